Source: an optimization exercise on an open RTL-to-GDS flow (aim: small area, a short achievable clock period and few clock cycles per item). Production flows keep margins and buffers that such runs may drop. Where RTL was checked, it was by simulation tests only, not by an equivalence proof against the original. The runs stand in the order in which they began. Some may have run side by side, so a run need not build on the results above it, and the first need not be the original design. Not every run is shown, and edits may drop behaviour that the tests do not exercise. No functional check of the RTL was part of runs 1, 2, 15, 16, 29 and 30.

<file path="flow/design.v">
`default_nettype none
package piccolo_pkg;
  function automatic logic [3:0] sbox(input logic [3:0] x);
    logic t0, t1, t2, t3;
    t0 = x[0] ^ ~(x[2] | x[3]);
    t3 = x[3] ^ ~(x[1] | x[2]);
    t2 = x[2] ^ ~(t0 | x[1]);
    t1 = x[1] ^ ~(t0 | t3);
    sbox = {t0, t3, ~t2, t1};
  endfunction
  function automatic logic [3:0] mul2(input logic [3:0] a);
    mul2 = {a[2:0], 1'b0} ^ (a[3] ? 4'h3 : 4'h0);
  endfunction
  function automatic logic [3:0] mul3(input logic [3:0] a);
    mul3 = mul2(a) ^ a;
  endfunction
  function automatic logic [15:0] mix_m(input logic [15:0] a);
    logic [3:0] a0, a1, a2, a3;
    a0 = a[15:12]; a1 = a[11:8]; a2 = a[7:4]; a3 = a[3:0];
    mix_m = {mul2(a0) ^ mul3(a1) ^ a2       ^ a3,
            a0       ^ mul2(a1) ^ mul3(a2) ^ a3,
            a0       ^ a1       ^ mul2(a2) ^ mul3(a3),
            mul3(a0) ^ a1       ^ a2       ^ mul2(a3)};
  endfunction
  function automatic logic [15:0] f_func(input logic [15:0] v);
    logic [15:0] a, m;
    a = {sbox(v[15:12]), sbox(v[11:8]), sbox(v[7:4]), sbox(v[3:0])};
    m = mix_m(a);
    f_func = {sbox(m[15:12]), sbox(m[11:8]), sbox(m[7:4]), sbox(m[3:0])};
  endfunction
  function automatic logic [31:0] con128(input logic [4:0] c);
    con128 = {c, 5'd0, c, 2'b00, c, 5'd0, c} ^ 32'h6547a98b;
  endfunction
  localparam logic [31:0] KS_E1 = 32'h53ac53ac;
  localparam logic [31:0] KS_E0 = 32'hc53ac53a;
  localparam logic [31:0] KS_O1 = 32'hac6ac6ac;
  localparam logic [31:0] KS_O0 = 32'h6ac6ac6a;
  function automatic logic [3:0] ksel(input logic [4:0] c);
    ksel = {KS_E1[c], KS_E0[c], KS_O1[c], KS_O0[c]};
  endfunction
  function automatic logic [63:0] rp_inv(input logic [63:0] v);
    rp_inv = {v[15:8], v[39:32], v[63:56], v[23:16], v[47:40], v[7:0], v[31:24], v[55:48]};
  endfunction
  function automatic logic [63:0] rp(input logic [63:0] v);
    rp = {v[47:40], v[7:0], v[31:24], v[55:48], v[15:8], v[39:32], v[63:56], v[23:16]};
  endfunction
endpackage
`default_nettype wire
`default_nettype none
module piccolo_round
(
  input  logic [63:0] x,
  input  logic [15:0] rk0,
  input  logic [15:0] rk1,
  output logic [63:0] y
);
  assign y = {x[63:48], x[47:32] ^ piccolo_pkg::f_func(x[63:48]) ^ rk0,
              x[31:16], x[15:0]  ^ piccolo_pkg::f_func(x[31:16]) ^ rk1};
endmodule
`default_nettype wire
`default_nettype none
module piccolo128_dec
(
  input  logic         clk,
  input  logic         reset,
  input  logic         start,
  input  logic [127:0] keyin,
  input  logic [63:0]  ciphertext,
  output logic         busy,
  output logic         done,
  output logic [63:0]  plaintext
);
  logic [127:0] r_key;
  logic [63:0]  r_s;
  logic [4:0]   r_c;           
  logic [15:0]  w_kin [8];
  logic [15:0]  w_k   [8];
  logic [3:0]   w_ksel;
  logic [31:0]  w_con;
  logic [15:0]  w_rk0, w_rk1;
  logic [63:0]  w_rnd;
  always_comb begin
    for (int j = 0; j < 8; j++) begin
      w_kin[j] = keyin[127-16*j -: 16];
      w_k[j]   = r_key[127-16*j -: 16];
    end
  end
  assign w_ksel = piccolo_pkg::ksel(r_c);
  assign w_con  = piccolo_pkg::con128(r_c);
  assign w_rk0  = w_k[{w_ksel[3:2], 1'b0}] ^ w_con[31:16];
  assign w_rk1  = w_k[{w_ksel[1:0], 1'b1}] ^ w_con[15:0];
  piccolo_round u_round (
    .x   (r_s),
    .rk0 (w_rk0),
    .rk1 (w_rk1),
    .y   (w_rnd)
  );
  assign plaintext = piccolo_pkg::rp(r_s) ^
                     {w_k[0][15:8], w_k[1][7:0], 16'h0, w_k[1][15:8], w_k[0][7:0], 16'h0};
  always_ff @(posedge clk) begin
    if (!busy) begin
      r_key <= keyin;
      r_s   <= ciphertext ^ {w_kin[4][15:8], w_kin[7][7:0], 16'h0,
                             w_kin[7][15:8], w_kin[4][7:0], 16'h0};
      r_c   <= 5'd31;
    end else begin
      r_s   <= piccolo_pkg::rp_inv(w_rnd);
      r_c   <= r_c - 5'd1;
    end
  end
  always_ff @(posedge clk) begin
    if (reset) begin
      busy <= 1'b0;
      done <= 1'b0;
    end else begin
      done <= busy && (r_c == 5'd1);
      if (!busy) busy <= start && !done;
      else if (r_c == 5'd1) busy <= 1'b0;
    end
  end
endmodule
`default_nettype wire
</file>
<file path="flow/run.sh">
#!/bin/bash
# synth_recipe.tcl (not shown) runs the flow's synth.tcl, then flattens the netlist and writes it again
# the make line also repeats each setting of config.mk as NAME=value (left out here)
make -C /OpenROAD-flow-scripts/flow DESIGN_CONFIG=/design/flow/config.mk WORK_HOME=/design/flow/orfs CLKGATE_MAP_FILE= SYNTH_SCRIPT=/design/flow/synth_recipe.tcl finish
</file>
<file path="flow/constraint.sdc">
create_clock -name core_clock -period 6.0 [get_ports {clk}]
set_input_delay 1.2000 -clock core_clock [delete_from_list [all_inputs] [get_ports {clk}]]
set_output_delay 1.2000 -clock core_clock [all_outputs]
set_load 0.01 [all_outputs]
</file>
<file path="flow/config.mk">
export PLATFORM = sky130hd
export DESIGN_NAME = piccolo128_dec
export DESIGN_NICKNAME = piccolo128_dec
export VERILOG_FILES = /design/flow/design.v
export SDC_FILE = /design/flow/constraint.sdc
export NUM_CORES = 4
export LEC_CHECK = 0
export CAP_MARGIN = 20
export CORE_MARGIN = 2
export CORE_UTILIZATION = 40
export SETUP_SLACK_MARGIN = 3.0
export SLEW_MARGIN = 20
</file>
==> results.cfg, run 1 <==
[run_status]
status = complete, no violations

[logic_synthesis]
ys_top_cells_by_count = 144 x xnor2_1, 128 x edfxtp_1, 99 x xor2_1
synth_xor_area_frac = 0.256
syn_inst = 899
synth_area_per_cell_um2 = 12.8
synth.area.top_cells = edfxtp_1 33%, dfxtp_1 12%, xnor2_1 11%, xor2_1 7.6%, mux2i_1 4.8%
ys.flop_type = edfxtp_1
yosys.area.top_type = edfxtp_1
ys_ff_latch = 199
synth.distinct_cells = 78
synth_edf_count = 128
yosys.area_share.simple = 0.0617
ys_warn_count = 4
async_flop_share = 0
ys_seq_area_frac = 0.459
synth_top_area_frac = 0.335
synth_compound_area_frac = 0.0584
yosysMostFrequentCell = xnor2_1
syn-num-nets = 1103
synthesis.area_um2 = 11500
muxShareOfSynthArea = 0.122
synth_fa_ha_area_frac = 0.0107
synth_comb_area_leader = XOR/XNOR gates

[drt]
vias = 7819
dr.pass1.iters = 5
wl_per_cell_um = 21.5
finalWirelength_mm = 33.9
drt-initial-drc-count = 424
ant_nets = 0
vias_per_cell = 4.96
drc = 0

[die]
die_area_um2 = 30100
top_level_ports = 261
rows = 62
die_h_um = 173
core_um2 = 28500
die_x_um = 173
initial_core_util = 0.403

[final_layout]
instances_no_fill = 1577
area_growth_pct = 41.0
fillers = 2392
drive_above_1_share = 0.247
final_nets = 1383

[worst_hold_path]
hp-class = flip-flop to flip-flop
holdPathEnd = r_c[0]$_SDFF_PN1_
holdPathStages = 1
hold_start = r_c[0]$_SDFF_PN1_

[place]
dpl.hpwl_mm = 24.7
routabilityCongestion = 0.872
port_buffers = 260
dp.cells = 1489

[clocking]
clk_pin_slew_worst_paths_ps = 80
clock_latency_ps = 450
clock-sinks = 199
clk_path_buf_depth = 2
cts_max_level = 4
numCtsBuffers = 17
root_buffer = clkbuf_16
cts_tree = built

[global_route]
antenna_found_initial = 1
grt_pass1_wl_mm = 50.4
grt_util_all_layers = 0.226
grt_max_degree = 98
grt_pass1_vias = 8084
overflow = 0

[worst_setup_path]
rr_worst_depth = 9
r2r-start = r_s[56]$_DFF_P_
regToRegSetupSlack_ps = 3010
critPathRequiredTime_ps = 6340
cp.arrival_ps = 3330
crit_fanout = 8
crit_path_end_kind = flip-flop
start_kind = flip-flop
crit_type = flip-flop to flip-flop
rr_endpoint = r_s[24]$_DFF_P_

[sta]
fin_setup_tns_ps = 0
finalHoldViolations = 0
rsz0062_at_grt = yes
worst_pin_slew_ps = 834
fin_hold_ws_ps = 499
period_share = 0.498
setup_viol = 0
fin_skew_ps = 17.4
max_slew_margin = 0.440
fmax_mhz = 335
fin_crit_ps = 2990
slew_viol_final = 0

[job]
drv_cap = 0
==> flip-flops by register name (all words and copies together) (netlist names) <==
name	flops
r_s	64
busy	1
r_c	5
done	1
r_key	128
==> layout make-up <==
class                   count  area, µm²  area share
diodes                      1       2.50    0.000155
inverters                   5       23.8     0.00147
flip-flops and latches    199       5380       0.332
clock buffers              18        439      0.0271
well taps                 384        480      0.0297
clock inverters            14        180      0.0111
multi-input cells         636       6570       0.406
repair buffers            320       3110       0.192
==> through the flow <==
stage | utilization | setup WS (ps) | cell area [µm²]
floorplan | - | 3000 | 11500
finish | 0.569 | 3010 | 16200
global route | 0.569 | 2940 | 16200
global placement | 0.504 | 2200 | 14300
detailed placement | 0.504 | 2240 | 14400
CTS | 0.548 | 2990 | 15600
==> repair_timing <==
action	in CTS	in global routing
endpoints found under the hold margin	0	0
pin swaps	26	28
setup buffers	37	18
resized for setup	80	82
hold buffers	0	0
setup endpoints to repair	32	22
==> layer usage <==
metal	GRT usage	part of all wire	wire length (µm)	up-vias
met5	0	0	0	-
met4	0.0569	0.015	515	0
met3	0.0428	0.046	1560	22
met2	0.387	0.50	16900	217
met1	0.296	0.44	14900	3844
li1	-	-	-	3736
==> layout by cell type (no fill, tap or decap), types with 4 or more instances in the layout <==
cell type,instances
xnor2_1,118
xnor3_1,16
a21oi_1,21
xor2_1,93
xor2_4,4
nor2_1,34
o21ai_0,24
clkdlybuf4s50_1,260
buf_4,53
xor2_2,4
edfxtp_1,128
dfxtp_1,34
nor2b_1,7
nor2_4,8
xnor2_2,24
o22ai_2,4
xnor3_2,4
mux4_2,17
buf_12,4
xnor2_4,17
a211oi_1,5
nand2_1,38
nor3_1,4
and2_1,4
clkbuf_16,17
inv_6,4
dfxtp_2,10
mux2i_1,54
ha_4,5
inv_8,5
mux2_2,37
nor3b_1,4
dfxtp_4,27
==> worst max-delay path, cell delays in order (launching register included) <==
cell and delay, ps:
dfxtp_4 390, or2_1 260, a221o_1 420, xnor3_2 320, xnor2_4 190, buf_4 150, and2_1 140, a2111o_1 350
or4b_1 520, o221a_2 130
==> cell families after synthesis <==
logic type | after synthesis
buf+inv | 64
flops | 199
mux | 113
xor+xnor | 282
fa+ha+maj | 10
simple gates | 138
compound gates | 93
==> worst max path at each step <==
stage,startpoint,end,slack [ps],cells after the start
CTS,r_s[17]$_DFF_P_,r_s[20]$_DFF_P_,2990,11
global placement,r_c[2]$_SDFF_PN1_,r_s[25]$_DFF_P_,2200,7
detailed placement,r_c[2]$_SDFF_PN1_,r_s[25]$_DFF_P_,2240,7
global route,r_s[58]$_DFF_P_,r_s[49]$_DFF_P_,2940,8
floorplan,r_s[23]$_DFF_P_,r_s[20]$_DFF_P_,3000,11
finish,r_s[56]$_DFF_P_,r_s[24]$_DFF_P_,3010,9
Power of run 1 is not shown: default switching activity piles up to over one toggle a cycle in this logic, so the estimate is an artifact.
==> inputs of run 2 (changes only) <==
--- a/flow/config.mk
+++ b/flow/config.mk
@@ -10,3 +10,2 @@
 export CORE_UTILIZATION = 40
-export SETUP_SLACK_MARGIN = 3.0
 export SLEW_MARGIN = 20
==> results.cfg, run 2 <==
[final_layout]
seq_area_um2 = 5270
final_nets = 1331
final_common_cell = clkdlybuf4s50_1
drive_above_1_share = 0.122
n_antenna_cell = 0
multi_input_area_um2 = 5880
area_growth_pct = 30.0
largest_register_ffs = 128
fillers = 2440
top_regs = r_key (128), r_s (64), r_c (5)
final_cell_mix = 260 x clkdlybuf4s50_1, 143 x xnor2_1, 128 x edfxtp_1
regMostFlops = r_key

[global_route]
antenna_found_initial = 1
grt_pass1_wl_mm = 48.8
overflow = 0
grt_max_degree = 65
grt_util_all_layers = 0.221
grt_pass1_vias = 7783

[logic_synthesis]
synthesis.area_um2 = 11500
synth.area.top_cells = edfxtp_1 33%, dfxtp_1 12%, xnor2_1 11%, xor2_1 7.6%, mux2i_1 4.8%
ys_top_cells_by_count = 144 x xnor2_1, 128 x edfxtp_1, 99 x xor2_1
yosys.area.top_type = edfxtp_1
synth_area_per_cell_um2 = 12.8
yosysMostFrequentCell = xnor2_1
ys_ff_latch = 199
ys_seq_area_frac = 0.459
synth_top_area_frac = 0.335
ys_warn_count = 4
synth.distinct_cells = 78
syn_inst = 899
syn-num-nets = 1103
async_flop_share = 0
ys.flop_type = edfxtp_1
synth_edf_count = 128

[worst_setup_path]
regToRegSetupSlack_ps = 2320
rr_worst_depth = 8
max_stage_delay_ps = 880
rr_endpoint = r_s[24]$_DFF_P_
crit_type = flip-flop to flip-flop
worst-path-buf-inv = 1
start_kind = flip-flop
crit_fanout = 14
crit_path_end_kind = flip-flop
slowest_stage = dfxtp_1
path_cells = mux2i_1, xnor2_4, buf_4, mux4_2, xor2_1, xnor2_1, or4b_1, o221a_2
r2r-start = r_c[2]$_SDFF_PN1_
cp.arrival_ps = 4020
path_delay_family = XOR/XNOR gates
critPathRequiredTime_ps = 6350

[clocking]
clk_pin_slew_worst_paths_ps = 90
clk_path_buf_depth = 2
postCtsResizedCells = 0
cts_hold_buf = 0
numCtsBuffers = 17
cts_setup_buffers = 0
cts_max_level = 4
clock_latency_ps = 460
root_buffer = clkbuf_16
cts_tree = built
clock-sinks = 199

[die]
die_area_um2 = 30100
die_x_um = 173
die_h_um = 173
core_um2 = 28500
rows = 62
top_level_ports = 261
initial_core_util = 0.403

[place]
port_buffers = 260
routabilityCongestion = 0.875
dpl.hpwl_mm = 25.3

[job]
drv_cap = 0

[sta]
rsz0062_at_grt = no
worst_pin_slew_ps = 846
max_slew_margin = 0.436
fin_setup_tns_ps = 0
fin_skew_ps = 23.1
fmax_mhz = 272
fin_crit_ps = 3680
setup_viol = 0
finalHoldViolations = 0
slew_viol_final = 0
period_share = 0.613

[drt]
vias_per_cell = 4.97
dr.pass1.iters = 5
drc = 0
wl_per_cell_um = 21.6
drt-initial-drc-count = 504
ant_nets = 0
finalWirelength_mm = 32.9
vias = 7576

[worst_hold_path]
holdPathStages = 3
holdPathEnd = busy$_SDFF_PP0_
hold_start = done$_SDFF_PP0_
hp-class = flip-flop to flip-flop

[run_status]
status = complete, no violations
[run 2: cell count changes in the layout (fill, tap and decap cells not counted), sizes merged]
cell      previous run  this run
buf                 60         8
bufinv               2         0
clkbuf              18        17
clkinv               3         7
clkinvlp             1         0
diode                1         0
[run 2: area by class of cell]
class / instances / share of cell area
clock buffer: 17 / 0.0285
clock inverter: 15 / 0.0127
inverter: 5 / 0.00159
tap: 384 / 0.0322
timing repair buffer: 268 / 0.178
sequential: 199 / 0.353
multi-input combinational: 636 / 0.394
[run 2: worst max path at each step]
stage | start | to | slack (ps) | cells past startpoint
after floorplan | busy$_SDFF_PP0_ | r_key[0]$_DFFE_PN_ | 890 | 4
after global placement | r_c[2]$_SDFF_PN1_ | r_s[24]$_DFF_P_ | 2280 | 8
after detailed placement | r_c[2]$_SDFF_PN1_ | r_s[24]$_DFF_P_ | 2300 | 8
after CTS | r_c[2]$_SDFF_PN1_ | r_s[24]$_DFF_P_ | 2280 | 8
after global routing | r_s[62]$_DFF_P_ | r_s[52]$_DFF_P_ | 2090 | 12
final | r_c[2]$_SDFF_PN1_ | r_s[24]$_DFF_P_ | 2320 | 8
[run 2: cell families (layout without fill, tap and decap cells)]
logic type / Yosys count / count (layout) / share of synthesized area
XOR/XNOR: 282 / 282 / 0.256
flip-flops: 199 / 199 / 0.459
AND/OR/NAND/NOR: 138 / 138 / 0.0617
multiplexers: 113 / 113 / 0.122
AO/OA/AOI/OAI: 93 / 93 / 0.0584
buffers and inverters: 64 / 305 / 0.0330
adder cells (fa/ha/maj): 10 / 10 / 0.0107
[run 2: stage by stage]
step / hold slack [ps] / cell area (µm²) / cells / worst slack (ps) / util
floorplan: 556 / 11500 / 899 / 886 / -
global placement: 555 / 14300 / 1492 / 2280 / 0.503
detailed placement: 574 / 14300 / 1492 / 2300 / 0.503
CTS: 588 / 14900 / 1524 / 2280 / 0.524
global route: 629 / 14900 / 1524 / 2090 / 0.524
finish: 575 / 14900 / 1524 / 2320 / 0.524
[run 2: metal layers]
layer,GRT usage,vias up,part of all wire
met3,0.0487,33,0.057
li1,-,3638,-
met5,0,-,0.00033
met2,0.363,238,0.48
met4,0.0653,2,0.021
met1,0.293,3665,0.44
[run 2: worst reg2reg max path: stages (launching register included)]
cell and delay (ps):
dfxtp_1 880, mux2i_1 320, xnor2_4 510, buf_4 350, mux4_2 540, xor2_1 250, xnor2_1 130, or4b_1 470
o221a_2 130
Power of run 2 is left out for the same reason.
==> inputs of run 3 (changes only) <==
--- a/flow/design.v
+++ b/flow/design.v
@@ -80,3 +80,3 @@
   logic [15:0]  w_rk0, w_rk1;
-  logic [63:0]  w_rnd;
+  logic [63:0]  w_rnd, w_wk;
   always_comb begin
@@ -97,4 +97,5 @@
   );
-  assign plaintext = piccolo_pkg::rp(r_s) ^
-                     {w_k[0][15:8], w_k[1][7:0], 16'h0, w_k[1][15:8], w_k[0][7:0], 16'h0};
+  assign w_wk = (r_c == 5'd1) ?
+                {w_k[0][15:8], w_k[1][7:0], 16'h0, w_k[1][15:8], w_k[0][7:0], 16'h0} : 64'h0;
+  assign plaintext = piccolo_pkg::rp(r_s);
   always_ff @(posedge clk) begin
@@ -106,3 +107,3 @@
     end else begin
-      r_s   <= piccolo_pkg::rp_inv(w_rnd);
+      r_s   <= piccolo_pkg::rp_inv(w_rnd ^ w_wk);
       r_c   <= r_c - 5'd1;
--- a/flow/config.mk
+++ b/flow/config.mk
@@ -10,2 +10,3 @@
 export CORE_UTILIZATION = 40
+export SETUP_SLACK_MARGIN = 3.0
 export SLEW_MARGIN = 20
==> results.cfg, run 3 <==
[final_layout]
stdcell_area_um2 = 15600
final_nets = 1440
fin_util = 0.566
n_antenna_cell = 0
largest_register_ffs = 128
regMostFlops = r_key
top_regs = r_key (128), r_s (64), r_c (5)
final_common_cell = clkdlybuf4s50_1
final_cell_mix = 260 x clkdlybuf4s50_1, 129 x xnor2_1, 128 x edfxtp_1
drive_above_1_share = 0.203
instances_no_fill = 1627
area_growth_pct = 39.8

[worst_setup_path]
cp.arrival_ps = 3230
path_cells = a21oi_1, o22ai_2, xor3_1, xnor2_2, nand2_1, xnor2_2, nor2_1, xnor2_1, mux2_2
crit_top_cell = xnor2_2
critPathRequiredTime_ps = 6320
start_kind = flip-flop
max_stage_delay_ps = 600
rr_worst_depth = 9
r2r-start = r_s[59]$_DFF_P_
rr_endpoint = r_s[24]$_DFF_P_
crit_cells = 9
crit_fanout = 10
worst-path-buf-inv = 0
crit_path_end_kind = flip-flop
slowest_stage = dfxtp_1
regToRegSetupSlack_ps = 3090
path_delay_family = XOR/XNOR gates
crit_type = flip-flop to flip-flop

[clocking]
numCtsBuffers = 17
root_buffer = clkbuf_16
clock_latency_ps = 440
cts_max_level = 4
cts_hold_buf = 0
cts_tree = built
clk_path_buf_depth = 2
clock-sinks = 199
clk_pin_slew_worst_paths_ps = 70

[logic_synthesis]
synthesis.area_um2 = 11200
synth_area_per_cell_um2 = 11.9
synth.area.top_cells = edfxtp_1 34%, dfxtp_1 13%, xnor2_1 12%, xor2_1 7.5%, xnor2_2 3.3%
yosys.area_share.simple = 0.0743
ys_top_cells_by_count = 156 x xnor2_1, 128 x edfxtp_1, 96 x xor2_1
async_flop_share = 0
muxShareOfSynthArea = 0.0812
synth_top_area_frac = 0.343
synth_xor_area_frac = 0.277
ys_seq_area_frac = 0.470
synth_edf_count = 128
synth_comb_area_leader = XOR/XNOR gates
synth_compound_area_frac = 0.0688
syn-num-nets = 1145
ys_warn_count = 4
yosys.area.top_type = edfxtp_1
ys_ff_latch = 199
yosysMostFrequentCell = xnor2_1
synth.distinct_cells = 59
synth_fa_ha_area_frac = 0.0110
syn_inst = 941
ys.flop_type = edfxtp_1

[global_route]
grt_max_degree = 98
grt_util_all_layers = 0.230
grt_pass1_wl_mm = 48.6
antenna_found_initial = 0
grt_pass1_vias = 8055
overflow = 0

[drt]
vias = 7963
vias_per_cell = 4.89
drc = 0
drt-initial-drc-count = 477
dr.pass1.iters = 5
ant_nets = 0
wl_per_cell_um = 20.7
finalWirelength_mm = 33.6

[sta]
setup_viol = 0
rsz0062_at_grt = yes
max_slew_margin = 0.398
worst_pin_slew_ps = 904
fin_setup_tns_ps = 0
fin_crit_ps = 2910
period_share = 0.485
slew_viol_final = 0
fin_skew_ps = 14.6
finalHoldViolations = 0
fmax_mhz = 344

[worst_hold_path]
hp-class = flip-flop to flip-flop
hold_start = r_c[0]$_SDFF_PN1_
holdPathStages = 1
holdPathEnd = r_c[0]$_SDFF_PN1_

[place]
port_buffers = 260
routabilityCongestion = 0.940
dp.cells = 1548
dpl.hpwl_mm = 25.5
post_dp_cell_area_um2 = 14200

[die]
top_level_ports = 261
rows = 61
initial_core_util = 0.405
die_h_um = 171
die_area_um2 = 29300
core_um2 = 27600
die_x_um = 171

[run_status]
status = complete, no violations

[job]
drv_cap = 0
-- run 3: worst reg2reg max path: cells and delay by family (launching register included) --
| kind | cells | cell delay (ps) |
|---|---|---|
| xor gates and xnor gates | 4 | 1220 |
| DFF | 1 | 600 |
| AOI/OAI and AO/OA | 2 | 450 |
| and+or+nand+nor | 2 | 280 |
| muxes | 1 | 250 |
-- run 3: through the flow --
step | hold slack, ps | worst slack, ps
6_report | 488 | 3090
5_1_grt | 514 | 2880
2_1_floorplan | 560 | 3050
4_1_cts | 535 | 2930
3_3_place_gp | 555 | 1890
3_5_place_dp | 556 | 1890
-- run 3: metal layers --
layer  routed length [µm]  vias up  track usage
li1                     -     3846            -
met1                13900     3852        0.284
met2                17300      241        0.404
met3                 2060       24       0.0605
met4                  363        0       0.0483
met5                    0        -            0
-- run 3: how the worst max path moves through the flow --
stage                                  from               to
after CTS                   r_s[51]$_DFF_P_  r_s[48]$_DFF_P_
after floorplan             r_s[31]$_DFF_P_  r_s[61]$_DFF_P_
after global placement    r_c[0]$_SDFF_PN1_  r_s[62]$_DFF_P_
after global routing        r_s[61]$_DFF_P_  r_s[48]$_DFF_P_
after detailed placement  r_c[0]$_SDFF_PN1_  r_s[62]$_DFF_P_
final                       r_s[59]$_DFF_P_  r_s[24]$_DFF_P_
-- run 3: area by class of cell --
| type | instances | area (µm²) |
|---|---|---|
| Fill cell | 2353 | 12000 |
| Sequential cell | 199 | 5350 |
| Tap cell | 378 | 473 |
| Inverter | 5 | 23.8 |
| Clock inverter | 13 | 155 |
| Clock buffer | 19 | 433 |
| Timing Repair Buffer | 314 | 3040 |
| Multi-Input combinational cell | 699 | 6170 |
-- run 3: kinds of logic after synthesis --
kind of cell	Yosys count
simple gates	194
mux	69
fa+ha+maj	10
flops	199
buf+inv	43
xor+xnor	299
compound gates	127
-- run 3: what timing repair did --
| action | in CTS | in global routing |
|---|---|---|
| setup buffers | 13 | 34 |
| setup endpoints to repair | 32 | 27 |
| gates resized for setup | 65 | 45 |
| pin swaps | 12 | 31 |
Testbench counts for the RTL of run 3, summed over its fixed seeds: cycles 8,440, blocks 256.
Power of run 3 is left out for the same reason.
==> inputs of run 4 (changes only) <==
==> flow/flow/run.sh (new file) <==
#!/bin/bash
# Standard ORFS layout, except that the port buffers are the smallest
# buffer cell instead of the delay buffer buffer_ports picks on its own.
set -euo pipefail
export BUFFER_PORTS_ARGS="-buffer_cell sky130_fd_sc_hd__buf_1"
bash standard.sh > standard_flow.log 2>&1
==> flow/standard.sh (new file) <==
#!/bin/bash
# synth_recipe.tcl (not shown) runs the flow's synth.tcl, then flattens the netlist and writes it again
# the make line also repeats each setting of config.mk as NAME=value (left out here)
make -C /OpenROAD-flow-scripts/flow DESIGN_CONFIG=/design/flow/config.mk WORK_HOME=/design/flow/orfs CLKGATE_MAP_FILE= SYNTH_SCRIPT=/design/flow/synth_recipe.tcl "${@:-finish}"
--- a/flow/config.mk
+++ b/flow/config.mk
@@ -10,3 +10,3 @@
 export CORE_UTILIZATION = 40
-export SETUP_SLACK_MARGIN = 3.0
+export SETUP_SLACK_MARGIN = 3.5
 export SLEW_MARGIN = 20
removed: flow/run.sh
==> results.cfg, run 4 <==
[run_status]
status = complete, no violations

[worst_setup_path]
crit_fanout = 5
cp.arrival_ps = 3080
worst-path-buf-inv = 1
critPathRequiredTime_ps = 6310
regToRegSetupSlack_ps = 3230
crit_path_end_kind = flip-flop
crit_top_cell = xnor2_4
max_stage_delay_ps = 440
path_cells = nor2_4, xnor2_4, ha_4, xnor2_4, xnor2_4, xor2_4, xor2_2, buf_4, nor2_1, a221oi_2, a31oi_2, xnor2_1, o21ai_1
start_kind = flip-flop
crit_type = flip-flop to flip-flop
slowest_stage = dfxtp_4
path_delay_family = XOR/XNOR gates

[drt]
drt-initial-drc-count = 579
finalWirelength_mm = 35.5
vias_per_cell = 4.96
dr.pass1.iters = 5
vias = 8567
wl_per_cell_um = 20.5
ant_nets = 0
drc = 0

[logic_synthesis]
async_flop_share = 0
ys.flop_type = edfxtp_1
synth.area.top_cells = edfxtp_1 34%, dfxtp_1 13%, xnor2_1 12%, xor2_1 7.5%, xnor2_2 3.3%
synth_area_per_cell_um2 = 11.9
synth_edf_count = 128
synth_top_area_frac = 0.343
synth.distinct_cells = 59
synthesis.area_um2 = 11200
syn-num-nets = 1145
ys_ff_latch = 199
ys_seq_area_frac = 0.470
ys_top_cells_by_count = 156 x xnor2_1, 128 x edfxtp_1, 96 x xor2_1
syn_inst = 941
yosysMostFrequentCell = xnor2_1
ys_warn_count = 4
yosys.area.top_type = edfxtp_1

[global_route]
grt_pass1_wl_mm = 50.3
grt_util_all_layers = 0.238
grt_max_degree = 86
antenna_found_initial = 2
grt_pass1_vias = 8381
overflow = 0

[sta]
max_slew_margin = 0.390
period_share = 0.461
fin_setup_tns_ps = 0
fin_skew_ps = 13.3
slew_viol_final = 0
fmax_mhz = 362
setup_viol = 0
finalHoldViolations = 0
fin_crit_ps = 2770
fin_hold_ws_ps = 578
worst_pin_slew_ps = 916
rsz0062_at_grt = yes

[place]
port_buffers = 260
dpl.hpwl_mm = 24.5
routabilityCongestion = 0.877

[final_layout]
final_nets = 1540
drive_above_1_share = 0.338
top_regs = r_key (128), r_s (64), r_c (5)
final_common_cell = buf_1
regMostFlops = r_key
final_cell_mix = 260 x buf_1, 128 x edfxtp_1, 119 x buf_4
fillers = 2299
area_growth_pct = 45.2
largest_register_ffs = 128

[die]
die_x_um = 171
rows = 61
die_h_um = 171
die_area_um2 = 29300
initial_core_util = 0.405
top_level_ports = 261
core_um2 = 27600

[worst_hold_path]
hp-class = flip-flop to flip-flop

[clocking]
clock_latency_ps = 450
root_buffer = clkbuf_16
clk_pin_slew_worst_paths_ps = 80
cts_max_level = 4
clk_path_buf_depth = 2
cts_hold_buf = 0
numCtsBuffers = 17
clock-sinks = 199
cts_tree = built

[job]
drv_cap = 0
-- run 4: cell counts after synthesis --
Identical to the previous run, type by type.
-- run 4: final cells by class --
cell class,count,area (µm²),area share
timing repair buffer,414,2430,0.149
inverter,5,23.8,0.00146
antenna,1,2.50,0.000154
clock inverter,14,164,0.0101
multi-input combinational,699,7330,0.451
clock buffer,18,439,0.0270
sequential,199,5390,0.332
tap,378,473,0.0291
-- run 4: worst paths after layout --
check | end | depth (start not counted) | start
worst min-delay path | busy$_SDFF_PP0_ | 3 | done$_SDFF_PP0_
worst min register to register | busy$_SDFF_PP0_ | 3 | done$_SDFF_PP0_
worst max-delay path | r_s[61]$_DFF_P_ | 13 | r_s[27]$_DFF_P_
worst max register to register | r_s[61]$_DFF_P_ | 13 | r_s[27]$_DFF_P_
-- run 4: cell families (layout without fill, tap and decap cells) --
family,after synthesis,after routing,share of synthesized area
XOR/XNOR,299,299,0.277
flip-flops,199,199,0.470
AND/OR/NAND/NOR,194,194,0.0743
AO/OA/AOI/OAI,127,127,0.0688
multiplexers,69,69,0.0812
buffers and inverters,43,451,0.0169
adder cells (fa/ha/maj),10,10,0.0110
other,0,1,0
-- run 4: repair_timing --
item                       CTS  global route
setup endpoints to repair   92            31
pin swaps                   90            92
setup buffers              101            44
gates cloned                 0             2
gates resized for setup    144            95
-- run 4: metal layers --
layer	wire length [µm]	track usage
met1	14900	0.303
met2	17600	0.406
met3	2110	0.0458
met4	946	0.0811
met5	0	0
-- run 4: worst reg2reg max path: stages, from the launching register on --
cell	delay [ps]
dfxtp_4	440
nor2_4	70
xnor2_4	130
ha_4	190
xnor2_4	300
xnor2_4	210
xor2_4	230
xor2_2	200
buf_4	130
nor2_1	40
a221oi_2	270
a31oi_2	90
xnor2_1	240
o21ai_1	80
-- run 4: metrics by stage --
step           std cells  utilization  cell area (µm²)  setup WS, ps
2_1_floorplan        941            -            11600          3320
3_3_place_gp        1548        0.469            12900          2490
3_5_place_dp        1548        0.469            12900          2290
4_1_cts             1681        0.551            15200          3260
5_1_grt             1727        0.588            16200          3130
6_report            1728        0.588            16200          3230
Power of run 4 is left out for the same reason.
==> inputs of run 5 (changes only) <==
--- a/flow/config.mk
+++ b/flow/config.mk
@@ -10,3 +10,3 @@
 export CORE_UTILIZATION = 40
-export SETUP_SLACK_MARGIN = 3.5
+export SETUP_SLACK_MARGIN = 4.0
 export SLEW_MARGIN = 20
==> results.cfg, run 5 <==
[worst_setup_path]
crit_path_end_kind = flip-flop
crit_fanout = 5
cp.arrival_ps = 3180
crit_type = flip-flop to flip-flop
crit_top_cell = xnor2_4
critPathRequiredTime_ps = 6310
path_cells = nor2_4, xnor2_4, ha_4, xnor2_4, buf_12, xnor2_4, xor2_4, xnor2_2, a31oi_1, o21ai_0, a21oi_2, xnor2_2, o21ai_1
slowest_stage = dfxtp_4
max_stage_delay_ps = 390
start_kind = flip-flop

[clocking]
numCtsBuffers = 17
clk_pin_slew_worst_paths_ps = 80
clk_path_buf_depth = 2
cts_max_level = 4
root_buffer = clkbuf_16
clock_latency_ps = 450
cts_hold_buf = 0
cts_tree = built
clock-sinks = 199

[logic_synthesis]
synth_area_per_cell_um2 = 11.9
ys_warn_count = 4
ys_top_cells_by_count = 156 x xnor2_1, 128 x edfxtp_1, 96 x xor2_1
synth.area.top_cells = edfxtp_1 34%, dfxtp_1 13%, xnor2_1 12%, xor2_1 7.5%, xnor2_2 3.3%
ys_ff_latch = 199
syn_inst = 941
synth_edf_count = 128
synth_top_area_frac = 0.343
yosys.area.top_type = edfxtp_1
ys_seq_area_frac = 0.470
yosysMostFrequentCell = xnor2_1
synth.distinct_cells = 59
synthesis.area_um2 = 11200
ys.flop_type = edfxtp_1
async_flop_share = 0
syn-num-nets = 1145

[final_layout]
largest_register_ffs = 128
final_common_cell = buf_1
regMostFlops = r_key
fillers = 2232
drive_above_1_share = 0.436
instances_no_fill = 1795
fin_util = 0.625
area_growth_pct = 54.4
top_regs = r_key (128), r_s (64), r_c (5)
final_nets = 1606
final_cell_mix = 197 x buf_1, 160 x buf_4, 128 x edfxtp_1

[drt]
finalWirelength_mm = 37.6
vias = 8749
dr.pass1.iters = 5
drt-initial-drc-count = 463
wl_per_cell_um = 21.0
ant_nets = 0
drc = 0
vias_per_cell = 4.87

[global_route]
overflow = 0
grt_pass1_wl_mm = 53.3
antenna_found_initial = 1
grt_pass1_vias = 8816
grt_util_all_layers = 0.255
grt_max_degree = 80

[sta]
fmax_mhz = 349
setup_viol = 0
finalHoldViolations = 0
slew_viol_final = 0
max_slew_margin = 0.457
period_share = 0.478
fin_crit_ps = 2870
fin_setup_tns_ps = 0
worst_pin_slew_ps = 809
rsz0062_at_grt = yes
fin_skew_ps = 17.4
finalWorstSetupSlack_ps = 3130

[die]
rows = 61
die_h_um = 171
die_area_um2 = 29300
die_x_um = 171
core_um2 = 27600
initial_core_util = 0.405
top_level_ports = 261

[worst_hold_path]
hp-class = flip-flop to flip-flop

[place]
dp_slack_ps = 2540
port_buffers = 260
routabilityCongestion = 0.869
dpl.hpwl_mm = 25.6
dp.cells = 1547

[job]
drv_cap = 0

[run_status]
status = complete, no violations
-- run 5: layer usage --
metal  wire [µm]  up-vias  global-route usage
li1            -     4181                   -
met1       15200     4244               0.317
met2       19400      281               0.447
met3        2050       43              0.0502
met4         937        0              0.0814
met5           0        -                   0
-- run 5: final cells by class --
class	count	area, µm²	share of cell area
Antenna cell	2	5.00	0.000290
Clock buffer	18	429	0.0248
Clock inverter	14	159	0.00920
Inverter	5	28.8	0.00167
Multi-Input combinational cell	700	7320	0.424
Sequential cell	199	5470	0.317
Tap cell	378	473	0.0274
Timing Repair Buffer	479	3380	0.196
-- run 5: kinds of logic after synthesis --
kind of cell,share of synthesized area
AO/OA/AOI/OAI,0.0688
adder cells (fa/ha/maj),0.0110
flip-flops,0.470
multiplexers,0.0812
AND/OR/NAND/NOR,0.0743
buffers and inverters,0.0169
XOR/XNOR,0.277
-- run 5: critical path, delay by kind of cell (launching register included) --
family	cells	cell delay [ps]
xor+xnor	6	1090
fa+ha+maj	1	190
simple gates	1	160
flops	1	390
compound gates	4	750
buf+inv	1	140
-- run 5: path summary, 6_finish.rpt --
check / to / slack, ps / cells past startpoint / from
min: busy$_SDFF_PP0_ / 600 / 3 / done$_SDFF_PP0_
min reg2reg: busy$_SDFF_PP0_ / 600 / 3 / done$_SDFF_PP0_
max reg2reg: r_s[60]$_DFF_P_ / 3130 / 13 / r_s[26]$_DFF_P_
max: r_s[60]$_DFF_P_ / 3130 / 13 / r_s[26]$_DFF_P_
-- run 5: metrics by stage --
stage / hold slack [ps] / area [µm²]
4_1_cts: 571 / 16500
3_5_place_dp: 538 / 13200
6_report: 601 / 17300
3_3_place_gp: 530 / 13200
5_1_grt: 648 / 17300
2_1_floorplan: 539 / 12000
-- run 5: what timing repair did --
item                                    4_1_cts  5_1_grt
endpoints found under the setup margin      188      140
gates cloned                                  2        0
setup buffers                               159       53
pin swaps                                    98       68
gates resized for setup                     296       82
Power of run 5 is left out for the same reason.
==> inputs of run 6 (changes only) <==
--- a/flow/config.mk
+++ b/flow/config.mk
@@ -10,3 +10,3 @@
 export CORE_UTILIZATION = 40
-export SETUP_SLACK_MARGIN = 4.0
+export SETUP_SLACK_MARGIN = 3.0
 export SLEW_MARGIN = 20
==> results.cfg, run 6 <==
[run_status]
status = complete, no violations

[sta]
finalWorstSetupSlack_ps = 3080
fin_skew_ps = 12.5
worst_pin_slew_ps = 1020
finalHoldViolations = 0
fin_setup_tns_ps = 0
period_share = 0.486
fin_crit_ps = 2920
slew_viol_final = 0
setup_viol = 0
max_slew_margin = 0.318
fin_hold_ws_ps = 586
fmax_mhz = 343
rsz0062_at_grt = yes

[worst_setup_path]
r2r-start = r_s[26]$_DFF_P_
crit_cells = 12
path_delay_family = XOR/XNOR gates
crit_type = flip-flop to flip-flop
crit_fanout = 6
regToRegSetupSlack_ps = 3080
crit_top_cell = xnor2_4
endpoint = r_s[61]$_DFF_P_
max_stage_delay_ps = 410
critPathRequiredTime_ps = 6290
slowest_stage = dfxtp_4
worstSetupStartpoint = r_s[26]$_DFF_P_
rr_worst_depth = 12
start_kind = flip-flop
crit_path_end_kind = flip-flop
cp.arrival_ps = 3210
rr_endpoint = r_s[61]$_DFF_P_
worst-path-buf-inv = 0
path_cells = nor2_4, xnor2_4, ha_4, xnor2_4, xnor2_4, xor2_2, xor2_2, nor2_1, a221oi_2, a31oi_2, xnor2_2, o21ai_1

[logic_synthesis]
ys_ff_latch = 199
syn-num-nets = 1145
ys_warn_count = 4
synth_top_area_frac = 0.343
ys_seq_area_frac = 0.470
synth_edf_count = 128
yosysMostFrequentCell = xnor2_1
synth.area.top_cells = edfxtp_1 34%, dfxtp_1 13%, xnor2_1 12%, xor2_1 7.5%, xnor2_2 3.3%
synth_area_per_cell_um2 = 11.9
yosys.area.top_type = edfxtp_1
async_flop_share = 0
ys_top_cells_by_count = 156 x xnor2_1, 128 x edfxtp_1, 96 x xor2_1
synthesis.area_um2 = 11200
synth.distinct_cells = 59
syn_inst = 941
ys.flop_type = edfxtp_1

[drt]
drt-initial-drc-count = 475
vias = 8062
wl_per_cell_um = 20.3
drc = 0
finalWirelength_mm = 32.9
ant_nets = 0
dr.pass1.iters = 5
vias_per_cell = 4.96

[clocking]
numCtsBuffers = 17
clk_path_buf_depth = 2
cts_max_level = 4
cts_hold_buf = 0
cts_tree = built
clock-sinks = 199
clk_pin_slew_worst_paths_ps = 80
clock_latency_ps = 440
root_buffer = clkbuf_16

[final_layout]
n_antenna_cell = 0
top_regs = r_key (128), r_s (64), r_c (5)
fin_util = 0.509
drive_above_1_share = 0.200
final_cell_mix = 260 x buf_1, 133 x xnor2_1, 128 x edfxtp_1
largest_register_ffs = 128
final_common_cell = buf_1
area_growth_pct = 25.7
regMostFlops = r_key
final_nets = 1439

[place]
dpl.hpwl_mm = 24.6
routabilityCongestion = 0.945
dp_slack_ps = 2260
port_buffers = 260

[global_route]
antenna_found_initial = 0
grt_pass1_vias = 7790
overflow = 0
grt_util_all_layers = 0.221
grt_max_degree = 95
grt_pass1_wl_mm = 46.7

[die]
initial_core_util = 0.405
top_level_ports = 261
core_um2 = 27600
rows = 61
die_area_um2 = 29300
die_x_um = 171
die_h_um = 171

[worst_hold_path]
hp-class = flip-flop to flip-flop

[job]
drv_cap = 0
==> run 6: cell count changes in the layout (fill, tap and decap cells not counted), moves of 17 or more <==
cell,delta
xnor2_1,+48
dfxtp_1,+39
buf_6,-95
nor2_1,+17
buf_1,+63
xnor2_2,-18
xnor2_4,-30
buf_4,-112
dfxtp_4,-29
==> run 6: worst min path at each step <==
stage | from | to | slack [ps] | cells after the start
2_1_floorplan | r_c[0]$_SDFF_PN1_ | r_c[0]$_SDFF_PN1_ | 560 | 2
3_3_place_gp | done$_SDFF_PP0_ | busy$_SDFF_PP0_ | 540 | 3
3_5_place_dp | done$_SDFF_PP0_ | busy$_SDFF_PP0_ | 550 | 3
4_1_cts | done$_SDFF_PP0_ | busy$_SDFF_PP0_ | 580 | 3
5_1_grt | r_c[0]$_SDFF_PN1_ | r_c[0]$_SDFF_PN1_ | 630 | 2
6_report | done$_SDFF_PP0_ | busy$_SDFF_PP0_ | 590 | 3
==> run 6: layout make-up <==
cell class | count | area [µm²]
timing repair buffer | 313 | 1430
sequential | 199 | 5350
fill | 2547 | 13600
clock inverter | 13 | 141
multi-input combinational | 699 | 6200
clock buffer | 19 | 443
tap | 378 | 473
inverter | 5 | 23.8
==> run 6: metal layers <==
layer  routed length, µm  GRT usage
met1               14000      0.279
met2               16100      0.374
met3                1880     0.0492
met4                 974     0.0777
met5                   0          0
==> run 6: cells by family after synthesis <==
group,count (synthesis),synth area share
AOI/OAI and AO/OA,127,0.0688
xor gates and xnor gates,299,0.277
and+or+nand+nor,194,0.0743
buffers and inverters,43,0.0169
adders and majority gates,10,0.0110
DFF,199,0.470
muxes,69,0.0812
==> run 6: worst min-delay path, stage by stage (launching register included) <==
cell and delay (ps):
dfxtp_1 350, nor3b_1 60, a21oi_1 110, nor2_1 40
==> run 6: what timing repair did <==
item	4_1_cts	5_1_grt
gates cloned	0	1
gates resized for setup	58	54
setup buffers	13	32
pin swaps	13	32
endpoints found under the setup margin	30	26
==> run 6: metrics by stage <==
stage               instances  cell area (µm²)
finish                   1626            14100
global route             1626            14100
CTS                      1593            13500
detailed placement       1548            12500
global placement         1548            12500
floorplan                 941            11200
Power of run 6 is left out for the same reason.
==> inputs of run 7 (changes only) <==
--- a/flow/config.mk
+++ b/flow/config.mk
@@ -10,3 +10,3 @@
 export CORE_UTILIZATION = 40
-export SETUP_SLACK_MARGIN = 3.0
+export SETUP_SLACK_MARGIN = 2.5
 export SLEW_MARGIN = 20
==> results.cfg, run 7 <==
[clocking]
clk_path_buf_depth = 2
clk_pin_slew_worst_paths_ps = 80
cts_tree = built
clock_latency_ps = 450
root_buffer = clkbuf_16
numCtsBuffers = 17
cts_max_level = 4
clock-sinks = 199

[worst_hold_path]
holdPathEnd = busy$_SDFF_PP0_
hp-class = flip-flop to flip-flop
holdPathStages = 3
hold_start = done$_SDFF_PP0_

[place]
routabilityCongestion = 0.932
port_buffers = 260
dpl.hpwl_mm = 24.9
post_dp_cell_area_um2 = 12500

[sta]
max_slew_margin = 0.391
fin_skew_ps = 17.7
setup_viol = 0
fmax_mhz = 296
fin_setup_tns_ps = 0
rsz0062_at_grt = yes
fin_crit_ps = 3380
period_share = 0.564
finalHoldViolations = 0
slew_viol_final = 0
worst_pin_slew_ps = 914

[worst_setup_path]
crit_fanout = 7
r2r-start = r_s[27]$_DFF_P_
max_stage_delay_ps = 590
worst-path-buf-inv = 0
slowest_stage = dfxtp_1
rr_worst_depth = 12
cp.arrival_ps = 3690
worstSetupStartpoint = r_s[27]$_DFF_P_
path_delay_family = XOR/XNOR gates
path_cells = nor2_2, xnor2_2, ha_1, xnor2_2, xnor2_2, xor2_1, xor2_2, nor2_1, a221oi_1, a31oi_1, xnor2_1, o21ai_1
crit_type = flip-flop to flip-flop
critPathRequiredTime_ps = 6300
rr_endpoint = r_s[61]$_DFF_P_
crit_top_cell = xnor2_2
start_kind = flip-flop
regToRegSetupSlack_ps = 2620
crit_path_end_kind = flip-flop

[logic_synthesis]
synthesis.area_um2 = 11200
yosysMostFrequentCell = xnor2_1
yosys.area.top_type = edfxtp_1
ys_ff_latch = 199
synth_top_area_frac = 0.343
synth_edf_count = 128
ys_top_cells_by_count = 156 x xnor2_1, 128 x edfxtp_1, 96 x xor2_1
syn_inst = 941
synth.distinct_cells = 59
synth_area_per_cell_um2 = 11.9
synth.area.top_cells = edfxtp_1 34%, dfxtp_1 13%, xnor2_1 12%, xor2_1 7.5%, xnor2_2 3.3%
ys_seq_area_frac = 0.470
ys_warn_count = 4
syn-num-nets = 1145
async_flop_share = 0
ys.flop_type = edfxtp_1

[final_layout]
area_growth_pct = 18.0
fillers = 2693
drive_above_1_share = 0.122
largest_register_ffs = 128
regMostFlops = r_key
final_common_cell = buf_1
stdcell_area_um2 = 13200
final_nets = 1398
top_regs = r_key (128), r_s (64), r_c (5)
final_cell_mix = 260 x buf_1, 151 x xnor2_1, 128 x edfxtp_1

[drt]
m1WireLength_mm = 13.5
wl_met2_mm = 16.0
vias_per_cell = 4.86
top_layer_used = met4
ant_nets = 0
finalWirelength_mm = 32.0
vias = 7704
wl_per_cell_um = 20.2
routed-wl-met3_mm = 1.80
drc = 0
drt-initial-drc-count = 564
dr.pass1.iters = 5

[die]
die_area_um2 = 29300
top_level_ports = 261
initial_core_util = 0.405
die_x_um = 171
rows = 61
die_h_um = 171
core_um2 = 27600

[global_route]
grt_util_all_layers = 0.220
overflow = 0
grt_pass1_vias = 7730
grt_max_degree = 92
antenna_found_initial = 1
grt_pass1_wl_mm = 46.3

[job]
drv_cap = 0

[run_status]
status = complete, no violations
## run 7: stage by stage
stage | cells | hold WS [ps] | worst slack [ps] | util
global route | 1585 | 595 | 2440 | 0.478
floorplan | 941 | 560 | 2990 | -
CTS | 1585 | 574 | 2500 | 0.476
global placement | 1547 | 544 | 2200 | 0.454
finish | 1586 | 567 | 2620 | 0.478
detailed placement | 1547 | 560 | 2200 | 0.454
## run 7: worst max-delay path by stage
stage,slack (ps),end,cells after the start
floorplan,2990,r_s[24]$_DFF_P_,12
global placement,2200,r_s[62]$_DFF_P_,12
detailed placement,2200,r_s[62]$_DFF_P_,12
CTS,2500,r_s[63]$_DFF_P_,11
global route,2440,r_s[63]$_DFF_P_,11
finish,2620,r_s[61]$_DFF_P_,12
## run 7: routing by layer
metal  up-vias  track usage
met2       238        0.379
met1      3670        0.277
li1       3755            -
met3        41       0.0437
met5         -            0
met4         0       0.0711
## run 7: cell families (layout without fill, tap and decap cells)
| logic type | after synthesis | in the layout | synth area share |
|---|---|---|---|
| XOR/XNOR | 299 | 299 | 0.277 |
| flip-flops | 199 | 199 | 0.470 |
| AND/OR/NAND/NOR | 194 | 194 | 0.0743 |
| AO/OA/AOI/OAI | 127 | 127 | 0.0688 |
| multiplexers | 69 | 69 | 0.0812 |
| buffers and inverters | 43 | 309 | 0.0169 |
| adder cells (fa/ha/maj) | 10 | 10 | 0.0110 |
| other | 0 | 1 | 0 |
## run 7: worst min-delay path, delay by kind of cell (launching register included)
kind / cells / cell delay (ps)
AOI/OAI and AO/OA: 1 / 100
DFF: 1 / 340
and+or+nand+nor: 2 / 100
## run 7: final cells by class
class                      count  area [µm²]  area share
timing repair buffer         272        1080      0.0817
tap                          378         473      0.0358
inverter                       5        23.8     0.00180
multi-input combinational    699        5800       0.439
clock buffer                  18         429      0.0325
antenna                        1        2.50    0.000189
clock inverter                14         119     0.00900
sequential                   199        5280       0.400
## run 7: timing repair
| item | CTS | global route |
|---|---|---|
| endpoints found under the setup margin | 11 | 9 |
| resized for setup | 4 | 11 |
| hold buffers | 0 | 0 |
| gates cloned | 0 | 0 |
| setup buffers | 6 | 0 |
| pin swaps | 1 | 0 |
Power of run 7 is left out for the same reason.
==> inputs of run 8 (changes only) <==
--- a/flow/design.v
+++ b/flow/design.v
@@ -17,8 +17,9 @@
   function automatic logic [15:0] mix_m(input logic [15:0] a);
-    logic [3:0] a0, a1, a2, a3;
+    logic [3:0] a0, a1, a2, a3, d0, d1, d2, d3;
     a0 = a[15:12]; a1 = a[11:8]; a2 = a[7:4]; a3 = a[3:0];
-    mix_m = {mul2(a0) ^ mul3(a1) ^ a2       ^ a3,
-            a0       ^ mul2(a1) ^ mul3(a2) ^ a3,
-            a0       ^ a1       ^ mul2(a2) ^ mul3(a3),
-            mul3(a0) ^ a1       ^ a2       ^ mul2(a3)};
+    d0 = a0 ^ a1; d1 = a1 ^ a2; d2 = a2 ^ a3; d3 = a3 ^ a0;
+    mix_m = {mul2(d0) ^ (a1 ^ d2),
+             mul2(d1) ^ (a2 ^ d3),
+             mul2(d2) ^ (a3 ^ d0),
+             mul2(d3) ^ (a0 ^ d1)};
   endfunction
--- a/flow/config.mk
+++ b/flow/config.mk
@@ -10,3 +10,3 @@
 export CORE_UTILIZATION = 40
-export SETUP_SLACK_MARGIN = 2.5
+export SETUP_SLACK_MARGIN = 3.0
 export SLEW_MARGIN = 20
==> results.cfg, run 8 <==
[worst_setup_path]
cp.arrival_ps = 3220
crit_fanout = 8
crit_type = flip-flop to flip-flop
crit_path_end_kind = flip-flop
worst-path-buf-inv = 0
regToRegSetupSlack_ps = 3090
start_kind = flip-flop
r2r-start = r_s[62]$_DFF_P_
max_stage_delay_ps = 500
path_cells = mux2_2, o22ai_4, xor2_4, xnor3_1, xnor2_2, mux2_1, o221ai_2, xnor2_1, a21oi_1
critPathRequiredTime_ps = 6310
slowest_stage = dfxtp_2
worstSetupStartpoint = r_s[62]$_DFF_P_
path_delay_family = XOR/XNOR gates

[drt]
drc = 0
vias_per_cell = 5.00
finalWirelength_mm = 32.6
wl_per_cell_um = 20.3
drt-initial-drc-count = 504
dr.pass1.iters = 5
ant_nets = 0
vias = 8059

[job]
drv_cap = 0

[sta]
finalHoldViolations = 0
slew_viol_final = 0
setup_viol = 0
fin_skew_ps = 14.6
rsz0062_at_grt = yes
worst_pin_slew_ps = 1050
max_slew_margin = 0.299
period_share = 0.485
fmax_mhz = 344
fin_crit_ps = 2910
fin_setup_tns_ps = 0

[final_layout]
n_antenna_cell = 0
top_regs = r_key (128), r_s (64), r_c (5)
area_growth_pct = 18.7
largest_register_ffs = 128
regMostFlops = r_key
final_common_cell = buf_1
drive_above_1_share = 0.153
final_nets = 1417
fillers = 2637
final_cell_mix = 260 x buf_1, 128 x edfxtp_1, 123 x xnor2_1

[clocking]
root_buffer = clkbuf_16
cts_max_level = 4
cts_tree = built
clk_pin_slew_worst_paths_ps = 80
cts_hold_buf = 0
clock-sinks = 199
clock_latency_ps = 460
numCtsBuffers = 17
clk_path_buf_depth = 2

[place]
port_buffers = 260
routabilityCongestion = 0.878
dpl.hpwl_mm = 23.9

[die]
die_x_um = 173
die_h_um = 173
initial_core_util = 0.409
rows = 61
top_level_ports = 261
die_area_um2 = 30000
core_um2 = 28000

[logic_synthesis]
synth.area.top_cells = edfxtp_1 34%, dfxtp_1 12%, xnor2_1 11%, xor2_1 7.6%, xnor3_1 3.5%
async_flop_share = 0
yosysMostFrequentCell = xnor2_1
synth.distinct_cells = 72
syn_inst = 989
synth_area_per_cell_um2 = 11.6
syn-num-nets = 1186
synth_top_area_frac = 0.335
ys_top_cells_by_count = 138 x xnor2_1, 128 x edfxtp_1, 99 x xor2_1
synthesis.area_um2 = 11500
ys_warn_count = 4
ys_seq_area_frac = 0.460
yosys.area.top_type = edfxtp_1
ys.flop_type = edfxtp_1
synth_edf_count = 128
ys_ff_latch = 199

[global_route]
grt_pass1_wl_mm = 47.9
grt_util_all_layers = 0.215
grt_max_degree = 113
antenna_found_initial = 0
grt_pass1_vias = 7970
overflow = 0

[run_status]
status = complete, no violations

[worst_hold_path]
hp-class = flip-flop to flip-flop
hold_start = r_c[0]$_SDFF_PN1_
run 8: cell types whose count changed in the layout (fill, tap and decap cells not counted), moves of 7 or more:
| cell | change |
|---|---|
| nor2_1 | +18 |
| mux2i_1 | -12 |
| inv_1 | +8 |
| dfxtp_2 | +16 |
| a21o_1 | +7 |
| dfxtp_1 | -20 |
| xnor3_1 | +8 |
| ha_1 | -7 |
| nor3_1 | +8 |
| xnor2_1 | -28 |
run 8: routing by layer:
layer | wire length (µm) | vias to the layer above | global-route usage
met5 | 0 | - | 0
met2 | 15300 | 278 | 0.343
met1 | 14300 | 3880 | 0.284
met4 | 1160 | 0 | 0.0957
li1 | - | 3863 | -
met3 | 1830 | 38 | 0.0447
run 8: area by class of cell:
cell class / instances / area, µm² / share of cell area
multi-input cells: 716 / 6140 / 0.452
inverters: 13 / 53.8 / 0.00396
repair buffers: 273 / 1070 / 0.0789
flip-flops and latches: 199 / 5320 / 0.391
well taps: 378 / 473 / 0.0348
clock buffers: 19 / 443 / 0.0326
clock inverters: 13 / 100 / 0.00736
run 8: logic make-up (layout without fill, tap and decap cells):
logic type,count (synthesis),after routing,share of synthesized area
adders and majority gates,9,9,0.00841
xor gates and xnor gates,277,277,0.252
DFF,199,199,0.460
AOI/OAI and AO/OA,144,146,0.0875
buffers and inverters,76,318,0.0327
muxes,65,65,0.0785
and+or+nand+nor,219,219,0.0816
run 8: repair_timing:
item,4_1_cts,5_1_grt
endpoints found under the setup margin,31,26
endpoints found under the hold margin,0,0
pin swaps,1,2
setup buffers,0,6
gates cloned,1,1
gates resized for setup,27,39
run 8: worst paths after layout:
kind	cells past startpoint	to
setup / recovery	9	r_s[52]$_DFF_P_
hold / removal	1	r_c[0]$_SDFF_PN1_
setup reg to reg	9	r_s[52]$_DFF_P_
hold reg to reg	1	r_c[0]$_SDFF_PN1_
run 8: through the flow:
stage	std cells	setup slack, ps	hold WS [ps]	utilization	area, µm²
after detailed placement	1571	2440	553	0.453	12700
after floorplan	989	3020	581	-	11500
after CTS	1604	2990	523	0.476	13300
after global routing	1611	2940	476	0.486	13600
final	1611	3090	466	0.486	13600
after global placement	1571	2520	555	0.453	12700
Testbench counts for the RTL of run 8, summed over its fixed seeds: cycles 8,440, blocks 256.
Power of run 8 is left out for the same reason.
==> inputs of run 9 (changes only) <==
--- a/flow/config.mk
+++ b/flow/config.mk
@@ -9,3 +9,3 @@
 export CORE_MARGIN = 2
-export CORE_UTILIZATION = 40
+export CORE_UTILIZATION = 60
 export SETUP_SLACK_MARGIN = 3.0
==> results.cfg, run 9 <==
[clocking]
clk_pin_slew_worst_paths_ps = 90
numCtsBuffers = 17
cts_tree = built
root_buffer = clkbuf_16
clk_path_buf_depth = 2
clock_latency_ps = 450
cts_max_level = 4
cts_hold_buf = 0
clock-sinks = 199

[worst_setup_path]
rr_endpoint = r_s[60]$_DFF_P_
rr_worst_depth = 9
cp.arrival_ps = 1700
regToRegSetupSlack_ps = 3110
r2r-start = r_s[22]$_DFF_P_
start_kind = flip-flop
crit_type = flip-flop to output pin
critPathRequiredTime_ps = 4800
crit_fanout = 54
crit_path_end_kind = output pin

[logic_synthesis]
synth.distinct_cells = 72
yosys.area.top_type = edfxtp_1
syn_inst = 989
synth_top_area_frac = 0.335
synth_edf_count = 128
ys_seq_area_frac = 0.460
synth.area.top_cells = edfxtp_1 34%, dfxtp_1 12%, xnor2_1 11%, xor2_1 7.6%, xnor3_1 3.5%
synthesis.area_um2 = 11500
syn-num-nets = 1186
ys_warn_count = 4
ys.flop_type = edfxtp_1
async_flop_share = 0
ys_ff_latch = 199
ys_top_cells_by_count = 138 x xnor2_1, 128 x edfxtp_1, 99 x xor2_1
synth_area_per_cell_um2 = 11.6
yosysMostFrequentCell = xnor2_1

[final_layout]
top_regs = r_key (128), r_s (64), r_c (5)
final_nets = 1423
n_antenna_cell = 0
largest_register_ffs = 128
drive_above_1_share = 0.161
area_growth_pct = 18.6
final_common_cell = buf_1
final_cell_mix = 260 x buf_1, 128 x edfxtp_1, 122 x xnor2_1
regMostFlops = r_key
stdcell_area_um2 = 13600

[place]
dpl.hpwl_mm = 22.1
post_dp_cell_area_um2 = 12500
dp_slack_ps = 2380
port_buffers = 260
routabilityCongestion = 0.854

[global_route]
grt_max_degree = 86
overflow = 0
grt_util_all_layers = 0.309
grt_pass1_wl_mm = 45.5
grt_pass1_vias = 7778
antenna_found_initial = 0

[die]
top_level_ports = 261
core_um2 = 18700
rows = 50
die_x_um = 142
die_h_um = 142
initial_core_util = 0.613
die_area_um2 = 20200

[sta]
fmax_mhz = 345
finalHoldViolations = 0
max_slew_margin = 0.293
finalWorstSetupSlack_ps = 3100
fin_setup_tns_ps = 0
worst_pin_slew_ps = 1060
slew_viol_final = 0
fin_skew_ps = 14.1
rsz0062_at_grt = yes
fin_crit_ps = 2900
setup_viol = 0
period_share = 0.484

[worst_hold_path]
holdPathStages = 3
hp-class = flip-flop to flip-flop
hold_start = done$_SDFF_PP0_
holdPathEnd = busy$_SDFF_PP0_

[drt]
ant_nets = 0
wl_per_cell_um = 21.4
vias = 8238
finalWirelength_mm = 31.5
drt-initial-drc-count = 586
vias_per_cell = 5.59
drc = 0
dr.pass1.iters = 5

[job]
drv_cap = 0

[run_status]
status = complete, no violations
[run 9: how the worst max path moves through the flow]
stage                      startpoint         endpoint  slack (ps)  depth (start not counted)
floorplan           r_c[0]$_SDFF_PN1_  r_s[23]$_DFF_P_        3020                         14
global placement    r_c[0]$_SDFF_PN1_  r_s[59]$_DFF_P_        2510                         11
detailed placement  r_c[0]$_SDFF_PN1_  r_s[59]$_DFF_P_        2380                         11
CTS                 r_c[0]$_SDFF_PN1_  r_s[59]$_DFF_P_        3010                         11
global route          r_s[63]$_DFF_P_  r_s[52]$_DFF_P_        2950                          9
finish                busy$_SDFF_PP0_             busy        3100                          2
[run 9: cell type report]
class | instances | area (µm²)
Clock inverter | 15 | 194
Tap cell | 234 | 293
Inverter | 13 | 53.8
Timing Repair Buffer | 278 | 1140
Sequential cell | 199 | 5330
Fill cell | 1419 | 5120
Multi-Input combinational cell | 717 | 6140
Clock buffer | 17 | 425
[run 9: timing repair]
item	in CTS	in global routing
pin swaps	2	5
endpoints found under the setup margin	31	23
setup buffers	1	10
gates resized for setup	36	42
gates cloned	2	1
[run 9: through the flow]
stage,std cells,hold WS (ps),util
floorplan,989,581,-
global placement,1427,556,0.668
detailed placement,1427,564,0.668
CTS,1462,520,0.711
global route,1473,634,0.726
finish,1473,593,0.726
[run 9: routing by layer]
| layer | routed length (µm) | GRT usage | vias up |
|---|---|---|---|
| met5 | 0 | 0 | - |
| met4 | 677 | 0.0974 | 0 |
| met3 | 1750 | 0.0498 | 40 |
| met2 | 15500 | 0.518 | 328 |
| met1 | 13600 | 0.414 | 3985 |
| li1 | - | - | 3885 |
[run 9: kinds of logic (layout without fill, tap and decap cells)]
| logic type | count (synthesis) | after routing | synth area share |
|---|---|---|---|
| simple gates | 219 | 219 | 0.0816 |
| mux | 65 | 65 | 0.0785 |
| xor+xnor | 277 | 277 | 0.252 |
| compound gates | 144 | 147 | 0.0875 |
| flops | 199 | 199 | 0.460 |
| fa+ha+maj | 9 | 9 | 0.00841 |
| buf+inv | 76 | 323 | 0.0327 |
[run 9: worst max-delay path, stage by stage (launching register included)]
cell	delay, ps
dfxtp_4	660
buf_8	370
buf_1	200
Power of run 9 is left out for the same reason.
==> inputs of run 10 (changes only) <==
--- a/flow/config.mk
+++ b/flow/config.mk
@@ -9,4 +9,4 @@
 export CORE_MARGIN = 2
-export CORE_UTILIZATION = 60
-export SETUP_SLACK_MARGIN = 3.0
+export CORE_UTILIZATION = 40
+export SETUP_SLACK_MARGIN = 3.25
 export SLEW_MARGIN = 20
==> results.cfg, run 10 <==
[final_layout]
drive_above_1_share = 0.238
fillers = 2535
regMostFlops = r_key
area_growth_pct = 28.2
top_regs = r_key (128), r_s (64), r_c (5)
n_antenna_cell = 0
final_cell_mix = 260 x buf_1, 128 x edfxtp_1, 106 x xnor2_1
largest_register_ffs = 128
final_common_cell = buf_1
seq_area_um2 = 5380
final_nets = 1486
multi_input_area_um2 = 6520

[die]
die_area_um2 = 30000
top_level_ports = 261
die_x_um = 173
initial_core_util = 0.409
rows = 61
die_h_um = 173
core_um2 = 28000

[drt]
wl_per_cell_um = 19.9
finalWirelength_mm = 33.5
vias_per_cell = 5.02
ant_nets = 0
drc = 0
drt-initial-drc-count = 600
vias = 8426
dr.pass1.iters = 5

[worst_setup_path]
crit_fanout = 8
cp.arrival_ps = 2980
rr_worst_depth = 12
crit_path_end_kind = flip-flop
critPathRequiredTime_ps = 6310
start_kind = flip-flop
crit_type = flip-flop to flip-flop

[logic_synthesis]
ys_ff_latch = 199
synth.distinct_cells = 72
yosys.area.top_type = edfxtp_1
synth_compound_area_frac = 0.0875
yosys.area_share.simple = 0.0816
synth_comb_area_leader = XOR/XNOR gates
syn_inst = 989
async_flop_share = 0
synth_area_per_cell_um2 = 11.6
yosysMostFrequentCell = xnor2_1
synth_fa_ha_area_frac = 0.00841
synth_top_area_frac = 0.335
ys.flop_type = edfxtp_1
ys_warn_count = 4
muxShareOfSynthArea = 0.0785
syn-num-nets = 1186
synth_edf_count = 128
ys_seq_area_frac = 0.460
ys_top_cells_by_count = 138 x xnor2_1, 128 x edfxtp_1, 99 x xor2_1
synth_xor_area_frac = 0.252
synthesis.area_um2 = 11500
synth.area.top_cells = edfxtp_1 34%, dfxtp_1 12%, xnor2_1 11%, xor2_1 7.6%, xnor3_1 3.5%

[clocking]
clk_pin_slew_worst_paths_ps = 80
numCtsBuffers = 17
root_buffer = clkbuf_16
cts_hold_buf = 0
clk_path_buf_depth = 2
clock_latency_ps = 440
clock-sinks = 199
cts_max_level = 4
cts_tree = built

[global_route]
grt_busiest_layer = met2
grt_max_degree = 99
grt_use_met3 = 0.0441
grt_util_met2 = 0.361
grt_util_met1 = 0.285
grt_pass1_vias = 8329
grt_util_all_layers = 0.219
antenna_found_initial = 0
grt_pass1_wl_mm = 49.0
overflow = 0

[sta]
slew_viol_final = 0
finalHoldViolations = 0
rsz0062_at_grt = yes
worst_pin_slew_ps = 859
setup_viol = 0
fin_setup_tns_ps = 0
max_slew_margin = 0.427
fmax_mhz = 374
period_share = 0.445
fin_crit_ps = 2670
fin_skew_ps = 9.94

[place]
port_buffers = 260
routabilityCongestion = 0.850
dpl.hpwl_mm = 23.5

[job]
drv_cap = 0

[run_status]
status = complete, no violations

[worst_hold_path]
hp-class = flip-flop to flip-flop
holdPathStages = 2
## run 10: cell counts after synthesis
Identical to the previous run, type by type.
## run 10: timing repair
| action | in CTS | in global routing |
|---|---|---|
| resized for setup | 94 | 74 |
| endpoints found under the setup margin | 32 | 27 |
| cloned | 3 | 0 |
| pin swaps | 18 | 33 |
| setup buffers | 26 | 49 |
## run 10: final timing paths
kind,from,to,slack (ps)
max,r_c[0]$_SDFF_PN1_,r_s[60]$_DFF_P_,3330
min,r_c[2]$_SDFF_PN1_,r_c[2]$_SDFF_PN1_,600
max reg2reg,r_c[0]$_SDFF_PN1_,r_s[60]$_DFF_P_,3330
min reg2reg,r_c[2]$_SDFF_PN1_,r_c[2]$_SDFF_PN1_,600
## run 10: cell families (layout without fill, tap and decap cells)
| logic type | count (synthesis) | after routing |
|---|---|---|
| xor+xnor | 277 | 277 |
| simple gates | 219 | 219 |
| flops | 199 | 199 |
| compound gates | 144 | 147 |
| buf+inv | 76 | 386 |
| mux | 65 | 65 |
| fa+ha+maj | 9 | 9 |
## run 10: critical path: stages, from the launching register on
cell     delay [ps]
dfxtp_4         360
inv_2            50
ha_4            240
mux2_2          260
a32o_2          290
a211o_4         400
buf_12          180
buf_4           130
mux2i_1         140
o21ai_1          90
xnor2_1         190
xnor2_1         140
o21ai_1          70
## run 10: layer usage
layer | vias up | wire length [µm]
met5 | - | 0
met4 | 0 | 1090
met3 | 48 | 1860
met2 | 296 | 16100
met1 | 4063 | 14400
li1 | 4019 | -
## run 10: area by class of cell
cell class	count	share of cell area
Multi-Input combinational cell	717	0.444
Timing Repair Buffer	341	0.113
Clock inverter	14	0.0113
Clock buffer	18	0.0292
Inverter	13	0.00366
Sequential cell	199	0.367
Tap cell	378	0.0322
## run 10: through the flow
step	util	area, µm²	cells	setup WS [ps]	hold WS, ps
after floorplan	-	11500	989	3250	529
after global placement	0.453	12700	1570	2630	545
after detailed placement	0.453	12700	1570	2550	553
after CTS	0.496	13900	1631	3230	619
after global routing	0.524	14700	1680	3190	626
final	0.524	14700	1680	3330	602
Power of run 10 is left out for the same reason.
==> inputs of run 11 (changes only) <==
--- a/flow/config.mk
+++ b/flow/config.mk
@@ -10,3 +10,4 @@
 export CORE_UTILIZATION = 40
-export SETUP_SLACK_MARGIN = 3.25
+export CTS_BUF_LIST = sky130_fd_sc_hd__clkbuf_8
+export SETUP_SLACK_MARGIN = 3.4
 export SLEW_MARGIN = 20
==> results.cfg, run 11 <==
[final_layout]
final_common_cell = buf_1
top_regs = r_key (128), r_s (64), r_c (5)
area_growth_pct = 33.4
drive_above_1_share = 0.295
final_cell_mix = 260 x buf_1, 128 x edfxtp_1, 106 x buf_4
fillers = 2481
regMostFlops = r_key
largest_register_ffs = 128
fin_util = 0.546
final_nets = 1531

[logic_synthesis]
synth_area_per_cell_um2 = 11.6
yosys.area_share.simple = 0.0816
syn_inst = 989
synthesis.area_um2 = 11500
muxShareOfSynthArea = 0.0785
ys_ff_latch = 199
ys_warn_count = 4
synth_compound_area_frac = 0.0875
ys_top_cells_by_count = 138 x xnor2_1, 128 x edfxtp_1, 99 x xor2_1
synth_top_area_frac = 0.335
ys_seq_area_frac = 0.460
yosys.area.top_type = edfxtp_1
ys.flop_type = edfxtp_1
synth.area.top_cells = edfxtp_1 34%, dfxtp_1 12%, xnor2_1 11%, xor2_1 7.6%, xnor3_1 3.5%
synth_fa_ha_area_frac = 0.00841
async_flop_share = 0
synth_comb_area_leader = XOR/XNOR gates
yosysMostFrequentCell = xnor2_1
synth.distinct_cells = 72
syn-num-nets = 1186
synth_xor_area_frac = 0.252
synth_edf_count = 128

[worst_setup_path]
rr_worst_depth = 11
slowest_stage = a211o_4
crit_path_end_kind = flip-flop
worst-path-buf-inv = 1
path_delay_family = compound AO/OA/AOI/OAI gates
regToRegSetupSlack_ps = 3260
start_kind = flip-flop
max_stage_delay_ps = 420
crit_type = flip-flop to flip-flop
cp.arrival_ps = 3090
critPathRequiredTime_ps = 6340
path_cells = inv_4, ha_4, mux2_4, a32o_2, a211o_4, mux2_4, nand2_2, o21ai_2, xnor2_2, xnor2_2, o21ai_1
r2r-start = r_c[0]$_SDFF_PN1_
crit_fanout = 8
rr_endpoint = r_s[57]$_DFF_P_

[worst_hold_path]
holdPathStages = 3
hold_start = done$_SDFF_PP0_
holdPathEnd = busy$_SDFF_PP0_
hp-class = flip-flop to flip-flop

[clocking]
numCtsBuffers = 17
cts_max_level = 4
cts_hold_buf = 0
clock_latency_ps = 480
clock-sinks = 199
clk_pin_slew_worst_paths_ps = 120
clk_path_buf_depth = 2
root_buffer = clkbuf_8
cts_tree = built

[drt]
finalWirelength_mm = 36.1
drt-initial-drc-count = 468
wl_per_cell_um = 20.9
dr.pass1.iters = 5
drc = 0
vias = 8698
vias_per_cell = 5.04
ant_nets = 0

[sta]
max_slew_margin = 0.231
fmax_mhz = 365
finalHoldViolations = 0
fin_skew_ps = 21.3
slew_viol_final = 0
fin_setup_tns_ps = 0
finalWorstSetupSlack_ps = 3260
rsz0062_at_grt = yes
worst_pin_slew_ps = 1150
period_share = 0.457
fin_crit_ps = 2740
setup_viol = 0

[global_route]
grt_pass1_vias = 8597
grt_max_degree = 121
antenna_found_initial = 2
grt_util_all_layers = 0.231
overflow = 0
grt_pass1_wl_mm = 51.6

[die]
rows = 61
die_area_um2 = 30000
top_level_ports = 261
core_um2 = 28000
die_x_um = 173
die_h_um = 173
initial_core_util = 0.409

[job]
drv_cap = 0

[place]
port_buffers = 260
routabilityCongestion = 0.854
dp_slack_ps = 2360
dpl.hpwl_mm = 24.2

[run_status]
status = complete, no violations
## run 11: what timing repair did
item | in CTS | in global routing
setup buffers | 81 | 41
endpoints found under the setup margin | 41 | 32
resized for setup | 159 | 64
pin swaps | 50 | 57
gates cloned | 2 | 0
## run 11: layout make-up
cell class / instances / area, µm² / area share
inverter: 13 / 58.8 / 0.00385
sequential: 199 / 5390 / 0.353
clock inverter: 14 / 139 / 0.00909
antenna: 1 / 2.50 / 0.000164
multi-input combinational: 716 / 6880 / 0.450
timing repair buffer: 387 / 2100 / 0.137
clock buffer: 18 / 248 / 0.0162
tap: 378 / 473 / 0.0309
## run 11: cell families after synthesis
family          after synthesis
flops                       199
xor+xnor                    277
mux                          65
buf+inv                      76
simple gates                219
fa+ha+maj                     9
compound gates              144
## run 11: worst max-delay path by stage
stage	to	slack (ps)	startpoint	cells after the start
global placement	r_s[27]$_DFF_P_	2410	r_c[2]$_SDFF_PN1_	7
finish	r_s[57]$_DFF_P_	3260	r_c[0]$_SDFF_PN1_	11
floorplan	r_s[52]$_DFF_P_	3310	r_s[58]$_DFF_P_	10
CTS	r_s[57]$_DFF_P_	3320	r_s[18]$_DFF_P_	9
global route	r_s[57]$_DFF_P_	3210	r_c[0]$_SDFF_PN1_	11
detailed placement	r_s[63]$_DFF_P_	2360	r_c[3]$_SDFF_PN1_	9
## run 11: routing by layer
layer  track usage  routed length [µm]  vias to the layer above
li1              -                   -                     4106
met1         0.301               15200                     4238
met2         0.390               17900                      326
met3        0.0454                2160                       26
met4        0.0660                 726                        2
met5             0                  16                        -
## run 11: worst reg2reg max path, cell delays in order, from the launching register on
cell and delay (ps):
dfxtp_4 380, inv_4 40, ha_4 230, mux2_4 250, a32o_2 270, a211o_4 420, mux2_4 340, nand2_2 70
o21ai_2 70, xnor2_2 280, xnor2_2 200, o21ai_1 80
## run 11: per-stage QoR
| stage | cells | hold WS [ps] | cell area, µm² |
|---|---|---|---|
| final | 1726 | 574 | 15300 |
| after global routing | 1725 | 612 | 15300 |
| after CTS | 1684 | 588 | 14600 |
| after detailed placement | 1569 | 568 | 12800 |
| after global placement | 1569 | 554 | 12800 |
| after floorplan | 989 | 538 | 11600 |
Power of run 11 is left out for the same reason.
==> inputs of run 12 (changes only) <==
--- a/flow/config.mk
+++ b/flow/config.mk
@@ -7,2 +7,3 @@
 export LEC_CHECK = 0
+export ABC_AREA = 1
 export CAP_MARGIN = 20
@@ -10,4 +11,3 @@
 export CORE_UTILIZATION = 40
-export CTS_BUF_LIST = sky130_fd_sc_hd__clkbuf_8
-export SETUP_SLACK_MARGIN = 3.4
+export SETUP_SLACK_MARGIN = 3.0
 export SLEW_MARGIN = 20
==> results.cfg, run 12 <==
[run_status]
status = complete, no violations

[logic_synthesis]
synth_fa_ha_area_frac = 0.00207
yosys.area.top_type = edfxtp_1
synth.area.top_cells = edfxtp_1 32%, nand2_1 16%, dfxtp_1 12%, xor2_1 7.3%, nand3_1 7.0%
ys_top_cells_by_count = 526 x nand2_1, 170 x nand3_1, 128 x edfxtp_1
syn_inst = 1495
synth_top_area_frac = 0.317
synth.distinct_cells = 49
ys_ff_latch = 199
synth_area_per_cell_um2 = 8.10
ys_seq_area_frac = 0.435
ys_warn_count = 4
async_flop_share = 0
synth_comb_area_leader = simple AND/OR/NAND/NOR gates
synth_edf_count = 128
yosysMostFrequentCell = nand2_1
ys.flop_type = edfxtp_1
syn-num-nets = 1692
muxShareOfSynthArea = 0
yosys.area_share.simple = 0.302
synth_compound_area_frac = 0.0643
synthesis.area_um2 = 12100
synth_xor_area_frac = 0.144

[clocking]
cts_tree = built
clock_latency_ps = 450
clock-sinks = 199
clk_path_buf_depth = 2
cts_max_level = 4
root_buffer = clkbuf_16
cts_hold_buf = 0
clk_pin_slew_worst_paths_ps = 80
numCtsBuffers = 17

[final_layout]
drive_above_1_share = 0.103
final_common_cell = nand2_1
fin_util = 0.482
top_regs = r_key (128), r_s (64), r_c (5)
n_antenna_cell = 0
largest_register_ffs = 128
regMostFlops = r_key
seq_area_um2 = 5290
final_nets = 1963
area_growth_pct = 18.3
final_cell_mix = 525 x nand2_1, 260 x buf_1, 168 x nand3_1
multi_input_area_um2 = 6280
fillers = 2950

[worst_setup_path]
r2r-start = r_s[26]$_DFF_P_
crit_top_cell = nand2_1
slowest_stage = dfxtp_2
path_delay_family = simple AND/OR/NAND/NOR gates
start_kind = flip-flop
crit_path_end_kind = flip-flop
max_stage_delay_ps = 400
crit_type = flip-flop to flip-flop
path_cells = inv_1, nand2_1, nand2_1, nand3_1, nand2_1, inv_1, nand2_1, nand2_1, nand2_1, nand2_1, inv_1, nand2_1, nand2_1, nand2_1, nor2_1, nand3_1, nand2_1, nand2_1, nand3_1, nand2_1
crit_fanout = 6
worst-path-buf-inv = 3
cp.arrival_ps = 3230
critPathRequiredTime_ps = 6330
worstSetupStartpoint = r_s[26]$_DFF_P_

[sta]
period_share = 0.483
worst_pin_slew_ps = 950
slew_viol_final = 0
fin_skew_ps = 11.4
fin_crit_ps = 2900
max_slew_margin = 0.367
fin_setup_tns_ps = 0
finalHoldViolations = 0
fin_hold_ws_ps = 475
rsz0062_at_grt = yes
fmax_mhz = 345
finalWorstSetupSlack_ps = 3100
setup_viol = 0

[place]
dp_slack_ps = 1920
routabilityCongestion = 0.946
dpl.hpwl_mm = 33.4
port_buffers = 260

[drt]
drt-initial-drc-count = 1141
vias = 11200
ant_nets = 0
drc = 0
vias_per_cell = 5.15
dr.pass1.iters = 5
wl_per_cell_um = 19.7
finalWirelength_mm = 42.7

[job]
drv_cap = 0

[global_route]
grt_max_degree = 150
antenna_found_initial = 1
grt_pass1_vias = 10200
grt_util_all_layers = 0.269
grt_pass1_wl_mm = 61.8
overflow = 0

[die]
core_um2 = 29700
rows = 63
die_area_um2 = 31700
top_level_ports = 261
die_x_um = 178
die_h_um = 178
initial_core_util = 0.407

[worst_hold_path]
hp-class = flip-flop to flip-flop
hold_start = r_c[0]$_SDFF_PN1_
-- run 12: cell types whose count changed in the layout (fill, tap and decap cells not counted), sizes merged, moves of 71 or more --
cell   delta
buf     -101
inv     +101
nand2   +484
nand3   +169
o21ai    +71
xnor2    -90
-- run 12: layer usage --
metal / track usage / share of wire / wire length, µm / up-vias
li1: - / - / - / 5398
met1: 0.366 / 0.44 / 18800 / 5290
met2: 0.450 / 0.47 / 20200 / 423
met3: 0.0296 / 0.057 / 2420 / 62
met4: 0.0850 / 0.029 / 1230 / 2
met5: 0 / 0.00042 / 18 / -
-- run 12: metrics by stage --
stage          std cells  cell area, µm²
6_report            2169           14300
5_1_grt             2169           14300
4_1_cts             2160           14200
3_5_place_dp        2113           13400
3_3_place_gp        2113           13400
2_1_floorplan       1495           12100
-- run 12: logic make-up (layout without fill, tap and decap cells) --
kind of cell | after synthesis | count (layout)
AND/OR/NAND/NOR | 829 | 829
flip-flops | 199 | 199
XOR/XNOR | 174 | 174
buffers and inverters | 153 | 435
AO/OA/AOI/OAI | 138 | 140
adder cells (fa/ha/maj) | 2 | 2
-- run 12: worst register-to-register path, stage by stage (launching register included) --
cell     delay, ps
dfxtp_2        400
inv_1          190
nand2_1        100
nand2_1         80
nand3_1         70
nand2_1        220
inv_1          120
nand2_1         80
nand2_1         90
nand2_1         70
nand2_1        160
inv_1          140
nand2_1         60
nand2_1         50
nand2_1        160
nor2_1         250
nand3_1        140
nand2_1         80
nand2_1         50
nand3_1        200
nand2_1         90
-- run 12: worst paths after layout --
check,end,slack [ps],depth (start not counted)
setup / recovery,r_s[56]$_DFF_P_,3100,20
hold / removal,r_c[0]$_SDFF_PN1_,470,1
setup reg to reg,r_s[56]$_DFF_P_,3100,20
hold reg to reg,r_c[0]$_SDFF_PN1_,470,1
-- run 12: cell type report --
cell class,count,share of cell area
clock inverter,14,0.0143
timing repair buffer,285,0.0824
clock buffer,18,0.0307
tap,390,0.0341
inverter,118,0.0316
multi-input combinational,1145,0.438
sequential,199,0.369
-- run 12: repair_timing --
action	4_1_cts	5_1_grt
setup buffers	14	8
resized for setup	11	16
gates cloned	1	1
pin swaps	6	5
endpoints found under the setup margin	31	39
Power of run 12 is left out for the same reason.
==> inputs of run 13 (changes only) <==
--- a/flow/config.mk
+++ b/flow/config.mk
@@ -11,3 +11,3 @@
 export CORE_UTILIZATION = 40
-export SETUP_SLACK_MARGIN = 3.0
+export SETUP_SLACK_MARGIN = 3.8
 export SLEW_MARGIN = 20
==> results.cfg, run 13 <==
[die]
top_level_ports = 261
core_um2 = 29700
die_h_um = 178
die_area_um2 = 31700
rows = 63
initial_core_util = 0.407
die_x_um = 178

[worst_setup_path]
critPathRequiredTime_ps = 6340
crit_top_cell = nand2_1
cp.arrival_ps = 2790
slowest_stage = dfxtp_4
crit_type = flip-flop to flip-flop
start_kind = flip-flop
crit_path_end_kind = flip-flop
worstSetupStartpoint = r_c[0]$_SDFF_PN1_
r2r-start = r_c[0]$_SDFF_PN1_
path_cells = inv_4, ha_4, inv_4, o211ai_1, nand2_1, nand2_4, nand2_8, nor2_4, nand2_1, nand2_2, o21ai_1, nand2_2, xor2_1, nand2_1, nand3_1, nand2_1
crit_fanout = 8
path_delay_family = simple AND/OR/NAND/NOR gates
max_stage_delay_ps = 370
worst-path-buf-inv = 2

[clocking]
clock-sinks = 199
cts_max_level = 4
cts_tree = built
clk_path_buf_depth = 2
root_buffer = clkbuf_16
numCtsBuffers = 17
clock_latency_ps = 450
clk_pin_slew_worst_paths_ps = 80

[sta]
slew_viol_final = 0
fin_crit_ps = 2450
finalHoldViolations = 0
rsz0062_at_grt = yes
period_share = 0.408
worst_pin_slew_ps = 745
max_slew_margin = 0.504
fin_skew_ps = 8.48
setup_viol = 0
fin_setup_tns_ps = 0
fmax_mhz = 408

[final_layout]
fillers = 2577
instances_no_fill = 2308
final_common_cell = nand2_1
final_cell_mix = 392 x nand2_1, 198 x buf_1, 128 x edfxtp_1
area_growth_pct = 46.8
top_regs = r_key (128), r_s (64), r_c (5)
n_antenna_cell = 0
final_nets = 2102
drive_above_1_share = 0.376
largest_register_ffs = 128
multi_input_area_um2 = 7970
seq_area_um2 = 5460
regMostFlops = r_key

[logic_synthesis]
synth_edf_count = 128
syn-num-nets = 1692
async_flop_share = 0
ys_top_cells_by_count = 526 x nand2_1, 170 x nand3_1, 128 x edfxtp_1
synth.distinct_cells = 49
synth_top_area_frac = 0.317
ys_ff_latch = 199
ys_seq_area_frac = 0.435
ys_warn_count = 4
yosys.area.top_type = edfxtp_1
yosysMostFrequentCell = nand2_1
synth_area_per_cell_um2 = 8.10
ys.flop_type = edfxtp_1
syn_inst = 1495
synth.area.top_cells = edfxtp_1 32%, nand2_1 16%, dfxtp_1 12%, xor2_1 7.3%, nand3_1 7.0%
synthesis.area_um2 = 12100

[drt]
finalWirelength_mm = 46.4
vias_per_cell = 5.22
wl_per_cell_um = 20.1
drc = 0
vias = 12000
ant_nets = 0
drt-initial-drc-count = 1048
dr.pass1.iters = 6

[global_route]
grt_pass1_vias = 11200
grt_pass1_wl_mm = 66.3
antenna_found_initial = 2
grt_util_all_layers = 0.286
overflow = 0
grt_max_degree = 121

[worst_hold_path]
hp-class = flip-flop to flip-flop
hold_start = done$_SDFF_PP0_

[run_status]
status = complete, no violations

[place]
dp.cells = 2113
dpl.hpwl_mm = 32.8
routabilityCongestion = 0.956
port_buffers = 260

[job]
drv_cap = 0
run 13: cell count changes in the layout (fill, tap and decap cells not counted), sizes merged:
cell and change:
clkbuf +15, nor2 +1, inv +1, o21ai -1
bufinv -2, bufbuf +2, nand2 +2, clkinv -1
buf +121, clkinvlp +1
run 13: final cells by class:
type                    instances  area share
flip-flops and latches        199       0.307
clock inverters                13     0.00605
inverters                     118      0.0268
well taps                     390      0.0275
clock buffers                  19      0.0261
multi-input cells            1147       0.448
repair buffers                422       0.158
run 13: repair_timing:
action	in CTS	in global routing
cloned	7	0
setup buffers	116	40
endpoints found under the setup margin	180	104
hold buffers	0	0
gates resized for setup	413	239
pin swaps	94	110
run 13: path summary, 6_finish.rpt:
kind,endpoint,slack (ps),cells past startpoint
min reg2reg,busy$_SDFF_PP0_,610,3
min,busy$_SDFF_PP0_,610,3
max,r_s[16]$_DFF_P_,3550,16
max reg2reg,r_s[16]$_DFF_P_,3550,16
run 13: kinds of logic after synthesis:
kind of cell | synth area share
simple gates | 0.302
flops | 0.435
xor+xnor | 0.144
buf+inv | 0.0527
compound gates | 0.0643
fa+ha+maj | 0.00207
run 13: per-stage QoR:
stage | instance area [µm²] | utilization | setup WS (ps) | hold WS, ps
after floorplan | 12200 | - | 3690 | 516
after global placement | 13500 | 0.453 | 2220 | 496
after detailed placement | 13500 | 0.453 | 2210 | 514
after CTS | 16600 | 0.558 | 3590 | 570
after global routing | 17800 | 0.598 | 3440 | 656
final | 17800 | 0.598 | 3550 | 607
run 13: tightest hold or removal path, stage by stage, from the launching register on:
cell	delay, ps
dfxtp_1	330
inv_1	40
a21oi_1	130
a211oi_1	70
run 13: layer usage:
layer	GRT usage	vias up	wire length (µm)
met5	0	-	15
met4	0.115	2	2050
met3	0.0586	106	4130
met2	0.452	609	21000
met1	0.382	5646	19200
li1	-	5681	-
Power of run 13 is left out for the same reason.
==> inputs of run 14 (changes only) <==
--- a/flow/config.mk
+++ b/flow/config.mk
@@ -11,3 +11,3 @@
 export CORE_UTILIZATION = 40
-export SETUP_SLACK_MARGIN = 3.8
+export SETUP_SLACK_MARGIN = 3.5
 export SLEW_MARGIN = 20
==> results.cfg, run 14 <==
[run_status]
status = complete, no violations

[die]
rows = 63
die_area_um2 = 31700
core_um2 = 29700
top_level_ports = 261
initial_core_util = 0.407
die_h_um = 178
die_x_um = 178

[logic_synthesis]
yosysMostFrequentCell = nand2_1
syn_inst = 1495
synth_edf_count = 128
async_flop_share = 0
yosys.area.top_type = edfxtp_1
ys_seq_area_frac = 0.435
synthesis.area_um2 = 12100
ys.flop_type = edfxtp_1
syn-num-nets = 1692
synth_area_per_cell_um2 = 8.10
synth.distinct_cells = 49
ys_ff_latch = 199
synth_top_area_frac = 0.317
ys_warn_count = 4
ys_top_cells_by_count = 526 x nand2_1, 170 x nand3_1, 128 x edfxtp_1
synth.area.top_cells = edfxtp_1 32%, nand2_1 16%, dfxtp_1 12%, xor2_1 7.3%, nand3_1 7.0%

[place]
dpl.hpwl_mm = 32.8
routabilityCongestion = 0.939
port_buffers = 260
post_dp_cell_area_um2 = 13400
dp.cells = 2113

[drt]
drt-initial-drc-count = 963
top_layer_used = met4
ant_nets = 0
vias_per_cell = 5.15
wl_met2_mm = 20.5
finalWirelength_mm = 43.0
drc = 0
m1WireLength_mm = 18.6
wl_per_cell_um = 19.4
vias = 11400
routed-wl-met3_mm = 2.48
dr.pass1.iters = 6

[final_layout]
stdcell_area_um2 = 15400
top_regs = r_key (128), r_s (64), r_c (5)
largest_register_ffs = 128
regMostFlops = r_key
instances_no_fill = 2213
fillers = 2793
drive_above_1_share = 0.196
seq_area_um2 = 5370
area_growth_pct = 27.5
final_common_cell = nand2_1
final_cell_mix = 488 x nand2_1, 260 x buf_1, 151 x nand3_1
n_antenna_cell = 0
final_nets = 2007
multi_input_area_um2 = 6900

[clocking]
cts_max_level = 4
clock_latency_ps = 450
cts_tree = built
root_buffer = clkbuf_16
cts_hold_buf = 0
clk_path_buf_depth = 2
clock-sinks = 199
clk_pin_slew_worst_paths_ps = 80
numCtsBuffers = 17

[worst_hold_path]
hp-class = flip-flop to flip-flop

[sta]
fin_skew_ps = 11.7
fin_setup_tns_ps = 0
max_slew_margin = 0.474
setup_viol = 0
worst_pin_slew_ps = 789
fmax_mhz = 394
slew_viol_final = 0
fin_crit_ps = 2540
period_share = 0.423
finalHoldViolations = 0
rsz0062_at_grt = yes

[worst_setup_path]
crit_type = flip-flop to flip-flop
crit_fanout = 7
critPathRequiredTime_ps = 6350
path_cells = nor2_4, xor2_1, nand2_1, nand2_1, nand2_1, nand3_1, nand2_2, inv_1, nand3_1, nand2_1, nand2_1, nand2_1, nand3_2, o21ai_0
slowest_stage = dfxtp_4
start_kind = flip-flop
crit_top_cell = nand2_1
cp.arrival_ps = 2890
crit_path_end_kind = flip-flop
max_stage_delay_ps = 410

[global_route]
grt_pass1_wl_mm = 61.2
grt_pass1_vias = 10300
antenna_found_initial = 0
grt_util_all_layers = 0.265
overflow = 0
grt_max_degree = 132

[job]
drv_cap = 0
-- run 14: changes by cell type in the layout (fill, tap and decap cells not counted), moves of 18 or more --
cell	delta
buf_1	+62
buf_2	-18
buf_4	-73
buf_6	-37
dfxtp_1	+32
dfxtp_4	-20
nand2_1	+96
nand2_2	-55
nand2_4	-37
nand3_1	+33
nand3_2	-25
o21ai_0	+19
-- run 14: worst paths after layout --
path                          start  cells after the start  slack (ps)                 to
setup / recovery    r_s[22]$_DFF_P_                     14        3460    r_s[62]$_DFF_P_
hold / removal    r_c[3]$_SDFF_PN1_                      1         600  r_c[3]$_SDFF_PN1_
setup reg to reg    r_s[22]$_DFF_P_                     14        3460    r_s[62]$_DFF_P_
hold reg to reg   r_c[3]$_SDFF_PN1_                      1         600  r_c[3]$_SDFF_PN1_
-- run 14: final cells by class --
type | instances | share of cell area
timing repair buffer | 328 | 0.105
inverter | 118 | 0.0299
clock inverter | 11 | 0.00657
clock buffer | 21 | 0.0319
tap | 390 | 0.0316
sequential | 199 | 0.348
multi-input combinational | 1146 | 0.447
-- run 14: worst max-delay path, delay by kind of cell, from the launching register on --
| family | cells | cell delay, ps |
|---|---|---|
| flops | 1 | 410 |
| simple gates | 11 | 1400 |
| compound gates | 1 | 140 |
| xor+xnor | 1 | 320 |
| buf+inv | 1 | 150 |
-- run 14: kinds of logic (layout without fill, tap and decap cells) --
| logic type | Yosys count | after routing | synth area share |
|---|---|---|---|
| buffers and inverters | 153 | 478 | 0.0527 |
| and+or+nand+nor | 829 | 830 | 0.302 |
| adders and majority gates | 2 | 2 | 0.00207 |
| xor gates and xnor gates | 174 | 174 | 0.144 |
| DFF | 199 | 199 | 0.435 |
| AOI/OAI and AO/OA | 138 | 140 | 0.0643 |
-- run 14: per-stage QoR --
stage          setup WS [ps]  utilization  hold WS (ps)
2_1_floorplan           3650            -           512
3_3_place_gp            2050        0.451           585
3_5_place_dp            2070        0.451           573
4_1_cts                 3460        0.490           595
5_1_grt                 3370        0.519           641
6_report                3460        0.519           601
-- run 14: routing by layer --
| layer | vias up | GRT usage |
|---|---|---|
| li1 | 5505 | - |
| met1 | 5396 | 0.357 |
| met2 | 432 | 0.436 |
| met3 | 62 | 0.0332 |
| met4 | 0 | 0.103 |
| met5 | - | 0 |
-- run 14: timing repair --
item	CTS	global route
endpoints found under the setup margin	71	32
pin swaps	23	54
setup buffers	26	38
gates cloned	3	1
resized for setup	94	141
Power of run 14 is left out for the same reason.
==> inputs of run 15 (changes only) <==
--- a/flow/design.v
+++ b/flow/design.v
@@ -82,2 +82,3 @@
   logic [63:0]  w_rnd, w_wk;
+  logic         r_idle;        
   always_comb begin
@@ -102,3 +103,3 @@
   always_ff @(posedge clk) begin
-    if (!busy) begin
+    if (r_idle) begin
       r_key <= keyin;
@@ -114,8 +115,14 @@
     if (reset) begin
-      busy <= 1'b0;
-      done <= 1'b0;
+      busy   <= 1'b0;
+      r_idle <= 1'b1;
+      done   <= 1'b0;
     end else begin
       done <= busy && (r_c == 5'd1);
-      if (!busy) busy <= start && !done;
-      else if (r_c == 5'd1) busy <= 1'b0;
+      if (!busy) begin
+        busy   <= start && !done;
+        r_idle <= !(start && !done);
+      end else if (r_c == 5'd1) begin
+        busy   <= 1'b0;
+        r_idle <= 1'b1;
+      end
     end
--- a/flow/config.mk
+++ b/flow/config.mk
@@ -7,3 +7,2 @@
 export LEC_CHECK = 0
-export ABC_AREA = 1
 export CAP_MARGIN = 20
@@ -11,3 +10,4 @@
 export CORE_UTILIZATION = 40
-export SETUP_SLACK_MARGIN = 3.5
+export CTS_BUF_LIST = sky130_fd_sc_hd__clkbuf_8
+export SETUP_SLACK_MARGIN = 3.25
 export SLEW_MARGIN = 20
==> results.cfg, run 15 <==
[clocking]
numCtsBuffers = 17
clk_pin_slew_worst_paths_ps = 110
cts_hold_buf = 0
root_buffer = clkbuf_8
cts_tree = built
clk_path_buf_depth = 2
clock-sinks = 200
clock_latency_ps = 490
cts_max_level = 4

[drt]
vias = 8714
dr.pass1.iters = 5
drt-initial-drc-count = 754
finalWirelength_mm = 36.3
ant_nets = 0
vias_per_cell = 5.05
drc = 0
wl_per_cell_um = 21.0

[worst_setup_path]
crit_cells = 9
regToRegSetupSlack_ps = 3240
worst-path-buf-inv = 1
slowest_stage = dfxtp_4
critPathRequiredTime_ps = 6350
start_kind = flip-flop
max_stage_delay_ps = 450
path_cells = mux2_2, a221oi_4, buf_4, xor2_2, xnor2_2, o21a_1, o211ai_1, xnor2_2, o21ai_1
crit_fanout = 7
crit_top_cell = xnor2_2
crit_type = flip-flop to flip-flop
rr_worst_depth = 9
r2r-start = r_s[52]$_DFF_P_
path_delay_family = compound AO/OA/AOI/OAI gates
crit_path_end_kind = flip-flop
rr_endpoint = r_s[25]$_DFF_P_
cp.arrival_ps = 3110

[sta]
setup_viol = 0
fin_setup_tns_ps = 0
fin_skew_ps = 14.3
rsz0062_at_grt = yes
fmax_mhz = 362
max_slew_margin = 0.368
period_share = 0.460
fin_hold_ws_ps = 512
worst_pin_slew_ps = 949
fin_crit_ps = 2760
finalHoldViolations = 0
slew_viol_final = 0

[final_layout]
largest_register_ffs = 128
fillers = 2462
final_common_cell = buf_1
multi_input_area_um2 = 6690
area_growth_pct = 32.0
drive_above_1_share = 0.260
final_cell_mix = 260 x buf_1, 128 x edfxtp_1, 118 x nand2_1
top_regs = r_key (128), r_s (64), r_c (5)
fin_util = 0.539
regMostFlops = r_key
seq_area_um2 = 5420
final_nets = 1531

[global_route]
overflow = 0
grt_max_degree = 198
grt_pass1_vias = 8422
antenna_found_initial = 3
grt_pass1_wl_mm = 51.6
grt_util_all_layers = 0.232

[logic_synthesis]
synth_comb_area_leader = XOR/XNOR gates
synth_top_area_frac = 0.337
ys_ff_latch = 200
synth.distinct_cells = 61
ys.flop_type = edfxtp_1
muxShareOfSynthArea = 0.0813
yosys.area.top_type = edfxtp_1
yosys.area_share.simple = 0.0780
ys_warn_count = 4
syn-num-nets = 1192
synth.area.top_cells = edfxtp_1 34%, dfxtp_1 13%, xnor2_1 12%, xor2_1 7.7%, nand2_1 3.9%
ys_seq_area_frac = 0.463
synthesis.area_um2 = 11400
syn_inst = 995
synth_edf_count = 128
synth_area_per_cell_um2 = 11.5
synth_xor_area_frac = 0.255
async_flop_share = 0
synth_compound_area_frac = 0.0902
synth_fa_ha_area_frac = 0.00482
ys_top_cells_by_count = 152 x xnor2_1, 128 x edfxtp_1, 118 x nand2_1
yosysMostFrequentCell = xnor2_1

[job]
drv_cap = 0

[place]
port_buffers = 260
dpl.hpwl_mm = 26.0
routabilityCongestion = 0.933

[worst_hold_path]
hp-class = flip-flop to flip-flop
hold_start = busy$_SDFF_PP0_
holdPathEnd = r_idle$_SDFFE_PP1P_
holdPathStages = 2

[die]
rows = 61
top_level_ports = 261
die_x_um = 173
die_area_um2 = 29900
initial_core_util = 0.408
die_h_um = 173
core_um2 = 27900

[run_status]
status = complete, no violations
-- run 15: cell count changes after synthesis, sizes merged, moves of 18 or more --
cell   before  now
xnor2      59  156
nand3     172    3
xnor3       1   19
a21oi      17   35
inv       116   11
nand2     566  118
mux2i       0   27
o21ai     104   77
mux2        0   26
-- run 15: cell families (layout without fill, tap and decap cells) --
| family | after synthesis | count (layout) |
|---|---|---|
| xor gates and xnor gates | 285 | 285 |
| and+or+nand+nor | 211 | 211 |
| DFF | 200 | 200 |
| AOI/OAI and AO/OA | 154 | 154 |
| buffers and inverters | 71 | 423 |
| muxes | 69 | 69 |
| adders and majority gates | 5 | 5 |
| other | 0 | 1 |
-- run 15: layout make-up --
cell class | count | share of cell area
multi-input cells | 724 | 0.444
diodes | 1 | 0.000166
clock buffers | 17 | 0.0155
inverters | 11 | 0.00299
clock inverters | 15 | 0.00798
repair buffers | 380 | 0.138
flip-flops and latches | 200 | 0.360
well taps | 378 | 0.0314
-- run 15: what timing repair did --
action,CTS,global route
setup buffers,53,58
pin swaps,32,56
gates cloned,1,1
endpoints found under the setup margin,32,25
gates resized for setup,128,87
-- run 15: worst max-delay path by stage --
stage,slack (ps),endpoint,startpoint
2_1_floorplan,3210,r_s[48]$_DFF_P_,r_s[56]$_DFF_P_
6_report,3240,r_s[25]$_DFF_P_,r_s[52]$_DFF_P_
3_5_place_dp,2030,r_s[17]$_DFF_P_,r_c[1]$_SDFF_PP1_
3_3_place_gp,2170,r_s[19]$_DFF_P_,r_c[1]$_SDFF_PP1_
5_1_grt,3120,r_s[25]$_DFF_P_,r_s[55]$_DFF_P_
4_1_cts,3220,r_s[16]$_DFF_P_,r_s[26]$_DFF_P_
-- run 15: per-stage QoR --
stage | area (µm²) | instances | worst slack [ps]
after floorplan | 11500 | 995 | 3210
after global placement | 12700 | 1580 | 2170
after detailed placement | 12700 | 1580 | 2030
after CTS | 14100 | 1666 | 3220
after global routing | 15100 | 1725 | 3120
final | 15100 | 1726 | 3240
-- run 15: layer usage --
layer  routed length (µm)  vias up  track usage
met5                   14        -            0
met4                  818        2       0.0717
met3                 2250       43       0.0449
met2                17700      302        0.378
met1                15500     4249        0.312
li1                     -     4118            -
-- run 15: worst reg2reg max path: stages, from the launching register on --
cell and delay (ps):
dfxtp_4 450, mux2_2 390, a221oi_4 360, buf_4 230, xor2_2 260, xnor2_2 140
o21a_1 120, o211ai_1 400, xnor2_2 200, o21ai_1 80
Power of run 15 is left out for the same reason.
==> inputs of run 16 (changes only) <==
--- a/flow/config.mk
+++ b/flow/config.mk
@@ -11,3 +11,3 @@
 export CTS_BUF_LIST = sky130_fd_sc_hd__clkbuf_8
-export SETUP_SLACK_MARGIN = 3.25
+export SETUP_SLACK_MARGIN = 3.5
 export SLEW_MARGIN = 20
==> results.cfg, run 16 <==
[place]
post_dp_cell_area_um2 = 13000
routabilityCongestion = 0.974
port_buffers = 260
dpl.hpwl_mm = 25.5
dp.cells = 1579

[logic_synthesis]
ys.flop_type = edfxtp_1
synth.distinct_cells = 61
async_flop_share = 0
synth_edf_count = 128
synth_top_area_frac = 0.337
synthesis.area_um2 = 11400
synth_area_per_cell_um2 = 11.5
yosys.area.top_type = edfxtp_1
yosysMostFrequentCell = xnor2_1
syn_inst = 995
ys_warn_count = 4
ys_seq_area_frac = 0.463
syn-num-nets = 1192
ys_ff_latch = 200
synth.area.top_cells = edfxtp_1 34%, dfxtp_1 13%, xnor2_1 12%, xor2_1 7.7%, nand2_1 3.9%
ys_top_cells_by_count = 152 x xnor2_1, 128 x edfxtp_1, 118 x nand2_1

[final_layout]
final_common_cell = buf_1
final_cell_mix = 256 x buf_1, 128 x edfxtp_1, 127 x buf_4
largest_register_ffs = 128
top_regs = r_key (128), r_s (64), r_c (5)
fillers = 2365
fin_util = 0.571
final_nets = 1587
regMostFlops = r_key
stdcell_area_um2 = 15900
drive_above_1_share = 0.321
instances_no_fill = 1782
area_growth_pct = 39.7

[worst_setup_path]
start_kind = flip-flop
critPathRequiredTime_ps = 6340
crit_fanout = 6
crit_type = flip-flop to flip-flop
crit_path_end_kind = flip-flop
cp.arrival_ps = 3100

[sta]
setup_viol = 0
finalHoldViolations = 0
fin_setup_tns_ps = 0
fmax_mhz = 362
rsz0062_at_grt = yes
fin_skew_ps = 24.6
slew_viol_final = 0
period_share = 0.460
worst_pin_slew_ps = 1040
max_slew_margin = 0.306
fin_crit_ps = 2760

[drt]
finalWirelength_mm = 37.8
vias_per_cell = 5.10
vias = 9092
dr.pass1.iters = 5
drt-initial-drc-count = 737
wl_per_cell_um = 21.2
ant_nets = 0
drc = 0

[global_route]
grt_util_all_layers = 0.241
overflow = 0
grt_pass1_wl_mm = 53.7
grt_max_degree = 173
grt_pass1_vias = 8972
antenna_found_initial = 1

[run_status]
status = complete, no violations

[clocking]
root_buffer = clkbuf_8
cts_hold_buf = 0
numCtsBuffers = 17
cts_max_level = 4
cts_tree = built
clock_latency_ps = 500
clk_pin_slew_worst_paths_ps = 120
clock-sinks = 200
clk_path_buf_depth = 2

[die]
core_um2 = 27900
die_x_um = 173
die_area_um2 = 29900
rows = 61
top_level_ports = 261
die_h_um = 173
initial_core_util = 0.408

[job]
drv_cap = 0

[worst_hold_path]
hp-class = flip-flop to flip-flop
[run 16: cell types whose count changed in the layout (fill, tap and decap cells not counted), sizes merged]
| cell | before | now |
|---|---|---|
| buf | 379 | 434 |
| clkinvlp | 3 | 2 |
| bufinv | 0 | 1 |
| clkinv | 7 | 6 |
| clkbuf | 18 | 19 |
| inv | 16 | 17 |
[run 16: stage by stage]
stage,hold WS [ps],setup slack [ps]
after floorplan,511,3440
after global placement,508,2510
after detailed placement,517,2440
after CTS,536,3310
after global routing,571,3120
final,524,3240
[run 16: final cells by class]
cell class                 instances  area, µm²  area share
multi-input combinational        724       6960       0.437
sequential                       200       5420       0.340
timing repair buffer             436       2670       0.168
tap                              378        473      0.0297
clock buffer                      17        234      0.0147
clock inverter                    15        129     0.00809
inverter                          11       45.0     0.00283
antenna                            1       2.50    0.000157
[run 16: worst paths after layout]
| path | from | endpoint | slack (ps) | cells past startpoint |
|---|---|---|---|---|
| setup / recovery | r_s[30]$_DFF_P_ | r_s[56]$_DFF_P_ | 3240 | 10 |
| hold / removal | busy$_SDFF_PP0_ | r_idle$_SDFFE_PP1P_ | 520 | 2 |
| setup reg to reg | r_s[30]$_DFF_P_ | r_s[56]$_DFF_P_ | 3240 | 10 |
| hold reg to reg | busy$_SDFF_PP0_ | r_idle$_SDFFE_PP1P_ | 520 | 2 |
[run 16: layer usage]
| metal | global-route usage | share of wire |
|---|---|---|
| met2 | 0.393 | 0.48 |
| met4 | 0.108 | 0.047 |
| met3 | 0.0504 | 0.064 |
| met1 | 0.310 | 0.41 |
| met5 | 0 | 0 |
[run 16: cells by family (layout without fill, tap and decap cells)]
group	after synthesis	after routing	share of synthesized area
other	0	1	0
DFF	200	200	0.463
and+or+nand+nor	211	211	0.0780
xor gates and xnor gates	285	285	0.255
buffers and inverters	71	479	0.0276
muxes	69	69	0.0813
AOI/OAI and AO/OA	154	154	0.0902
adders and majority gates	5	5	0.00482
[run 16: worst max-delay path: stages, from the launching register on]
cell      delay [ps]
dfxtp_4          410
mux2_4           320
o22ai_4          210
buf_4            160
buf_4            110
xnor3_1          450
xor2_4           200
o211a_1          230
a211oi_2         230
xnor2_2          190
o21ai_1           90
[run 16: timing repair]
| item | CTS | global route |
|---|---|---|
| cloned | 2 | 0 |
| resized for setup | 159 | 105 |
| pin swaps | 78 | 70 |
| hold endpoints to repair | 0 | 0 |
| setup buffers | 110 | 58 |
| endpoints found under the setup margin | 80 | 36 |
Power of run 16 is left out for the same reason.
==> inputs of run 17 (changes only) <==
--- a/flow/design.v
+++ b/flow/design.v
@@ -82,3 +82,2 @@
   logic [63:0]  w_rnd, w_wk;
-  logic         r_idle;        
   always_comb begin
@@ -103,3 +102,3 @@
   always_ff @(posedge clk) begin
-    if (r_idle) begin
+    if (!busy) begin
       r_key <= keyin;
@@ -115,14 +114,8 @@
     if (reset) begin
-      busy   <= 1'b0;
-      r_idle <= 1'b1;
-      done   <= 1'b0;
+      busy <= 1'b0;
+      done <= 1'b0;
     end else begin
       done <= busy && (r_c == 5'd1);
-      if (!busy) begin
-        busy   <= start && !done;
-        r_idle <= !(start && !done);
-      end else if (r_c == 5'd1) begin
-        busy   <= 1'b0;
-        r_idle <= 1'b1;
-      end
+      if (!busy) busy <= start && !done;
+      else if (r_c == 5'd1) busy <= 1'b0;
     end
--- a/flow/config.mk
+++ b/flow/config.mk
@@ -11,3 +11,3 @@
 export CTS_BUF_LIST = sky130_fd_sc_hd__clkbuf_8
-export SETUP_SLACK_MARGIN = 3.5
+export SETUP_SLACK_MARGIN = 3.25
 export SLEW_MARGIN = 20
==> results.cfg, run 17 <==
[final_layout]
final_cell_mix = 260 x buf_1, 128 x edfxtp_1, 108 x xnor2_1
stdcell_area_um2 = 14400
final_common_cell = buf_1
instances_no_fill = 1676
top_regs = r_key (128), r_s (64), r_c (5)
multi_input_area_um2 = 6520
final_nets = 1482
largest_register_ffs = 128
seq_area_um2 = 5390
regMostFlops = r_key
drive_above_1_share = 0.233
area_growth_pct = 26.1
fillers = 2553
n_antenna_cell = 0

[logic_synthesis]
yosysMostFrequentCell = xnor2_1
async_flop_share = 0
ys.flop_type = edfxtp_1
yosys.area.top_type = edfxtp_1
syn-num-nets = 1186
ys_ff_latch = 199
synth_area_per_cell_um2 = 11.6
synth_edf_count = 128
synth.distinct_cells = 72
ys_top_cells_by_count = 138 x xnor2_1, 128 x edfxtp_1, 99 x xor2_1
syn_inst = 989
ys_seq_area_frac = 0.460
synth.area.top_cells = edfxtp_1 34%, dfxtp_1 12%, xnor2_1 11%, xor2_1 7.6%, xnor3_1 3.5%
synth_top_area_frac = 0.335
ys_warn_count = 4
synthesis.area_um2 = 11500

[worst_setup_path]
slowest_stage = xnor3_2
critPathRequiredTime_ps = 6370
path_delay_family = XOR/XNOR gates
start_kind = flip-flop
path_cells = buf_4, nor2_1, maj3_1, a21oi_4, xnor3_2, xor2_4, or3_1, o211ai_2, xnor2_2, o21ai_1
cp.arrival_ps = 3050
crit_type = flip-flop to flip-flop
max_stage_delay_ps = 500
crit_fanout = 7
crit_path_end_kind = flip-flop
worst-path-buf-inv = 1

[sta]
worst_pin_slew_ps = 883
setup_viol = 0
finalHoldViolations = 0
fin_setup_tns_ps = 0
rsz0062_at_grt = yes
fmax_mhz = 373
slew_viol_final = 0
fin_skew_ps = 12.7
period_share = 0.447
max_slew_margin = 0.411
fin_crit_ps = 2680

[global_route]
antenna_found_initial = 0
overflow = 0
grt_busiest_layer = met2
grt_pass1_wl_mm = 49.4
grt_max_degree = 99
grt_use_met3 = 0.0452
grt_util_all_layers = 0.221
grt_pass1_vias = 8398
grt_util_met1 = 0.287
grt_util_met2 = 0.365

[clocking]
numCtsBuffers = 17
cts_hold_buf = 0
clk_path_buf_depth = 2
cts_tree = built
clk_pin_slew_worst_paths_ps = 110
cts_max_level = 4
clock-sinks = 199
root_buffer = clkbuf_8
clock_latency_ps = 490

[die]
initial_core_util = 0.409
die_h_um = 173
rows = 61
die_area_um2 = 30000
top_level_ports = 261
die_x_um = 173
core_um2 = 28000

[place]
dpl.hpwl_mm = 23.5
port_buffers = 260
post_dp_cell_area_um2 = 12700
dp.cells = 1570
routabilityCongestion = 0.850

[drt]
dr.pass1.iters = 5
drt-initial-drc-count = 536
finalWirelength_mm = 33.7
vias = 8397
wl_per_cell_um = 20.1
vias_per_cell = 5.01
drc = 0
ant_nets = 0

[worst_hold_path]
hp-class = flip-flop to flip-flop

[job]
drv_cap = 0

[run_status]
status = complete, no violations
==> run 17: cell types whose count changed in the layout (fill, tap and decap cells not counted), moves of 25 or more <==
cell | previous run | this run
o21ai_0 | 39 | 10
buf_4 | 127 | 68
nand2_1 | 112 | 80
nor2_1 | 42 | 93
buf_6 | 30 | 5
a21oi_1 | 30 | 62
==> run 17: tightest hold or removal path, cell delays in order, from the launching register on <==
cell and delay (ps):
dfxtp_4 440, xnor2_1 90, nand2_1 50
==> run 17: final cells by class <==
class                           count  area share
Sequential cell                   199       0.373
Multi-Input combinational cell    718       0.451
Clock inverter                     15      0.0118
Timing Repair Buffer              336       0.111
Tap cell                          378      0.0327
Clock buffer                       17      0.0162
Inverter                           13     0.00372
==> run 17: path summary, 6_finish.rpt <==
kind                      from  slack, ps                end  cells past startpoint
max            r_s[62]$_DFF_P_       3320    r_s[29]$_DFF_P_                     10
min          r_c[2]$_SDFF_PN1_        600  r_c[2]$_SDFF_PN1_                      2
max reg2reg    r_s[62]$_DFF_P_       3320    r_s[29]$_DFF_P_                     10
min reg2reg  r_c[2]$_SDFF_PN1_        600  r_c[2]$_SDFF_PN1_                      2
==> run 17: cells by family after synthesis <==
group           after synthesis  share of synthesized area
flops                       199                      0.460
fa+ha+maj                     9                    0.00841
compound gates              144                     0.0875
mux                          65                     0.0785
buf+inv                      76                     0.0327
simple gates                219                     0.0816
xor+xnor                    277                      0.252
==> run 17: what timing repair did <==
| item | CTS | global route |
|---|---|---|
| endpoints found under the hold margin | 0 | 0 |
| gates resized for setup | 94 | 80 |
| pin swaps | 15 | 36 |
| cloned | 4 | 0 |
| setup endpoints to repair | 32 | 27 |
| setup buffers | 32 | 38 |
==> run 17: metrics by stage <==
step,hold WS [ps],utilization,worst slack [ps]
2_1_floorplan,529,-,3250
4_1_cts,625,0.492,3250
3_5_place_dp,553,0.453,2550
3_3_place_gp,545,0.453,2630
5_1_grt,633,0.516,3200
6_report,601,0.516,3320
==> run 17: metal layers <==
layer  share of wire  vias to the layer above
met3           0.057                       40
met4           0.032                        0
met1            0.43                     4048
met5               0                        -
li1                -                     4012
met2            0.48                      297
Testbench counts for the RTL of run 17, summed over its fixed seeds: cycles 8,440, blocks 256.
Power of run 17 is left out for the same reason.
==> inputs of run 18 (changes only) <==
--- a/flow/config.mk
+++ b/flow/config.mk
@@ -11,2 +11,3 @@
 export CTS_BUF_LIST = sky130_fd_sc_hd__clkbuf_8
+export PLACE_DENSITY = 0.75
 export SETUP_SLACK_MARGIN = 3.25
==> results.cfg, run 18 <==
[run_status]
status = complete, no violations

[logic_synthesis]
ys_seq_area_frac = 0.460
ys_top_cells_by_count = 138 x xnor2_1, 128 x edfxtp_1, 99 x xor2_1
synth_area_per_cell_um2 = 11.6
yosysMostFrequentCell = xnor2_1
syn_inst = 989
syn-num-nets = 1186
ys.flop_type = edfxtp_1
synth.area.top_cells = edfxtp_1 34%, dfxtp_1 12%, xnor2_1 11%, xor2_1 7.6%, xnor3_1 3.5%
yosys.area.top_type = edfxtp_1
synth_edf_count = 128
ys_ff_latch = 199
async_flop_share = 0
synthesis.area_um2 = 11500
synth.distinct_cells = 72
ys_warn_count = 4
synth_top_area_frac = 0.335

[clocking]
root_buffer = clkbuf_8
numCtsBuffers = 17
cts_tree = built
cts_max_level = 4
clk_path_buf_depth = 2
clock_latency_ps = 510
clk_pin_slew_worst_paths_ps = 110
cts_hold_buf = 0
clock-sinks = 199

[drt]
drt-initial-drc-count = 718
dr.pass1.iters = 5
ant_nets = 0
drc = 0
finalWirelength_mm = 34.4
vias_per_cell = 5.14
wl_per_cell_um = 20.5
vias = 8593

[sta]
fin_crit_ps = 2750
rsz0062_at_grt = yes
period_share = 0.458
fmax_mhz = 364
fin_skew_ps = 15.3
fin_setup_tns_ps = 0
max_slew_margin = 0.419
worst_pin_slew_ps = 872
slew_viol_final = 0
setup_viol = 0
finalHoldViolations = 0
fin_hold_ws_ps = 584

[worst_setup_path]
slowest_stage = a211o_4
path_cells = inv_2, ha_4, mux2_4, a32o_2, a211o_4, mux2i_1, mux2i_1, xnor2_1, nand2_1, o311a_1
critPathRequiredTime_ps = 6390
worst-path-buf-inv = 1
crit_top_cell = mux2i_1
crit_type = flip-flop to flip-flop
start_kind = flip-flop
path_delay_family = compound AO/OA/AOI/OAI gates
rr_worst_depth = 10
crit_cells = 10
cp.arrival_ps = 3140
crit_path_end_kind = flip-flop
max_stage_delay_ps = 420
crit_fanout = 8

[final_layout]
regMostFlops = r_key
final_nets = 1479
drive_above_1_share = 0.224
instances_no_fill = 1673
multi_input_area_um2 = 6360
area_growth_pct = 24.4
fin_util = 0.509
seq_area_um2 = 5390
n_antenna_cell = 0
final_cell_mix = 260 x buf_1, 128 x edfxtp_1, 108 x xnor2_1
final_common_cell = buf_1
top_regs = r_key (128), r_s (64), r_c (5)
fillers = 2520
largest_register_ffs = 128

[die]
rows = 61
initial_core_util = 0.409
die_x_um = 173
top_level_ports = 261
die_h_um = 173
die_area_um2 = 30000
core_um2 = 28000

[global_route]
antenna_found_initial = 0
grt_pass1_wl_mm = 49.7
overflow = 0
grt_util_all_layers = 0.223
grt_pass1_vias = 8457
grt_max_degree = 69

[worst_hold_path]
hp-class = flip-flop to flip-flop
holdPathStages = 3

[place]
dpl.hpwl_mm = 24.1
routabilityCongestion = 0.883
port_buffers = 260
dp.cells = 1572

[job]
drv_cap = 0
run 18: cell counts after synthesis:
Identical to the previous run, type by type.
run 18: routing by layer:
layer	wire length, µm	vias to the layer above	share of wire	GRT usage
met5	0	-	0	0
met1	14100	4178	0.41	0.290
met4	794	0	0.023	0.0717
li1	-	3986	-	-
met3	2530	39	0.074	0.0463
met2	16900	390	0.49	0.373
run 18: final timing paths:
path                          start              end  slack (ps)
setup / recovery  r_c[1]$_SDFF_PN1_  r_s[56]$_DFF_P_        3250
setup reg to reg  r_c[1]$_SDFF_PN1_  r_s[56]$_DFF_P_        3250
hold / removal      done$_SDFF_PP0_  busy$_SDFF_PP0_         580
hold reg to reg     done$_SDFF_PP0_  busy$_SDFF_PP0_         580
run 18: worst min-delay path: cells and delay by family (launching register included):
family	cells	cell delay, ps
AOI/OAI and AO/OA	1	110
DFF	1	350
and+or+nand+nor	2	90
run 18: what timing repair did:
item | 4_1_cts | 5_1_grt
gates cloned | 2 | 0
pin swaps | 22 | 29
gates resized for setup | 90 | 50
setup endpoints to repair | 32 | 26
setup buffers | 22 | 45
run 18: cell families after synthesis:
group,Yosys count,share of synthesized area
buffers and inverters,76,0.0327
DFF,199,0.460
xor gates and xnor gates,277,0.252
and+or+nand+nor,219,0.0816
muxes,65,0.0785
adders and majority gates,9,0.00841
AOI/OAI and AO/OA,144,0.0875
run 18: per-stage QoR:
| stage | instance area [µm²] | worst slack, ps |
|---|---|---|
| 3_5_place_dp | 12700 | 2410 |
| 3_3_place_gp | 12700 | 2500 |
| 2_1_floorplan | 11500 | 3250 |
| 5_1_grt | 14200 | 3130 |
| 6_report | 14200 | 3250 |
| 4_1_cts | 13600 | 3220 |
run 18: layout make-up:
type	count	area share
flip-flops and latches	199	0.378
clock buffers	18	0.0174
clock inverters	14	0.0107
well taps	378	0.0332
inverters	13	0.00395
multi-input cells	716	0.446
repair buffers	335	0.111
Power of run 18 is left out for the same reason.
==> inputs of run 19 (changes only) <==
--- a/flow/config.mk
+++ b/flow/config.mk
@@ -10,4 +10,4 @@
 export CORE_UTILIZATION = 40
-export CTS_BUF_LIST = sky130_fd_sc_hd__clkbuf_8
-export PLACE_DENSITY = 0.75
+export CTS_BUF_LIST = sky130_fd_sc_hd__clkbuf_16
+export CTS_CLUSTER_SIZE = 50
 export SETUP_SLACK_MARGIN = 3.25
==> results.cfg, run 19 <==
[run_status]
status = complete, no violations

[logic_synthesis]
ys_ff_latch = 199
syn_inst = 989
ys_top_cells_by_count = 138 x xnor2_1, 128 x edfxtp_1, 99 x xor2_1
synthesis.area_um2 = 11500
syn-num-nets = 1186
ys_seq_area_frac = 0.460
yosys.area.top_type = edfxtp_1
ys_warn_count = 4
synth_area_per_cell_um2 = 11.6
synth_top_area_frac = 0.335
synth.area.top_cells = edfxtp_1 34%, dfxtp_1 12%, xnor2_1 11%, xor2_1 7.6%, xnor3_1 3.5%
async_flop_share = 0
yosysMostFrequentCell = xnor2_1
synth_edf_count = 128
synth.distinct_cells = 72
ys.flop_type = edfxtp_1

[worst_hold_path]
holdPathEnd = r_c[2]$_SDFF_PN1_
hold_start = r_c[2]$_SDFF_PN1_
holdPathStages = 2
hp-class = flip-flop to flip-flop

[drt]
wl_per_cell_um = 19.9
ant_nets = 0
drt-initial-drc-count = 592
drc = 0
vias = 8447
finalWirelength_mm = 33.5
vias_per_cell = 5.03
dr.pass1.iters = 5

[clocking]
clock-sinks = 199
clock_latency_ps = 440
numCtsBuffers = 17
cts_max_level = 4
clk_pin_slew_worst_paths_ps = 80
clk_path_buf_depth = 2
cts_tree = built
root_buffer = clkbuf_16
cts_hold_buf = 0

[final_layout]
n_antenna_cell = 0
drive_above_1_share = 0.238
area_growth_pct = 28.2
regMostFlops = r_key
largest_register_ffs = 128
multi_input_area_um2 = 6520
final_cell_mix = 260 x buf_1, 128 x edfxtp_1, 106 x xnor2_1
top_regs = r_key (128), r_s (64), r_c (5)
fillers = 2535
final_nets = 1486
final_common_cell = buf_1
seq_area_um2 = 5380

[sta]
slew_viol_final = 0
fin_setup_tns_ps = 0
finalHoldViolations = 0
fin_crit_ps = 2670
max_slew_margin = 0.427
period_share = 0.445
setup_viol = 0
fmax_mhz = 374
rsz0062_at_grt = yes
worst_pin_slew_ps = 859
finalWorstSetupSlack_ps = 3330
fin_skew_ps = 9.95

[die]
initial_core_util = 0.409
die_h_um = 173
die_area_um2 = 30000
top_level_ports = 261
core_um2 = 28000
rows = 61
die_x_um = 173

[worst_setup_path]
crit_type = flip-flop to flip-flop
crit_fanout = 8
r2r-start = r_c[0]$_SDFF_PN1_
critPathRequiredTime_ps = 6310
regToRegSetupSlack_ps = 3330
worstSetupStartpoint = r_c[0]$_SDFF_PN1_
crit_path_end_kind = flip-flop
rr_worst_depth = 12
cp.arrival_ps = 2990
rr_endpoint = r_s[60]$_DFF_P_
start_kind = flip-flop

[global_route]
overflow = 0
grt_util_all_layers = 0.219
grt_max_degree = 99
antenna_found_initial = 0
grt_pass1_vias = 8329
grt_pass1_wl_mm = 49.0

[place]
dp_slack_ps = 2550
routabilityCongestion = 0.850
dpl.hpwl_mm = 23.5
port_buffers = 260

[job]
drv_cap = 0
==> run 19: cell counts after synthesis <==
No cell type changed its count.
==> run 19: layout make-up <==
| type | count | share of cell area |
|---|---|---|
| Multi-Input combinational cell | 717 | 0.444 |
| Clock buffer | 17 | 0.0290 |
| Clock inverter | 15 | 0.0116 |
| Tap cell | 378 | 0.0322 |
| Sequential cell | 199 | 0.367 |
| Timing Repair Buffer | 341 | 0.113 |
| Inverter | 13 | 0.00366 |
==> run 19: how the worst max path moves through the flow <==
stage	to	cells after the start
after global placement	r_s[49]$_DFF_P_	8
after global routing	r_s[57]$_DFF_P_	9
after detailed placement	r_s[16]$_DFF_P_	11
after floorplan	r_s[62]$_DFF_P_	14
final	r_s[60]$_DFF_P_	12
after CTS	r_s[52]$_DFF_P_	9
==> run 19: what timing repair did <==
action                     4_1_cts  5_1_grt
setup buffers                   26       49
pin swaps                       18       33
cloned                           3        0
setup endpoints to repair       32       27
resized for setup               94       74
==> run 19: kinds of logic after synthesis <==
| logic type | count (synthesis) | synth area share |
|---|---|---|
| compound gates | 144 | 0.0875 |
| fa+ha+maj | 9 | 0.00841 |
| simple gates | 219 | 0.0816 |
| flops | 199 | 0.460 |
| mux | 65 | 0.0785 |
| buf+inv | 76 | 0.0327 |
| xor+xnor | 277 | 0.252 |
==> run 19: stage by stage <==
step           cell area (µm²)  hold slack, ps  std cells   util
2_1_floorplan            11500             529        989      -
3_3_place_gp             12700             545       1570  0.453
3_5_place_dp             12700             553       1570  0.453
4_1_cts                  13900             619       1631  0.496
5_1_grt                  14700             626       1680  0.524
6_report                 14700             604       1680  0.524
==> run 19: per-layer routing <==
layer,wire length [µm],share of wire,track usage
met4,1090,0.033,0.0837
met3,1860,0.056,0.0441
met2,16200,0.48,0.361
met1,14400,0.43,0.285
met5,0,0,0
==> run 19: worst max-delay path, cell delays in order, from the launching register on <==
cell     delay [ps]
dfxtp_4         360
inv_2            50
ha_4            240
mux2_2          260
a32o_2          290
a211o_4         400
buf_12          180
buf_4           130
mux2i_1         140
o21ai_1          90
xnor2_1         190
xnor2_1         140
o21ai_1          70
Power of run 19 is left out for the same reason.
==> inputs of run 20 (changes only) <==
--- a/flow/config.mk
+++ b/flow/config.mk
@@ -10,4 +10,4 @@
 export CORE_UTILIZATION = 40
-export CTS_BUF_LIST = sky130_fd_sc_hd__clkbuf_16
-export CTS_CLUSTER_SIZE = 50
+export CTS_BUF_LIST = sky130_fd_sc_hd__clkbuf_8
+export CTS_CLUSTER_SIZE = 30
 export SETUP_SLACK_MARGIN = 3.25
==> results.cfg, run 20 <==
[final_layout]
top_regs = r_key (128), r_s (64), r_c (5)
final_nets = 1482
fillers = 2553
largest_register_ffs = 128
drive_above_1_share = 0.233
stdcell_area_um2 = 14400
final_cell_mix = 260 x buf_1, 128 x edfxtp_1, 108 x xnor2_1
final_common_cell = buf_1
area_growth_pct = 26.1
n_antenna_cell = 0
regMostFlops = r_key

[worst_setup_path]
crit_path_end_kind = flip-flop
start_kind = flip-flop
critPathRequiredTime_ps = 6370
max_stage_delay_ps = 500
crit_fanout = 7
cp.arrival_ps = 3050
worst-path-buf-inv = 1
crit_type = flip-flop to flip-flop
path_cells = buf_4, nor2_1, maj3_1, a21oi_4, xnor3_2, xor2_4, or3_1, o211ai_2, xnor2_2, o21ai_1
worstSetupStartpoint = r_s[62]$_DFF_P_
slowest_stage = xnor3_2
path_delay_family = XOR/XNOR gates
r2r-start = r_s[62]$_DFF_P_

[global_route]
grt_util_all_layers = 0.221
antenna_found_initial = 0
grt_pass1_wl_mm = 49.4
grt_max_degree = 99
overflow = 0
grt_pass1_vias = 8398

[worst_hold_path]
hold_start = r_c[2]$_SDFF_PN1_
hp-class = flip-flop to flip-flop

[logic_synthesis]
ys.flop_type = edfxtp_1
yosys.area.top_type = edfxtp_1
syn_inst = 989
synth_edf_count = 128
ys_ff_latch = 199
ys_seq_area_frac = 0.460
ys_top_cells_by_count = 138 x xnor2_1, 128 x edfxtp_1, 99 x xor2_1
synth_area_per_cell_um2 = 11.6
synthesis.area_um2 = 11500
async_flop_share = 0
ys_warn_count = 4
synth.area.top_cells = edfxtp_1 34%, dfxtp_1 12%, xnor2_1 11%, xor2_1 7.6%, xnor3_1 3.5%
syn-num-nets = 1186
synth.distinct_cells = 72
yosysMostFrequentCell = xnor2_1
synth_top_area_frac = 0.335

[place]
dpl.hpwl_mm = 23.5
port_buffers = 260
post_dp_cell_area_um2 = 12700
routabilityCongestion = 0.850

[drt]
drc = 0
dr.pass1.iters = 5
wl_per_cell_um = 20.1
vias_per_cell = 5.01
finalWirelength_mm = 33.7
drt-initial-drc-count = 536
ant_nets = 0
vias = 8397

[clocking]
clock_latency_ps = 490
cts_tree = built
clk_pin_slew_worst_paths_ps = 110
numCtsBuffers = 17
clock-sinks = 199
cts_max_level = 4
root_buffer = clkbuf_8
clk_path_buf_depth = 2

[sta]
setup_viol = 0
fmax_mhz = 373
fin_hold_ws_ps = 601
worst_pin_slew_ps = 883
max_slew_margin = 0.411
fin_skew_ps = 12.7
fin_setup_tns_ps = 0
fin_crit_ps = 2680
period_share = 0.447
slew_viol_final = 0
rsz0062_at_grt = yes
finalHoldViolations = 0

[die]
die_x_um = 173
top_level_ports = 261
initial_core_util = 0.409
core_um2 = 28000
rows = 61
die_h_um = 173
die_area_um2 = 30000

[run_status]
status = complete, no violations

[job]
drv_cap = 0
run 20: stage by stage:
stage	util	instances	setup slack, ps
global route	0.516	1676	3200
finish	0.516	1676	3320
floorplan	-	989	3250
detailed placement	0.453	1570	2550
global placement	0.453	1570	2630
CTS	0.492	1638	3250
run 20: routing by layer:
layer,up-vias,GRT usage,wire (µm)
li1,4012,-,-
met1,4048,0.287,14500
met2,297,0.365,16200
met3,40,0.0452,1930
met4,0,0.0840,1080
met5,-,0,0
run 20: repair_timing:
action / in CTS / in global routing
pin swaps: 15 / 36
hold buffers: 0 / 0
gates resized for setup: 94 / 80
cloned: 4 / 0
setup endpoints to repair: 32 / 27
setup buffers: 32 / 38
run 20: worst reg2reg max path: stages (launching register included):
cell and delay, ps:
dfxtp_4 390, buf_4 140, nor2_1 50, maj3_1 390, a21oi_4 200, xnor3_2 500, xor2_4 190, or3_1 330
o211ai_2 130, xnor2_2 180, o21ai_1 80
run 20: kinds of logic (layout without fill, tap and decap cells):
logic type      after synthesis  count (layout)  synth area share
mux                          65              65            0.0785
fa+ha+maj                     9               9           0.00841
xor+xnor                    277             277             0.252
flops                       199             199             0.460
simple gates                219             219            0.0816
compound gates              144             148            0.0875
buf+inv                      76             381            0.0327
run 20: area by class of cell:
| cell class | instances | area (µm²) | share of cell area |
|---|---|---|---|
| Clock buffer | 17 | 234 | 0.0162 |
| Sequential cell | 199 | 5390 | 0.373 |
| Tap cell | 378 | 473 | 0.0327 |
| Multi-Input combinational cell | 718 | 6520 | 0.451 |
| Clock inverter | 15 | 170 | 0.0118 |
| Inverter | 13 | 53.8 | 0.00372 |
| Timing Repair Buffer | 336 | 1600 | 0.111 |
run 20: final timing paths:
check / end / slack [ps] / depth (start not counted)
worst max-delay path: r_s[29]$_DFF_P_ / 3320 / 10
worst min-delay path: r_c[2]$_SDFF_PN1_ / 600 / 2
worst max register to register: r_s[29]$_DFF_P_ / 3320 / 10
worst min register to register: r_c[2]$_SDFF_PN1_ / 600 / 2
Power of run 20 is left out for the same reason.
==> inputs of run 21 (changes only) <==
--- a/flow/config.mk
+++ b/flow/config.mk
@@ -11,4 +11,3 @@
 export CTS_BUF_LIST = sky130_fd_sc_hd__clkbuf_8
-export CTS_CLUSTER_SIZE = 30
-export SETUP_SLACK_MARGIN = 3.25
+export SETUP_SLACK_MARGIN = 3.1
 export SLEW_MARGIN = 20
==> results.cfg, run 21 <==
[clocking]
numCtsBuffers = 17
clock_latency_ps = 490
clk_path_buf_depth = 2
cts_max_level = 4
cts_tree = built
clk_pin_slew_worst_paths_ps = 110
clock-sinks = 199
cts_hold_buf = 0
root_buffer = clkbuf_8

[logic_synthesis]
async_flop_share = 0
synthesis.area_um2 = 11500
synth_xor_area_frac = 0.252
synth.area.top_cells = edfxtp_1 34%, dfxtp_1 12%, xnor2_1 11%, xor2_1 7.6%, xnor3_1 3.5%
synth_compound_area_frac = 0.0875
ys.flop_type = edfxtp_1
yosys.area.top_type = edfxtp_1
muxShareOfSynthArea = 0.0785
syn_inst = 989
synth.distinct_cells = 72
synth_edf_count = 128
yosysMostFrequentCell = xnor2_1
synth_comb_area_leader = XOR/XNOR gates
synth_fa_ha_area_frac = 0.00841
ys_top_cells_by_count = 138 x xnor2_1, 128 x edfxtp_1, 99 x xor2_1
ys_ff_latch = 199
yosys.area_share.simple = 0.0816
ys_warn_count = 4
ys_seq_area_frac = 0.460
synth_area_per_cell_um2 = 11.6
synth_top_area_frac = 0.335
syn-num-nets = 1186

[sta]
max_slew_margin = 0.406
rsz0062_at_grt = yes
finalHoldViolations = 0
fmax_mhz = 354
worst_pin_slew_ps = 892
fin_crit_ps = 2830
slew_viol_final = 0
period_share = 0.471
fin_skew_ps = 19.1
finalWorstSetupSlack_ps = 3170
setup_viol = 0
fin_setup_tns_ps = 0
fin_hold_ws_ps = 585

[worst_setup_path]
r2r-start = r_s[50]$_DFF_P_
start_kind = flip-flop
worst-path-buf-inv = 0
path_delay_family = XOR/XNOR gates
crit_type = flip-flop to flip-flop
critPathRequiredTime_ps = 6340
rr_endpoint = r_s[52]$_DFF_P_
max_stage_delay_ps = 470
cp.arrival_ps = 3160
crit_fanout = 8
path_cells = nor2_1, maj3_1, a21oi_4, xnor3_1, xnor2_2, mux2_1, o221ai_2, xnor2_1, a21oi_1
regToRegSetupSlack_ps = 3170
crit_path_end_kind = flip-flop
rr_worst_depth = 9
slowest_stage = dfxtp_4

[drt]
vias = 8179
dr.pass1.iters = 5
drc = 0
drt-initial-drc-count = 443
ant_nets = 0
wl_per_cell_um = 20.3
finalWirelength_mm = 33.2
vias_per_cell = 5.01

[final_layout]
final_common_cell = buf_1
area_growth_pct = 19.5
drive_above_1_share = 0.180
top_regs = r_key (128), r_s (64), r_c (5)
regMostFlops = r_key
final_nets = 1438
final_cell_mix = 260 x buf_1, 128 x edfxtp_1, 120 x xnor2_1
n_antenna_cell = 0
largest_register_ffs = 128

[die]
die_h_um = 173
core_um2 = 28000
rows = 61
top_level_ports = 261
die_x_um = 173
die_area_um2 = 30000
initial_core_util = 0.409

[global_route]
antenna_found_initial = 1
grt_max_degree = 100
grt_util_all_layers = 0.220
overflow = 0
grt_pass1_wl_mm = 49.0
grt_pass1_vias = 7995

[worst_hold_path]
hold_start = done$_SDFF_PP0_
hp-class = flip-flop to flip-flop
holdPathStages = 3
holdPathEnd = busy$_SDFF_PP0_

[job]
drv_cap = 0

[place]
routabilityCongestion = 0.893
dpl.hpwl_mm = 24.0
dp_slack_ps = 2320
port_buffers = 260

[run_status]
status = complete, no violations
[run 21: worst max path at each step]
stage | start | endpoint | slack (ps) | cells after the start
2_1_floorplan | r_c[0]$_SDFF_PN1_ | r_s[18]$_DFF_P_ | 3120 | 14
3_3_place_gp | r_c[0]$_SDFF_PN1_ | r_s[59]$_DFF_P_ | 2390 | 11
3_5_place_dp | r_c[0]$_SDFF_PN1_ | r_s[59]$_DFF_P_ | 2320 | 11
4_1_cts | r_s[60]$_DFF_P_ | r_s[29]$_DFF_P_ | 3090 | 9
5_1_grt | r_s[62]$_DFF_P_ | r_s[48]$_DFF_P_ | 3020 | 10
6_report | r_s[50]$_DFF_P_ | r_s[52]$_DFF_P_ | 3170 | 9
[run 21: cell type report]
class	count	area, µm²
Sequential cell	199	5350
Inverter	13	53.8
Tap cell	378	473
Fill cell	2627	14300
Clock inverter	15	140
Clock buffer	17	234
Multi-Input combinational cell	716	6190
Timing Repair Buffer	294	1250
[run 21: timing repair]
item / in CTS / in global routing
resized for setup: 62 / 34
pin swaps: 5 / 9
cloned: 2 / 0
endpoints found under the setup margin: 32 / 25
setup buffers: 7 / 19
[run 21: metrics by stage]
stage / util / cell area (µm²) / instances
floorplan: - / 11500 / 989
global placement: 0.453 / 12700 / 1572
detailed placement: 0.453 / 12700 / 1572
CTS: 0.477 / 13300 / 1613
global route: 0.489 / 13700 / 1632
finish: 0.489 / 13700 / 1632
[run 21: worst reg2reg max path, cell delays in order (launching register included)]
cell and delay, ps:
dfxtp_4 470, nor2_1 80, maj3_1 390, a21oi_4 210, xnor3_1 470, xnor2_2 240
mux2_1 360, o221ai_2 180, xnor2_1 190, a21oi_1 100
[run 21: metal layers]
metal,wire length [µm],GRT usage,vias up,share of wire
li1,-,-,3915,-
met1,14500,0.289,3922,0.44
met2,15600,0.356,299,0.47
met3,1900,0.0469,41,0.057
met4,1150,0.0911,2,0.035
met5,14,0,-,0.00042
[run 21: logic make-up (layout without fill, tap and decap cells)]
logic type               Yosys count  in the layout
XOR/XNOR                         277            277
AND/OR/NAND/NOR                  219            219
flip-flops                       199            199
AO/OA/AOI/OAI                    144            146
buffers and inverters             76            339
multiplexers                      65             65
adder cells (fa/ha/maj)            9              9
Power of run 21 is left out for the same reason.
==> inputs of run 22 (changes only) <==
--- a/flow/config.mk
+++ b/flow/config.mk
@@ -11,3 +11,4 @@
 export CTS_BUF_LIST = sky130_fd_sc_hd__clkbuf_8
-export SETUP_SLACK_MARGIN = 3.1
+export SETUP_SLACK_MARGIN = 3.25
 export SLEW_MARGIN = 20
+export TNS_END_PERCENT = 0
==> results.cfg, run 22 <==
[logic_synthesis]
yosys.area.top_type = edfxtp_1
ys_ff_latch = 199
ys_warn_count = 4
synthesis.area_um2 = 11500
async_flop_share = 0
ys_seq_area_frac = 0.460
yosysMostFrequentCell = xnor2_1
syn-num-nets = 1186
synth.area.top_cells = edfxtp_1 34%, dfxtp_1 12%, xnor2_1 11%, xor2_1 7.6%, xnor3_1 3.5%
synth_edf_count = 128
ys_top_cells_by_count = 138 x xnor2_1, 128 x edfxtp_1, 99 x xor2_1
ys.flop_type = edfxtp_1
synth_top_area_frac = 0.335
syn_inst = 989
synth.distinct_cells = 72
synth_area_per_cell_um2 = 11.6

[drt]
dr.pass1.iters = 4
vias = 8218
drt-initial-drc-count = 565
drc = 0
wl_per_cell_um = 20.2
finalWirelength_mm = 33.1
vias_per_cell = 5.01
ant_nets = 0

[final_layout]
multi_input_area_um2 = 6160
seq_area_um2 = 5370
regMostFlops = r_key
final_common_cell = buf_1
n_antenna_cell = 0
drive_above_1_share = 0.178
largest_register_ffs = 128
final_nets = 1446
fillers = 2637
final_cell_mix = 260 x buf_1, 128 x edfxtp_1, 121 x xnor2_1
instances_no_fill = 1640
area_growth_pct = 20.1
top_regs = r_key (128), r_s (64), r_c (5)

[die]
top_level_ports = 261
initial_core_util = 0.409
die_area_um2 = 30000
rows = 61
die_x_um = 173
core_um2 = 28000
die_h_um = 173

[worst_setup_path]
cp.arrival_ps = 3200
worst-path-buf-inv = 0
crit_path_end_kind = flip-flop
path_cells = mux2_2, o22ai_4, xor2_2, xnor3_1, xnor2_2, mux2_1, o221ai_2, xnor2_1, a21oi_1
critPathRequiredTime_ps = 6360
start_kind = flip-flop
crit_fanout = 5
slowest_stage = dfxtp_4
path_delay_family = XOR/XNOR gates
crit_type = flip-flop to flip-flop
max_stage_delay_ps = 420

[sta]
period_share = 0.473
worst_pin_slew_ps = 1000
slew_viol_final = 0
fin_crit_ps = 2840
max_slew_margin = 0.333
fin_skew_ps = 21.1
fmax_mhz = 352
fin_hold_ws_ps = 576
rsz0062_at_grt = yes
setup_viol = 0
finalHoldViolations = 0
fin_setup_tns_ps = 0

[clocking]
root_buffer = clkbuf_8
cts_max_level = 4
clock-sinks = 199
clk_path_buf_depth = 2
clk_pin_slew_worst_paths_ps = 120
numCtsBuffers = 17
clock_latency_ps = 490
cts_tree = built

[place]
dpl.hpwl_mm = 23.7
routabilityCongestion = 0.847
port_buffers = 260
dp.cells = 1571

[global_route]
grt_max_degree = 104
grt_util_all_layers = 0.220
overflow = 0
grt_pass1_wl_mm = 49.2
antenna_found_initial = 1
grt_pass1_vias = 8220

[run_status]
status = complete, no violations

[worst_hold_path]
hp-class = flip-flop to flip-flop

[job]
drv_cap = 0
==> run 22: cell families (layout without fill, tap and decap cells) <==
logic type	count (synthesis)	count (layout)	share of synthesized area
and+or+nand+nor	219	219	0.0816
DFF	199	199	0.460
adders and majority gates	9	9	0.00841
AOI/OAI and AO/OA	144	146	0.0875
muxes	65	65	0.0785
xor gates and xnor gates	277	277	0.252
buffers and inverters	76	347	0.0327
==> run 22: metal layers <==
layer	global-route usage	vias up	part of all wire
met5	0	-	0.00039
met4	0.0484	2	0.014
met3	0.0379	34	0.049
met2	0.371	280	0.48
met1	0.297	3974	0.46
li1	-	3928	-
==> run 22: timing repair <==
item                       CTS  global route
pin swaps                    8            10
setup endpoints to repair   32            28
gates cloned                 2             0
resized for setup           74            19
hold buffers                 0             0
setup buffers               18            17
==> run 22: worst paths after layout <==
kind	slack (ps)	endpoint	startpoint	cells after the start
worst max-delay path	3160	r_s[52]$_DFF_P_	r_s[62]$_DFF_P_	9
worst max register to register	3160	r_s[52]$_DFF_P_	r_s[62]$_DFF_P_	9
worst min-delay path	580	busy$_SDFF_PP0_	done$_SDFF_PP0_	3
worst min register to register	580	busy$_SDFF_PP0_	done$_SDFF_PP0_	3
==> run 22: worst min-delay path: cells and delay by family, from the launching register on <==
kind | cells | cell delay [ps]
compound gates | 1 | 110
flops | 1 | 350
simple gates | 2 | 100
==> run 22: metrics by stage <==
step,util,cell area (µm²),setup WS [ps]
2_1_floorplan,-,11500,3170
3_3_place_gp,0.453,12700,2530
3_5_place_dp,0.453,12700,2480
4_1_cts,0.483,13500,3160
5_1_grt,0.491,13800,3050
6_report,0.491,13800,3160
==> run 22: final cells by class <==
| class | instances | share of cell area |
|---|---|---|
| multi-input cells | 716 | 0.448 |
| flip-flops and latches | 199 | 0.390 |
| repair buffers | 302 | 0.0951 |
| well taps | 378 | 0.0344 |
| clock buffers | 17 | 0.0170 |
| clock inverters | 15 | 0.0119 |
| inverters | 13 | 0.00391 |
Power of run 22 is left out for the same reason.
==> inputs of run 23 (changes only) <==
--- a/flow/design.v
+++ b/flow/design.v
@@ -81,3 +81,3 @@
   logic [15:0]  w_rk0, w_rk1;
-  logic [63:0]  w_rnd, w_wk;
+  logic [63:0]  w_rnd;
   always_comb begin
@@ -98,5 +98,4 @@
   );
-  assign w_wk = (r_c == 5'd1) ?
-                {w_k[0][15:8], w_k[1][7:0], 16'h0, w_k[1][15:8], w_k[0][7:0], 16'h0} : 64'h0;
-  assign plaintext = piccolo_pkg::rp(r_s);
+  assign plaintext = piccolo_pkg::rp(r_s) ^
+                     {w_k[0][15:8], w_k[1][7:0], 16'h0, w_k[1][15:8], w_k[0][7:0], 16'h0};
   always_ff @(posedge clk) begin
@@ -108,3 +107,3 @@
     end else begin
-      r_s   <= piccolo_pkg::rp_inv(w_rnd ^ w_wk);
+      r_s   <= piccolo_pkg::rp_inv(w_rnd);
       r_c   <= r_c - 5'd1;
--- a/flow/config.mk
+++ b/flow/config.mk
@@ -13,2 +13 @@
 export SLEW_MARGIN = 20
-export TNS_END_PERCENT = 0
==> results.cfg, run 23 <==
[drt]
drt-initial-drc-count = 525
drc = 0
dr.pass1.iters = 5
finalWirelength_mm = 31.7
ant_nets = 0
vias = 7925
wl_per_cell_um = 19.8
vias_per_cell = 4.95

[die]
initial_core_util = 0.407
die_area_um2 = 29800
die_x_um = 173
core_um2 = 27900
top_level_ports = 261
die_h_um = 173
rows = 61

[worst_setup_path]
critPathRequiredTime_ps = 6330
crit_fanout = 8
rr_worst_depth = 11
crit_type = flip-flop to flip-flop
crit_path_end_kind = flip-flop
rr_endpoint = r_s[56]$_DFF_P_
r2r-start = r_c[0]$_SDFF_PN1_
cp.arrival_ps = 3080
regToRegSetupSlack_ps = 3250
start_kind = flip-flop

[final_layout]
regMostFlops = r_key
area_growth_pct = 23.6
top_regs = r_key (128), r_s (64), r_c (5)
stdcell_area_um2 = 14100
final_cell_mix = 260 x buf_1, 128 x edfxtp_1, 118 x xnor2_1
fin_util = 0.504
largest_register_ffs = 128
n_antenna_cell = 0
final_nets = 1408
final_common_cell = buf_1
drive_above_1_share = 0.262

[logic_synthesis]
ys_top_cells_by_count = 151 x xnor2_1, 128 x edfxtp_1, 91 x xor2_1
ys.flop_type = edfxtp_1
async_flop_share = 0
syn_inst = 935
synth_edf_count = 128
synth_top_area_frac = 0.338
yosys.area.top_type = edfxtp_1
synth_area_per_cell_um2 = 12.2
ys_seq_area_frac = 0.463
yosysMostFrequentCell = xnor2_1
ys_warn_count = 4
synth.area.top_cells = edfxtp_1 34%, dfxtp_1 12%, xnor2_1 12%, xor2_1 7.0%, mux2_2 5.8%
ys_ff_latch = 199
synth.distinct_cells = 64
syn-num-nets = 1132
synthesis.area_um2 = 11400

[sta]
setup_viol = 0
fin_setup_tns_ps = 0
fin_skew_ps = 22.3
fmax_mhz = 364
worst_pin_slew_ps = 991
slew_viol_final = 0
max_slew_margin = 0.340
rsz0062_at_grt = yes
finalHoldViolations = 0
period_share = 0.458
fin_crit_ps = 2750

[place]
post_dp_cell_area_um2 = 12500
routabilityCongestion = 0.884
dpl.hpwl_mm = 22.4
port_buffers = 260

[clocking]
root_buffer = clkbuf_8
numCtsBuffers = 17
clk_path_buf_depth = 2
clock_latency_ps = 480
cts_tree = built
clock-sinks = 199
cts_max_level = 4
clk_pin_slew_worst_paths_ps = 120
cts_hold_buf = 0

[run_status]
status = complete, no violations

[global_route]
overflow = 0
grt_max_degree = 105
grt_pass1_wl_mm = 46.2
grt_pass1_vias = 7865
antenna_found_initial = 0
grt_util_all_layers = 0.207

[worst_hold_path]
holdPathStages = 3
hp-class = flip-flop to flip-flop
holdPathEnd = busy$_SDFF_PP0_
hold_start = done$_SDFF_PP0_

[job]
drv_cap = 0
==> run 23: cell count changes after synthesis, moves of 5 or more <==
cell      delta
xnor2_1     +13
clkbuf_1     -9
nand2_1     -28
xor2_1       -8
inv_1        -6
nor2_1      -36
a21oi_2      -5
buf_6        -5
mux2_2      +39
xnor2_2      -5
a21oi_1     -19
buf_4       +27
==> run 23: cells by family after synthesis <==
group | share of synthesized area
simple gates | 0.0597
buf+inv | 0.0400
xor+xnor | 0.248
compound gates | 0.0718
fa+ha+maj | 0.00484
mux | 0.113
flops | 0.463
==> run 23: worst max-delay path, stage by stage, from the launching register on <==
cell	delay, ps
dfxtp_4	410
inv_4	40
ha_4	210
mux2_4	260
a22o_4	250
a221o_4	440
mux2_4	320
nand2_1	60
o21ai_1	100
xnor2_2	180
xnor2_1	240
o21ai_1	80
==> run 23: routing by layer <==
metal	vias to the layer above	share of wire	track usage	wire (µm)
met5	-	0	0	0
met4	0	0.017	0.0583	553
met3	15	0.058	0.0442	1830
met2	247	0.49	0.349	15600
met1	3871	0.43	0.270	13700
li1	3792	-	-	-
==> run 23: area by class of cell <==
class,count,area (µm²)
Sequential cell,199,5370
Clock buffer,17,234
Inverter,7,33.8
Multi-Input combinational cell,656,6280
Tap cell,378,473
Clock inverter,15,156
Fill cell,2558,13900
Timing Repair Buffer,330,1520
==> run 23: how the worst max path moves through the flow <==
stage / slack [ps] / endpoint / depth (start not counted) / start
after CTS: 3220 / r_s[56]$_DFF_P_ / 11 / r_c[0]$_SDFF_PN1_
final: 3250 / r_s[56]$_DFF_P_ / 11 / r_c[0]$_SDFF_PN1_
after floorplan: 3260 / r_s[17]$_DFF_P_ / 10 / r_s[26]$_DFF_P_
after global placement: 2470 / r_s[62]$_DFF_P_ / 11 / r_c[1]$_SDFF_PN1_
after global routing: 3190 / r_s[56]$_DFF_P_ / 11 / r_c[1]$_SDFF_PN1_
after detailed placement: 2430 / r_s[62]$_DFF_P_ / 11 / r_c[1]$_SDFF_PN1_
==> run 23: per-stage QoR <==
stage          hold WS, ps  setup WS, ps  std cells
3_5_place_dp           552          2430       1502
3_3_place_gp           552          2470       1502
4_1_cts                582          3220       1551
6_report               587          3250       1602
5_1_grt                617          3190       1602
2_1_floorplan          552          3260        935
==> run 23: what timing repair did <==
| action | CTS | global route |
|---|---|---|
| setup endpoints to repair | 32 | 29 |
| pin swaps | 20 | 33 |
| setup buffers | 15 | 51 |
| cloned | 2 | 0 |
| resized for setup | 91 | 64 |
Testbench counts for the RTL of run 23, summed over its fixed seeds: cycles 8,440, blocks 256.
Power of run 23 is left out for the same reason.
==> inputs of run 24 (changes only) <==
--- a/flow/config.mk
+++ b/flow/config.mk
@@ -10,3 +10,2 @@
 export CORE_UTILIZATION = 40
-export CTS_BUF_LIST = sky130_fd_sc_hd__clkbuf_8
 export SETUP_SLACK_MARGIN = 3.25
==> results.cfg, run 24 <==
[sta]
fin_skew_ps = 15.9
period_share = 0.459
rsz0062_at_grt = yes
finalHoldViolations = 0
fin_crit_ps = 2750
fin_setup_tns_ps = 0
fmax_mhz = 363
max_slew_margin = 0.352
worst_pin_slew_ps = 972
slew_viol_final = 0
setup_viol = 0

[worst_setup_path]
crit_fanout = 8
worst-path-buf-inv = 1
path_cells = inv_4, ha_4, mux2_4, a22o_4, a221o_4, mux2_4, nand2_1, o21ai_2, xnor2_2, xnor2_2, a21oi_1
cp.arrival_ps = 3060
path_delay_family = compound AO/OA/AOI/OAI gates
start_kind = flip-flop
critPathRequiredTime_ps = 6310
crit_type = flip-flop to flip-flop
crit_path_end_kind = flip-flop
slowest_stage = a221o_4
max_stage_delay_ps = 450

[logic_synthesis]
synth_edf_count = 128
syn_inst = 935
syn-num-nets = 1132
yosysMostFrequentCell = xnor2_1
synth.area.top_cells = edfxtp_1 34%, dfxtp_1 12%, xnor2_1 12%, xor2_1 7.0%, mux2_2 5.8%
synthesis.area_um2 = 11400
ys_seq_area_frac = 0.463
ys_ff_latch = 199
yosys.area.top_type = edfxtp_1
synth_area_per_cell_um2 = 12.2
synth_top_area_frac = 0.338
ys.flop_type = edfxtp_1
async_flop_share = 0
synth.distinct_cells = 64
ys_top_cells_by_count = 151 x xnor2_1, 128 x edfxtp_1, 91 x xor2_1
ys_warn_count = 4

[final_layout]
multi_input_area_um2 = 6330
seq_area_um2 = 5370
top_regs = r_key (128), r_s (64), r_c (5)
regMostFlops = r_key
largest_register_ffs = 128
drive_above_1_share = 0.258
final_cell_mix = 260 x buf_1, 128 x edfxtp_1, 117 x xnor2_1
fillers = 2530
n_antenna_cell = 0
final_common_cell = buf_1
final_nets = 1400
stdcell_area_um2 = 14200
area_growth_pct = 25.1

[place]
port_buffers = 260
post_dp_cell_area_um2 = 12500
routabilityCongestion = 0.884
dpl.hpwl_mm = 22.4

[drt]
vias_per_cell = 4.96
drt-initial-drc-count = 479
dr.pass1.iters = 5
ant_nets = 0
wl_per_cell_um = 20.1
vias = 7900
finalWirelength_mm = 32.1
drc = 0

[global_route]
grt_util_all_layers = 0.209
antenna_found_initial = 0
grt_max_degree = 105
grt_pass1_vias = 7868
overflow = 0
grt_pass1_wl_mm = 46.6

[job]
drv_cap = 0

[die]
die_x_um = 173
die_h_um = 173
initial_core_util = 0.407
top_level_ports = 261
rows = 61
die_area_um2 = 29800
core_um2 = 27900

[clocking]
cts_tree = built
clk_path_buf_depth = 2
root_buffer = clkbuf_16
clock-sinks = 199
numCtsBuffers = 17
cts_max_level = 4
clock_latency_ps = 440
clk_pin_slew_worst_paths_ps = 80
cts_hold_buf = 0

[worst_hold_path]
hp-class = flip-flop to flip-flop

[run_status]
status = complete, no violations
## run 24: cell counts after synthesis
Identical to the previous run, type by type.
## run 24: area by class of cell
type                       instances  share of cell area
tap                              378              0.0332
clock inverter                    15              0.0110
multi-input combinational        657               0.445
timing repair buffer             321               0.102
inverter                           7             0.00237
clock buffer                      17              0.0299
sequential                       199               0.377
## run 24: cell families (layout without fill, tap and decap cells)
group                      Yosys count  count (layout)  share of synthesized area
muxes                              101             101                      0.113
adders and majority gates            5               5                    0.00484
buffers and inverters               82             360                     0.0400
and+or+nand+nor                    153             153                     0.0597
AOI/OAI and AO/OA                  120             123                     0.0718
DFF                                199             199                      0.463
xor gates and xnor gates           275             275                      0.248
## run 24: timing repair
action                     4_1_cts  5_1_grt
setup endpoints to repair       32       29
pin swaps                       20       37
setup buffers                   15       42
cloned                           2        1
gates resized for setup         97       62
## run 24: path summary, 6_finish.rpt
path | from | to | slack (ps) | cells after the start
worst max register to register | r_c[0]$_SDFF_PN1_ | r_s[62]$_DFF_P_ | 3250 | 11
worst min register to register | done$_SDFF_PP0_ | busy$_SDFF_PP0_ | 580 | 3
worst min-delay path | done$_SDFF_PP0_ | busy$_SDFF_PP0_ | 580 | 3
worst max-delay path | r_c[0]$_SDFF_PN1_ | r_s[62]$_DFF_P_ | 3250 | 11
## run 24: layer usage
metal,GRT usage,up-vias,routed length [µm],share of wire
li1,-,3786,-,-
met1,0.277,3833,14100,0.44
met2,0.348,263,15600,0.49
met3,0.0444,18,1830,0.057
met4,0.0572,0,548,0.017
met5,0,-,0,0
## run 24: metrics by stage
stage	setup WS [ps]	utilization	instances	hold WS [ps]
detailed placement	2430	0.446	1502	552
global route	3200	0.510	1594	615
global placement	2470	0.446	1502	552
finish	3250	0.510	1594	582
floorplan	3260	-	935	552
CTS	3220	0.487	1551	575
## run 24: worst min-delay path: stages, from the launching register on
cell     delay [ps]
dfxtp_1         330
inv_1            50
a21oi_1          50
nor3_1          110
Power of run 24 is left out for the same reason.
==> inputs of run 25 (changes only) <==
--- a/flow/config.mk
+++ b/flow/config.mk
@@ -10,3 +10,3 @@
 export CORE_UTILIZATION = 40
-export SETUP_SLACK_MARGIN = 3.25
+export SETUP_SLACK_MARGIN = 3.1
 export SLEW_MARGIN = 20
==> results.cfg, run 25 <==
[die]
die_h_um = 173
die_x_um = 173
die_area_um2 = 29800
rows = 61
top_level_ports = 261
core_um2 = 27900
initial_core_util = 0.407

[final_layout]
drive_above_1_share = 0.200
final_common_cell = buf_1
area_growth_pct = 19.6
final_nets = 1353
largest_register_ffs = 128
final_cell_mix = 260 x buf_1, 129 x xnor2_1, 128 x edfxtp_1
top_regs = r_key (128), r_s (64), r_c (5)
n_antenna_cell = 0
regMostFlops = r_key

[clocking]
clk_pin_slew_worst_paths_ps = 80
clock-sinks = 199
cts_tree = built
clock_latency_ps = 450
clk_path_buf_depth = 2
cts_hold_buf = 0
root_buffer = clkbuf_16
cts_max_level = 4
numCtsBuffers = 17

[drt]
drc = 0
dr.pass1.iters = 6
finalWirelength_mm = 31.6
vias = 7676
wl_per_cell_um = 20.4
vias_per_cell = 4.96
ant_nets = 0
drt-initial-drc-count = 516

[logic_synthesis]
synth_comb_area_leader = XOR/XNOR gates
ys_ff_latch = 199
synth_fa_ha_area_frac = 0.00484
synth_compound_area_frac = 0.0718
syn-num-nets = 1132
ys_warn_count = 4
yosys.area.top_type = edfxtp_1
muxShareOfSynthArea = 0.113
ys_top_cells_by_count = 151 x xnor2_1, 128 x edfxtp_1, 91 x xor2_1
async_flop_share = 0
syn_inst = 935
synth_top_area_frac = 0.338
synth_area_per_cell_um2 = 12.2
synth.distinct_cells = 64
synthesis.area_um2 = 11400
ys_seq_area_frac = 0.463
synth.area.top_cells = edfxtp_1 34%, dfxtp_1 12%, xnor2_1 12%, xor2_1 7.0%, mux2_2 5.8%
ys.flop_type = edfxtp_1
yosysMostFrequentCell = xnor2_1
yosys.area_share.simple = 0.0597
synth_xor_area_frac = 0.248
synth_edf_count = 128

[sta]
setup_viol = 0
finalHoldViolations = 0
fin_setup_tns_ps = 0
fmax_mhz = 356
period_share = 0.468
rsz0062_at_grt = yes
worst_pin_slew_ps = 975
fin_crit_ps = 2810
max_slew_margin = 0.350
slew_viol_final = 0
fin_skew_ps = 15.8

[global_route]
overflow = 0
grt_pass1_vias = 7723
grt_util_all_layers = 0.211
grt_max_degree = 105
antenna_found_initial = 0
grt_pass1_wl_mm = 46.6

[worst_setup_path]
max_stage_delay_ps = 450
r2r-start = r_s[18]$_DFF_P_
crit_path_end_kind = flip-flop
crit_type = flip-flop to flip-flop
critPathRequiredTime_ps = 6300
regToRegSetupSlack_ps = 3190
rr_endpoint = r_s[57]$_DFF_P_
crit_fanout = 9
start_kind = flip-flop
path_cells = mux2_2, o22ai_4, xor2_4, xnor3_1, xnor2_2, o21ba_2, o22ai_1, xnor2_1, o21ai_1
cp.arrival_ps = 3110
slowest_stage = dfxtp_4
rr_worst_depth = 9

[job]
drv_cap = 0

[place]
routabilityCongestion = 0.882
dpl.hpwl_mm = 23.0
port_buffers = 260

[worst_hold_path]
holdPathEnd = busy$_SDFF_PP0_
hold_start = done$_SDFF_PP0_
hp-class = flip-flop to flip-flop
holdPathStages = 3

[run_status]
status = complete, no violations
run 25: cell counts after synthesis:
Identical to the previous run, type by type.
run 25: area by class of cell:
type                            count  area, µm²
Inverter                            7       31.3
Sequential cell                   199       5340
Multi-Input combinational cell    656       6100
Timing Repair Buffer              275       1100
Fill cell                        2562      14300
Tap cell                          378        473
Clock buffer                       17        425
Clock inverter                     15        154
run 25: worst max-delay path by stage:
stage	from	to	slack, ps	cells past startpoint
CTS	r_s[55]$_DFF_P_	r_s[24]$_DFF_P_	3070	9
finish	r_s[18]$_DFF_P_	r_s[57]$_DFF_P_	3190	9
global route	r_s[63]$_DFF_P_	r_s[28]$_DFF_P_	3060	9
detailed placement	r_c[0]$_SDFF_PN1_	r_s[62]$_DFF_P_	2530	11
global placement	r_c[0]$_SDFF_PN1_	r_s[60]$_DFF_P_	2620	11
floorplan	r_c[0]$_SDFF_PN1_	r_s[57]$_DFF_P_	3110	14
run 25: logic make-up (layout without fill, tap and decap cells):
family	count (synthesis)	in the layout
AOI/OAI and AO/OA	120	122
xor gates and xnor gates	275	275
adders and majority gates	5	5
buffers and inverters	82	314
DFF	199	199
muxes	101	101
and+or+nand+nor	153	153
run 25: metrics by stage:
stage               cells   util  cell area [µm²]  worst slack, ps  hold slack, ps
floorplan             935      -            11400             3110             560
global placement     1503  0.446            12500             2620             574
detailed placement   1503  0.446            12500             2530             600
CTS                  1543  0.477            13300             3070             615
global route         1547  0.487            13600             3060             638
finish               1547  0.487            13600             3190             613
run 25: metal layers:
layer | up-vias | track usage | share of wire
met5 | - | 0.0224 | 0.0030
met4 | 2 | 0.0724 | 0.024
met3 | 29 | 0.0411 | 0.061
met2 | 253 | 0.348 | 0.48
met1 | 3696 | 0.277 | 0.43
li1 | 3696 | - | -
run 25: worst max-delay path: cells and delay by family (launching register included):
| family | cells | cell delay [ps] |
|---|---|---|
| XOR/XNOR | 4 | 1060 |
| AO/OA/AOI/OAI | 4 | 770 |
| multiplexers | 1 | 380 |
| flip-flops | 1 | 450 |
run 25: repair_timing:
| item | in CTS | in global routing |
|---|---|---|
| setup buffers | 6 | 4 |
| gates resized for setup | 50 | 52 |
| endpoints found under the setup margin | 31 | 26 |
| cloned | 2 | 0 |
| pin swaps | 4 | 15 |
Power of run 25 is left out for the same reason.
==> inputs of run 26 (changes only) <==
--- a/flow/config.mk
+++ b/flow/config.mk
@@ -10,3 +10,3 @@
 export CORE_UTILIZATION = 40
-export SETUP_SLACK_MARGIN = 3.1
+export SETUP_SLACK_MARGIN = 3.0
 export SLEW_MARGIN = 20
==> results.cfg, run 26 <==
[die]
die_area_um2 = 29800
initial_core_util = 0.407
rows = 61
die_h_um = 173
core_um2 = 27900
die_x_um = 173
top_level_ports = 261

[logic_synthesis]
synth_edf_count = 128
async_flop_share = 0
ys_warn_count = 4
syn_inst = 935
ys.flop_type = edfxtp_1
yosysMostFrequentCell = xnor2_1
synth_area_per_cell_um2 = 12.2
ys_ff_latch = 199
synth.area.top_cells = edfxtp_1 34%, dfxtp_1 12%, xnor2_1 12%, xor2_1 7.0%, mux2_2 5.8%
syn-num-nets = 1132
synthesis.area_um2 = 11400
yosys.area.top_type = edfxtp_1
ys_seq_area_frac = 0.463
synth_top_area_frac = 0.338
ys_top_cells_by_count = 151 x xnor2_1, 128 x edfxtp_1, 91 x xor2_1
synth.distinct_cells = 64

[global_route]
grt_util_all_layers = 0.206
grt_pass1_wl_mm = 45.8
overflow = 0
antenna_found_initial = 1
grt_pass1_vias = 7803
grt_max_degree = 114

[clocking]
cts_tree = built
clk_path_buf_depth = 2
clock_latency_ps = 460
numCtsBuffers = 17
cts_max_level = 4
clock-sinks = 199
root_buffer = clkbuf_16
clk_pin_slew_worst_paths_ps = 90
cts_hold_buf = 0

[final_layout]
final_common_cell = buf_1
n_antenna_cell = 0
fillers = 2611
largest_register_ffs = 128
stdcell_area_um2 = 13500
regMostFlops = r_key
area_growth_pct = 19.0
drive_above_1_share = 0.191
instances_no_fill = 1548
final_nets = 1354
top_regs = r_key (128), r_s (64), r_c (5)
final_cell_mix = 260 x buf_1, 133 x xnor2_1, 128 x edfxtp_1

[sta]
setup_viol = 0
max_slew_margin = 0.313
rsz0062_at_grt = yes
finalHoldViolations = 0
fin_setup_tns_ps = 0
fmax_mhz = 347
worst_pin_slew_ps = 1030
period_share = 0.480
slew_viol_final = 0
finalWorstSetupSlack_ps = 3120
fin_skew_ps = 16.5
fin_crit_ps = 2880

[place]
routabilityCongestion = 0.856
dpl.hpwl_mm = 22.6
dp_slack_ps = 2120
dp.cells = 1502
port_buffers = 260
post_dp_cell_area_um2 = 12500

[worst_setup_path]
worstSetupStartpoint = r_s[58]$_DFF_P_
critPathRequiredTime_ps = 6320
endpoint = r_s[31]$_DFF_P_
start_kind = flip-flop
cp.arrival_ps = 3200
r2r-start = r_s[58]$_DFF_P_
regToRegSetupSlack_ps = 3120
crit_type = flip-flop to flip-flop
rr_worst_depth = 8
rr_endpoint = r_s[31]$_DFF_P_
crit_path_end_kind = flip-flop
crit_fanout = 9

[drt]
wl_per_cell_um = 20.1
vias_per_cell = 5.01
drc = 0
finalWirelength_mm = 31.1
vias = 7749
ant_nets = 0
drt-initial-drc-count = 496
dr.pass1.iters = 5

[run_status]
status = complete, no violations

[worst_hold_path]
hp-class = flip-flop to flip-flop

[job]
drv_cap = 0
[run 26: how the worst min path moves through the flow]
stage | from | to | slack [ps] | depth (start not counted)
floorplan | done$_SDFF_PP0_ | busy$_SDFF_PP0_ | 570 | 3
global placement | done$_SDFF_PP0_ | busy$_SDFF_PP0_ | 570 | 3
detailed placement | done$_SDFF_PP0_ | busy$_SDFF_PP0_ | 570 | 3
CTS | done$_SDFF_PP0_ | busy$_SDFF_PP0_ | 590 | 3
global route | r_s[26]$_DFF_P_ | r_s[10]$_DFF_P_ | 630 | 1
finish | done$_SDFF_PP0_ | busy$_SDFF_PP0_ | 580 | 3
[run 26: timing repair]
action,4_1_cts,5_1_grt
setup buffers,9,3
pin swaps,4,9
endpoints found under the setup margin,28,27
resized for setup,34,48
cloned,1,1
[run 26: through the flow]
stage,util,hold WS [ps]
finish,0.485,585
global route,0.485,631
CTS,0.475,592
detailed placement,0.446,572
global placement,0.446,574
floorplan,-,571
[run 26: area by class of cell]
| type | instances | area, µm² | area share |
|---|---|---|---|
| sequential | 199 | 5330 | 0.393 |
| clock buffer | 17 | 425 | 0.0314 |
| inverter | 7 | 31.3 | 0.00231 |
| multi-input combinational | 656 | 6020 | 0.444 |
| timing repair buffer | 276 | 1100 | 0.0812 |
| tap | 378 | 473 | 0.0349 |
| clock inverter | 15 | 171 | 0.0127 |
[run 26: cell families after synthesis]
logic type               Yosys count  synth area share
flip-flops                       199             0.463
buffers and inverters             82            0.0400
adder cells (fa/ha/maj)            5           0.00484
XOR/XNOR                         275             0.248
AND/OR/NAND/NOR                  153            0.0597
AO/OA/AOI/OAI                    120            0.0718
multiplexers                     101             0.113
[run 26: critical path: stages, from the launching register on]
cell	delay, ps
dfxtp_2	440
mux2_2	360
o22ai_2	260
xor2_2	270
xor3_2	440
or2_2	310
xor2_1	170
xnor2_1	380
a21oi_1	120
[run 26: metal layers]
metal,part of all wire,global-route usage,vias to the layer above,wire length [µm]
li1,-,-,3698,-
met1,0.43,0.264,3756,13400
met2,0.48,0.336,254,14800
met3,0.062,0.0512,39,1930
met4,0.029,0.0830,2,900
met5,0.00042,0,-,13
Power of run 26 is left out for the same reason.
==> inputs of run 27 (changes only) <==
--- a/flow/config.mk
+++ b/flow/config.mk
@@ -10,3 +10,3 @@
 export CORE_UTILIZATION = 40
-export SETUP_SLACK_MARGIN = 3.0
+export SETUP_SLACK_MARGIN = 3.15
 export SLEW_MARGIN = 20
==> results.cfg, run 27 <==
[run_status]
status = complete, no violations

[worst_setup_path]
crit_type = flip-flop to flip-flop
cp.arrival_ps = 3130
crit_fanout = 5
critPathRequiredTime_ps = 6300
crit_path_end_kind = flip-flop
start_kind = flip-flop

[logic_synthesis]
ys_top_cells_by_count = 151 x xnor2_1, 128 x edfxtp_1, 91 x xor2_1
yosys.area.top_type = edfxtp_1
ys_seq_area_frac = 0.463
synth_edf_count = 128
synth.distinct_cells = 64
synth_top_area_frac = 0.338
syn-num-nets = 1132
synth_area_per_cell_um2 = 12.2
yosysMostFrequentCell = xnor2_1
syn_inst = 935
ys.flop_type = edfxtp_1
ys_ff_latch = 199
async_flop_share = 0
synthesis.area_um2 = 11400
ys_warn_count = 4
synth.area.top_cells = edfxtp_1 34%, dfxtp_1 12%, xnor2_1 12%, xor2_1 7.0%, mux2_2 5.8%

[sta]
fin_skew_ps = 10.8
slew_viol_final = 0
fin_crit_ps = 2830
period_share = 0.471
max_slew_margin = 0.432
rsz0062_at_grt = yes
fin_setup_tns_ps = 0
setup_viol = 0
finalHoldViolations = 0
fmax_mhz = 354
worst_pin_slew_ps = 853

[drt]
drt-initial-drc-count = 569
ant_nets = 0
vias = 7802
vias_per_cell = 4.95
finalWirelength_mm = 32.0
wl_per_cell_um = 20.3
drc = 0
dr.pass1.iters = 5

[final_layout]
area_growth_pct = 23.7
fillers = 2620
n_antenna_cell = 0
final_common_cell = buf_1
drive_above_1_share = 0.234
regMostFlops = r_key
instances_no_fill = 1577
stdcell_area_um2 = 14100
largest_register_ffs = 128
final_cell_mix = 260 x buf_1, 128 x edfxtp_1, 123 x xnor2_1
final_nets = 1383
top_regs = r_key (128), r_s (64), r_c (5)

[worst_hold_path]
hp-class = flip-flop to flip-flop

[die]
initial_core_util = 0.407
rows = 61
top_level_ports = 261
die_x_um = 173
die_area_um2 = 29800
core_um2 = 27900
die_h_um = 173

[clocking]
clk_pin_slew_worst_paths_ps = 80
cts_hold_buf = 0
clock_latency_ps = 440
clock-sinks = 199
root_buffer = clkbuf_16
cts_max_level = 4
numCtsBuffers = 17
clk_path_buf_depth = 2
cts_tree = built

[place]
dpl.hpwl_mm = 22.9
port_buffers = 260
post_dp_cell_area_um2 = 12500
routabilityCongestion = 0.868
dp.cells = 1502

[global_route]
overflow = 0
grt_max_degree = 93
antenna_found_initial = 0
grt_pass1_vias = 7839
grt_util_all_layers = 0.212
grt_pass1_wl_mm = 47.1

[job]
drv_cap = 0
run 27: cell counts after synthesis:
Identical to the previous run, type by type.
run 27: stage by stage:
| stage | utilization | hold WS, ps | setup WS (ps) |
|---|---|---|---|
| final | 0.504 | 586 | 3170 |
| after CTS | 0.485 | 580 | 3120 |
| after floorplan | - | 560 | 3130 |
| after detailed placement | 0.446 | 611 | 2160 |
| after global placement | 0.446 | 587 | 2180 |
| after global routing | 0.504 | 593 | 3110 |
run 27: path summary, 6_finish.rpt:
kind                     startpoint           endpoint  slack, ps  cells after the start
setup / recovery  r_c[1]$_SDFF_PN1_    r_s[56]$_DFF_P_       3170                     12
hold reg to reg   r_c[0]$_SDFF_PN1_  r_c[0]$_SDFF_PN1_        590                      2
hold / removal    r_c[0]$_SDFF_PN1_  r_c[0]$_SDFF_PN1_        590                      2
setup reg to reg  r_c[1]$_SDFF_PN1_    r_s[56]$_DFF_P_       3170                     12
run 27: cell families (layout without fill, tap and decap cells):
logic type      Yosys count  after routing  share of synthesized area
compound gates          120            122                     0.0718
mux                     101            101                      0.113
simple gates            153            153                     0.0597
fa+ha+maj                 5              5                    0.00484
xor+xnor                275            275                      0.248
flops                   199            199                      0.463
buf+inv                  82            344                     0.0400
run 27: routing by layer:
metal,vias to the layer above,global-route usage,wire length (µm)
met1,3737,0.273,13700
met3,35,0.0376,1830
met2,272,0.361,15700
met5,-,0,0
li1,3758,-,-
met4,0,0.0685,824
run 27: cell type report:
class | instances | area (µm²) | area share
clock inverters | 14 | 156 | 0.0111
inverters | 7 | 36.3 | 0.00258
flip-flops and latches | 199 | 5360 | 0.380
well taps | 378 | 473 | 0.0336
repair buffers | 305 | 1420 | 0.101
multi-input cells | 656 | 6210 | 0.441
clock buffers | 18 | 429 | 0.0305
run 27: worst max-delay path: stages, from the launching register on:
cell and delay (ps):
dfxtp_4 360, inv_4 40, ha_4 240, mux2_2 270, a22o_4 230, a221o_4 400, buf_12 160, mux2_2 280
nand2_2 70, o21ai_2 80, xnor2_2 270, xnor2_2 190, o21ai_1 80
run 27: what timing repair did:
action | 4_1_cts | 5_1_grt
setup endpoints to repair | 31 | 28
resized for setup | 83 | 60
cloned | 1 | 1
setup buffers | 17 | 24
pin swaps | 13 | 39
Power of run 27 is left out for the same reason.
==> inputs of run 28 (changes only) <==
--- a/flow/config.mk
+++ b/flow/config.mk
@@ -9,4 +9,4 @@
 export CORE_MARGIN = 2
-export CORE_UTILIZATION = 40
-export SETUP_SLACK_MARGIN = 3.15
+export CORE_UTILIZATION = 50
+export SETUP_SLACK_MARGIN = 3.1
 export SLEW_MARGIN = 20
==> results.cfg, run 28 <==
[run_status]
status = complete, no violations

[drt]
vias_per_cell = 5.29
drc = 0
finalWirelength_mm = 29.5
wl_per_cell_um = 20.1
drt-initial-drc-count = 574
ant_nets = 0
dr.pass1.iters = 5
vias = 7744

[global_route]
grt_max_degree = 86
antenna_found_initial = 1
grt_pass1_vias = 7693
grt_pass1_wl_mm = 44.1
overflow = 0
grt_util_all_layers = 0.247

[die]
die_h_um = 155
die_x_um = 155
rows = 55
core_um2 = 22500
initial_core_util = 0.506
die_area_um2 = 24000
top_level_ports = 261

[logic_synthesis]
ys_seq_area_frac = 0.463
synth_top_area_frac = 0.338
synth.distinct_cells = 64
synth_area_per_cell_um2 = 12.2
synth.area.top_cells = edfxtp_1 34%, dfxtp_1 12%, xnor2_1 12%, xor2_1 7.0%, mux2_2 5.8%
synthesis.area_um2 = 11400
syn_inst = 935
ys_ff_latch = 199
syn-num-nets = 1132
async_flop_share = 0
ys_warn_count = 4
synth_edf_count = 128
yosysMostFrequentCell = xnor2_1
ys.flop_type = edfxtp_1
ys_top_cells_by_count = 151 x xnor2_1, 128 x edfxtp_1, 91 x xor2_1
yosys.area.top_type = edfxtp_1

[worst_hold_path]
hp-class = flip-flop to flip-flop

[final_layout]
top_regs = r_key (128), r_s (64), r_c (5)
drive_above_1_share = 0.206
largest_register_ffs = 128
area_growth_pct = 19.7
final_cell_mix = 260 x buf_1, 133 x xnor2_1, 128 x edfxtp_1
regMostFlops = r_key
final_common_cell = buf_1
final_nets = 1363

[clocking]
clock_latency_ps = 440
numCtsBuffers = 17
root_buffer = clkbuf_16
clk_pin_slew_worst_paths_ps = 80
cts_max_level = 4
clk_path_buf_depth = 2
cts_tree = built
clock-sinks = 199

[worst_setup_path]
cp.arrival_ps = 3140
critPathRequiredTime_ps = 6290
crit_fanout = 10
path_cells = mux2_2, o22ai_4, xor2_2, xnor3_1, xor2_2, a21boi_0, o221ai_1, xnor2_1, o21ai_0
slowest_stage = xnor3_1
crit_type = flip-flop to flip-flop
crit_path_end_kind = flip-flop
crit_top_cell = xor2_2
max_stage_delay_ps = 470
start_kind = flip-flop

[sta]
fin_crit_ps = 2850
rsz0062_at_grt = yes
worst_pin_slew_ps = 762
fin_setup_tns_ps = 0
finalHoldViolations = 0
slew_viol_final = 0
max_slew_margin = 0.492
fin_skew_ps = 8.77
fmax_mhz = 351
setup_viol = 0
period_share = 0.475

[place]
dpl.hpwl_mm = 21.2
routabilityCongestion = 0.828
port_buffers = 260

[job]
drv_cap = 0
## run 28: through the flow
stage | instance area [µm²] | hold slack, ps | util | std cells | setup slack (ps)
6_report | 13600 | 597 | 0.606 | 1465 | 3150
4_1_cts | 13300 | 591 | 0.591 | 1455 | 3050
2_1_floorplan | 11400 | 560 | - | 935 | 3110
3_3_place_gp | 12300 | 564 | 0.549 | 1410 | 2300
3_5_place_dp | 12400 | 566 | 0.549 | 1411 | 2310
5_1_grt | 13600 | 637 | 0.605 | 1464 | 3080
## run 28: logic make-up after synthesis
group | after synthesis | synth area share
XOR/XNOR | 275 | 0.248
flip-flops | 199 | 0.463
AND/OR/NAND/NOR | 153 | 0.0597
buffers and inverters | 82 | 0.0400
AO/OA/AOI/OAI | 120 | 0.0718
multiplexers | 101 | 0.113
adder cells (fa/ha/maj) | 5 | 0.00484
## run 28: final cells by class
cell class                      instances  area (µm²)
Antenna cell                            1        2.50
Clock buffer                           18         429
Clock inverter                         14         189
Fill cell                            1890        8880
Inverter                                7        31.3
Multi-Input combinational cell        656        6060
Sequential cell                       199        5350
Tap cell                              285         357
Timing Repair Buffer                  285        1210
## run 28: worst paths after layout
kind                     end            start  slack [ps]  cells past startpoint
max          r_s[17]$_DFF_P_  r_s[30]$_DFF_P_        3150                      9
min          busy$_SDFF_PP0_  done$_SDFF_PP0_         600                      3
max reg2reg  r_s[17]$_DFF_P_  r_s[30]$_DFF_P_        3150                      9
min reg2reg  busy$_SDFF_PP0_  done$_SDFF_PP0_         600                      3
## run 28: timing repair
action,4_1_cts,5_1_grt
setup buffers,10,9
endpoints found under the hold margin,0,0
resized for setup,44,56
endpoints found under the setup margin,32,30
gates cloned,2,0
pin swaps,5,16
hold buffers,0,0
## run 28: routing by layer
metal / global-route usage / routed length, µm / vias to the layer above
met1: 0.326 / 12900 / 3784
met5: 0 / 0 / -
li1: - / - / 3706
met3: 0.0418 / 1420 / 27
met4: 0.0776 / 601 / 0
met2: 0.419 / 14600 / 227
## run 28: critical path, delay by kind of cell (launching register included)
kind,cells,cell delay [ps]
multiplexers,1,390
AO/OA/AOI/OAI,4,690
flip-flops,1,460
XOR/XNOR,4,1150
Power of run 28 is left out for the same reason.
==> inputs of run 29 (changes only) <==
--- a/flow/design.v
+++ b/flow/design.v
@@ -75,9 +75,10 @@
   logic [63:0]  r_s;
-  logic [4:0]   r_c;           
+  logic [3:0]   r_n;           
   logic [15:0]  w_kin [8];
   logic [15:0]  w_k   [8];
-  logic [3:0]   w_ksel;
-  logic [31:0]  w_con;
-  logic [15:0]  w_rk0, w_rk1;
-  logic [63:0]  w_rnd;
+  logic [4:0]   w_ca, w_cb;
+  logic [3:0]   w_ksa, w_ksb;
+  logic [31:0]  w_cona, w_conb;
+  logic [15:0]  w_rka0, w_rka1, w_rkb0, w_rkb1;
+  logic [63:0]  w_rnda, w_rndb;
   always_comb begin
@@ -88,13 +89,25 @@
   end
-  assign w_ksel = piccolo_pkg::ksel(r_c);
-  assign w_con  = piccolo_pkg::con128(r_c);
-  assign w_rk0  = w_k[{w_ksel[3:2], 1'b0}] ^ w_con[31:16];
-  assign w_rk1  = w_k[{w_ksel[1:0], 1'b1}] ^ w_con[15:0];
-  piccolo_round u_round (
+  assign w_ca   = {r_n, 1'b1};
+  assign w_cb   = {r_n, 1'b0};
+  assign w_ksa  = piccolo_pkg::ksel(w_ca);
+  assign w_ksb  = piccolo_pkg::ksel(w_cb);
+  assign w_cona = piccolo_pkg::con128(w_ca);
+  assign w_conb = piccolo_pkg::con128(w_cb);
+  assign w_rka0 = w_k[{w_ksa[3:2], 1'b0}] ^ w_cona[31:16];
+  assign w_rka1 = w_k[{w_ksa[1:0], 1'b1}] ^ w_cona[15:0];
+  assign w_rkb0 = w_k[{w_ksb[3:2], 1'b0}] ^ w_conb[31:16];
+  assign w_rkb1 = w_k[{w_ksb[1:0], 1'b1}] ^ w_conb[15:0];
+  piccolo_round u_rnda (
     .x   (r_s),
-    .rk0 (w_rk0),
-    .rk1 (w_rk1),
-    .y   (w_rnd)
+    .rk0 (w_rka0),
+    .rk1 (w_rka1),
+    .y   (w_rnda)
   );
-  assign plaintext = piccolo_pkg::rp(r_s) ^
+  piccolo_round u_rndb (
+    .x   (piccolo_pkg::rp_inv(w_rnda)),
+    .rk0 (w_rkb0),
+    .rk1 (w_rkb1),
+    .y   (w_rndb)
+  );
+  assign plaintext = w_rnda ^
                      {w_k[0][15:8], w_k[1][7:0], 16'h0, w_k[1][15:8], w_k[0][7:0], 16'h0};
@@ -105,6 +118,6 @@
                              w_kin[7][15:8], w_kin[4][7:0], 16'h0};
-      r_c   <= 5'd31;
+      r_n   <= 4'd15;
     end else begin
-      r_s   <= piccolo_pkg::rp_inv(w_rnd);
-      r_c   <= r_c - 5'd1;
+      r_s   <= piccolo_pkg::rp_inv(w_rndb);
+      r_n   <= r_n - 4'd1;
     end
@@ -116,5 +129,5 @@
     end else begin
-      done <= busy && (r_c == 5'd1);
+      done <= busy && (r_n == 4'd1);
       if (!busy) busy <= start && !done;
-      else if (r_c == 5'd1) busy <= 1'b0;
+      else if (r_n == 4'd1) busy <= 1'b0;
     end
--- a/flow/config.mk
+++ b/flow/config.mk
@@ -9,4 +9,4 @@
 export CORE_MARGIN = 2
-export CORE_UTILIZATION = 50
-export SETUP_SLACK_MARGIN = 3.1
+export CORE_UTILIZATION = 40
+export SETUP_SLACK_MARGIN = 0.5
 export SLEW_MARGIN = 20
==> results.cfg, run 29 <==
[run_status]
status = complete, no violations

[logic_synthesis]
synth_edf_count = 128
synth.area.top_cells = edfxtp_1 23%, xnor2_1 13%, dfxtp_1 8.5%, xor2_1 7.8%, mux4_2 6.0%
async_flop_share = 0
synth.distinct_cells = 103
yosys.area.top_type = edfxtp_1
syn-num-nets = 1724
synth_top_area_frac = 0.233
ys_ff_latch = 198
ys_seq_area_frac = 0.318
yosysMostFrequentCell = xnor2_1
synthesis.area_um2 = 16500
ys_warn_count = 4
synth_area_per_cell_um2 = 10.8
ys_top_cells_by_count = 239 x xnor2_1, 147 x xor2_1, 128 x edfxtp_1
ys.flop_type = edfxtp_1
syn_inst = 1522

[final_layout]
final_common_cell = buf_1
regMostFlops = r_key
final_nets = 2001
drive_above_1_share = 0.199
area_growth_pct = 18.6
largest_register_ffs = 128
stdcell_area_um2 = 19500
top_regs = r_key (128), r_s (64), r_n (4)
final_cell_mix = 260 x buf_1, 210 x xnor2_1, 133 x xor2_1
fillers = 3810

[drt]
drt-initial-drc-count = 1056
dr.pass1.iters = 6
vias = 13000
ant_nets = 0
vias_per_cell = 5.53
drc = 0
wl_per_cell_um = 23.6
finalWirelength_mm = 55.2

[sta]
setup_viol = 0
fin_crit_ps = 5260
worst_pin_slew_ps = 1050
fmax_mhz = 190
fin_skew_ps = 17.9
max_slew_margin = 0.302
period_share = 0.877
finalHoldViolations = 0
fin_setup_tns_ps = 0
rsz0062_at_grt = no
slew_viol_final = 0

[worst_setup_path]
critPathRequiredTime_ps = 6340
crit_fanout = 10
crit_type = flip-flop to flip-flop
cp.arrival_ps = 5600
start_kind = flip-flop
crit_path_end_kind = flip-flop

[clocking]
cts_tree = built
clk_path_buf_depth = 2
cts_max_level = 4
numCtsBuffers = 17
clock-sinks = 198
clock_latency_ps = 490
root_buffer = clkbuf_16
clk_pin_slew_worst_paths_ps = 80

[die]
top_level_ports = 261
die_x_um = 207
rows = 74
initial_core_util = 0.404
core_um2 = 40700
die_area_um2 = 42800
die_h_um = 207

[worst_hold_path]
hp-class = flip-flop to flip-flop

[place]
dpl.hpwl_mm = 44.8
port_buffers = 260
post_dp_cell_area_um2 = 18200
routabilityCongestion = 0.945

[global_route]
grt_max_degree = 118
grt_util_all_layers = 0.258
antenna_found_initial = 1
overflow = 0
grt_pass1_vias = 12200
grt_pass1_wl_mm = 78.3

[job]
drv_cap = 0
[run 29: cell types whose count changed after synthesis, moves of 28 or more]
cell	change
xnor2_1	+88
mux2_2	-34
mux4_2	+28
xor2_1	+56
nor2_1	+59
[run 29: per-layer routing]
metal | vias to the layer above | wire (µm) | global-route usage
met1 | 6387 | 24000 | 0.348
li1 | 5975 | - | -
met5 | - | 0 | 0
met3 | 84 | 3810 | 0.0548
met2 | 521 | 25200 | 0.403
met4 | 0 | 2260 | 0.109
[run 29: cell families after synthesis]
kind of cell,count (synthesis),synth area share
muxes,113,0.105
DFF,198,0.318
adders and majority gates,15,0.0105
AOI/OAI and AO/OA,252,0.109
and+or+nand+nor,348,0.107
buffers and inverters,115,0.0320
xor gates and xnor gates,481,0.319
[run 29: path summary, 6_finish.rpt]
path	slack (ps)	cells past startpoint	endpoint	from
setup / recovery	740	16	r_s[20]$_DFF_P_	r_s[52]$_DFF_P_
hold / removal	540	1	r_n[1]$_SDFF_PN1_	busy$_SDFF_PP0_
setup reg to reg	740	16	r_s[20]$_DFF_P_	r_s[52]$_DFF_P_
hold reg to reg	540	1	r_n[1]$_SDFF_PN1_	busy$_SDFF_PP0_
[run 29: area by class of cell]
cell class | instances | area [µm²] | share of cell area
diodes | 1 | 2.50 | 0.000128
clock buffers | 20 | 447 | 0.0229
clock inverters | 12 | 140 | 0.00717
inverters | 37 | 144 | 0.00736
multi-input cells | 1209 | 11300 | 0.579
flip-flops and latches | 198 | 5270 | 0.269
well taps | 532 | 666 | 0.0341
repair buffers | 336 | 1560 | 0.0800
[run 29: worst max-delay path, stage by stage (launching register included)]
cell	delay, ps
dfxtp_2	540
nor2_2	60
maj3_2	330
a311oi_4	560
xor2_4	340
xnor2_2	180
or3_1	390
nand4_1	200
xnor2_4	210
nor2_1	120
xnor2_2	400
xor2_2	380
xnor3_1	540
or3b_4	480
o22a_1	220
nand3_1	80
o22ai_1	80
[run 29: repair_timing]
action / 4_1_cts / 5_1_grt
endpoints found under the setup margin: 29 / 35
resized for setup: 17 / 84
pin swaps: 2 / 4
hold buffers: 0 / 0
setup buffers: 5 / 8
[run 29: stage by stage]
step | setup WS (ps) | util | hold WS [ps] | instances
floorplan | 510 | - | 580 | 1522
global placement | 307 | 0.448 | 517 | 2299
detailed placement | 166 | 0.448 | 530 | 2299
CTS | 485 | 0.466 | 549 | 2336
global route | 485 | 0.480 | 557 | 2344
finish | 739 | 0.480 | 539 | 2345
Power of run 29 is left out for the same reason.
==> inputs of run 30 (changes only) <==
--- a/flow/config.mk
+++ b/flow/config.mk
@@ -10,3 +10,3 @@
 export CORE_UTILIZATION = 40
-export SETUP_SLACK_MARGIN = 0.5
+export SETUP_SLACK_MARGIN = 1.0
 export SLEW_MARGIN = 20
==> results.cfg, run 30 <==
[clocking]
numCtsBuffers = 17
clock_latency_ps = 500
cts_max_level = 4
root_buffer = clkbuf_16
clk_pin_slew_worst_paths_ps = 90
cts_tree = built
clk_path_buf_depth = 2
clock-sinks = 198

[worst_setup_path]
path_cells = buf_4, nor2_1, maj3_1, a21oi_4, xor2_4, xnor2_1, buf_4, o2bb2ai_1, a211oi_2, xnor2_4, or4_1, nand4b_1, buf_4, buf_4, xnor2_1, xnor3_2, nor3b_1, nor3_1, nor3b_1
crit_top_cell = buf_4
crit_path_end_kind = flip-flop
max_stage_delay_ps = 490
r2r-start = r_s[18]$_DFF_P_
cp.arrival_ps = 5350
critPathRequiredTime_ps = 6420
worst-path-buf-inv = 4
crit_type = flip-flop to flip-flop
slowest_stage = xnor3_2
start_kind = flip-flop
worstSetupStartpoint = r_s[18]$_DFF_P_
crit_fanout = 9
path_delay_family = simple AND/OR/NAND/NOR gates

[place]
routabilityCongestion = 0.943
dp_slack_ps = 313
port_buffers = 260
dpl.hpwl_mm = 44.7

[logic_synthesis]
yosys.area_share.simple = 0.107
async_flop_share = 0
synth_comb_area_leader = XOR/XNOR gates
synth_compound_area_frac = 0.109
ys_seq_area_frac = 0.318
ys_warn_count = 4
synth_xor_area_frac = 0.319
synth_area_per_cell_um2 = 10.8
syn-num-nets = 1724
muxShareOfSynthArea = 0.105
synth.area.top_cells = edfxtp_1 23%, xnor2_1 13%, dfxtp_1 8.5%, xor2_1 7.8%, mux4_2 6.0%
yosys.area.top_type = edfxtp_1
yosysMostFrequentCell = xnor2_1
synth_top_area_frac = 0.233
synth_edf_count = 128
ys_ff_latch = 198
synth_fa_ha_area_frac = 0.0105
synth.distinct_cells = 103
ys.flop_type = edfxtp_1
synthesis.area_um2 = 16500
syn_inst = 1522
ys_top_cells_by_count = 239 x xnor2_1, 147 x xor2_1, 128 x edfxtp_1

[final_layout]
fin_util = 0.530
top_regs = r_key (128), r_s (64), r_n (4)
final_nets = 2121
area_growth_pct = 31.0
seq_area_um2 = 5320
final_common_cell = buf_1
largest_register_ffs = 128
final_cell_mix = 258 x buf_1, 179 x xnor2_1, 177 x buf_4
drive_above_1_share = 0.310
regMostFlops = r_key
fillers = 3624
multi_input_area_um2 = 12300
n_antenna_cell = 0

[worst_hold_path]
hold_start = done$_SDFF_PP0_
hp-class = flip-flop to flip-flop

[sta]
max_slew_margin = 0.351
finalWorstSetupSlack_ps = 1070
setup_viol = 0
slew_viol_final = 0
finalHoldViolations = 0
fin_hold_ws_ps = 590
rsz0062_at_grt = yes
fin_crit_ps = 4930
worst_pin_slew_ps = 973
period_share = 0.822
fmax_mhz = 203
fin_skew_ps = 15.1

[job]
drv_cap = 0

[die]
die_x_um = 207
rows = 74
initial_core_util = 0.404
core_um2 = 40700
die_h_um = 207
die_area_um2 = 42800
top_level_ports = 261

[drt]
drt-initial-drc-count = 1189
ant_nets = 0
vias = 13700
finalWirelength_mm = 58.6
vias_per_cell = 5.55
wl_per_cell_um = 23.8
dr.pass1.iters = 7
drc = 0

[global_route]
grt_pass1_wl_mm = 81.3
grt_max_degree = 112
grt_pass1_vias = 12700
grt_util_all_layers = 0.267
overflow = 0
antenna_found_initial = 0

[run_status]
status = complete, no violations
run 30: logic make-up after synthesis:
| family | count (synthesis) |
|---|---|
| XOR/XNOR | 481 |
| AND/OR/NAND/NOR | 348 |
| AO/OA/AOI/OAI | 252 |
| flip-flops | 198 |
| buffers and inverters | 115 |
| multiplexers | 113 |
| adder cells (fa/ha/maj) | 15 |
run 30: worst register-to-register path: cells and delay by family, from the launching register on:
kind / cells / cell delay [ps]
flip-flops: 1 / 410
AO/OA/AOI/OAI: 3 / 790
buffers and inverters: 4 / 660
AND/OR/NAND/NOR: 6 / 1280
XOR/XNOR: 5 / 1300
adder cells (fa/ha/maj): 1 / 400
run 30: layout make-up:
class,count,area share
inverter,37,0.00702
multi-input combinational,1211,0.568
tap,532,0.0309
timing repair buffer,454,0.120
clock buffer,17,0.0197
clock inverter,15,0.00777
sequential,198,0.246
run 30: worst paths after layout:
| kind | slack [ps] | endpoint | cells past startpoint |
|---|---|---|---|
| setup reg to reg | 1070 | r_s[56]$_DFF_P_ | 19 |
| setup / recovery | 1070 | r_s[56]$_DFF_P_ | 19 |
| hold / removal | 590 | busy$_SDFF_PP0_ | 3 |
| hold reg to reg | 590 | busy$_SDFF_PP0_ | 3 |
run 30: through the flow:
stage | instances | area [µm²] | TNS, ps
after global routing | 2464 | 21600 | 0
after global placement | 2313 | 18400 | -94.7
after CTS | 2371 | 19900 | 0
after detailed placement | 2313 | 18500 | 0
after floorplan | 1522 | 16600 | 0
final | 2464 | 21600 | 0
run 30: timing repair:
action / in CTS / in global routing
pin swaps: 20 / 75
endpoints found under the setup margin: 45 / 37
cloned: 1 / 3
setup buffers: 25 / 90
hold buffers: 0 / 0
gates resized for setup: 105 / 175
run 30: layer usage:
| metal | up-vias | routed length [µm] | track usage |
|---|---|---|---|
| met3 | 86 | 3900 | 0.0454 |
| met4 | 0 | 1790 | 0.0871 |
| met1 | 6805 | 25100 | 0.365 |
| met2 | 551 | 27800 | 0.431 |
| met5 | - | 0 | 0 |
| li1 | 6238 | - | - |
Power of run 30 is left out for the same reason.

## afterwards: timing with drivers on the ports
No port has a modelled driver above. Below, the same layouts with a new extraction and two added sets of constraints.
Step 1 sets driving cells, clkbuf_16 on the clock port and buf_2 on the other inputs (assumed; they add their load-dependent delay and slew).
Step 2, shift: input delay + t, output delay - t, t = (earliest + latest rising clock arrival at the registers) / 2. This alone moves slack from input paths to output paths.
Slacks: no drivers / after step 1 / after step 2; pairs: no drivers / after step 1.
run | shift t [ns] | setup slack, ns | worst setup path after step 2 | clock arrival spread, ns
run 1 | 0.495 | 3.011 / 2.972 / 3.011 | register to register | 0.018 / 0.018
run 2 | 0.499 | 2.321 / 2.321 / 2.321 | register to register | 0.023 / 0.023
run 3 | 0.485 | 3.092 / 3.061 / 3.092 | register to register | 0.017 / 0.017
run 4 | 0.493 | 3.234 / 3.234 / 3.234 | register to register | 0.014 / 0.014
run 5 | 0.493 | 3.133 / 3.133 / 3.133 | register to register | 0.018 / 0.018
run 6 | 0.482 | 3.084 / 3.084 / 3.084 | register to register | 0.013 / 0.013
run 7 | 0.491 | 2.616 / 2.616 / 2.616 | register to register | 0.017 / 0.018
run 8 | 0.497 | 3.091 / 3.091 / 3.091 | register to register | 0.016 / 0.016
run 9 | 0.495 | 3.097 / 3.048 / 3.106 | register to register | 0.015 / 0.015
run 10 | 0.486 | 3.328 / 3.328 / 3.328 | register to register | 0.011 / 0.011
run 11 | 0.510 | 3.257 / 3.257 / 3.257 | register to register | 0.021 / 0.021
run 12 | 0.499 | 3.101 / 3.101 / 3.101 | register to register | 0.012 / 0.011
run 13 | 0.494 | 3.549 / 3.549 / 3.549 | register to register | 0.009 / 0.010
run 14 | 0.492 | 3.461 / 3.461 / 3.461 | register to register | 0.012 / 0.013
run 15 | 0.529 | 3.241 / 3.241 / 3.241 | register to register | 0.016 / 0.016
run 16 | 0.538 | 3.240 / 3.240 / 3.240 | register to register | 0.028 / 0.027
run 17 | 0.526 | 3.317 / 3.317 / 3.317 | register to register | 0.013 / 0.013
run 18 | 0.544 | 3.252 / 3.252 / 3.252 | register to register | 0.018 / 0.018
run 19 | 0.486 | 3.327 / 3.327 / 3.327 | register to register | 0.011 / 0.011
run 20 | 0.526 | 3.317 / 3.317 / 3.317 | register to register | 0.013 / 0.013
run 21 | 0.527 | 3.175 / 3.175 / 3.175 | register to register | 0.020 / 0.020
run 22 | 0.525 | 3.160 / 3.160 / 3.160 | register to register | 0.022 / 0.022
run 23 | 0.518 | 3.250 / 3.250 / 3.250 | register to register | 0.022 / 0.023
run 24 | 0.486 | 3.245 / 3.245 / 3.245 | register to register | 0.015 / 0.016
run 25 | 0.492 | 3.190 / 3.190 / 3.190 | register to register | 0.018 / 0.018
run 26 | 0.498 | 3.121 / 3.121 / 3.121 | register to register | 0.018 / 0.018
run 27 | 0.491 | 3.175 / 3.175 / 3.175 | register to register | 0.015 / 0.014
run 28 | 0.478 | 3.150 / 3.150 / 3.150 | register to register | 0.010 / 0.010
run 29 | 0.538 | 0.739 / 0.739 / 0.739 | register to register | 0.018 / 0.018
run 30 | 0.555 | 1.069 / 1.043 / 1.069 | register to register | 0.015 / 0.016
After both steps setup and hold are still met in every run listed.
